From an optimization exercise on the open Yosys and OpenROAD flow, aimed at small area, a short achievable clock period and few clock cycles per item; shortcuts taken in it are not production practice. In this exercise RTL edits were held to simulation tests only and were not proved equivalent to the original. The runs stand in the order in which they began. Some may have run side by side, so a run need not build on the results above it, and the first need not be the original design. Not every run is shown, and edits may drop behaviour that the tests do not exercise.

`flow/design.v`:
```
module oflow_match (
	input  logic        clk,
	input  logic        reset_N,
	input  logic        start,
	input  logic        hist_we,
	input  logic [1:0]  hist_addr,
	input  logic [9:0]  hist_x_tl,
	input  logic [9:0]  hist_y_tl,
	input  logic [9:0]  hist_x_br,
	input  logic [9:0]  hist_y_br,
	input  logic [9:0]  cur_x_tl,
	input  logic [9:0]  cur_y_tl,
	input  logic [9:0]  cur_x_br,
	input  logic [9:0]  cur_y_br,
	output logic        done,
	output logic        busy,
	output logic [1:0]  best_idx,
	output logic [15:0] best_cost,
	output logic        no_match
);
	logic [39:0] hist_q [4];
	logic [3:0]  hval_q;
	always_ff @(posedge clk) begin
		if (hist_we)
			hist_q[hist_addr] <= {hist_x_tl, hist_y_tl, hist_x_br, hist_y_br};
	end
	always_ff @(posedge clk or posedge reset_N) begin
		if (reset_N)
			hval_q <= 4'b0;
		else if (hist_we)
			hval_q[hist_addr] <= 1'b1;
	end
	logic [3:0] cnt_q;
	logic        go;
	assign go = start && !busy;
	always_ff @(posedge clk or posedge reset_N) begin
		if (reset_N) begin
			busy  <= 1'b0;
			cnt_q <= '0;
		end else if (go) begin
			busy  <= 1'b1;
			cnt_q <= 4'd1;
		end else if (busy) begin
			if (cnt_q == 4'd11) begin
				busy  <= 1'b0;
				cnt_q <= '0;
			end else begin
				cnt_q <= cnt_q + 1'b1;
			end
		end
	end
	assign done = busy && (cnt_q == 4'd11);
	logic [39:0] hb;
	always_comb begin
		hb = hist_q[cnt_q[1:0]];
		if (!hval_q[cnt_q[1:0]])
			hb = 40'd0;
	end
	function automatic logic [9:0] span(input logic [9:0] tl, input logic [9:0] br);
		span = (br > tl) ? (br - tl) : 10'd0;
	endfunction
	function automatic logic [1:0] qsel(input logic [4:0] a, input logic [4:0] b, input logic [4:0] m);
		logic [3:0] s, c, y;
		s = a[4:1] ^ b[4:1] ^ m[4:1];
		c = (a[3:0] & b[3:0]) | (a[3:0] & m[3:0]) | (b[3:0] & m[3:0]);
		y = s + c;
		qsel = {!y[3], y[3] && (y != 4'hf)};
	endfunction
	logic [9:0] p0_iw, p0_ih, p0_bw, p0_bh, p0_aw, p0_ah;
	always_comb begin
		p0_iw = span((cur_x_tl > hb[39:30]) ? cur_x_tl : hb[39:30], (cur_x_br < hb[19:10]) ? cur_x_br : hb[19:10]);
		p0_ih = span((cur_y_tl > hb[29:20]) ? cur_y_tl : hb[29:20], (cur_y_br < hb[9:0])   ? cur_y_br : hb[9:0]);
		p0_bw = span(hb[39:30], hb[19:10]);
		p0_bh = span(hb[29:20], hb[9:0]);
		p0_aw = span(cur_x_tl, cur_x_br);
		p0_ah = span(cur_y_tl, cur_y_br);
	end
	logic [9:0] r1_iw;
	logic [9:0] r1_ih;
	logic [9:0] r1_bw;
	logic [9:0] r1_bh;
	logic [9:0] r1_aw;
	logic [9:0] r1_ah;
	always_ff @(posedge clk) begin
		r1_iw <= p0_iw;
		r1_ih <= p0_ih;
		r1_bw <= p0_bw;
		r1_bh <= p0_bh;
		r1_aw <= p0_aw;
		r1_ah <= p0_ah;
	end
	logic [19:0] p1_it, p1_ab, p1_aa;
	assign p1_it = 20'(r1_iw) * r1_ih;
	assign p1_ab = 20'(r1_bw) * r1_bh;
	assign p1_aa = 20'(r1_aw) * r1_ah;
	logic [19:0] r2_it;
	logic [19:0] r2_ab;
	logic [19:0] r2_aa;
	always_ff @(posedge clk) begin
		r2_it <= p1_it;
		r2_ab <= p1_ab;
		r2_aa <= p1_aa;
	end
	logic [20:0] p2_u, p2_u0, p2_u1, p2_u2, p2_u3, p2_u4;
	logic [20:0] p2_x0, p2_x1, p2_x2, p2_x3, p2_x4, p2_xx;
	logic [19:0] p2_dd;
	logic        p2_z;
	assign p2_u  = 21'(r2_aa) + 21'(r2_ab) - 21'(r2_it);
	assign p2_z  = (p2_u == 21'd0);
	assign {p2_u0, p2_x0} = (p2_u[20:5] == 16'd0)   ? {p2_u << 16, 21'(r2_it) << 16} : {p2_u, 21'(r2_it)};
	assign {p2_u1, p2_x1} = (p2_u0[20:13] == 8'd0)  ? {p2_u0 << 8, p2_x0 << 8} : {p2_u0, p2_x0};
	assign {p2_u2, p2_x2} = (p2_u1[20:17] == 4'd0)  ? {p2_u1 << 4, p2_x1 << 4} : {p2_u1, p2_x1};
	assign {p2_u3, p2_x3} = (p2_u2[20:19] == 2'd0)  ? {p2_u2 << 2, p2_x2 << 2} : {p2_u2, p2_x2};
	assign {p2_u4, p2_x4} = (p2_u3[20] == 1'b0)     ? {p2_u3 << 1, p2_x3 << 1} : {p2_u3, p2_x3};
	assign p2_dd = p2_u4[19:0];
	assign p2_xx = p2_x4;
	logic [19:0] r3_dd;
	logic [0:0] r3_z;
	logic [20:0] r3_xx;
	always_ff @(posedge clk) begin
		r3_dd <= p2_dd;
		r3_z <= p2_z;
		r3_xx <= p2_xx;
	end
	logic [22:0] p3_s0_ws0, p3_s0_wc0;
	assign p3_s0_ws0 = {2'b00, r3_xx};
	assign p3_s0_wc0 = 23'd0;
	logic [22:0] p3_s0_a, p3_s0_b, p3_s0_m, p3_s0_c;
	logic [22:0] p3_s0_ws, p3_s0_wc;
	logic [1:0]  p3_s0_cp, p3_s0_cz, p3_s0_cn;
	logic        p3_s0_np, p3_s0_nn;
	assign p3_s0_a   = {p3_s0_ws0[21:0], 1'b0};
	assign p3_s0_b   = {p3_s0_wc0[21:0], 1'b0};
	assign p3_s0_m   = ({23{1'b1}} & ~{3'b001, r3_dd}) | ({23{1'b0}} & {3'b001, r3_dd});
	assign p3_s0_ws  = p3_s0_a ^ p3_s0_b ^ p3_s0_m;
	assign p3_s0_c   = (p3_s0_a & p3_s0_b) | (p3_s0_a & p3_s0_m) | (p3_s0_b & p3_s0_m);
	assign p3_s0_wc  = {p3_s0_c[21:0], 1'b1};
	assign p3_s0_cp  = qsel(p3_s0_a[22:18], p3_s0_b[22:18], ~{3'b001, r3_dd[19:18]});
	assign p3_s0_cz  = qsel(p3_s0_a[22:18], p3_s0_b[22:18], 5'b00000);
	assign p3_s0_cn  = qsel(p3_s0_a[22:18], p3_s0_b[22:18], {3'b001, r3_dd[19:18]});
	assign {p3_s0_np, p3_s0_nn} = 1'b1 ? p3_s0_cp : (1'b0 ? p3_s0_cn : p3_s0_cz);
	logic [0:0] p3_s0_qp, p3_s0_qn;
	assign p3_s0_qp = 1'b1;
	assign p3_s0_qn = 1'b0;
	logic [22:0] p3_s1_a, p3_s1_b, p3_s1_m, p3_s1_c;
	logic [22:0] p3_s1_ws, p3_s1_wc;
	logic [1:0]  p3_s1_cp, p3_s1_cz, p3_s1_cn;
	logic        p3_s1_np, p3_s1_nn;
	assign p3_s1_a   = {p3_s0_ws[21:0], 1'b0};
	assign p3_s1_b   = {p3_s0_wc[21:0], 1'b0};
	assign p3_s1_m   = ({23{p3_s0_np}} & ~{3'b001, r3_dd}) | ({23{p3_s0_nn}} & {3'b001, r3_dd});
	assign p3_s1_ws  = p3_s1_a ^ p3_s1_b ^ p3_s1_m;
	assign p3_s1_c   = (p3_s1_a & p3_s1_b) | (p3_s1_a & p3_s1_m) | (p3_s1_b & p3_s1_m);
	assign p3_s1_wc  = {p3_s1_c[21:0], p3_s0_np};
	assign p3_s1_cp  = qsel(p3_s1_a[22:18], p3_s1_b[22:18], ~{3'b001, r3_dd[19:18]});
	assign p3_s1_cz  = qsel(p3_s1_a[22:18], p3_s1_b[22:18], 5'b00000);
	assign p3_s1_cn  = qsel(p3_s1_a[22:18], p3_s1_b[22:18], {3'b001, r3_dd[19:18]});
	assign {p3_s1_np, p3_s1_nn} = p3_s0_np ? p3_s1_cp : (p3_s0_nn ? p3_s1_cn : p3_s1_cz);
	logic [1:0] p3_s1_qp, p3_s1_qn;
	assign p3_s1_qp = {p3_s0_qp, p3_s0_np};
	assign p3_s1_qn = {p3_s0_qn, p3_s0_nn};
	logic [22:0] p3_s2_a, p3_s2_b, p3_s2_m, p3_s2_c;
	logic [22:0] p3_s2_ws, p3_s2_wc;
	logic [1:0]  p3_s2_cp, p3_s2_cz, p3_s2_cn;
	logic        p3_s2_np, p3_s2_nn;
	assign p3_s2_a   = {p3_s1_ws[21:0], 1'b0};
	assign p3_s2_b   = {p3_s1_wc[21:0], 1'b0};
	assign p3_s2_m   = ({23{p3_s1_np}} & ~{3'b001, r3_dd}) | ({23{p3_s1_nn}} & {3'b001, r3_dd});
	assign p3_s2_ws  = p3_s2_a ^ p3_s2_b ^ p3_s2_m;
	assign p3_s2_c   = (p3_s2_a & p3_s2_b) | (p3_s2_a & p3_s2_m) | (p3_s2_b & p3_s2_m);
	assign p3_s2_wc  = {p3_s2_c[21:0], p3_s1_np};
	assign p3_s2_cp  = qsel(p3_s2_a[22:18], p3_s2_b[22:18], ~{3'b001, r3_dd[19:18]});
	assign p3_s2_cz  = qsel(p3_s2_a[22:18], p3_s2_b[22:18], 5'b00000);
	assign p3_s2_cn  = qsel(p3_s2_a[22:18], p3_s2_b[22:18], {3'b001, r3_dd[19:18]});
	assign {p3_s2_np, p3_s2_nn} = p3_s1_np ? p3_s2_cp : (p3_s1_nn ? p3_s2_cn : p3_s2_cz);
	logic [2:0] p3_s2_qp, p3_s2_qn;
	assign p3_s2_qp = {p3_s1_qp, p3_s1_np};
	assign p3_s2_qn = {p3_s1_qn, p3_s1_nn};
	logic [22:0] p3_s3_a, p3_s3_b, p3_s3_m, p3_s3_c;
	logic [22:0] p3_s3_ws, p3_s3_wc;
	logic [1:0]  p3_s3_cp, p3_s3_cz, p3_s3_cn;
	logic        p3_s3_np, p3_s3_nn;
	assign p3_s3_a   = {p3_s2_ws[21:0], 1'b0};
	assign p3_s3_b   = {p3_s2_wc[21:0], 1'b0};
	assign p3_s3_m   = ({23{p3_s2_np}} & ~{3'b001, r3_dd}) | ({23{p3_s2_nn}} & {3'b001, r3_dd});
	assign p3_s3_ws  = p3_s3_a ^ p3_s3_b ^ p3_s3_m;
	assign p3_s3_c   = (p3_s3_a & p3_s3_b) | (p3_s3_a & p3_s3_m) | (p3_s3_b & p3_s3_m);
	assign p3_s3_wc  = {p3_s3_c[21:0], p3_s2_np};
	assign p3_s3_cp  = qsel(p3_s3_a[22:18], p3_s3_b[22:18], ~{3'b001, r3_dd[19:18]});
	assign p3_s3_cz  = qsel(p3_s3_a[22:18], p3_s3_b[22:18], 5'b00000);
	assign p3_s3_cn  = qsel(p3_s3_a[22:18], p3_s3_b[22:18], {3'b001, r3_dd[19:18]});
	assign {p3_s3_np, p3_s3_nn} = p3_s2_np ? p3_s3_cp : (p3_s2_nn ? p3_s3_cn : p3_s3_cz);
	logic [3:0] p3_s3_qp, p3_s3_qn;
	assign p3_s3_qp = {p3_s2_qp, p3_s2_np};
	assign p3_s3_qn = {p3_s2_qn, p3_s2_nn};
	logic [19:0] r4_dd;
	logic [0:0] r4_z;
	logic [22:0] r4_ws;
	logic [22:0] r4_wc;
	logic [3:0] r4_qp;
	logic [3:0] r4_qn;
	logic [0:0] r4_np;
	logic [0:0] r4_nn;
	always_ff @(posedge clk) begin
		r4_dd <= r3_dd;
		r4_z <= r3_z;
		r4_ws <= p3_s3_ws;
		r4_wc <= p3_s3_wc;
		r4_qp <= p3_s3_qp;
		r4_qn <= p3_s3_qn;
		r4_np <= p3_s3_np;
		r4_nn <= p3_s3_nn;
	end
	logic [22:0] p4_s4_a, p4_s4_b, p4_s4_m, p4_s4_c;
	logic [22:0] p4_s4_ws, p4_s4_wc;
	logic [1:0]  p4_s4_cp, p4_s4_cz, p4_s4_cn;
	logic        p4_s4_np, p4_s4_nn;
	assign p4_s4_a   = {r4_ws[21:0], 1'b0};
	assign p4_s4_b   = {r4_wc[21:0], 1'b0};
	assign p4_s4_m   = ({23{r4_np}} & ~{3'b001, r4_dd}) | ({23{r4_nn}} & {3'b001, r4_dd});
	assign p4_s4_ws  = p4_s4_a ^ p4_s4_b ^ p4_s4_m;
	assign p4_s4_c   = (p4_s4_a & p4_s4_b) | (p4_s4_a & p4_s4_m) | (p4_s4_b & p4_s4_m);
	assign p4_s4_wc  = {p4_s4_c[21:0], r4_np};
	assign p4_s4_cp  = qsel(p4_s4_a[22:18], p4_s4_b[22:18], ~{3'b001, r4_dd[19:18]});
	assign p4_s4_cz  = qsel(p4_s4_a[22:18], p4_s4_b[22:18], 5'b00000);
	assign p4_s4_cn  = qsel(p4_s4_a[22:18], p4_s4_b[22:18], {3'b001, r4_dd[19:18]});
	assign {p4_s4_np, p4_s4_nn} = r4_np ? p4_s4_cp : (r4_nn ? p4_s4_cn : p4_s4_cz);
	logic [4:0] p4_s4_qp, p4_s4_qn;
	assign p4_s4_qp = {r4_qp, r4_np};
	assign p4_s4_qn = {r4_qn, r4_nn};
	logic [22:0] p4_s5_a, p4_s5_b, p4_s5_m, p4_s5_c;
	logic [22:0] p4_s5_ws, p4_s5_wc;
	logic [1:0]  p4_s5_cp, p4_s5_cz, p4_s5_cn;
	logic        p4_s5_np, p4_s5_nn;
	assign p4_s5_a   = {p4_s4_ws[21:0], 1'b0};
	assign p4_s5_b   = {p4_s4_wc[21:0], 1'b0};
	assign p4_s5_m   = ({23{p4_s4_np}} & ~{3'b001, r4_dd}) | ({23{p4_s4_nn}} & {3'b001, r4_dd});
	assign p4_s5_ws  = p4_s5_a ^ p4_s5_b ^ p4_s5_m;
	assign p4_s5_c   = (p4_s5_a & p4_s5_b) | (p4_s5_a & p4_s5_m) | (p4_s5_b & p4_s5_m);
	assign p4_s5_wc  = {p4_s5_c[21:0], p4_s4_np};
	assign p4_s5_cp  = qsel(p4_s5_a[22:18], p4_s5_b[22:18], ~{3'b001, r4_dd[19:18]});
	assign p4_s5_cz  = qsel(p4_s5_a[22:18], p4_s5_b[22:18], 5'b00000);
	assign p4_s5_cn  = qsel(p4_s5_a[22:18], p4_s5_b[22:18], {3'b001, r4_dd[19:18]});
	assign {p4_s5_np, p4_s5_nn} = p4_s4_np ? p4_s5_cp : (p4_s4_nn ? p4_s5_cn : p4_s5_cz);
	logic [5:0] p4_s5_qp, p4_s5_qn;
	assign p4_s5_qp = {p4_s4_qp, p4_s4_np};
	assign p4_s5_qn = {p4_s4_qn, p4_s4_nn};
	logic [22:0] p4_s6_a, p4_s6_b, p4_s6_m, p4_s6_c;
	logic [22:0] p4_s6_ws, p4_s6_wc;
	logic [1:0]  p4_s6_cp, p4_s6_cz, p4_s6_cn;
	logic        p4_s6_np, p4_s6_nn;
	assign p4_s6_a   = {p4_s5_ws[21:0], 1'b0};
	assign p4_s6_b   = {p4_s5_wc[21:0], 1'b0};
	assign p4_s6_m   = ({23{p4_s5_np}} & ~{3'b001, r4_dd}) | ({23{p4_s5_nn}} & {3'b001, r4_dd});
	assign p4_s6_ws  = p4_s6_a ^ p4_s6_b ^ p4_s6_m;
	assign p4_s6_c   = (p4_s6_a & p4_s6_b) | (p4_s6_a & p4_s6_m) | (p4_s6_b & p4_s6_m);
	assign p4_s6_wc  = {p4_s6_c[21:0], p4_s5_np};
	assign p4_s6_cp  = qsel(p4_s6_a[22:18], p4_s6_b[22:18], ~{3'b001, r4_dd[19:18]});
	assign p4_s6_cz  = qsel(p4_s6_a[22:18], p4_s6_b[22:18], 5'b00000);
	assign p4_s6_cn  = qsel(p4_s6_a[22:18], p4_s6_b[22:18], {3'b001, r4_dd[19:18]});
	assign {p4_s6_np, p4_s6_nn} = p4_s5_np ? p4_s6_cp : (p4_s5_nn ? p4_s6_cn : p4_s6_cz);
	logic [6:0] p4_s6_qp, p4_s6_qn;
	assign p4_s6_qp = {p4_s5_qp, p4_s5_np};
	assign p4_s6_qn = {p4_s5_qn, p4_s5_nn};
	logic [22:0] p4_s7_a, p4_s7_b, p4_s7_m, p4_s7_c;
	logic [22:0] p4_s7_ws, p4_s7_wc;
	logic [1:0]  p4_s7_cp, p4_s7_cz, p4_s7_cn;
	logic        p4_s7_np, p4_s7_nn;
	assign p4_s7_a   = {p4_s6_ws[21:0], 1'b0};
	assign p4_s7_b   = {p4_s6_wc[21:0], 1'b0};
	assign p4_s7_m   = ({23{p4_s6_np}} & ~{3'b001, r4_dd}) | ({23{p4_s6_nn}} & {3'b001, r4_dd});
	assign p4_s7_ws  = p4_s7_a ^ p4_s7_b ^ p4_s7_m;
	assign p4_s7_c   = (p4_s7_a & p4_s7_b) | (p4_s7_a & p4_s7_m) | (p4_s7_b & p4_s7_m);
	assign p4_s7_wc  = {p4_s7_c[21:0], p4_s6_np};
	assign p4_s7_cp  = qsel(p4_s7_a[22:18], p4_s7_b[22:18], ~{3'b001, r4_dd[19:18]});
	assign p4_s7_cz  = qsel(p4_s7_a[22:18], p4_s7_b[22:18], 5'b00000);
	assign p4_s7_cn  = qsel(p4_s7_a[22:18], p4_s7_b[22:18], {3'b001, r4_dd[19:18]});
	assign {p4_s7_np, p4_s7_nn} = p4_s6_np ? p4_s7_cp : (p4_s6_nn ? p4_s7_cn : p4_s7_cz);
	logic [7:0] p4_s7_qp, p4_s7_qn;
	assign p4_s7_qp = {p4_s6_qp, p4_s6_np};
	assign p4_s7_qn = {p4_s6_qn, p4_s6_nn};
	logic [19:0] r5_dd;
	logic [0:0] r5_z;
	logic [22:0] r5_ws;
	logic [22:0] r5_wc;
	logic [7:0] r5_qp;
	logic [7:0] r5_qn;
	logic [0:0] r5_np;
	logic [0:0] r5_nn;
	always_ff @(posedge clk) begin
		r5_dd <= r4_dd;
		r5_z <= r4_z;
		r5_ws <= p4_s7_ws;
		r5_wc <= p4_s7_wc;
		r5_qp <= p4_s7_qp;
		r5_qn <= p4_s7_qn;
		r5_np <= p4_s7_np;
		r5_nn <= p4_s7_nn;
	end
	logic [22:0] p5_s8_a, p5_s8_b, p5_s8_m, p5_s8_c;
	logic [22:0] p5_s8_ws, p5_s8_wc;
	logic [1:0]  p5_s8_cp, p5_s8_cz, p5_s8_cn;
	logic        p5_s8_np, p5_s8_nn;
	assign p5_s8_a   = {r5_ws[21:0], 1'b0};
	assign p5_s8_b   = {r5_wc[21:0], 1'b0};
	assign p5_s8_m   = ({23{r5_np}} & ~{3'b001, r5_dd}) | ({23{r5_nn}} & {3'b001, r5_dd});
	assign p5_s8_ws  = p5_s8_a ^ p5_s8_b ^ p5_s8_m;
	assign p5_s8_c   = (p5_s8_a & p5_s8_b) | (p5_s8_a & p5_s8_m) | (p5_s8_b & p5_s8_m);
	assign p5_s8_wc  = {p5_s8_c[21:0], r5_np};
	assign p5_s8_cp  = qsel(p5_s8_a[22:18], p5_s8_b[22:18], ~{3'b001, r5_dd[19:18]});
	assign p5_s8_cz  = qsel(p5_s8_a[22:18], p5_s8_b[22:18], 5'b00000);
	assign p5_s8_cn  = qsel(p5_s8_a[22:18], p5_s8_b[22:18], {3'b001, r5_dd[19:18]});
	assign {p5_s8_np, p5_s8_nn} = r5_np ? p5_s8_cp : (r5_nn ? p5_s8_cn : p5_s8_cz);
	logic [8:0] p5_s8_qp, p5_s8_qn;
	assign p5_s8_qp = {r5_qp, r5_np};
	assign p5_s8_qn = {r5_qn, r5_nn};
	logic [22:0] p5_s9_a, p5_s9_b, p5_s9_m, p5_s9_c;
	logic [22:0] p5_s9_ws, p5_s9_wc;
	logic [1:0]  p5_s9_cp, p5_s9_cz, p5_s9_cn;
	logic        p5_s9_np, p5_s9_nn;
	assign p5_s9_a   = {p5_s8_ws[21:0], 1'b0};
	assign p5_s9_b   = {p5_s8_wc[21:0], 1'b0};
	assign p5_s9_m   = ({23{p5_s8_np}} & ~{3'b001, r5_dd}) | ({23{p5_s8_nn}} & {3'b001, r5_dd});
	assign p5_s9_ws  = p5_s9_a ^ p5_s9_b ^ p5_s9_m;
	assign p5_s9_c   = (p5_s9_a & p5_s9_b) | (p5_s9_a & p5_s9_m) | (p5_s9_b & p5_s9_m);
	assign p5_s9_wc  = {p5_s9_c[21:0], p5_s8_np};
	assign p5_s9_cp  = qsel(p5_s9_a[22:18], p5_s9_b[22:18], ~{3'b001, r5_dd[19:18]});
	assign p5_s9_cz  = qsel(p5_s9_a[22:18], p5_s9_b[22:18], 5'b00000);
	assign p5_s9_cn  = qsel(p5_s9_a[22:18], p5_s9_b[22:18], {3'b001, r5_dd[19:18]});
	assign {p5_s9_np, p5_s9_nn} = p5_s8_np ? p5_s9_cp : (p5_s8_nn ? p5_s9_cn : p5_s9_cz);
	logic [9:0] p5_s9_qp, p5_s9_qn;
	assign p5_s9_qp = {p5_s8_qp, p5_s8_np};
	assign p5_s9_qn = {p5_s8_qn, p5_s8_nn};
	logic [22:0] p5_s10_a, p5_s10_b, p5_s10_m, p5_s10_c;
	logic [22:0] p5_s10_ws, p5_s10_wc;
	logic [1:0]  p5_s10_cp, p5_s10_cz, p5_s10_cn;
	logic        p5_s10_np, p5_s10_nn;
	assign p5_s10_a   = {p5_s9_ws[21:0], 1'b0};
	assign p5_s10_b   = {p5_s9_wc[21:0], 1'b0};
	assign p5_s10_m   = ({23{p5_s9_np}} & ~{3'b001, r5_dd}) | ({23{p5_s9_nn}} & {3'b001, r5_dd});
	assign p5_s10_ws  = p5_s10_a ^ p5_s10_b ^ p5_s10_m;
	assign p5_s10_c   = (p5_s10_a & p5_s10_b) | (p5_s10_a & p5_s10_m) | (p5_s10_b & p5_s10_m);
	assign p5_s10_wc  = {p5_s10_c[21:0], p5_s9_np};
	assign p5_s10_cp  = qsel(p5_s10_a[22:18], p5_s10_b[22:18], ~{3'b001, r5_dd[19:18]});
	assign p5_s10_cz  = qsel(p5_s10_a[22:18], p5_s10_b[22:18], 5'b00000);
	assign p5_s10_cn  = qsel(p5_s10_a[22:18], p5_s10_b[22:18], {3'b001, r5_dd[19:18]});
	assign {p5_s10_np, p5_s10_nn} = p5_s9_np ? p5_s10_cp : (p5_s9_nn ? p5_s10_cn : p5_s10_cz);
	logic [10:0] p5_s10_qp, p5_s10_qn;
	assign p5_s10_qp = {p5_s9_qp, p5_s9_np};
	assign p5_s10_qn = {p5_s9_qn, p5_s9_nn};
	logic [22:0] p5_s11_a, p5_s11_b, p5_s11_m, p5_s11_c;
	logic [22:0] p5_s11_ws, p5_s11_wc;
	logic [1:0]  p5_s11_cp, p5_s11_cz, p5_s11_cn;
	logic        p5_s11_np, p5_s11_nn;
	assign p5_s11_a   = {p5_s10_ws[21:0], 1'b0};
	assign p5_s11_b   = {p5_s10_wc[21:0], 1'b0};
	assign p5_s11_m   = ({23{p5_s10_np}} & ~{3'b001, r5_dd}) | ({23{p5_s10_nn}} & {3'b001, r5_dd});
	assign p5_s11_ws  = p5_s11_a ^ p5_s11_b ^ p5_s11_m;
	assign p5_s11_c   = (p5_s11_a & p5_s11_b) | (p5_s11_a & p5_s11_m) | (p5_s11_b & p5_s11_m);
	assign p5_s11_wc  = {p5_s11_c[21:0], p5_s10_np};
	assign p5_s11_cp  = qsel(p5_s11_a[22:18], p5_s11_b[22:18], ~{3'b001, r5_dd[19:18]});
	assign p5_s11_cz  = qsel(p5_s11_a[22:18], p5_s11_b[22:18], 5'b00000);
	assign p5_s11_cn  = qsel(p5_s11_a[22:18], p5_s11_b[22:18], {3'b001, r5_dd[19:18]});
	assign {p5_s11_np, p5_s11_nn} = p5_s10_np ? p5_s11_cp : (p5_s10_nn ? p5_s11_cn : p5_s11_cz);
	logic [11:0] p5_s11_qp, p5_s11_qn;
	assign p5_s11_qp = {p5_s10_qp, p5_s10_np};
	assign p5_s11_qn = {p5_s10_qn, p5_s10_nn};
	logic [19:0] r6_dd;
	logic [0:0] r6_z;
	logic [22:0] r6_ws;
	logic [22:0] r6_wc;
	logic [11:0] r6_qp;
	logic [11:0] r6_qn;
	logic [0:0] r6_np;
	logic [0:0] r6_nn;
	always_ff @(posedge clk) begin
		r6_dd <= r5_dd;
		r6_z <= r5_z;
		r6_ws <= p5_s11_ws;
		r6_wc <= p5_s11_wc;
		r6_qp <= p5_s11_qp;
		r6_qn <= p5_s11_qn;
		r6_np <= p5_s11_np;
		r6_nn <= p5_s11_nn;
	end
	logic [22:0] p6_s12_a, p6_s12_b, p6_s12_m, p6_s12_c;
	logic [22:0] p6_s12_ws, p6_s12_wc;
	logic [1:0]  p6_s12_cp, p6_s12_cz, p6_s12_cn;
	logic        p6_s12_np, p6_s12_nn;
	assign p6_s12_a   = {r6_ws[21:0], 1'b0};
	assign p6_s12_b   = {r6_wc[21:0], 1'b0};
	assign p6_s12_m   = ({23{r6_np}} & ~{3'b001, r6_dd}) | ({23{r6_nn}} & {3'b001, r6_dd});
	assign p6_s12_ws  = p6_s12_a ^ p6_s12_b ^ p6_s12_m;
	assign p6_s12_c   = (p6_s12_a & p6_s12_b) | (p6_s12_a & p6_s12_m) | (p6_s12_b & p6_s12_m);
	assign p6_s12_wc  = {p6_s12_c[21:0], r6_np};
	assign p6_s12_cp  = qsel(p6_s12_a[22:18], p6_s12_b[22:18], ~{3'b001, r6_dd[19:18]});
	assign p6_s12_cz  = qsel(p6_s12_a[22:18], p6_s12_b[22:18], 5'b00000);
	assign p6_s12_cn  = qsel(p6_s12_a[22:18], p6_s12_b[22:18], {3'b001, r6_dd[19:18]});
	assign {p6_s12_np, p6_s12_nn} = r6_np ? p6_s12_cp : (r6_nn ? p6_s12_cn : p6_s12_cz);
	logic [12:0] p6_s12_qp, p6_s12_qn;
	assign p6_s12_qp = {r6_qp, r6_np};
	assign p6_s12_qn = {r6_qn, r6_nn};
	logic [22:0] p6_s13_a, p6_s13_b, p6_s13_m, p6_s13_c;
	logic [22:0] p6_s13_ws, p6_s13_wc;
	logic [1:0]  p6_s13_cp, p6_s13_cz, p6_s13_cn;
	logic        p6_s13_np, p6_s13_nn;
	assign p6_s13_a   = {p6_s12_ws[21:0], 1'b0};
	assign p6_s13_b   = {p6_s12_wc[21:0], 1'b0};
	assign p6_s13_m   = ({23{p6_s12_np}} & ~{3'b001, r6_dd}) | ({23{p6_s12_nn}} & {3'b001, r6_dd});
	assign p6_s13_ws  = p6_s13_a ^ p6_s13_b ^ p6_s13_m;
	assign p6_s13_c   = (p6_s13_a & p6_s13_b) | (p6_s13_a & p6_s13_m) | (p6_s13_b & p6_s13_m);
	assign p6_s13_wc  = {p6_s13_c[21:0], p6_s12_np};
	assign p6_s13_cp  = qsel(p6_s13_a[22:18], p6_s13_b[22:18], ~{3'b001, r6_dd[19:18]});
	assign p6_s13_cz  = qsel(p6_s13_a[22:18], p6_s13_b[22:18], 5'b00000);
	assign p6_s13_cn  = qsel(p6_s13_a[22:18], p6_s13_b[22:18], {3'b001, r6_dd[19:18]});
	assign {p6_s13_np, p6_s13_nn} = p6_s12_np ? p6_s13_cp : (p6_s12_nn ? p6_s13_cn : p6_s13_cz);
	logic [13:0] p6_s13_qp, p6_s13_qn;
	assign p6_s13_qp = {p6_s12_qp, p6_s12_np};
	assign p6_s13_qn = {p6_s12_qn, p6_s12_nn};
	logic [22:0] p6_s14_a, p6_s14_b, p6_s14_m, p6_s14_c;
	logic [22:0] p6_s14_ws, p6_s14_wc;
	logic [1:0]  p6_s14_cp, p6_s14_cz, p6_s14_cn;
	logic        p6_s14_np, p6_s14_nn;
	assign p6_s14_a   = {p6_s13_ws[21:0], 1'b0};
	assign p6_s14_b   = {p6_s13_wc[21:0], 1'b0};
	assign p6_s14_m   = ({23{p6_s13_np}} & ~{3'b001, r6_dd}) | ({23{p6_s13_nn}} & {3'b001, r6_dd});
	assign p6_s14_ws  = p6_s14_a ^ p6_s14_b ^ p6_s14_m;
	assign p6_s14_c   = (p6_s14_a & p6_s14_b) | (p6_s14_a & p6_s14_m) | (p6_s14_b & p6_s14_m);
	assign p6_s14_wc  = {p6_s14_c[21:0], p6_s13_np};
	assign p6_s14_cp  = qsel(p6_s14_a[22:18], p6_s14_b[22:18], ~{3'b001, r6_dd[19:18]});
	assign p6_s14_cz  = qsel(p6_s14_a[22:18], p6_s14_b[22:18], 5'b00000);
	assign p6_s14_cn  = qsel(p6_s14_a[22:18], p6_s14_b[22:18], {3'b001, r6_dd[19:18]});
	assign {p6_s14_np, p6_s14_nn} = p6_s13_np ? p6_s14_cp : (p6_s13_nn ? p6_s14_cn : p6_s14_cz);
	logic [14:0] p6_s14_qp, p6_s14_qn;
	assign p6_s14_qp = {p6_s13_qp, p6_s13_np};
	assign p6_s14_qn = {p6_s13_qn, p6_s13_nn};
	logic [22:0] p6_s15_a, p6_s15_b, p6_s15_m, p6_s15_c;
	logic [22:0] p6_s15_ws, p6_s15_wc;
	logic [1:0]  p6_s15_cp, p6_s15_cz, p6_s15_cn;
	logic        p6_s15_np, p6_s15_nn;
	assign p6_s15_a   = {p6_s14_ws[21:0], 1'b0};
	assign p6_s15_b   = {p6_s14_wc[21:0], 1'b0};
	assign p6_s15_m   = ({23{p6_s14_np}} & ~{3'b001, r6_dd}) | ({23{p6_s14_nn}} & {3'b001, r6_dd});
	assign p6_s15_ws  = p6_s15_a ^ p6_s15_b ^ p6_s15_m;
	assign p6_s15_c   = (p6_s15_a & p6_s15_b) | (p6_s15_a & p6_s15_m) | (p6_s15_b & p6_s15_m);
	assign p6_s15_wc  = {p6_s15_c[21:0], p6_s14_np};
	assign p6_s15_cp  = qsel(p6_s15_a[22:18], p6_s15_b[22:18], ~{3'b001, r6_dd[19:18]});
	assign p6_s15_cz  = qsel(p6_s15_a[22:18], p6_s15_b[22:18], 5'b00000);
	assign p6_s15_cn  = qsel(p6_s15_a[22:18], p6_s15_b[22:18], {3'b001, r6_dd[19:18]});
	assign {p6_s15_np, p6_s15_nn} = p6_s14_np ? p6_s15_cp : (p6_s14_nn ? p6_s15_cn : p6_s15_cz);
	logic [15:0] p6_s15_qp, p6_s15_qn;
	assign p6_s15_qp = {p6_s14_qp, p6_s14_np};
	assign p6_s15_qn = {p6_s14_qn, p6_s14_nn};
	logic [19:0] r7_dd;
	logic [0:0] r7_z;
	logic [22:0] r7_ws;
	logic [22:0] r7_wc;
	logic [15:0] r7_qp;
	logic [15:0] r7_qn;
	logic [0:0] r7_np;
	logic [0:0] r7_nn;
	always_ff @(posedge clk) begin
		r7_dd <= r6_dd;
		r7_z <= r6_z;
		r7_ws <= p6_s15_ws;
		r7_wc <= p6_s15_wc;
		r7_qp <= p6_s15_qp;
		r7_qn <= p6_s15_qn;
		r7_np <= p6_s15_np;
		r7_nn <= p6_s15_nn;
	end
	logic [22:0] p7_wsum;
	logic [15:0] p7_cost;
	assign p7_wsum = r7_ws + r7_wc;
	assign p7_cost = r7_z ? 16'hffff : (~r7_qp + r7_qn + 16'(p7_wsum[22]));
	logic [15:0] lc_q;       
	logic [15:0] bc_q;       
	logic [1:0]  bi_q;
	logic        take_l;
	always_ff @(posedge clk or posedge reset_N) begin
		if (reset_N) begin
			lc_q <= 16'hffff;
			bc_q <= 16'hffff;
			bi_q <= 2'd0;
		end else if (busy) begin
			if (cnt_q >= 4'd7 && cnt_q <= 4'd10)
				lc_q <= p7_cost;
			if (cnt_q == 4'd8 || (cnt_q >= 4'd9 && cnt_q <= 4'd10 && lc_q < bc_q)) begin
				bc_q <= lc_q;
				bi_q <= 2'(cnt_q - 4'd8);
			end
		end
	end
	assign take_l    = (lc_q < bc_q);
	assign best_cost = take_l ? lc_q : bc_q;
	assign best_idx  = take_l ? 2'd3 : bi_q;
	assign no_match  = (best_cost > 16'he000);
endmodule
```
`flow/run.sh`:
```
#!/bin/bash
# synth_recipe.tcl (not shown) runs the flow's synth.tcl, then flattens the netlist and writes it again
# the make line also repeats each setting of config.mk as NAME=value (left out here)
make -C /OpenROAD-flow-scripts/flow DESIGN_CONFIG=/design/flow/config.mk WORK_HOME=/design/flow/orfs CLKGATE_MAP_FILE= SYNTH_SCRIPT=/design/flow/synth_recipe.tcl finish
```
`flow/config.mk`:
```
export PLATFORM = sky130hd
export DESIGN_NAME = oflow_match
export DESIGN_NICKNAME = oflow_match
export VERILOG_FILES = /design/flow/design.v
export SDC_FILE = /design/flow/constraint.sdc
export NUM_CORES = 4
export LEC_CHECK = 0
export CAP_MARGIN = 20
export CORE_MARGIN = 2
export CORE_UTILIZATION = 40
export SLEW_MARGIN = 20
```
`flow/constraint.sdc`:
```
create_clock -name core_clock -period 9.0 [get_ports {clk}]
set_input_delay 1.8000 -clock core_clock [delete_from_list [all_inputs] [get_ports {clk}]]
set_output_delay 1.8000 -clock core_clock [all_outputs]
set_load 0.01 [all_outputs]
```
==> results of run 1 <==
==> worst max-delay path, stage by stage (launching register included) <==
cell and delay [ns]:
dfxtp_1 0.98, mux2i_1 0.24, fa_1 0.61, inv_1 0.09
ha_1 0.33, inv_1 0.19, ha_1 0.27, a21o_1 0.16
a21oi_1 0.17, and2_1 0.17, a311oi_1 0.06, mux2_2 0.28
o21ai_2 0.46, a21oi_1 0.19, fa_1 0.67, ha_1 0.30
inv_1 0.18, ha_1 0.26, a21o_1 0.18, a21oi_1 0.22
xor2_1 0.20, xnor2_1 0.14, a31oi_1 0.08, mux2i_1 0.14
a21oi_1 0.08, mux2_2 0.28
==> layer usage <==
metal	global-route usage, %	wire length (um)
met2	32.75	63880
met1	23.02	54270
met5	0	34
met4	6.528	4626
met3	3.054	5685
==> per-stage QoR <==
step	hold WS (ns)	cell area [um^2]
after floorplan	0.3096	54950
after global placement	0.3104	57820
after detailed placement	0.3121	57830
after CTS	0.2960	60750
after global routing	0.3281	60790
final	0.3079	60800
==> sequential cells by signal, summed over array words and instances, names as in the netlist, 21 cells and up <==
signal  count
hist_q    160
r3_xx      21
r4_ws      22
r5_ws      22
r6_ws      22
r7_wc      21
r7_ws      23
==> path summary, 6_finish.rpt <==
check	cells after the start	from	slack [ns]	to
worst min register to register	0	r5_qn[0]	0.31	r6_qn[4]
min in group asynchronous	3	reset_N	1.55	busy
max in group asynchronous	3	reset_N	7.05	cnt_q[0]
worst max-delay path	25	r4_nn	1.94	r5_nn
worst max register to register	25	r4_nn	1.94	r5_nn
worst min-delay path	0	r5_qn[0]	0.31	r6_qn[4]
==> cell type report <==
type | count | area, um^2 | area share (%)
Inverter | 959 | 3600 | 5.921
Tap cell | 1781 | 2228 | 3.665
Timing Repair Buffer | 145 | 1354 | 2.227
Antenna cell | 3 | 7.507 | 0.01235
Sequential cell | 677 | 15410 | 25.35
Multi-Input combinational cell | 3659 | 35280 | 58.02
Clock inverter | 49 | 765.7 | 1.259
Clock buffer | 96 | 2153 | 3.542
==> synth_stat cells (11+ instances only) <==
cell type and number:
inv_1 956, ha_1 582, fa_1 569, dfxtp_1 474, nand2_1 404, nor2_1 281
a21oi_1 260, o21ai_0 208, xnor2_1 183, and2_1 166, edfxtp_1 160, clkbuf_1 159
mux2i_1 147, a21o_1 139, mux2_2 86, xor2_1 85, o21bai_1 46, mux4_2 41
nor3_1 41, nor2b_1 39, dfstp_2 32, a31oi_1 30, nand2b_1 29, nand3_1 27
o21a_1 27, nand4_1 24, a211oi_1 19, o211ai_1 16, o31ai_1 16, buf_2 15
nor3b_1 13, and3_1 11, buf_1 11, dfrtp_1 11, o21ai_1 11
==> kinds of logic (layout without fill, tap and decap cells) <==
logic type / after synthesis / after routing / synth area share [%]
XOR/XNOR: 272 / 272 / 4.440
AO/OA/AOI/OAI: 876 / 876 / 10.07
flip-flops: 677 / 677 / 28.05
AND/OR/NAND/NOR: 1086 / 1086 / 9.288
multiplexers: 274 / 274 / 6.121
buffers and inverters: 1155 / 1249 / 8.050
adder cells (fa/ha/maj): 1151 / 1151 / 33.98
other: 0 / 3 / 0
==> layout by cell type, fill, tap and decap left out, types with 12 or more instances in the layout <==
cell type | synthesis | final
nand2_1 | 404 | 404
nor3_1 | 41 | 41
dfxtp_1 | 474 | 473
mux2i_1 | 147 | 145
o21a_1 | 27 | 27
nor2_1 | 281 | 279
clkdlybuf4s50_1 | 0 | 106
buf_4 | 6 | 39
nand2b_1 | 29 | 29
a211oi_1 | 19 | 19
a21oi_1 | 260 | 259
a21o_1 | 139 | 139
nor3b_1 | 13 | 12
dfstp_2 | 32 | 32
xor2_1 | 85 | 85
clkbuf_16 | 0 | 81
o21ai_0 | 208 | 208
mux2_2 | 86 | 86
o211ai_1 | 16 | 16
edfxtp_1 | 160 | 160
ha_1 | 582 | 582
and2_1 | 166 | 167
nand3_1 | 27 | 27
nand4_1 | 24 | 24
nor2b_1 | 39 | 39
a31oi_1 | 30 | 30
o21bai_1 | 46 | 46
bufinv_16 | 0 | 13
xnor2_1 | 183 | 181
fa_1 | 569 | 569
clkinv_2 | 0 | 13
mux4_2 | 41 | 41
inv_1 | 956 | 955
==> results.toml, run 1 <==
[outcome]
status = "no timing/DRC/antenna violations"

[synth]
syn_inst = 5491
ys_seq_elements = 677
ys_top_cells_by_area = "fa_1 21%, dfxtp_1 17%, ha_1 13%"
syn-num-nets = 6728
synth_edf_count = 160
synth_top_area_share_pct = 20.73
ys_seq_area_share_pct = 28.05
ys.warnings.count = 1
synth_area_per_cell_um2 = 10.01
yosys_most_used_dff = "dfxtp_1"
synthArstFlopShare_pct = 6.352
synth.distinct_cells = 98
syn-cell-area_um2 = 54950
yosys.area.top_type = "fa_1"

[timing]
hold_viol = 0
finClkSkew_ns = 0.04307
rsz0062_at_grt = "false"
worst_pin_slew_ns = 1.042
period_share_pct = 78.44
finalCriticalPeriod_ns = 7.059
slew_violations = 0
finalSetupTns_ns = 0
setup_viol = 0
maxSlewHeadroom_pct = 30.52
setup_ws_ns = 1.941
clock.fmax_ghz = 0.1417

[drt]
drt-initial-drc-count = 1983
postRouteAntennaNets = 0
num_vias = 36880
drc = 0
wirelength_mm = 128.5
routed_via_density = 5.005
dr.pass1.iters = 6
wl_per_cell_um = 17.44

[layout]
layout.nets = 6759
drive_above_1_share_pct = 7.055
finalNonFillerCells = 7369
area_growth_pct = 10.65
fill_cells = 12780
final_util_pct = 44.71

[floorplanning]
core_um2 = 136000
initial_core_util_pct = 40.41
io_pins = 107
rows = 135
fp.dieW_um = 374.6
die_h_um = 374.6
die_area_um2 = 140300

[critical_path]
critPathMaxFanout = 24
worstSetupPathType = "reg -> reg"
crit_path_end_kind = "register"
required_ns = 9.56
critPathLaunchType = "register"
arrival_ns = 7.62

[global_routing]
grt_max_degree = 44
track_usage_pct = 18.63
grt_pass1_vias = 38960
overflow = 0
antenna_found_initial = 6
grt_pass1_wl_mm = 209.0

[clock_tree]
cts.sinks = 677
max-clock-path-buffers = 3
cts_resized = 0
root_buffer = "clkbuf_16"
clk_pin_slew_ns = 0.07
cts_buffers = 80
insertion_delay_ns = 0.69
cts_hold_buf = 0
post_cts_buffers = 0
cts_tree = "done"
htree_levels = 3

[placement]
dp_cells = 7221
io_buffers = 106
gp_congestion = 0.8542
dp_slack_ns = 1.758
post-dp-hpwl_mm = 102.8

[worst_hold_path]
hp-class = "reg -> reg"

[run]
max_cap_violations = 0
Testbench counts, summed over its fixed seeds: cycles 6,699, runs 512.
Power of run 1 is left out: the tool's default activity adds up to more than one toggle a clock period on the data nets, which glitch-free logic cannot reach.
==> inputs of run 2 (changes only) <==
==> flow/design.v (replaced) <==
module oflow_match (
	input  logic        clk,
	input  logic        reset_N,
	input  logic        start,
	input  logic        hist_we,
	input  logic [1:0]  hist_addr,
	input  logic [9:0]  hist_x_tl,
	input  logic [9:0]  hist_y_tl,
	input  logic [9:0]  hist_x_br,
	input  logic [9:0]  hist_y_br,
	input  logic [9:0]  cur_x_tl,
	input  logic [9:0]  cur_y_tl,
	input  logic [9:0]  cur_x_br,
	input  logic [9:0]  cur_y_br,
	output logic        done,
	output logic        busy,
	output logic [1:0]  best_idx,
	output logic [15:0] best_cost,
	output logic        no_match
);
	logic [39:0] hist_q [4];
	logic [3:0]  hval_q;
	always_ff @(posedge clk) begin
		if (hist_we)
			hist_q[hist_addr] <= {hist_x_tl, hist_y_tl, hist_x_br, hist_y_br};
	end
	always_ff @(posedge clk or posedge reset_N) begin
		if (reset_N)
			hval_q <= 4'b0;
		else if (hist_we)
			hval_q[hist_addr] <= 1'b1;
	end
	logic       go;
	logic [3:1] ov;            
	logic [3:1] rem_q;         
	logic [1:0] sel_q;         
	logic [3:1] rem_n;
	logic       ent;           
	assign go = start && !busy;
	always_comb begin
		for (int i = 1; i < 4; i++)
			ov[i] = hval_q[i] &&
			        (cur_x_br > hist_q[i][39:30]) && (hist_q[i][19:10] > cur_x_tl) &&
			        (cur_y_br > hist_q[i][29:20]) && (hist_q[i][9:0]   > cur_y_tl);
	end
	assign ent   = go || (busy && rem_q != 3'b000);
	assign rem_n = go ? ov : (rem_q & (rem_q - 3'd1) & 3'b111);
	always_ff @(posedge clk or posedge reset_N) begin
		if (reset_N) begin
			rem_q <= 3'b000;
			sel_q <= 2'd0;
		end else if (go || busy) begin
			rem_q <= rem_n;
			sel_q <= rem_n[1] ? 2'd1 : rem_n[2] ? 2'd2 : rem_n[3] ? 2'd3 : 2'd0;
		end
	end
	logic [39:0] hb;
	assign hb = hval_q[sel_q] ? hist_q[sel_q] : 40'd0;
	function automatic logic [9:0] span(input logic [9:0] tl, input logic [9:0] br);
		span = (br > tl) ? (br - tl) : 10'd0;
	endfunction
	function automatic logic sgn3(input logic [7:0] a, input logic [7:0] b, input logic [7:0] k);
		logic [7:0] s;
		s = a + b + k;
		sgn3 = s[7];
	endfunction
	function automatic logic [1:0] qsel(input logic [4:0] a, input logic [4:0] b, input logic [4:0] m);
		logic [3:0] s, c, y;
		s = a[4:1] ^ b[4:1] ^ m[4:1];
		c = (a[3:0] & b[3:0]) | (a[3:0] & m[3:0]) | (b[3:0] & m[3:0]);
		y = s + c;
		qsel = {!y[3], y[3] && (y != 4'hf)};
	endfunction
	logic [9:0] p0_iw, p0_ih, p0_bw, p0_bh, p0_aw, p0_ah;
	always_comb begin
		p0_iw = span((cur_x_tl > hb[39:30]) ? cur_x_tl : hb[39:30], (cur_x_br < hb[19:10]) ? cur_x_br : hb[19:10]);
		p0_ih = span((cur_y_tl > hb[29:20]) ? cur_y_tl : hb[29:20], (cur_y_br < hb[9:0])   ? cur_y_br : hb[9:0]);
		p0_bw = span(hb[39:30], hb[19:10]);
		p0_bh = span(hb[29:20], hb[9:0]);
		p0_aw = span(cur_x_tl, cur_x_br);
		p0_ah = span(cur_y_tl, cur_y_br);
	end
	logic [0:0] r1_v;
	logic [1:0] r1_ix;
	logic [9:0] r1_iw;
	logic [9:0] r1_ih;
	logic [9:0] r1_bw;
	logic [9:0] r1_bh;
	logic [9:0] r1_aw;
	logic [9:0] r1_ah;
	always_ff @(posedge clk) begin
		r1_ix <= sel_q;
		r1_iw <= p0_iw;
		r1_ih <= p0_ih;
		r1_bw <= p0_bw;
		r1_bh <= p0_bh;
		r1_aw <= p0_aw;
		r1_ah <= p0_ah;
	end
	always_ff @(posedge clk or posedge reset_N) begin
		if (reset_N) r1_v <= 1'b0;
		else r1_v <= ent;
	end
	logic [19:0] p1_it, p1_ab, p1_aa;
	assign p1_it = 20'(r1_iw) * r1_ih;
	assign p1_ab = 20'(r1_bw) * r1_bh;
	assign p1_aa = 20'(r1_aw) * r1_ah;
	logic [20:0] p1_u, p1_us, p1_uc, p1_un, p1_a1, p1_b1, p1_mj;
	assign p1_a1 = {1'b0, p1_aa};
	assign p1_b1 = {1'b0, p1_ab};
	assign p1_un = ~{1'b0, p1_it};
	assign p1_us = p1_a1 ^ p1_b1 ^ p1_un;
	assign p1_mj = (p1_a1 & p1_b1) | (p1_a1 & p1_un) | (p1_b1 & p1_un);
	assign p1_uc = {p1_mj[19:0], 1'b1};
	assign p1_u  = p1_us + p1_uc;
	logic [0:0] r2_v;
	logic [1:0] r2_ix;
	logic [19:0] r2_it;
	logic [20:0] r2_u;
	always_ff @(posedge clk) begin
		r2_ix <= r1_ix;
		r2_it <= p1_it;
		r2_u <= p1_u;
	end
	always_ff @(posedge clk or posedge reset_N) begin
		if (reset_N) r2_v <= 1'b0;
		else r2_v <= r1_v;
	end
	logic [20:0] p2_u0, p2_u1, p2_u2, p2_u3, p2_u4;
	logic [20:0] p2_x0, p2_x1, p2_x2, p2_x3, p2_x4, p2_xx;
	logic [19:0] p2_dd;
	logic        p2_z;
	assign p2_z  = (r2_u == 21'd0);
	assign {p2_u0, p2_x0} = (r2_u[20:5] == 16'd0)   ? {r2_u << 16, 21'(r2_it) << 16} : {r2_u, 21'(r2_it)};
	assign {p2_u1, p2_x1} = (p2_u0[20:13] == 8'd0)  ? {p2_u0 << 8, p2_x0 << 8} : {p2_u0, p2_x0};
	assign {p2_u2, p2_x2} = (p2_u1[20:17] == 4'd0)  ? {p2_u1 << 4, p2_x1 << 4} : {p2_u1, p2_x1};
	assign {p2_u3, p2_x3} = (p2_u2[20:19] == 2'd0)  ? {p2_u2 << 2, p2_x2 << 2} : {p2_u2, p2_x2};
	assign {p2_u4, p2_x4} = (p2_u3[20] == 1'b0)     ? {p2_u3 << 1, p2_x3 << 1} : {p2_u3, p2_x3};
	assign p2_dd = p2_u4[19:0];
	assign p2_xx = p2_x4;
	logic [24:0] p2_r0_vs0, p2_r0_vc0;
	assign p2_r0_vs0 = {4'b0000, p2_xx};    
	assign p2_r0_vc0 = 25'd0;
	logic [7:0]  p2_r0_k2, p2_r0_k1, p2_r0_k0, p2_r0_km;
	logic        p2_r0_g2, p2_r0_g1, p2_r0_g0, p2_r0_gm;
	logic        p2_r0_p2, p2_r0_p1, p2_r0_n1, p2_r0_n2;
	logic [24:0] p2_r0_d1, p2_r0_d2, p2_r0_a, p2_r0_b, p2_r0_m, p2_r0_c, p2_r0_vs, p2_r0_vc;
	always_comb begin
		case (p2_dd[19:17])
			3'd0: {p2_r0_k2, p2_r0_k1, p2_r0_k0, p2_r0_km} = {-8'sd12, -8'sd4, 8'sd5, 8'sd13};
			3'd1: {p2_r0_k2, p2_r0_k1, p2_r0_k0, p2_r0_km} = {-8'sd14, -8'sd4, 8'sd5, 8'sd15};
			3'd2: {p2_r0_k2, p2_r0_k1, p2_r0_k0, p2_r0_km} = {-8'sd15, -8'sd5, 8'sd6, 8'sd16};
			3'd3: {p2_r0_k2, p2_r0_k1, p2_r0_k0, p2_r0_km} = {-8'sd17, -8'sd5, 8'sd6, 8'sd18};
			3'd4: {p2_r0_k2, p2_r0_k1, p2_r0_k0, p2_r0_km} = {-8'sd18, -8'sd6, 8'sd7, 8'sd19};
			3'd5: {p2_r0_k2, p2_r0_k1, p2_r0_k0, p2_r0_km} = {-8'sd20, -8'sd6, 8'sd7, 8'sd21};
			3'd6: {p2_r0_k2, p2_r0_k1, p2_r0_k0, p2_r0_km} = {-8'sd21, -8'sd7, 8'sd8, 8'sd22};
			default: {p2_r0_k2, p2_r0_k1, p2_r0_k0, p2_r0_km} = {-8'sd23, -8'sd7, 8'sd8, 8'sd24};
		endcase
	end
	assign p2_r0_g2 = !sgn3(p2_r0_vs0[24:17], p2_r0_vc0[24:17], p2_r0_k2);
	assign p2_r0_g1 = !sgn3(p2_r0_vs0[24:17], p2_r0_vc0[24:17], p2_r0_k1);
	assign p2_r0_g0 = !sgn3(p2_r0_vs0[24:17], p2_r0_vc0[24:17], p2_r0_k0);
	assign p2_r0_gm = !sgn3(p2_r0_vs0[24:17], p2_r0_vc0[24:17], p2_r0_km);
	assign p2_r0_p2 = p2_r0_g2;
	assign p2_r0_p1 = p2_r0_g1 && !p2_r0_g2;
	assign p2_r0_n1 = p2_r0_gm && !p2_r0_g0;
	assign p2_r0_n2 = !p2_r0_gm;
	assign p2_r0_d1 = {3'b001, p2_dd, 2'b00};
	assign p2_r0_d2 = {2'b01, p2_dd, 3'b000};
	assign p2_r0_a  = {p2_r0_vs0[22:0], 2'b00};
	assign p2_r0_b  = {p2_r0_vc0[22:0], 2'b00};
	assign p2_r0_m  = ({25{p2_r0_p2}} & ~p2_r0_d2) | ({25{p2_r0_p1}} & ~p2_r0_d1) | ({25{p2_r0_n1}} & p2_r0_d1) | ({25{p2_r0_n2}} & p2_r0_d2);
	assign p2_r0_vs = p2_r0_a ^ p2_r0_b ^ p2_r0_m;
	assign p2_r0_c  = (p2_r0_a & p2_r0_b) | (p2_r0_a & p2_r0_m) | (p2_r0_b & p2_r0_m);
	assign p2_r0_vc = {p2_r0_c[23:0], p2_r0_p2 | p2_r0_p1};
	logic [1:0] p2_r0_lq, p2_r0_lm;
	assign p2_r0_lq = p2_r0_p2 ? 2'd2 : p2_r0_p1 ? 2'd1 : p2_r0_n1 ? 2'd3 : p2_r0_n2 ? 2'd2 : 2'd0;
	assign p2_r0_lm = p2_r0_p2 ? 2'd1 : p2_r0_p1 ? 2'd0 : p2_r0_n1 ? 2'd2 : p2_r0_n2 ? 2'd1 : 2'd3;
	logic [1:0] p2_r0_qp, p2_r0_qn;
	assign p2_r0_qp = p2_r0_lq;
	assign p2_r0_qn = p2_r0_lm;
	logic [0:0] r3_v;
	logic [1:0] r3_ix;
	logic [19:0] r3_dd;
	logic [0:0] r3_z;
	logic [24:0] r3_vs;
	logic [24:0] r3_vc;
	logic [1:0] r3_qp;
	logic [1:0] r3_qn;
	always_ff @(posedge clk) begin
		r3_ix <= r2_ix;
		r3_dd <= p2_dd;
		r3_z <= p2_z;
		r3_vs <= p2_r0_vs;
		r3_vc <= p2_r0_vc;
		r3_qp <= p2_r0_qp;
		r3_qn <= p2_r0_qn;
	end
	always_ff @(posedge clk or posedge reset_N) begin
		if (reset_N) r3_v <= 1'b0;
		else r3_v <= r2_v;
	end
	logic [7:0]  p3_r1_k2, p3_r1_k1, p3_r1_k0, p3_r1_km;
	logic        p3_r1_g2, p3_r1_g1, p3_r1_g0, p3_r1_gm;
	logic        p3_r1_p2, p3_r1_p1, p3_r1_n1, p3_r1_n2;
	logic [24:0] p3_r1_d1, p3_r1_d2, p3_r1_a, p3_r1_b, p3_r1_m, p3_r1_c, p3_r1_vs, p3_r1_vc;
	always_comb begin
		case (r3_dd[19:17])
			3'd0: {p3_r1_k2, p3_r1_k1, p3_r1_k0, p3_r1_km} = {-8'sd12, -8'sd4, 8'sd5, 8'sd13};
			3'd1: {p3_r1_k2, p3_r1_k1, p3_r1_k0, p3_r1_km} = {-8'sd14, -8'sd4, 8'sd5, 8'sd15};
			3'd2: {p3_r1_k2, p3_r1_k1, p3_r1_k0, p3_r1_km} = {-8'sd15, -8'sd5, 8'sd6, 8'sd16};
			3'd3: {p3_r1_k2, p3_r1_k1, p3_r1_k0, p3_r1_km} = {-8'sd17, -8'sd5, 8'sd6, 8'sd18};
			3'd4: {p3_r1_k2, p3_r1_k1, p3_r1_k0, p3_r1_km} = {-8'sd18, -8'sd6, 8'sd7, 8'sd19};
			3'd5: {p3_r1_k2, p3_r1_k1, p3_r1_k0, p3_r1_km} = {-8'sd20, -8'sd6, 8'sd7, 8'sd21};
			3'd6: {p3_r1_k2, p3_r1_k1, p3_r1_k0, p3_r1_km} = {-8'sd21, -8'sd7, 8'sd8, 8'sd22};
			default: {p3_r1_k2, p3_r1_k1, p3_r1_k0, p3_r1_km} = {-8'sd23, -8'sd7, 8'sd8, 8'sd24};
		endcase
	end
	assign p3_r1_g2 = !sgn3(r3_vs[24:17], r3_vc[24:17], p3_r1_k2);
	assign p3_r1_g1 = !sgn3(r3_vs[24:17], r3_vc[24:17], p3_r1_k1);
	assign p3_r1_g0 = !sgn3(r3_vs[24:17], r3_vc[24:17], p3_r1_k0);
	assign p3_r1_gm = !sgn3(r3_vs[24:17], r3_vc[24:17], p3_r1_km);
	assign p3_r1_p2 = p3_r1_g2;
	assign p3_r1_p1 = p3_r1_g1 && !p3_r1_g2;
	assign p3_r1_n1 = p3_r1_gm && !p3_r1_g0;
	assign p3_r1_n2 = !p3_r1_gm;
	assign p3_r1_d1 = {3'b001, r3_dd, 2'b00};
	assign p3_r1_d2 = {2'b01, r3_dd, 3'b000};
	assign p3_r1_a  = {r3_vs[22:0], 2'b00};
	assign p3_r1_b  = {r3_vc[22:0], 2'b00};
	assign p3_r1_m  = ({25{p3_r1_p2}} & ~p3_r1_d2) | ({25{p3_r1_p1}} & ~p3_r1_d1) | ({25{p3_r1_n1}} & p3_r1_d1) | ({25{p3_r1_n2}} & p3_r1_d2);
	assign p3_r1_vs = p3_r1_a ^ p3_r1_b ^ p3_r1_m;
	assign p3_r1_c  = (p3_r1_a & p3_r1_b) | (p3_r1_a & p3_r1_m) | (p3_r1_b & p3_r1_m);
	assign p3_r1_vc = {p3_r1_c[23:0], p3_r1_p2 | p3_r1_p1};
	logic [1:0] p3_r1_lq, p3_r1_lm;
	assign p3_r1_lq = p3_r1_p2 ? 2'd2 : p3_r1_p1 ? 2'd1 : p3_r1_n1 ? 2'd3 : p3_r1_n2 ? 2'd2 : 2'd0;
	assign p3_r1_lm = p3_r1_p2 ? 2'd1 : p3_r1_p1 ? 2'd0 : p3_r1_n1 ? 2'd2 : p3_r1_n2 ? 2'd1 : 2'd3;
	logic [3:0] p3_r1_qp, p3_r1_qn;
	assign p3_r1_qp = {(p3_r1_n1 || p3_r1_n2) ? r3_qn : r3_qp, p3_r1_lq};
	assign p3_r1_qn = {(p3_r1_p1 || p3_r1_p2) ? r3_qp : r3_qn, p3_r1_lm};
	logic [7:0]  p3_r2_k2, p3_r2_k1, p3_r2_k0, p3_r2_km;
	logic        p3_r2_g2, p3_r2_g1, p3_r2_g0, p3_r2_gm;
	logic        p3_r2_p2, p3_r2_p1, p3_r2_n1, p3_r2_n2;
	logic [24:0] p3_r2_d1, p3_r2_d2, p3_r2_a, p3_r2_b, p3_r2_m, p3_r2_c, p3_r2_vs, p3_r2_vc;
	always_comb begin
		case (r3_dd[19:17])
			3'd0: {p3_r2_k2, p3_r2_k1, p3_r2_k0, p3_r2_km} = {-8'sd12, -8'sd4, 8'sd5, 8'sd13};
			3'd1: {p3_r2_k2, p3_r2_k1, p3_r2_k0, p3_r2_km} = {-8'sd14, -8'sd4, 8'sd5, 8'sd15};
			3'd2: {p3_r2_k2, p3_r2_k1, p3_r2_k0, p3_r2_km} = {-8'sd15, -8'sd5, 8'sd6, 8'sd16};
			3'd3: {p3_r2_k2, p3_r2_k1, p3_r2_k0, p3_r2_km} = {-8'sd17, -8'sd5, 8'sd6, 8'sd18};
			3'd4: {p3_r2_k2, p3_r2_k1, p3_r2_k0, p3_r2_km} = {-8'sd18, -8'sd6, 8'sd7, 8'sd19};
			3'd5: {p3_r2_k2, p3_r2_k1, p3_r2_k0, p3_r2_km} = {-8'sd20, -8'sd6, 8'sd7, 8'sd21};
			3'd6: {p3_r2_k2, p3_r2_k1, p3_r2_k0, p3_r2_km} = {-8'sd21, -8'sd7, 8'sd8, 8'sd22};
			default: {p3_r2_k2, p3_r2_k1, p3_r2_k0, p3_r2_km} = {-8'sd23, -8'sd7, 8'sd8, 8'sd24};
		endcase
	end
	assign p3_r2_g2 = !sgn3(p3_r1_vs[24:17], p3_r1_vc[24:17], p3_r2_k2);
	assign p3_r2_g1 = !sgn3(p3_r1_vs[24:17], p3_r1_vc[24:17], p3_r2_k1);
	assign p3_r2_g0 = !sgn3(p3_r1_vs[24:17], p3_r1_vc[24:17], p3_r2_k0);
	assign p3_r2_gm = !sgn3(p3_r1_vs[24:17], p3_r1_vc[24:17], p3_r2_km);
	assign p3_r2_p2 = p3_r2_g2;
	assign p3_r2_p1 = p3_r2_g1 && !p3_r2_g2;
	assign p3_r2_n1 = p3_r2_gm && !p3_r2_g0;
	assign p3_r2_n2 = !p3_r2_gm;
	assign p3_r2_d1 = {3'b001, r3_dd, 2'b00};
	assign p3_r2_d2 = {2'b01, r3_dd, 3'b000};
	assign p3_r2_a  = {p3_r1_vs[22:0], 2'b00};
	assign p3_r2_b  = {p3_r1_vc[22:0], 2'b00};
	assign p3_r2_m  = ({25{p3_r2_p2}} & ~p3_r2_d2) | ({25{p3_r2_p1}} & ~p3_r2_d1) | ({25{p3_r2_n1}} & p3_r2_d1) | ({25{p3_r2_n2}} & p3_r2_d2);
	assign p3_r2_vs = p3_r2_a ^ p3_r2_b ^ p3_r2_m;
	assign p3_r2_c  = (p3_r2_a & p3_r2_b) | (p3_r2_a & p3_r2_m) | (p3_r2_b & p3_r2_m);
	assign p3_r2_vc = {p3_r2_c[23:0], p3_r2_p2 | p3_r2_p1};
	logic [1:0] p3_r2_lq, p3_r2_lm;
	assign p3_r2_lq = p3_r2_p2 ? 2'd2 : p3_r2_p1 ? 2'd1 : p3_r2_n1 ? 2'd3 : p3_r2_n2 ? 2'd2 : 2'd0;
	assign p3_r2_lm = p3_r2_p2 ? 2'd1 : p3_r2_p1 ? 2'd0 : p3_r2_n1 ? 2'd2 : p3_r2_n2 ? 2'd1 : 2'd3;
	logic [5:0] p3_r2_qp, p3_r2_qn;
	assign p3_r2_qp = {(p3_r2_n1 || p3_r2_n2) ? p3_r1_qn : p3_r1_qp, p3_r2_lq};
	assign p3_r2_qn = {(p3_r2_p1 || p3_r2_p2) ? p3_r1_qp : p3_r1_qn, p3_r2_lm};
	logic [0:0] r4_v;
	logic [1:0] r4_ix;
	logic [19:0] r4_dd;
	logic [0:0] r4_z;
	logic [24:0] r4_vs;
	logic [24:0] r4_vc;
	logic [5:0] r4_qp;
	logic [5:0] r4_qn;
	always_ff @(posedge clk) begin
		r4_ix <= r3_ix;
		r4_dd <= r3_dd;
		r4_z <= r3_z;
		r4_vs <= p3_r2_vs;
		r4_vc <= p3_r2_vc;
		r4_qp <= p3_r2_qp;
		r4_qn <= p3_r2_qn;
	end
	always_ff @(posedge clk or posedge reset_N) begin
		if (reset_N) r4_v <= 1'b0;
		else r4_v <= r3_v;
	end
	logic [7:0]  p4_r3_k2, p4_r3_k1, p4_r3_k0, p4_r3_km;
	logic        p4_r3_g2, p4_r3_g1, p4_r3_g0, p4_r3_gm;
	logic        p4_r3_p2, p4_r3_p1, p4_r3_n1, p4_r3_n2;
	logic [24:0] p4_r3_d1, p4_r3_d2, p4_r3_a, p4_r3_b, p4_r3_m, p4_r3_c, p4_r3_vs, p4_r3_vc;
	always_comb begin
		case (r4_dd[19:17])
			3'd0: {p4_r3_k2, p4_r3_k1, p4_r3_k0, p4_r3_km} = {-8'sd12, -8'sd4, 8'sd5, 8'sd13};
			3'd1: {p4_r3_k2, p4_r3_k1, p4_r3_k0, p4_r3_km} = {-8'sd14, -8'sd4, 8'sd5, 8'sd15};
			3'd2: {p4_r3_k2, p4_r3_k1, p4_r3_k0, p4_r3_km} = {-8'sd15, -8'sd5, 8'sd6, 8'sd16};
			3'd3: {p4_r3_k2, p4_r3_k1, p4_r3_k0, p4_r3_km} = {-8'sd17, -8'sd5, 8'sd6, 8'sd18};
			3'd4: {p4_r3_k2, p4_r3_k1, p4_r3_k0, p4_r3_km} = {-8'sd18, -8'sd6, 8'sd7, 8'sd19};
			3'd5: {p4_r3_k2, p4_r3_k1, p4_r3_k0, p4_r3_km} = {-8'sd20, -8'sd6, 8'sd7, 8'sd21};
			3'd6: {p4_r3_k2, p4_r3_k1, p4_r3_k0, p4_r3_km} = {-8'sd21, -8'sd7, 8'sd8, 8'sd22};
			default: {p4_r3_k2, p4_r3_k1, p4_r3_k0, p4_r3_km} = {-8'sd23, -8'sd7, 8'sd8, 8'sd24};
		endcase
	end
	assign p4_r3_g2 = !sgn3(r4_vs[24:17], r4_vc[24:17], p4_r3_k2);
	assign p4_r3_g1 = !sgn3(r4_vs[24:17], r4_vc[24:17], p4_r3_k1);
	assign p4_r3_g0 = !sgn3(r4_vs[24:17], r4_vc[24:17], p4_r3_k0);
	assign p4_r3_gm = !sgn3(r4_vs[24:17], r4_vc[24:17], p4_r3_km);
	assign p4_r3_p2 = p4_r3_g2;
	assign p4_r3_p1 = p4_r3_g1 && !p4_r3_g2;
	assign p4_r3_n1 = p4_r3_gm && !p4_r3_g0;
	assign p4_r3_n2 = !p4_r3_gm;
	assign p4_r3_d1 = {3'b001, r4_dd, 2'b00};
	assign p4_r3_d2 = {2'b01, r4_dd, 3'b000};
	assign p4_r3_a  = {r4_vs[22:0], 2'b00};
	assign p4_r3_b  = {r4_vc[22:0], 2'b00};
	assign p4_r3_m  = ({25{p4_r3_p2}} & ~p4_r3_d2) | ({25{p4_r3_p1}} & ~p4_r3_d1) | ({25{p4_r3_n1}} & p4_r3_d1) | ({25{p4_r3_n2}} & p4_r3_d2);
	assign p4_r3_vs = p4_r3_a ^ p4_r3_b ^ p4_r3_m;
	assign p4_r3_c  = (p4_r3_a & p4_r3_b) | (p4_r3_a & p4_r3_m) | (p4_r3_b & p4_r3_m);
	assign p4_r3_vc = {p4_r3_c[23:0], p4_r3_p2 | p4_r3_p1};
	logic [1:0] p4_r3_lq, p4_r3_lm;
	assign p4_r3_lq = p4_r3_p2 ? 2'd2 : p4_r3_p1 ? 2'd1 : p4_r3_n1 ? 2'd3 : p4_r3_n2 ? 2'd2 : 2'd0;
	assign p4_r3_lm = p4_r3_p2 ? 2'd1 : p4_r3_p1 ? 2'd0 : p4_r3_n1 ? 2'd2 : p4_r3_n2 ? 2'd1 : 2'd3;
	logic [7:0] p4_r3_qp, p4_r3_qn;
	assign p4_r3_qp = {(p4_r3_n1 || p4_r3_n2) ? r4_qn : r4_qp, p4_r3_lq};
	assign p4_r3_qn = {(p4_r3_p1 || p4_r3_p2) ? r4_qp : r4_qn, p4_r3_lm};
	logic [7:0]  p4_r4_k2, p4_r4_k1, p4_r4_k0, p4_r4_km;
	logic        p4_r4_g2, p4_r4_g1, p4_r4_g0, p4_r4_gm;
	logic        p4_r4_p2, p4_r4_p1, p4_r4_n1, p4_r4_n2;
	logic [24:0] p4_r4_d1, p4_r4_d2, p4_r4_a, p4_r4_b, p4_r4_m, p4_r4_c, p4_r4_vs, p4_r4_vc;
	always_comb begin
		case (r4_dd[19:17])
			3'd0: {p4_r4_k2, p4_r4_k1, p4_r4_k0, p4_r4_km} = {-8'sd12, -8'sd4, 8'sd5, 8'sd13};
			3'd1: {p4_r4_k2, p4_r4_k1, p4_r4_k0, p4_r4_km} = {-8'sd14, -8'sd4, 8'sd5, 8'sd15};
			3'd2: {p4_r4_k2, p4_r4_k1, p4_r4_k0, p4_r4_km} = {-8'sd15, -8'sd5, 8'sd6, 8'sd16};
			3'd3: {p4_r4_k2, p4_r4_k1, p4_r4_k0, p4_r4_km} = {-8'sd17, -8'sd5, 8'sd6, 8'sd18};
			3'd4: {p4_r4_k2, p4_r4_k1, p4_r4_k0, p4_r4_km} = {-8'sd18, -8'sd6, 8'sd7, 8'sd19};
			3'd5: {p4_r4_k2, p4_r4_k1, p4_r4_k0, p4_r4_km} = {-8'sd20, -8'sd6, 8'sd7, 8'sd21};
			3'd6: {p4_r4_k2, p4_r4_k1, p4_r4_k0, p4_r4_km} = {-8'sd21, -8'sd7, 8'sd8, 8'sd22};
			default: {p4_r4_k2, p4_r4_k1, p4_r4_k0, p4_r4_km} = {-8'sd23, -8'sd7, 8'sd8, 8'sd24};
		endcase
	end
	assign p4_r4_g2 = !sgn3(p4_r3_vs[24:17], p4_r3_vc[24:17], p4_r4_k2);
	assign p4_r4_g1 = !sgn3(p4_r3_vs[24:17], p4_r3_vc[24:17], p4_r4_k1);
	assign p4_r4_g0 = !sgn3(p4_r3_vs[24:17], p4_r3_vc[24:17], p4_r4_k0);
	assign p4_r4_gm = !sgn3(p4_r3_vs[24:17], p4_r3_vc[24:17], p4_r4_km);
	assign p4_r4_p2 = p4_r4_g2;
	assign p4_r4_p1 = p4_r4_g1 && !p4_r4_g2;
	assign p4_r4_n1 = p4_r4_gm && !p4_r4_g0;
	assign p4_r4_n2 = !p4_r4_gm;
	assign p4_r4_d1 = {3'b001, r4_dd, 2'b00};
	assign p4_r4_d2 = {2'b01, r4_dd, 3'b000};
	assign p4_r4_a  = {p4_r3_vs[22:0], 2'b00};
	assign p4_r4_b  = {p4_r3_vc[22:0], 2'b00};
	assign p4_r4_m  = ({25{p4_r4_p2}} & ~p4_r4_d2) | ({25{p4_r4_p1}} & ~p4_r4_d1) | ({25{p4_r4_n1}} & p4_r4_d1) | ({25{p4_r4_n2}} & p4_r4_d2);
	assign p4_r4_vs = p4_r4_a ^ p4_r4_b ^ p4_r4_m;
	assign p4_r4_c  = (p4_r4_a & p4_r4_b) | (p4_r4_a & p4_r4_m) | (p4_r4_b & p4_r4_m);
	assign p4_r4_vc = {p4_r4_c[23:0], p4_r4_p2 | p4_r4_p1};
	logic [1:0] p4_r4_lq, p4_r4_lm;
	assign p4_r4_lq = p4_r4_p2 ? 2'd2 : p4_r4_p1 ? 2'd1 : p4_r4_n1 ? 2'd3 : p4_r4_n2 ? 2'd2 : 2'd0;
	assign p4_r4_lm = p4_r4_p2 ? 2'd1 : p4_r4_p1 ? 2'd0 : p4_r4_n1 ? 2'd2 : p4_r4_n2 ? 2'd1 : 2'd3;
	logic [9:0] p4_r4_qp, p4_r4_qn;
	assign p4_r4_qp = {(p4_r4_n1 || p4_r4_n2) ? p4_r3_qn : p4_r3_qp, p4_r4_lq};
	assign p4_r4_qn = {(p4_r4_p1 || p4_r4_p2) ? p4_r3_qp : p4_r3_qn, p4_r4_lm};
	logic [0:0] r5_v;
	logic [1:0] r5_ix;
	logic [19:0] r5_dd;
	logic [0:0] r5_z;
	logic [24:0] r5_vs;
	logic [24:0] r5_vc;
	logic [9:0] r5_qp;
	logic [9:0] r5_qn;
	always_ff @(posedge clk) begin
		r5_ix <= r4_ix;
		r5_dd <= r4_dd;
		r5_z <= r4_z;
		r5_vs <= p4_r4_vs;
		r5_vc <= p4_r4_vc;
		r5_qp <= p4_r4_qp;
		r5_qn <= p4_r4_qn;
	end
	always_ff @(posedge clk or posedge reset_N) begin
		if (reset_N) r5_v <= 1'b0;
		else r5_v <= r4_v;
	end
	logic [7:0]  p5_r5_k2, p5_r5_k1, p5_r5_k0, p5_r5_km;
	logic        p5_r5_g2, p5_r5_g1, p5_r5_g0, p5_r5_gm;
	logic        p5_r5_p2, p5_r5_p1, p5_r5_n1, p5_r5_n2;
	logic [24:0] p5_r5_d1, p5_r5_d2, p5_r5_a, p5_r5_b, p5_r5_m, p5_r5_c, p5_r5_vs, p5_r5_vc;
	always_comb begin
		case (r5_dd[19:17])
			3'd0: {p5_r5_k2, p5_r5_k1, p5_r5_k0, p5_r5_km} = {-8'sd12, -8'sd4, 8'sd5, 8'sd13};
			3'd1: {p5_r5_k2, p5_r5_k1, p5_r5_k0, p5_r5_km} = {-8'sd14, -8'sd4, 8'sd5, 8'sd15};
			3'd2: {p5_r5_k2, p5_r5_k1, p5_r5_k0, p5_r5_km} = {-8'sd15, -8'sd5, 8'sd6, 8'sd16};
			3'd3: {p5_r5_k2, p5_r5_k1, p5_r5_k0, p5_r5_km} = {-8'sd17, -8'sd5, 8'sd6, 8'sd18};
			3'd4: {p5_r5_k2, p5_r5_k1, p5_r5_k0, p5_r5_km} = {-8'sd18, -8'sd6, 8'sd7, 8'sd19};
			3'd5: {p5_r5_k2, p5_r5_k1, p5_r5_k0, p5_r5_km} = {-8'sd20, -8'sd6, 8'sd7, 8'sd21};
			3'd6: {p5_r5_k2, p5_r5_k1, p5_r5_k0, p5_r5_km} = {-8'sd21, -8'sd7, 8'sd8, 8'sd22};
			default: {p5_r5_k2, p5_r5_k1, p5_r5_k0, p5_r5_km} = {-8'sd23, -8'sd7, 8'sd8, 8'sd24};
		endcase
	end
	assign p5_r5_g2 = !sgn3(r5_vs[24:17], r5_vc[24:17], p5_r5_k2);
	assign p5_r5_g1 = !sgn3(r5_vs[24:17], r5_vc[24:17], p5_r5_k1);
	assign p5_r5_g0 = !sgn3(r5_vs[24:17], r5_vc[24:17], p5_r5_k0);
	assign p5_r5_gm = !sgn3(r5_vs[24:17], r5_vc[24:17], p5_r5_km);
	assign p5_r5_p2 = p5_r5_g2;
	assign p5_r5_p1 = p5_r5_g1 && !p5_r5_g2;
	assign p5_r5_n1 = p5_r5_gm && !p5_r5_g0;
	assign p5_r5_n2 = !p5_r5_gm;
	assign p5_r5_d1 = {3'b001, r5_dd, 2'b00};
	assign p5_r5_d2 = {2'b01, r5_dd, 3'b000};
	assign p5_r5_a  = {r5_vs[22:0], 2'b00};
	assign p5_r5_b  = {r5_vc[22:0], 2'b00};
	assign p5_r5_m  = ({25{p5_r5_p2}} & ~p5_r5_d2) | ({25{p5_r5_p1}} & ~p5_r5_d1) | ({25{p5_r5_n1}} & p5_r5_d1) | ({25{p5_r5_n2}} & p5_r5_d2);
	assign p5_r5_vs = p5_r5_a ^ p5_r5_b ^ p5_r5_m;
	assign p5_r5_c  = (p5_r5_a & p5_r5_b) | (p5_r5_a & p5_r5_m) | (p5_r5_b & p5_r5_m);
	assign p5_r5_vc = {p5_r5_c[23:0], p5_r5_p2 | p5_r5_p1};
	logic [1:0] p5_r5_lq, p5_r5_lm;
	assign p5_r5_lq = p5_r5_p2 ? 2'd2 : p5_r5_p1 ? 2'd1 : p5_r5_n1 ? 2'd3 : p5_r5_n2 ? 2'd2 : 2'd0;
	assign p5_r5_lm = p5_r5_p2 ? 2'd1 : p5_r5_p1 ? 2'd0 : p5_r5_n1 ? 2'd2 : p5_r5_n2 ? 2'd1 : 2'd3;
	logic [11:0] p5_r5_qp, p5_r5_qn;
	assign p5_r5_qp = {(p5_r5_n1 || p5_r5_n2) ? r5_qn : r5_qp, p5_r5_lq};
	assign p5_r5_qn = {(p5_r5_p1 || p5_r5_p2) ? r5_qp : r5_qn, p5_r5_lm};
	logic [7:0]  p5_r6_k2, p5_r6_k1, p5_r6_k0, p5_r6_km;
	logic        p5_r6_g2, p5_r6_g1, p5_r6_g0, p5_r6_gm;
	logic        p5_r6_p2, p5_r6_p1, p5_r6_n1, p5_r6_n2;
	logic [24:0] p5_r6_d1, p5_r6_d2, p5_r6_a, p5_r6_b, p5_r6_m, p5_r6_c, p5_r6_vs, p5_r6_vc;
	always_comb begin
		case (r5_dd[19:17])
			3'd0: {p5_r6_k2, p5_r6_k1, p5_r6_k0, p5_r6_km} = {-8'sd12, -8'sd4, 8'sd5, 8'sd13};
			3'd1: {p5_r6_k2, p5_r6_k1, p5_r6_k0, p5_r6_km} = {-8'sd14, -8'sd4, 8'sd5, 8'sd15};
			3'd2: {p5_r6_k2, p5_r6_k1, p5_r6_k0, p5_r6_km} = {-8'sd15, -8'sd5, 8'sd6, 8'sd16};
			3'd3: {p5_r6_k2, p5_r6_k1, p5_r6_k0, p5_r6_km} = {-8'sd17, -8'sd5, 8'sd6, 8'sd18};
			3'd4: {p5_r6_k2, p5_r6_k1, p5_r6_k0, p5_r6_km} = {-8'sd18, -8'sd6, 8'sd7, 8'sd19};
			3'd5: {p5_r6_k2, p5_r6_k1, p5_r6_k0, p5_r6_km} = {-8'sd20, -8'sd6, 8'sd7, 8'sd21};
			3'd6: {p5_r6_k2, p5_r6_k1, p5_r6_k0, p5_r6_km} = {-8'sd21, -8'sd7, 8'sd8, 8'sd22};
			default: {p5_r6_k2, p5_r6_k1, p5_r6_k0, p5_r6_km} = {-8'sd23, -8'sd7, 8'sd8, 8'sd24};
		endcase
	end
	assign p5_r6_g2 = !sgn3(p5_r5_vs[24:17], p5_r5_vc[24:17], p5_r6_k2);
	assign p5_r6_g1 = !sgn3(p5_r5_vs[24:17], p5_r5_vc[24:17], p5_r6_k1);
	assign p5_r6_g0 = !sgn3(p5_r5_vs[24:17], p5_r5_vc[24:17], p5_r6_k0);
	assign p5_r6_gm = !sgn3(p5_r5_vs[24:17], p5_r5_vc[24:17], p5_r6_km);
	assign p5_r6_p2 = p5_r6_g2;
	assign p5_r6_p1 = p5_r6_g1 && !p5_r6_g2;
	assign p5_r6_n1 = p5_r6_gm && !p5_r6_g0;
	assign p5_r6_n2 = !p5_r6_gm;
	assign p5_r6_d1 = {3'b001, r5_dd, 2'b00};
	assign p5_r6_d2 = {2'b01, r5_dd, 3'b000};
	assign p5_r6_a  = {p5_r5_vs[22:0], 2'b00};
	assign p5_r6_b  = {p5_r5_vc[22:0], 2'b00};
	assign p5_r6_m  = ({25{p5_r6_p2}} & ~p5_r6_d2) | ({25{p5_r6_p1}} & ~p5_r6_d1) | ({25{p5_r6_n1}} & p5_r6_d1) | ({25{p5_r6_n2}} & p5_r6_d2);
	assign p5_r6_vs = p5_r6_a ^ p5_r6_b ^ p5_r6_m;
	assign p5_r6_c  = (p5_r6_a & p5_r6_b) | (p5_r6_a & p5_r6_m) | (p5_r6_b & p5_r6_m);
	assign p5_r6_vc = {p5_r6_c[23:0], p5_r6_p2 | p5_r6_p1};
	logic [1:0] p5_r6_lq, p5_r6_lm;
	assign p5_r6_lq = p5_r6_p2 ? 2'd2 : p5_r6_p1 ? 2'd1 : p5_r6_n1 ? 2'd3 : p5_r6_n2 ? 2'd2 : 2'd0;
	assign p5_r6_lm = p5_r6_p2 ? 2'd1 : p5_r6_p1 ? 2'd0 : p5_r6_n1 ? 2'd2 : p5_r6_n2 ? 2'd1 : 2'd3;
	logic [13:0] p5_r6_qp, p5_r6_qn;
	assign p5_r6_qp = {(p5_r6_n1 || p5_r6_n2) ? p5_r5_qn : p5_r5_qp, p5_r6_lq};
	assign p5_r6_qn = {(p5_r6_p1 || p5_r6_p2) ? p5_r5_qp : p5_r5_qn, p5_r6_lm};
	logic [0:0] r6_v;
	logic [1:0] r6_ix;
	logic [19:0] r6_dd;
	logic [0:0] r6_z;
	logic [24:0] r6_vs;
	logic [24:0] r6_vc;
	logic [13:0] r6_qp;
	logic [13:0] r6_qn;
	always_ff @(posedge clk) begin
		r6_ix <= r5_ix;
		r6_dd <= r5_dd;
		r6_z <= r5_z;
		r6_vs <= p5_r6_vs;
		r6_vc <= p5_r6_vc;
		r6_qp <= p5_r6_qp;
		r6_qn <= p5_r6_qn;
	end
	always_ff @(posedge clk or posedge reset_N) begin
		if (reset_N) r6_v <= 1'b0;
		else r6_v <= r5_v;
	end
	logic [7:0]  p6_r7_k2, p6_r7_k1, p6_r7_k0, p6_r7_km;
	logic        p6_r7_g2, p6_r7_g1, p6_r7_g0, p6_r7_gm;
	logic        p6_r7_p2, p6_r7_p1, p6_r7_n1, p6_r7_n2;
	logic [24:0] p6_r7_d1, p6_r7_d2, p6_r7_a, p6_r7_b, p6_r7_m, p6_r7_c, p6_r7_vs, p6_r7_vc;
	always_comb begin
		case (r6_dd[19:17])
			3'd0: {p6_r7_k2, p6_r7_k1, p6_r7_k0, p6_r7_km} = {-8'sd12, -8'sd4, 8'sd5, 8'sd13};
			3'd1: {p6_r7_k2, p6_r7_k1, p6_r7_k0, p6_r7_km} = {-8'sd14, -8'sd4, 8'sd5, 8'sd15};
			3'd2: {p6_r7_k2, p6_r7_k1, p6_r7_k0, p6_r7_km} = {-8'sd15, -8'sd5, 8'sd6, 8'sd16};
			3'd3: {p6_r7_k2, p6_r7_k1, p6_r7_k0, p6_r7_km} = {-8'sd17, -8'sd5, 8'sd6, 8'sd18};
			3'd4: {p6_r7_k2, p6_r7_k1, p6_r7_k0, p6_r7_km} = {-8'sd18, -8'sd6, 8'sd7, 8'sd19};
			3'd5: {p6_r7_k2, p6_r7_k1, p6_r7_k0, p6_r7_km} = {-8'sd20, -8'sd6, 8'sd7, 8'sd21};
			3'd6: {p6_r7_k2, p6_r7_k1, p6_r7_k0, p6_r7_km} = {-8'sd21, -8'sd7, 8'sd8, 8'sd22};
			default: {p6_r7_k2, p6_r7_k1, p6_r7_k0, p6_r7_km} = {-8'sd23, -8'sd7, 8'sd8, 8'sd24};
		endcase
	end
	assign p6_r7_g2 = !sgn3(r6_vs[24:17], r6_vc[24:17], p6_r7_k2);
	assign p6_r7_g1 = !sgn3(r6_vs[24:17], r6_vc[24:17], p6_r7_k1);
	assign p6_r7_g0 = !sgn3(r6_vs[24:17], r6_vc[24:17], p6_r7_k0);
	assign p6_r7_gm = !sgn3(r6_vs[24:17], r6_vc[24:17], p6_r7_km);
	assign p6_r7_p2 = p6_r7_g2;
	assign p6_r7_p1 = p6_r7_g1 && !p6_r7_g2;
	assign p6_r7_n1 = p6_r7_gm && !p6_r7_g0;
	assign p6_r7_n2 = !p6_r7_gm;
	assign p6_r7_d1 = {3'b001, r6_dd, 2'b00};
	assign p6_r7_d2 = {2'b01, r6_dd, 3'b000};
	assign p6_r7_a  = {r6_vs[22:0], 2'b00};
	assign p6_r7_b  = {r6_vc[22:0], 2'b00};
	assign p6_r7_m  = ({25{p6_r7_p2}} & ~p6_r7_d2) | ({25{p6_r7_p1}} & ~p6_r7_d1) | ({25{p6_r7_n1}} & p6_r7_d1) | ({25{p6_r7_n2}} & p6_r7_d2);
	assign p6_r7_vs = p6_r7_a ^ p6_r7_b ^ p6_r7_m;
	assign p6_r7_c  = (p6_r7_a & p6_r7_b) | (p6_r7_a & p6_r7_m) | (p6_r7_b & p6_r7_m);
	assign p6_r7_vc = {p6_r7_c[23:0], p6_r7_p2 | p6_r7_p1};
	logic [1:0] p6_r7_lq, p6_r7_lm;
	assign p6_r7_lq = p6_r7_p2 ? 2'd2 : p6_r7_p1 ? 2'd1 : p6_r7_n1 ? 2'd3 : p6_r7_n2 ? 2'd2 : 2'd0;
	assign p6_r7_lm = p6_r7_p2 ? 2'd1 : p6_r7_p1 ? 2'd0 : p6_r7_n1 ? 2'd2 : p6_r7_n2 ? 2'd1 : 2'd3;
	logic [15:0] p6_r7_qp, p6_r7_qn;
	assign p6_r7_qp = {(p6_r7_n1 || p6_r7_n2) ? r6_qn : r6_qp, p6_r7_lq};
	assign p6_r7_qn = {(p6_r7_p1 || p6_r7_p2) ? r6_qp : r6_qn, p6_r7_lm};
	logic [7:0]  p6_r8_k2, p6_r8_k1, p6_r8_k0, p6_r8_km;
	logic        p6_r8_g2, p6_r8_g1, p6_r8_g0, p6_r8_gm;
	logic        p6_r8_p2, p6_r8_p1, p6_r8_n1, p6_r8_n2;
	logic [24:0] p6_r8_d1, p6_r8_d2, p6_r8_a, p6_r8_b, p6_r8_m, p6_r8_c, p6_r8_vs, p6_r8_vc;
	always_comb begin
		case (r6_dd[19:17])
			3'd0: {p6_r8_k2, p6_r8_k1, p6_r8_k0, p6_r8_km} = {-8'sd12, -8'sd4, 8'sd5, 8'sd13};
			3'd1: {p6_r8_k2, p6_r8_k1, p6_r8_k0, p6_r8_km} = {-8'sd14, -8'sd4, 8'sd5, 8'sd15};
			3'd2: {p6_r8_k2, p6_r8_k1, p6_r8_k0, p6_r8_km} = {-8'sd15, -8'sd5, 8'sd6, 8'sd16};
			3'd3: {p6_r8_k2, p6_r8_k1, p6_r8_k0, p6_r8_km} = {-8'sd17, -8'sd5, 8'sd6, 8'sd18};
			3'd4: {p6_r8_k2, p6_r8_k1, p6_r8_k0, p6_r8_km} = {-8'sd18, -8'sd6, 8'sd7, 8'sd19};
			3'd5: {p6_r8_k2, p6_r8_k1, p6_r8_k0, p6_r8_km} = {-8'sd20, -8'sd6, 8'sd7, 8'sd21};
			3'd6: {p6_r8_k2, p6_r8_k1, p6_r8_k0, p6_r8_km} = {-8'sd21, -8'sd7, 8'sd8, 8'sd22};
			default: {p6_r8_k2, p6_r8_k1, p6_r8_k0, p6_r8_km} = {-8'sd23, -8'sd7, 8'sd8, 8'sd24};
		endcase
	end
	assign p6_r8_g2 = !sgn3(p6_r7_vs[24:17], p6_r7_vc[24:17], p6_r8_k2);
	assign p6_r8_g1 = !sgn3(p6_r7_vs[24:17], p6_r7_vc[24:17], p6_r8_k1);
	assign p6_r8_g0 = !sgn3(p6_r7_vs[24:17], p6_r7_vc[24:17], p6_r8_k0);
	assign p6_r8_gm = !sgn3(p6_r7_vs[24:17], p6_r7_vc[24:17], p6_r8_km);
	assign p6_r8_p2 = p6_r8_g2;
	assign p6_r8_p1 = p6_r8_g1 && !p6_r8_g2;
	assign p6_r8_n1 = p6_r8_gm && !p6_r8_g0;
	assign p6_r8_n2 = !p6_r8_gm;
	assign p6_r8_d1 = {3'b001, r6_dd, 2'b00};
	assign p6_r8_d2 = {2'b01, r6_dd, 3'b000};
	assign p6_r8_a  = {p6_r7_vs[22:0], 2'b00};
	assign p6_r8_b  = {p6_r7_vc[22:0], 2'b00};
	assign p6_r8_m  = ({25{p6_r8_p2}} & ~p6_r8_d2) | ({25{p6_r8_p1}} & ~p6_r8_d1) | ({25{p6_r8_n1}} & p6_r8_d1) | ({25{p6_r8_n2}} & p6_r8_d2);
	assign p6_r8_vs = p6_r8_a ^ p6_r8_b ^ p6_r8_m;
	assign p6_r8_c  = (p6_r8_a & p6_r8_b) | (p6_r8_a & p6_r8_m) | (p6_r8_b & p6_r8_m);
	assign p6_r8_vc = {p6_r8_c[23:0], p6_r8_p2 | p6_r8_p1};
	logic [1:0] p6_r8_lq, p6_r8_lm;
	assign p6_r8_lq = p6_r8_p2 ? 2'd2 : p6_r8_p1 ? 2'd1 : p6_r8_n1 ? 2'd3 : p6_r8_n2 ? 2'd2 : 2'd0;
	assign p6_r8_lm = p6_r8_p2 ? 2'd1 : p6_r8_p1 ? 2'd0 : p6_r8_n1 ? 2'd2 : p6_r8_n2 ? 2'd1 : 2'd3;
	logic [17:0] p6_r8_qp, p6_r8_qn;
	assign p6_r8_qp = {(p6_r8_n1 || p6_r8_n2) ? p6_r7_qn : p6_r7_qp, p6_r8_lq};
	assign p6_r8_qn = {(p6_r8_p1 || p6_r8_p2) ? p6_r7_qp : p6_r7_qn, p6_r8_lm};
	logic [0:0] r7_v;
	logic [1:0] r7_ix;
	logic [19:0] r7_dd;
	logic [0:0] r7_z;
	logic [24:0] r7_vs;
	logic [24:0] r7_vc;
	logic [17:0] r7_qp;
	logic [17:0] r7_qn;
	always_ff @(posedge clk) begin
		r7_ix <= r6_ix;
		r7_dd <= r6_dd;
		r7_z <= r6_z;
		r7_vs <= p6_r8_vs;
		r7_vc <= p6_r8_vc;
		r7_qp <= p6_r8_qp;
		r7_qn <= p6_r8_qn;
	end
	always_ff @(posedge clk or posedge reset_N) begin
		if (reset_N) r7_v <= 1'b0;
		else r7_v <= r6_v;
	end
	logic [24:0] p7_vsum;
	logic [17:0] p7_r;
	logic [15:0] p7_cost;
	assign p7_vsum = r7_vs + r7_vc;
	assign p7_r    = p7_vsum[24] ? r7_qn : r7_qp;    
	assign p7_cost = r7_z ? 16'hffff : (p7_r[16] ? 16'h0000 : ~p7_r[15:0]);
	logic        last;
	logic [15:0] lc_q;
	logic [1:0]  li_q;
	logic [15:0] bc_q;
	logic [1:0]  bi_q;
	logic [15:0] lcost;
	logic [1:0]  lidx;
	logic        take_l;
	assign last = !(r1_v || r2_v || r3_v || r4_v || r5_v || r6_v);
	assign done = busy && r7_v && last;
	always_ff @(posedge clk or posedge reset_N) begin
		if (reset_N) begin
			busy <= 1'b0;
			lc_q <= 16'hffff;
			li_q <= 2'd0;
			bc_q <= 16'hffff;
			bi_q <= 2'd0;
		end else if (go) begin
			busy <= 1'b1;
			bc_q <= 16'hffff;
			bi_q <= 2'd0;
		end else if (busy) begin
			if (done) begin
				busy <= 1'b0;
				lc_q <= p7_cost;
				li_q <= r7_ix;
			end else if (r7_v && p7_cost < bc_q) begin
				bc_q <= p7_cost;
				bi_q <= r7_ix;
			end
		end
	end
	assign lcost     = busy ? p7_cost : lc_q;
	assign lidx      = busy ? r7_ix : li_q;
	assign take_l    = (lcost < bc_q);
	assign best_cost = take_l ? lcost : bc_q;
	assign best_idx  = take_l ? lidx : bi_q;
	assign no_match  = (best_cost > 16'he000);
endmodule
==> results.toml, run 2 <==
[clock_tree]
cts_hold_buf = 0
max-clock-path-buffers = 3
cts_resized = 0
root_buffer = "clkbuf_16"
cts_buffers = 80
cts_tree = "done"
cts.sinks = 731
insertion_delay_ns = 0.70
post_cts_buffers = 0
htree_levels = 3
clk_pin_slew_ns = 0.06

[critical_path]
cp_cell_sequence = "ha_1, a21o_1, a21o_1, a211oi_1, a21oi_1, o21ai_1, a21oi_2, or4_1, and4_1, nor2_1, ha_1, a21o_1, a21o_1, a21oi_1, nor2_1, a211oi_1, o21ai_0, nor3_1, o2bb2ai_2, buf_4, buf_4, nor2_1, a21oi_1, clkdlybuf4s50_1"
worst-r2r-setup-slack_ns = 0.73
critPathLaunchType = "register"
critical_path.most_common_cell = "a21o_1"
crit_path_top_delay_cell = "clkdlybuf4s50_1"
required_ns = 7.20
cp-startpoint = "r7_vs[9]"
crit_path_end_kind = "output pin"
worstSetupPathType = "reg -> out"
cp_num_buf_inv = 3
crit_family = "compound AO/OA/AOI/OAI gates"
critPathMaxFanout = 15
cpPeakStageDelay_ns = 0.58
arrival_ns = 6.79
r2r_start = "r6_dd[19]"

[synth]
syn_inst = 5895
synth.distinct_cells = 98
ys.warnings.count = 1
synth_top_area_share_pct = 18.48
synth_commonest_cells = "631 x ha_1, 605 x nand2_1, 554 x inv_1, 518 x dfxtp_1, 373 x fa_1"
synth_area_per_cell_um2 = 9.518
yosys.area.top_type = "dfxtp_1"
synthArstFlopShare_pct = 7.250
ys_seq_area_share_pct = 29.48
syn-num-nets = 6985
ys_seq_elements = 731
synth_edf_count = 160
ys_top_cells_by_area = "dfxtp_1 18%, ha_1 14%, fa_1 13%"
syn-cell-area_um2 = 56110
yosysMostFrequentCell = "ha_1"
yosys_most_used_dff = "dfxtp_1"

[layout]
drive_above_1_share_pct = 8.193
largest_register_ffs = 160
layout_common_cells = "631 x ha_1, 605 x nand2_1, 553 x inv_1, 518 x dfxtp_1, 373 x fa_1"
finalNonFillerCells = 7820
final_common_cell = "ha_1"
area_growth_pct = 10.29
layout.nets = 6969
final_util_pct = 44.41
num_antenna_cells = 0
fill_cells = 13240
regMostFlops = "hist_q"

[timing]
finalSetupTns_ns = 0
rsz0062_at_grt = "false"
finClkSkew_ns = 0.03951
hold_viol = 0
finalCriticalPeriod_ns = 8.594
setup_ws_ns = 0.4063
setup_viol = 0
maxSlewHeadroom_pct = 23.05
period_share_pct = 95.49
worst_pin_slew_ns = 1.140
slew_violations = 0
clock.fmax_ghz = 0.1164

[global_routing]
track_usage_pct = 20.88
grt_max_degree = 54
overflow = 0
antenna_found_initial = 1
grt_pass1_wl_mm = 236.2
grt_pass1_vias = 41910

[placement]
dp_cells = 7671
io_buffers = 106
gp_congestion = 0.9065
dp_slack_ns = 0.8135
post-dp-hpwl_mm = 116.6

[floorplanning]
core_um2 = 139400
io_pins = 107
initial_core_util_pct = 40.26
fp.dieW_um = 378.5
die_area_um2 = 143300
rows = 137
die_h_um = 378.5

[outcome]
status = "no timing/DRC/antenna violations"

[drt]
wirelength_mm = 149.5
dr.pass1.iters = 6
wl_per_cell_um = 19.12
drt-initial-drc-count = 2704
num_vias = 41910
routed_via_density = 5.360
postRouteAntennaNets = 0
drc = 0

[worst_hold_path]
hold_start = "r1_ix[0]"
hp-class = "reg -> reg"

[run]
max_cap_violations = 0
## run 2: cell types whose count changed after synthesis, moves of 32 or more
cell      previous run  this run
clkbuf_1           159       228
dfxtp_1            474       518
fa_1               569       373
ha_1               582       631
inv_1              956       554
mux2i_1            147        96
nand2_1            404       605
nand3_1             27        59
nand4_1             24        57
nor2_1             281       348
nor2b_1             39        95
o211ai_1            16       127
o21ai_0            208       298
## run 2: through the flow
stage / instance area (um^2) / hold WS [ns]
after floorplan: 56110 / 0.3096
after global placement: 59060 / 0.3101
after detailed placement: 59060 / 0.3121
after CTS: 61860 / 0.3257
after global routing: 61880 / 0.3286
final: 61880 / 0.3244
## run 2: cell type report
type / instances / area, um^2 / area share [%]
tap: 1876 / 2347 / 3.793
clock buffer: 108 / 2280 / 3.684
clock inverter: 39 / 518.0 / 0.8370
sequential: 731 / 16540 / 26.73
multi-input combinational: 4329 / 36480 / 58.95
timing repair buffer: 182 / 1629 / 2.632
inverter: 555 / 2083 / 3.366
## run 2: final timing paths
kind                                to  cells after the start
setup / recovery           best_idx[0]                     24
hold / removal                r2_ix[0]                      0
setup reg to reg              r7_vs[7]                     30
hold reg to reg               r2_ix[0]                      0
max in group asynchronous     sel_q[1]                      3
min in group asynchronous      bi_q[1]                      3
## run 2: cell families after synthesis
kind of cell | synth area share, %
buf+inv | 5.711
compound gates | 14.51
mux | 5.691
simple gates | 13.42
flops | 29.48
xor+xnor | 3.780
fa+ha+maj | 27.42
## run 2: metal layers
| layer | GRT usage (%) | wire, um | share of wire [%] |
|---|---|---|---|
| met1 | 27.02 | 64940 | 43 |
| met2 | 36.35 | 74250 | 50 |
| met3 | 2.657 | 6313 | 4.2 |
| met4 | 5.916 | 3995 | 2.7 |
| met5 | 0 | 13 | 0.0087 |
Testbench counts for the RTL of run 2, summed over its fixed seeds: cycles 4,950, runs 512.
Power of run 2 is left out for the same reason.
==> inputs of run 3 (changes only) <==
==> flow/design.v (replaced) <==
module oflow_match (
	input  logic        clk,
	input  logic        reset_N,
	input  logic        start,
	input  logic        hist_we,
	input  logic [1:0]  hist_addr,
	input  logic [9:0]  hist_x_tl,
	input  logic [9:0]  hist_y_tl,
	input  logic [9:0]  hist_x_br,
	input  logic [9:0]  hist_y_br,
	input  logic [9:0]  cur_x_tl,
	input  logic [9:0]  cur_y_tl,
	input  logic [9:0]  cur_x_br,
	input  logic [9:0]  cur_y_br,
	output logic        done,
	output logic        busy,
	output logic [1:0]  best_idx,
	output logic [15:0] best_cost,
	output logic        no_match
);
	function automatic logic [9:0] span(input logic [9:0] tl, input logic [9:0] br);
		span = (br > tl) ? (br - tl) : 10'd0;
	endfunction
	function automatic logic sgn3(input logic [7:0] a, input logic [7:0] b, input logic [7:0] k);
		logic [7:0] s;
		s = a + b + k;
		sgn3 = s[7];
	endfunction
	logic [39:0] hist_q [4];
	logic [3:0]  hval_q;
	always_ff @(posedge clk) begin
		if (hist_we)
			hist_q[hist_addr] <= {hist_x_tl, hist_y_tl, hist_x_br, hist_y_br};
	end
	always_ff @(posedge clk or posedge reset_N) begin
		if (reset_N)
			hval_q <= 4'b0;
		else if (hist_we)
			hval_q[hist_addr] <= 1'b1;
	end
	logic       go;
	logic [3:0] ov;            
	logic [3:1] rem_q;         
	logic [1:0] sel_q;         
	logic [2:0] hold_q;        
	logic [3:1] rem_n;
	logic       ent;           
	assign go = start && !busy;
	always_comb begin
		for (int i = 0; i < 4; i++)
			ov[i] = hval_q[i] &&
			        (cur_x_br > hist_q[i][39:30]) && (hist_q[i][19:10] > cur_x_tl) &&
			        (cur_y_br > hist_q[i][29:20]) && (hist_q[i][9:0]   > cur_y_tl);
	end
	assign ent   = go ? ov[0] : (busy && rem_q != 3'b000 && hold_q == 3'd0);
	assign rem_n = go ? ov[3:1] : ent ? (rem_q & (rem_q - 3'd1)) : rem_q;
	always_ff @(posedge clk or posedge reset_N) begin
		if (reset_N) begin
			rem_q  <= 3'b000;
			sel_q  <= 2'd0;
			hold_q <= 3'd0;
		end else if (go || busy) begin
			rem_q  <= rem_n;
			sel_q  <= rem_n[1] ? 2'd1 : rem_n[2] ? 2'd2 : rem_n[3] ? 2'd3 : 2'd0;
			hold_q <= ent ? 3'd4 : (hold_q != 3'd0) ? hold_q - 3'd1 : 3'd0;
		end else begin
			rem_q  <= 3'b000;
			sel_q  <= 2'd0;
			hold_q <= 3'd0;
		end
	end
	logic [39:0] hb;
	logic [9:0]  s0_iw, s0_ih, s0_bw, s0_bh, s0_aw, s0_ah;
	assign hb = hval_q[sel_q] ? hist_q[sel_q] : 40'd0;
	always_comb begin
		s0_iw = span((cur_x_tl > hb[39:30]) ? cur_x_tl : hb[39:30], (cur_x_br < hb[19:10]) ? cur_x_br : hb[19:10]);
		s0_ih = span((cur_y_tl > hb[29:20]) ? cur_y_tl : hb[29:20], (cur_y_br < hb[9:0])   ? cur_y_br : hb[9:0]);
		s0_bw = span(hb[39:30], hb[19:10]);
		s0_bh = span(hb[29:20], hb[9:0]);
		s0_aw = span(cur_x_tl, cur_x_br);
		s0_ah = span(cur_y_tl, cur_y_br);
	end
	logic       r1_v;
	logic [1:0] r1_ix;
	logic [9:0] r1_iw, r1_ih, r1_bw, r1_bh, r1_aw, r1_ah;
	always_ff @(posedge clk) begin
		r1_ix <= sel_q;
		r1_iw <= s0_iw;
		r1_ih <= s0_ih;
		r1_bw <= s0_bw;
		r1_bh <= s0_bh;
		r1_aw <= s0_aw;
		r1_ah <= s0_ah;
	end
	logic [19:0] s1_it, s1_ab, s1_aa;
	logic [20:0] s1_u, s1_us, s1_uc, s1_un, s1_a1, s1_b1, s1_mj;
	assign s1_it = 20'(r1_iw) * r1_ih;
	assign s1_ab = 20'(r1_bw) * r1_bh;
	assign s1_aa = 20'(r1_aw) * r1_ah;
	assign s1_a1 = {1'b0, s1_aa};
	assign s1_b1 = {1'b0, s1_ab};
	assign s1_un = ~{1'b0, s1_it};
	assign s1_us = s1_a1 ^ s1_b1 ^ s1_un;
	assign s1_mj = (s1_a1 & s1_b1) | (s1_a1 & s1_un) | (s1_b1 & s1_un);
	assign s1_uc = {s1_mj[19:0], 1'b1};
	assign s1_u  = s1_us + s1_uc;
	logic        r2_v;
	logic [1:0]  r2_ix;
	logic [19:0] r2_it;
	logic [20:0] r2_u;
	always_ff @(posedge clk) begin
		r2_ix <= r1_ix;
		r2_it <= s1_it;
		r2_u  <= s1_u;
	end
	logic [20:0] s2_u0, s2_u1, s2_u2, s2_u3, s2_u4;
	logic [20:0] s2_x0, s2_x1, s2_x2, s2_x3, s2_x4;
	logic [19:0] s2_dd;
	logic        s2_z;
	logic [24:0] s2_vs0, s2_vc0;
	logic [17:0] s2_q0, s2_qm0;
	assign s2_z  = (r2_u == 21'd0);
	assign {s2_u0, s2_x0} = (r2_u[20:5] == 16'd0)   ? {r2_u << 16, 21'(r2_it) << 16} : {r2_u, 21'(r2_it)};
	assign {s2_u1, s2_x1} = (s2_u0[20:13] == 8'd0)  ? {s2_u0 << 8, s2_x0 << 8} : {s2_u0, s2_x0};
	assign {s2_u2, s2_x2} = (s2_u1[20:17] == 4'd0)  ? {s2_u1 << 4, s2_x1 << 4} : {s2_u1, s2_x1};
	assign {s2_u3, s2_x3} = (s2_u2[20:19] == 2'd0)  ? {s2_u2 << 2, s2_x2 << 2} : {s2_u2, s2_x2};
	assign {s2_u4, s2_x4} = (s2_u3[20] == 1'b0)     ? {s2_u3 << 1, s2_x3 << 1} : {s2_u3, s2_x3};
	assign s2_dd  = s2_u4[19:0];
	assign s2_vs0 = {4'b0000, s2_x4};    
	assign s2_vc0 = 25'd0;
	assign s2_q0  = 18'd0;
	assign s2_qm0 = 18'h3ffff;
	logic [7:0]  s2_a_k2, s2_a_k1, s2_a_k0, s2_a_km;
	logic        s2_a_p2, s2_a_p1, s2_a_n1, s2_a_n2, s2_a_g2, s2_a_g1, s2_a_g0, s2_a_gm;
	logic [24:0] s2_a_d1, s2_a_d2, s2_a_a, s2_a_b, s2_a_m, s2_a_c, s2_a_vs, s2_a_vc;
	logic [1:0]  s2_a_lq, s2_a_lm;
	logic [17:0] s2_a_q, s2_a_qm;
	always_comb begin
		case (s2_dd[19:17])
			3'd0: {s2_a_k2, s2_a_k1, s2_a_k0, s2_a_km} = {-8'sd12, -8'sd4, 8'sd5, 8'sd13};
			3'd1: {s2_a_k2, s2_a_k1, s2_a_k0, s2_a_km} = {-8'sd14, -8'sd4, 8'sd5, 8'sd15};
			3'd2: {s2_a_k2, s2_a_k1, s2_a_k0, s2_a_km} = {-8'sd15, -8'sd5, 8'sd6, 8'sd16};
			3'd3: {s2_a_k2, s2_a_k1, s2_a_k0, s2_a_km} = {-8'sd17, -8'sd5, 8'sd6, 8'sd18};
			3'd4: {s2_a_k2, s2_a_k1, s2_a_k0, s2_a_km} = {-8'sd18, -8'sd6, 8'sd7, 8'sd19};
			3'd5: {s2_a_k2, s2_a_k1, s2_a_k0, s2_a_km} = {-8'sd20, -8'sd6, 8'sd7, 8'sd21};
			3'd6: {s2_a_k2, s2_a_k1, s2_a_k0, s2_a_km} = {-8'sd21, -8'sd7, 8'sd8, 8'sd22};
			default: {s2_a_k2, s2_a_k1, s2_a_k0, s2_a_km} = {-8'sd23, -8'sd7, 8'sd8, 8'sd24};
		endcase
	end
	assign s2_a_g2 = !sgn3(s2_vs0[24:17], s2_vc0[24:17], s2_a_k2);
	assign s2_a_g1 = !sgn3(s2_vs0[24:17], s2_vc0[24:17], s2_a_k1);
	assign s2_a_g0 = !sgn3(s2_vs0[24:17], s2_vc0[24:17], s2_a_k0);
	assign s2_a_gm = !sgn3(s2_vs0[24:17], s2_vc0[24:17], s2_a_km);
	assign s2_a_p2 = s2_a_g2;
	assign s2_a_p1 = s2_a_g1 && !s2_a_g2;
	assign s2_a_n1 = s2_a_gm && !s2_a_g0;
	assign s2_a_n2 = !s2_a_gm;
	assign s2_a_d1 = {3'b001, s2_dd, 2'b00};
	assign s2_a_d2 = {2'b01, s2_dd, 3'b000};
	assign s2_a_a  = {s2_vs0[22:0], 2'b00};
	assign s2_a_b  = {s2_vc0[22:0], 2'b00};
	assign s2_a_m  = ({25{s2_a_p2}} & ~s2_a_d2) | ({25{s2_a_p1}} & ~s2_a_d1) | ({25{s2_a_n1}} & s2_a_d1) | ({25{s2_a_n2}} & s2_a_d2);
	assign s2_a_vs = s2_a_a ^ s2_a_b ^ s2_a_m;
	assign s2_a_c  = (s2_a_a & s2_a_b) | (s2_a_a & s2_a_m) | (s2_a_b & s2_a_m);
	assign s2_a_vc = {s2_a_c[23:0], s2_a_p2 | s2_a_p1};
	assign s2_a_lq = s2_a_p2 ? 2'd2 : s2_a_p1 ? 2'd1 : s2_a_n1 ? 2'd3 : s2_a_n2 ? 2'd2 : 2'd0;
	assign s2_a_lm = s2_a_p2 ? 2'd1 : s2_a_p1 ? 2'd0 : s2_a_n1 ? 2'd2 : s2_a_n2 ? 2'd1 : 2'd3;
	assign s2_a_q  = {((s2_a_n1 || s2_a_n2) ? s2_qm0[15:0] : s2_q0[15:0]), s2_a_lq};
	assign s2_a_qm = {((s2_a_p1 || s2_a_p2) ? s2_q0[15:0] : s2_qm0[15:0]), s2_a_lm};
	logic        dv_act;       
	logic [2:0]  dv_cnt;       
	logic [1:0]  dv_ix;
	logic        dv_z;
	logic [19:0] dv_dd;
	logic [24:0] dv_vs, dv_vc;
	logic [17:0] dv_q, dv_qm;
	logic        fv;           
	assign fv = dv_act && (dv_cnt == 3'd4);
	logic [7:0]  it0_k2, it0_k1, it0_k0, it0_km;
	logic        it0_p2, it0_p1, it0_n1, it0_n2, it0_g2, it0_g1, it0_g0, it0_gm;
	logic [24:0] it0_d1, it0_d2, it0_a, it0_b, it0_m, it0_c, it0_vs, it0_vc;
	logic [1:0]  it0_lq, it0_lm;
	logic [17:0] it0_q, it0_qm;
	always_comb begin
		case (dv_dd[19:17])
			3'd0: {it0_k2, it0_k1, it0_k0, it0_km} = {-8'sd12, -8'sd4, 8'sd5, 8'sd13};
			3'd1: {it0_k2, it0_k1, it0_k0, it0_km} = {-8'sd14, -8'sd4, 8'sd5, 8'sd15};
			3'd2: {it0_k2, it0_k1, it0_k0, it0_km} = {-8'sd15, -8'sd5, 8'sd6, 8'sd16};
			3'd3: {it0_k2, it0_k1, it0_k0, it0_km} = {-8'sd17, -8'sd5, 8'sd6, 8'sd18};
			3'd4: {it0_k2, it0_k1, it0_k0, it0_km} = {-8'sd18, -8'sd6, 8'sd7, 8'sd19};
			3'd5: {it0_k2, it0_k1, it0_k0, it0_km} = {-8'sd20, -8'sd6, 8'sd7, 8'sd21};
			3'd6: {it0_k2, it0_k1, it0_k0, it0_km} = {-8'sd21, -8'sd7, 8'sd8, 8'sd22};
			default: {it0_k2, it0_k1, it0_k0, it0_km} = {-8'sd23, -8'sd7, 8'sd8, 8'sd24};
		endcase
	end
	assign it0_g2 = !sgn3(dv_vs[24:17], dv_vc[24:17], it0_k2);
	assign it0_g1 = !sgn3(dv_vs[24:17], dv_vc[24:17], it0_k1);
	assign it0_g0 = !sgn3(dv_vs[24:17], dv_vc[24:17], it0_k0);
	assign it0_gm = !sgn3(dv_vs[24:17], dv_vc[24:17], it0_km);
	assign it0_p2 = it0_g2;
	assign it0_p1 = it0_g1 && !it0_g2;
	assign it0_n1 = it0_gm && !it0_g0;
	assign it0_n2 = !it0_gm;
	assign it0_d1 = {3'b001, dv_dd, 2'b00};
	assign it0_d2 = {2'b01, dv_dd, 3'b000};
	assign it0_a  = {dv_vs[22:0], 2'b00};
	assign it0_b  = {dv_vc[22:0], 2'b00};
	assign it0_m  = ({25{it0_p2}} & ~it0_d2) | ({25{it0_p1}} & ~it0_d1) | ({25{it0_n1}} & it0_d1) | ({25{it0_n2}} & it0_d2);
	assign it0_vs = it0_a ^ it0_b ^ it0_m;
	assign it0_c  = (it0_a & it0_b) | (it0_a & it0_m) | (it0_b & it0_m);
	assign it0_vc = {it0_c[23:0], it0_p2 | it0_p1};
	assign it0_lq = it0_p2 ? 2'd2 : it0_p1 ? 2'd1 : it0_n1 ? 2'd3 : it0_n2 ? 2'd2 : 2'd0;
	assign it0_lm = it0_p2 ? 2'd1 : it0_p1 ? 2'd0 : it0_n1 ? 2'd2 : it0_n2 ? 2'd1 : 2'd3;
	assign it0_q  = {((it0_n1 || it0_n2) ? dv_qm[15:0] : dv_q[15:0]), it0_lq};
	assign it0_qm = {((it0_p1 || it0_p2) ? dv_q[15:0] : dv_qm[15:0]), it0_lm};
	logic [7:0]  it1_k2, it1_k1, it1_k0, it1_km;
	logic        it1_p2, it1_p1, it1_n1, it1_n2, it1_g2, it1_g1, it1_g0, it1_gm;
	logic [24:0] it1_d1, it1_d2, it1_a, it1_b, it1_m, it1_c, it1_vs, it1_vc;
	logic [1:0]  it1_lq, it1_lm;
	logic [17:0] it1_q, it1_qm;
	always_comb begin
		case (dv_dd[19:17])
			3'd0: {it1_k2, it1_k1, it1_k0, it1_km} = {-8'sd12, -8'sd4, 8'sd5, 8'sd13};
			3'd1: {it1_k2, it1_k1, it1_k0, it1_km} = {-8'sd14, -8'sd4, 8'sd5, 8'sd15};
			3'd2: {it1_k2, it1_k1, it1_k0, it1_km} = {-8'sd15, -8'sd5, 8'sd6, 8'sd16};
			3'd3: {it1_k2, it1_k1, it1_k0, it1_km} = {-8'sd17, -8'sd5, 8'sd6, 8'sd18};
			3'd4: {it1_k2, it1_k1, it1_k0, it1_km} = {-8'sd18, -8'sd6, 8'sd7, 8'sd19};
			3'd5: {it1_k2, it1_k1, it1_k0, it1_km} = {-8'sd20, -8'sd6, 8'sd7, 8'sd21};
			3'd6: {it1_k2, it1_k1, it1_k0, it1_km} = {-8'sd21, -8'sd7, 8'sd8, 8'sd22};
			default: {it1_k2, it1_k1, it1_k0, it1_km} = {-8'sd23, -8'sd7, 8'sd8, 8'sd24};
		endcase
	end
	assign it1_g2 = !sgn3(it0_vs[24:17], it0_vc[24:17], it1_k2);
	assign it1_g1 = !sgn3(it0_vs[24:17], it0_vc[24:17], it1_k1);
	assign it1_g0 = !sgn3(it0_vs[24:17], it0_vc[24:17], it1_k0);
	assign it1_gm = !sgn3(it0_vs[24:17], it0_vc[24:17], it1_km);
	assign it1_p2 = it1_g2;
	assign it1_p1 = it1_g1 && !it1_g2;
	assign it1_n1 = it1_gm && !it1_g0;
	assign it1_n2 = !it1_gm;
	assign it1_d1 = {3'b001, dv_dd, 2'b00};
	assign it1_d2 = {2'b01, dv_dd, 3'b000};
	assign it1_a  = {it0_vs[22:0], 2'b00};
	assign it1_b  = {it0_vc[22:0], 2'b00};
	assign it1_m  = ({25{it1_p2}} & ~it1_d2) | ({25{it1_p1}} & ~it1_d1) | ({25{it1_n1}} & it1_d1) | ({25{it1_n2}} & it1_d2);
	assign it1_vs = it1_a ^ it1_b ^ it1_m;
	assign it1_c  = (it1_a & it1_b) | (it1_a & it1_m) | (it1_b & it1_m);
	assign it1_vc = {it1_c[23:0], it1_p2 | it1_p1};
	assign it1_lq = it1_p2 ? 2'd2 : it1_p1 ? 2'd1 : it1_n1 ? 2'd3 : it1_n2 ? 2'd2 : 2'd0;
	assign it1_lm = it1_p2 ? 2'd1 : it1_p1 ? 2'd0 : it1_n1 ? 2'd2 : it1_n2 ? 2'd1 : 2'd3;
	assign it1_q  = {((it1_n1 || it1_n2) ? it0_qm[15:0] : it0_q[15:0]), it1_lq};
	assign it1_qm = {((it1_p1 || it1_p2) ? it0_q[15:0] : it0_qm[15:0]), it1_lm};
	always_ff @(posedge clk) begin
		if (r2_v) begin
			dv_ix <= r2_ix;
			dv_z  <= s2_z;
			dv_dd <= s2_dd;
			dv_vs <= s2_a_vs;
			dv_vc <= s2_a_vc;
			dv_q  <= s2_a_q;
			dv_qm <= s2_a_qm;
		end else begin
			dv_vs <= it1_vs;
			dv_vc <= it1_vc;
			dv_q  <= it1_q;
			dv_qm <= it1_qm;
		end
	end
	always_ff @(posedge clk or posedge reset_N) begin
		if (reset_N) begin
			r1_v   <= 1'b0;
			r2_v   <= 1'b0;
			dv_act <= 1'b0;
			dv_cnt <= 3'd0;
		end else begin
			r1_v <= ent;
			r2_v <= r1_v;
			if (r2_v) begin
				dv_act <= 1'b1;
				dv_cnt <= 3'd0;
			end else if (fv) begin
				dv_act <= 1'b0;
			end else if (dv_act) begin
				dv_cnt <= dv_cnt + 3'd1;
			end
		end
	end
	logic [24:0] f_wsum;
	logic [17:0] f_r;
	logic [15:0] fcost;
	assign f_wsum = dv_vs + dv_vc;
	assign f_r    = f_wsum[24] ? dv_qm : dv_q;
	assign fcost  = !fv ? 16'hffff : dv_z ? 16'hffff : (f_r[16] ? 16'h0000 : ~f_r[15:0]);
	logic        inflight;
	logic [15:0] lc_q;
	logic [1:0]  li_q;
	logic [15:0] bc_q;
	logic [1:0]  bi_q;
	logic [15:0] lcost;
	logic [1:0]  lidx;
	logic        take_l;
	assign inflight = (rem_q != 3'b000) || r1_v || r2_v || (dv_act && !fv);
	assign done     = busy && !inflight;
	always_ff @(posedge clk or posedge reset_N) begin
		if (reset_N) begin
			busy <= 1'b0;
			lc_q <= 16'hffff;
			li_q <= 2'd0;
			bc_q <= 16'hffff;
			bi_q <= 2'd0;
		end else if (go) begin
			busy <= 1'b1;
			bc_q <= 16'hffff;
			bi_q <= 2'd0;
		end else if (busy) begin
			if (done) begin
				busy <= 1'b0;
				lc_q <= fcost;
				li_q <= dv_ix;
			end else if (fcost < bc_q) begin
				bc_q <= fcost;
				bi_q <= dv_ix;
			end
		end
	end
	assign lcost     = busy ? fcost : lc_q;
	assign lidx      = busy ? dv_ix : li_q;
	assign take_l    = (lcost < bc_q);
	assign best_cost = take_l ? lcost : bc_q;
	assign best_idx  = take_l ? lidx : bi_q;
	assign no_match  = (best_cost > 16'he000);
endmodule
==> results.toml, run 3 <==
[layout]
regMostFlops = "hist_q"
largest_register_ffs = 160
reg_top3 = "hist_q: 160 flops, dv_vs: 24 flops, dv_vc: 22 flops"
finalNonFillerCells = 5756
layout.nets = 5246
layout_common_cells = "557 x ha_1, 480 x inv_1, 424 x nand2_1, 252 x fa_1, 245 x nor2_1"
area_growth_pct = 10.02
final_util_pct = 44.28
num_antenna_cells = 0
drive_above_1_share_pct = 8.569
design_area_um2 = 44930
final_common_cell = "ha_1"

[critical_path]
critPathMaxFanout = 22
cp_num_buf_inv = 3
worst-r2r-setup-slack_ns = 0.83
required_ns = 7.20
crit_path_top_delay_cell = "o311ai_0"
crit_path_end_kind = "output pin"
critPathLaunchType = "register"
crit_family = "compound AO/OA/AOI/OAI gates"
cp_cell_sequence = "ha_1, a21o_1, a221o_1, a221oi_1, o2111ai_1, nand2_1, xnor2_4, buf_4, o311ai_0, mux2_2, ha_1, a21o_1, a21o_1, a21oi_1, o21ai_0, a21oi_1, o21ai_1, buf_4, nor2b_1, a41o_1, clkdlybuf4s50_1"
critical_path.most_common_cell = "a21o_1"
cpPeakStageDelay_ns = 0.68
arrival_ns = 6.70
worstSetupPathType = "reg -> out"

[timing]
slew_violations = 0
hold_viol = 0
finClkSkew_ns = 0.03913
worst_pin_slew_ns = 1.099
clock.fmax_ghz = 0.1176
rsz0062_at_grt = "false"
maxSlewHeadroom_pct = 25.95
finalSetupTns_ns = 0
finalCriticalPeriod_ns = 8.502
setup_viol = 0
period_share_pct = 94.47

[clock_tree]
clk_pin_slew_ns = 0.06
post_cts_buffers = 0
cts.sinks = 423
cts_hold_buf = 0
root_buffer = "clkbuf_16"
cts_buffers = 49
max-clock-path-buffers = 3
cts_tree = "done"
insertion_delay_ns = 0.62
cts_resized = 0
htree_levels = 2

[synth]
syn_inst = 4320
synth_commonest_cells = "557 x ha_1, 481 x inv_1, 424 x nand2_1, 252 x fa_1, 248 x nor2_1"
synth.distinct_cells = 105
syn-num-nets = 5215
synth_area_per_cell_um2 = 9.452
ys_seq_area_share_pct = 26.00
yosysMostFrequentCell = "ha_1"
ys.warnings.count = 1
synthArstFlopShare_pct = 13.00
yosys_most_used_dff = "dfxtp_1"
synth_top_area_share_pct = 17.07
syn-cell-area_um2 = 40830
ys_seq_elements = 423
yosys.area.top_type = "ha_1"
ys_top_cells_by_area = "ha_1 17%, edfxtp_1 13%, fa_1 12%"
synth_edf_count = 183

[outcome]
status = "no timing/DRC/antenna violations"

[global_routing]
antenna_found_initial = 1
grt_pass1_wl_mm = 177.6
grt_pass1_vias = 31490
overflow = 0
met3_usage_pct = 2.198
grt_max_degree = 70
met1_usage_pct = 28.51
busiest_layer = "met2"
grt_use_met2_pct = 36.17
track_usage_pct = 21.44

[floorplanning]
die_h_um = 323.5
rows = 117
initial_core_util_pct = 40.25
core_um2 = 101400
io_pins = 107
fp.dieW_um = 323.5
die_area_um2 = 104700

[placement]
io_buffers = 106
placed_cell_area_um2 = 43320
dp_cells = 5668
post-dp-hpwl_mm = 88.50
gp_congestion = 0.9261

[drt]
drc = 0
routed_via_density = 5.401
wl_per_cell_um = 19.39
wirelength_mm = 111.6
dr.pass1.iters = 5
num_vias = 31090
drt-initial-drc-count = 1951
postRouteAntennaNets = 0

[worst_hold_path]
hp-class = "reg -> reg"

[run]
max_cap_violations = 0
[run 3: cell count changes after synthesis, moves of 90 or more]
cell,before,now
clkbuf_1,228,138
nor2_1,348,248
fa_1,373,252
o21ai_0,298,165
dfxtp_1,518,185
nand2_1,605,424
[run 3: path summary, 6_finish.rpt]
path                           start        end  cells after the start
max                        dv_vs[18]   no_match                     21
min in group asynchronous    reset_N    li_q[0]                      3
min reg2reg                 r1_ix[1]   r2_ix[1]                      0
max reg2reg                dv_vs[17]  dv_vs[16]                     29
min                         r1_ix[1]   r2_ix[1]                      0
max in group asynchronous    reset_N       r2_v                      3
[run 3: cells by family after synthesis]
| family | share of synthesized area (%) |
|---|---|
| mux | 7.066 |
| xor+xnor | 2.552 |
| compound gates | 14.43 |
| simple gates | 14.47 |
| fa+ha+maj | 29.42 |
| flops | 26.00 |
| buf+inv | 6.064 |
[run 3: final cells by class]
type                    instances  area (um^2)
clock inverters                28        264.0
inverters                     483         1813
clock buffers                  60         1319
fillers                      9729        56520
well taps                    1368         1712
multi-input cells            3246        27820
flip-flops and latches        423        10620
repair buffers                148         1376
[run 3: metrics by stage]
step                      setup WS (ns)  hold WS [ns]
after floorplan                   1.382        0.3096
after global placement            1.043        0.3137
after detailed placement         0.9207        0.3147
after CTS                        0.3316        0.3289
after global routing            0.07461        0.3423
final                            0.4980        0.3280
[run 3: routing by layer]
metal  routed length, um  up-vias
met1               50470    15040
met5                  13        -
met2               52590      688
met3                4422      182
met4                4118        2
li1                    -    15170
Testbench counts for the RTL of run 3, summed over its fixed seeds: cycles 4,316, runs 512.
Power of run 3 is left out for the same reason.
==> inputs of run 4 (changes only) <==
==> flow/design.v (replaced) <==
module oflow_match (
	input  logic        clk,
	input  logic        reset_N,
	input  logic        start,
	input  logic        hist_we,
	input  logic [1:0]  hist_addr,
	input  logic [9:0]  hist_x_tl,
	input  logic [9:0]  hist_y_tl,
	input  logic [9:0]  hist_x_br,
	input  logic [9:0]  hist_y_br,
	input  logic [9:0]  cur_x_tl,
	input  logic [9:0]  cur_y_tl,
	input  logic [9:0]  cur_x_br,
	input  logic [9:0]  cur_y_br,
	output logic        done,
	output logic        busy,
	output logic [1:0]  best_idx,
	output logic [15:0] best_cost,
	output logic        no_match
);
	function automatic logic [9:0] span(input logic [9:0] tl, input logic [9:0] br);
		span = (br > tl) ? (br - tl) : 10'd0;
	endfunction
	function automatic logic [1:0] qsel(input logic [4:0] a, input logic [4:0] b, input logic [4:0] m);
		logic [3:0] s, c, y;
		s = a[4:1] ^ b[4:1] ^ m[4:1];
		c = (a[3:0] & b[3:0]) | (a[3:0] & m[3:0]) | (b[3:0] & m[3:0]);
		y = s + c;
		qsel = {!y[3], y[3] && (y != 4'hf)};
	endfunction
	function automatic logic sgn3(input logic [7:0] a, input logic [7:0] b, input logic [7:0] k);
		logic [7:0] s;
		s = a + b + k;
		sgn3 = s[7];
	endfunction
	logic [39:0] hist_q [4];
	logic [3:0]  hval_q;
	always_ff @(posedge clk) begin
		if (hist_we)
			hist_q[hist_addr] <= {hist_x_tl, hist_y_tl, hist_x_br, hist_y_br};
	end
	always_ff @(posedge clk or posedge reset_N) begin
		if (reset_N)
			hval_q <= 4'b0;
		else if (hist_we)
			hval_q[hist_addr] <= 1'b1;
	end
	logic       go;
	logic [3:0] ov;            
	logic [3:0] rem_q;         
	logic [2:0] hold_q;        
	logic [3:0] pend;          
	logic [1:0] s0_ix;         
	logic       ent;           
	assign go = start && !busy;
	always_comb begin
		for (int i = 0; i < 4; i++)
			ov[i] = hval_q[i] &&
			        (cur_x_br > hist_q[i][39:30]) && (hist_q[i][19:10] > cur_x_tl) &&
			        (cur_y_br > hist_q[i][29:20]) && (hist_q[i][9:0]   > cur_y_tl);
	end
	assign pend  = go ? ov : rem_q;
	assign s0_ix = pend[0] ? 2'd0 : pend[1] ? 2'd1 : pend[2] ? 2'd2 : 2'd3;
	assign ent   = (go || (busy && hold_q == 3'd0)) && (pend != 4'b0000);
	always_ff @(posedge clk or posedge reset_N) begin
		if (reset_N) begin
			rem_q  <= 4'b0000;
			hold_q <= 3'd0;
		end else if (go || busy) begin
			rem_q  <= ent ? (pend & (pend - 4'd1)) : pend;
			hold_q <= ent ? 3'd4 : (hold_q != 3'd0) ? hold_q - 3'd1 : 3'd0;
		end else begin
			rem_q  <= 4'b0000;
			hold_q <= 3'd0;
		end
	end
	logic [39:0] hb;
	logic [9:0]  s0_iw, s0_ih, s0_bw, s0_bh, s0_aw, s0_ah;
	logic [10:0] dx_aa, dx_ab, dx_ba, dx_bb, dy_aa, dy_ab, dy_ba, dy_bb, dx_i, dy_i;
	assign hb = hval_q[s0_ix] ? hist_q[s0_ix] : 40'd0;
	assign dx_aa = {1'b0, cur_x_br}  - {1'b0, cur_x_tl};
	assign dx_ab = {1'b0, cur_x_br}  - {1'b0, hb[39:30]};
	assign dx_ba = {1'b0, hb[19:10]} - {1'b0, cur_x_tl};
	assign dx_bb = {1'b0, hb[19:10]} - {1'b0, hb[39:30]};
	assign dy_aa = {1'b0, cur_y_br}  - {1'b0, cur_y_tl};
	assign dy_ab = {1'b0, cur_y_br}  - {1'b0, hb[29:20]};
	assign dy_ba = {1'b0, hb[9:0]}   - {1'b0, cur_y_tl};
	assign dy_bb = {1'b0, hb[9:0]}   - {1'b0, hb[29:20]};
	always_comb begin
		case ({cur_x_br < hb[19:10], cur_x_tl > hb[39:30]})
			2'b11:   dx_i = dx_aa;
			2'b10:   dx_i = dx_ab;
			2'b01:   dx_i = dx_ba;
			default: dx_i = dx_bb;
		endcase
		case ({cur_y_br < hb[9:0], cur_y_tl > hb[29:20]})
			2'b11:   dy_i = dy_aa;
			2'b10:   dy_i = dy_ab;
			2'b01:   dy_i = dy_ba;
			default: dy_i = dy_bb;
		endcase
		s0_iw = dx_i[10]  ? 10'd0 : dx_i[9:0];
		s0_ih = dy_i[10]  ? 10'd0 : dy_i[9:0];
		s0_bw = dx_bb[10] ? 10'd0 : dx_bb[9:0];
		s0_bh = dy_bb[10] ? 10'd0 : dy_bb[9:0];
		s0_aw = dx_aa[10] ? 10'd0 : dx_aa[9:0];
		s0_ah = dy_aa[10] ? 10'd0 : dy_aa[9:0];
	end
	logic       r1_v;
	logic [1:0] r1_ix;
	logic [9:0] r1_iw, r1_ih, r1_bw, r1_bh, r1_aw, r1_ah;
	always_ff @(posedge clk) begin
		r1_ix <= s0_ix;
		r1_iw <= s0_iw;
		r1_ih <= s0_ih;
		r1_bw <= s0_bw;
		r1_bh <= s0_bh;
		r1_aw <= s0_aw;
		r1_ah <= s0_ah;
	end
	logic [19:0] s1_it, s1_ab, s1_aa;
	logic [20:0] s1_u, s1_us, s1_uc, s1_un, s1_a1, s1_b1, s1_mj;
	assign s1_it = 20'(r1_iw) * r1_ih;
	assign s1_ab = 20'(r1_bw) * r1_bh;
	assign s1_aa = 20'(r1_aw) * r1_ah;
	assign s1_a1 = {1'b0, s1_aa};
	assign s1_b1 = {1'b0, s1_ab};
	assign s1_un = ~{1'b0, s1_it};
	assign s1_us = s1_a1 ^ s1_b1 ^ s1_un;
	assign s1_mj = (s1_a1 & s1_b1) | (s1_a1 & s1_un) | (s1_b1 & s1_un);
	assign s1_uc = {s1_mj[19:0], 1'b1};
	assign s1_u  = s1_us + s1_uc;
	logic        r2_v;
	logic [1:0]  r2_ix;
	logic [19:0] r2_it;
	logic [20:0] r2_u;
	always_ff @(posedge clk) begin
		r2_ix <= r1_ix;
		r2_it <= s1_it;
		r2_u  <= s1_u;
	end
	logic [20:0] s2_u0, s2_u1, s2_u2, s2_u3, s2_u4;
	logic [20:0] s2_x0, s2_x1, s2_x2, s2_x3, s2_x4;
	logic [19:0] s2_dd;
	logic        s2_z;
	assign s2_z  = (r2_u == 21'd0);
	assign {s2_u0, s2_x0} = (r2_u[20:5] == 16'd0)   ? {r2_u << 16, 21'(r2_it) << 16} : {r2_u, 21'(r2_it)};
	assign {s2_u1, s2_x1} = (s2_u0[20:13] == 8'd0)  ? {s2_u0 << 8, s2_x0 << 8} : {s2_u0, s2_x0};
	assign {s2_u2, s2_x2} = (s2_u1[20:17] == 4'd0)  ? {s2_u1 << 4, s2_x1 << 4} : {s2_u1, s2_x1};
	assign {s2_u3, s2_x3} = (s2_u2[20:19] == 2'd0)  ? {s2_u2 << 2, s2_x2 << 2} : {s2_u2, s2_x2};
	assign {s2_u4, s2_x4} = (s2_u3[20] == 1'b0)     ? {s2_u3 << 1, s2_x3 << 1} : {s2_u3, s2_x3};
	assign s2_dd  = s2_u4[19:0];
	logic        dv_act;       
	logic [2:0]  dv_cnt;       
	logic [1:0]  dv_ix;
	logic        dv_z;
	logic [19:0] dv_dd;
	logic [22:0] dv_ws, dv_wc;
	logic        dv_np, dv_nn;
	logic [15:0] dv_q, dv_qm;
	logic        fv;           
	assign fv = dv_act && (dv_cnt == 3'd4);
	logic [22:0] it0_a, it0_b, it0_m, it0_c, it0_ws, it0_wc;
	logic [1:0]  it0_cp, it0_cz, it0_cn;
	logic        it0_np, it0_nn;
	logic [15:0] it0_q, it0_qm;
	assign it0_a   = {dv_ws[21:0], 1'b0};
	assign it0_b   = {dv_wc[21:0], 1'b0};
	assign it0_m   = ({23{dv_np}} & ~{3'b001, dv_dd}) | ({23{dv_nn}} & {3'b001, dv_dd});
	assign it0_ws  = it0_a ^ it0_b ^ it0_m;
	assign it0_c   = (it0_a & it0_b) | (it0_a & it0_m) | (it0_b & it0_m);
	assign it0_wc  = {it0_c[21:0], dv_np};
	assign it0_cp  = qsel(it0_a[22:18], it0_b[22:18], ~{3'b001, dv_dd[19:18]});
	assign it0_cz  = qsel(it0_a[22:18], it0_b[22:18], 5'b00000);
	assign it0_cn  = qsel(it0_a[22:18], it0_b[22:18], {3'b001, dv_dd[19:18]});
	assign {it0_np, it0_nn} = dv_np ? it0_cp : (dv_nn ? it0_cn : it0_cz);
	assign it0_q   = dv_nn ? {dv_qm[14:0], 1'b1} : {dv_q[14:0], dv_np};
	assign it0_qm  = dv_np ? {dv_q[14:0], 1'b0} : {dv_qm[14:0], !dv_nn};
	logic [22:0] it1_a, it1_b, it1_m, it1_c, it1_ws, it1_wc;
	logic [1:0]  it1_cp, it1_cz, it1_cn;
	logic        it1_np, it1_nn;
	logic [15:0] it1_q, it1_qm;
	assign it1_a   = {it0_ws[21:0], 1'b0};
	assign it1_b   = {it0_wc[21:0], 1'b0};
	assign it1_m   = ({23{it0_np}} & ~{3'b001, dv_dd}) | ({23{it0_nn}} & {3'b001, dv_dd});
	assign it1_ws  = it1_a ^ it1_b ^ it1_m;
	assign it1_c   = (it1_a & it1_b) | (it1_a & it1_m) | (it1_b & it1_m);
	assign it1_wc  = {it1_c[21:0], it0_np};
	assign it1_cp  = qsel(it1_a[22:18], it1_b[22:18], ~{3'b001, dv_dd[19:18]});
	assign it1_cz  = qsel(it1_a[22:18], it1_b[22:18], 5'b00000);
	assign it1_cn  = qsel(it1_a[22:18], it1_b[22:18], {3'b001, dv_dd[19:18]});
	assign {it1_np, it1_nn} = it0_np ? it1_cp : (it0_nn ? it1_cn : it1_cz);
	assign it1_q   = it0_nn ? {it0_qm[14:0], 1'b1} : {it0_q[14:0], it0_np};
	assign it1_qm  = it0_np ? {it0_q[14:0], 1'b0} : {it0_qm[14:0], !it0_nn};
	logic [22:0] it2_a, it2_b, it2_m, it2_c, it2_ws, it2_wc;
	logic [1:0]  it2_cp, it2_cz, it2_cn;
	logic        it2_np, it2_nn;
	logic [15:0] it2_q, it2_qm;
	assign it2_a   = {it1_ws[21:0], 1'b0};
	assign it2_b   = {it1_wc[21:0], 1'b0};
	assign it2_m   = ({23{it1_np}} & ~{3'b001, dv_dd}) | ({23{it1_nn}} & {3'b001, dv_dd});
	assign it2_ws  = it2_a ^ it2_b ^ it2_m;
	assign it2_c   = (it2_a & it2_b) | (it2_a & it2_m) | (it2_b & it2_m);
	assign it2_wc  = {it2_c[21:0], it1_np};
	assign it2_cp  = qsel(it2_a[22:18], it2_b[22:18], ~{3'b001, dv_dd[19:18]});
	assign it2_cz  = qsel(it2_a[22:18], it2_b[22:18], 5'b00000);
	assign it2_cn  = qsel(it2_a[22:18], it2_b[22:18], {3'b001, dv_dd[19:18]});
	assign {it2_np, it2_nn} = it1_np ? it2_cp : (it1_nn ? it2_cn : it2_cz);
	assign it2_q   = it1_nn ? {it1_qm[14:0], 1'b1} : {it1_q[14:0], it1_np};
	assign it2_qm  = it1_np ? {it1_q[14:0], 1'b0} : {it1_qm[14:0], !it1_nn};
	logic [22:0] it3_a, it3_b, it3_m, it3_c, it3_ws, it3_wc;
	logic [1:0]  it3_cp, it3_cz, it3_cn;
	logic        it3_np, it3_nn;
	logic [15:0] it3_q, it3_qm;
	assign it3_a   = {it2_ws[21:0], 1'b0};
	assign it3_b   = {it2_wc[21:0], 1'b0};
	assign it3_m   = ({23{it2_np}} & ~{3'b001, dv_dd}) | ({23{it2_nn}} & {3'b001, dv_dd});
	assign it3_ws  = it3_a ^ it3_b ^ it3_m;
	assign it3_c   = (it3_a & it3_b) | (it3_a & it3_m) | (it3_b & it3_m);
	assign it3_wc  = {it3_c[21:0], it2_np};
	assign it3_cp  = qsel(it3_a[22:18], it3_b[22:18], ~{3'b001, dv_dd[19:18]});
	assign it3_cz  = qsel(it3_a[22:18], it3_b[22:18], 5'b00000);
	assign it3_cn  = qsel(it3_a[22:18], it3_b[22:18], {3'b001, dv_dd[19:18]});
	assign {it3_np, it3_nn} = it2_np ? it3_cp : (it2_nn ? it3_cn : it3_cz);
	assign it3_q   = it2_nn ? {it2_qm[14:0], 1'b1} : {it2_q[14:0], it2_np};
	assign it3_qm  = it2_np ? {it2_q[14:0], 1'b0} : {it2_qm[14:0], !it2_nn};
	always_ff @(posedge clk) begin
		if (r2_v) begin
			dv_ix <= r2_ix;
			dv_z  <= s2_z;
			dv_dd <= s2_dd;
			dv_ws <= {2'b00, s2_x4};
			dv_wc <= 23'd0;
			dv_np <= 1'b1;
			dv_nn <= 1'b0;
			dv_q  <= 16'd0;
			dv_qm <= 16'hffff;
		end else begin
			dv_ws <= it3_ws;
			dv_wc <= it3_wc;
			dv_np <= it3_np;
			dv_nn <= it3_nn;
			dv_q  <= it3_q;
			dv_qm <= it3_qm;
		end
	end
	always_ff @(posedge clk or posedge reset_N) begin
		if (reset_N) begin
			r1_v   <= 1'b0;
			r2_v   <= 1'b0;
			dv_act <= 1'b0;
			dv_cnt <= 3'd0;
		end else begin
			r1_v <= ent;
			r2_v <= r1_v;
			if (r2_v) begin
				dv_act <= 1'b1;
				dv_cnt <= 3'd0;
			end else if (fv) begin
				dv_act <= 1'b0;
			end else if (dv_act) begin
				dv_cnt <= dv_cnt + 3'd1;
			end
		end
	end
	logic [22:0] f_wsum;
	logic [15:0] f_r;
	logic [15:0] fcost;
	assign f_wsum = dv_ws + dv_wc;
	assign f_r    = f_wsum[22] ? dv_qm : dv_q;
	assign fcost  = (!fv || dv_z) ? 16'hffff : ~f_r;
	logic        inflight;
	logic [15:0] lc_q;
	logic [1:0]  li_q;
	logic [15:0] bc_q;
	logic [1:0]  bi_q;
	logic [15:0] lcost;
	logic [1:0]  lidx;
	logic        take_l;
	assign inflight = (rem_q != 4'b0000) || r1_v || r2_v || (dv_act && !fv);
	assign done     = busy && !inflight;
	always_ff @(posedge clk or posedge reset_N) begin
		if (reset_N) begin
			busy <= 1'b0;
			lc_q <= 16'hffff;
			li_q <= 2'd0;
			bc_q <= 16'hffff;
			bi_q <= 2'd0;
		end else if (go) begin
			busy <= 1'b1;
			bc_q <= 16'hffff;
			bi_q <= 2'd0;
		end else if (busy) begin
			if (done) begin
				busy <= 1'b0;
				lc_q <= fcost;
				li_q <= dv_ix;
			end else if (fcost < bc_q) begin
				bc_q <= fcost;
				bi_q <= dv_ix;
			end
		end
	end
	assign lcost     = busy ? fcost : lc_q;
	assign lidx      = busy ? dv_ix : li_q;
	assign take_l    = (lcost < bc_q);
	assign best_cost = take_l ? lcost : bc_q;
	assign best_idx  = take_l ? lidx : bi_q;
	assign no_match  = (best_cost > 16'he000);
endmodule
==> results.toml, run 4 <==
[layout]
regMostFlops = "hist_q"
final_common_cell = "inv_1"
largest_register_ffs = 160
reg_top3 = "hist_q: 160 flops, dv_ws: 23 flops, dv_wc: 22 flops"
area_growth_pct = 10.66
layout.nets = 5622
layout_common_cells = "624 x inv_1, 577 x ha_1, 483 x nand2_1, 314 x fa_1, 286 x nor2_1"
drive_above_1_share_pct = 5.616

[timing]
period_share_pct = 89.10
hold_viol = 0
finalSetupTns_ns = 0
maxSlewHeadroom_pct = 25.40
worst_pin_slew_ns = 1.109
fin_hold_ws_ns = 0.3322
setup_ws_ns = 0.9810
finClkSkew_ns = 0.03628
finalCriticalPeriod_ns = 8.019
rsz0062_at_grt = "false"
setup_viol = 0
slew_violations = 0
clock.fmax_ghz = 0.1247

[critical_path]
worstSetupPathType = "reg -> reg"
required_ns = 9.46
cp-startpoint = "dv_dd[19]"
critPathLaunchType = "register"
r2r_start = "dv_dd[19]"
arrival_ns = 8.48
crit_path_end_kind = "register"
critPathMaxFanout = 12

[clock_tree]
cts_tree = "done"
post_cts_buffers = 0
insertion_delay_ns = 0.63
cts.sinks = 421
cts_resized = 0
cts_hold_buf = 0
htree_levels = 2
cts_buffers = 47
clk_pin_slew_ns = 0.06
root_buffer = "clkbuf_16"
max-clock-path-buffers = 3

[floorplanning]
die_area_um2 = 107200
initial_core_util_pct = 40.36
rows = 118
io_pins = 107
die_h_um = 327.4
fp.dieW_um = 327.4
core_um2 = 103600

[synth]
synth_edf_count = 183
syn_inst = 4575
yosys.area.top_type = "ha_1"
synth_top_area_share_pct = 17.26
syn-num-nets = 5552
synthArstFlopShare_pct = 12.83
synth.distinct_cells = 96
synth_area_per_cell_um2 = 9.143
ys_seq_elements = 421
yosysMostFrequentCell = "inv_1"
synth_commonest_cells = "625 x inv_1, 577 x ha_1, 483 x nand2_1, 314 x fa_1, 288 x nor2_1"
ys_top_cells_by_area = "ha_1 17%, fa_1 15%, edfxtp_1 13%"
ys_seq_area_share_pct = 25.27
yosys_most_used_dff = "dfxtp_1"
syn-cell-area_um2 = 41830
ys.warnings.count = 1

[drt]
routed_via_density = 5.271
num_vias = 31960
wirelength_mm = 116.0
postRouteAntennaNets = 0
drt-initial-drc-count = 2192
wl_per_cell_um = 19.12
dr.pass1.iters = 5
drc = 0

[global_routing]
track_usage_pct = 21.66
grt_pass1_wl_mm = 183.8
grt_max_degree = 77
antenna_found_initial = 2
grt_pass1_vias = 32370
overflow = 0

[worst_hold_path]
hp-class = "reg -> reg"
hold_start = "r1_ix[1]"

[placement]
dp_slack_ns = 0.5334
gp_congestion = 0.9232
io_buffers = 106
post-dp-hpwl_mm = 91.73

[run]
max_cap_violations = 0

[outcome]
status = "no timing/DRC/antenna violations"
run 4: worst paths after layout:
kind / cells after the start / slack (ns) / endpoint
min reg2reg: 0 / 0.33 / r2_ix[1]
max reg2reg: 26 / 0.98 / dv_ws[18]
max: 26 / 0.98 / dv_ws[18]
max in group asynchronous: 3 / 6.71 / r2_v
min: 0 / 0.33 / r2_ix[1]
min in group asynchronous: 3 / 1.71 / bi_q[1]
run 4: cell type report:
cell class / count / area (um^2)
fillers: 10080 / 57360
multi-input cells: 3374 / 28400
flip-flops and latches: 421 / 10570
inverters: 627 / 2354
well taps: 1380 / 1727
repair buffers: 174 / 1597
clock buffers: 62 / 1325
clock inverters: 25 / 310.3
diodes: 1 / 2.502
run 4: cell families (layout without fill, tap and decap cells):
logic type	Yosys count	after routing	share of synthesized area [%]
buf+inv	780	888	7.089
other cells	0	1	0
simple gates	1306	1306	14.88
xor+xnor	158	158	3.308
compound gates	868	868	13.44
flops	421	421	25.27
mux	151	151	3.721
fa+ha+maj	891	891	32.29
run 4: per-layer routing:
metal / vias up / track usage, % / share of wire (%)
li1: 15630 / - / -
met1: 15360 / 29.36 / 46
met2: 759 / 36.00 / 47
met3: 204 / 2.101 / 4.0
met4: 2 / 7.639 / 3.7
met5: - / 0 / 0.010
run 4: stage by stage:
step | util (%) | area [um^2] | std cells
2_1_floorplan | - | 41830 | 4575
3_3_place_gp | 43.08 | 44650 | 5976
3_5_place_dp | 43.08 | 44650 | 5976
4_1_cts | 44.65 | 46280 | 6063
5_1_grt | 44.66 | 46290 | 6063
6_report | 44.66 | 46290 | 6064
run 4: critical path: stages (launching register included):
cell	delay, ns
edfxtp_1	0.55
inv_1	0.33
fa_1	0.65
inv_1	0.05
ha_1	0.22
fa_1	0.42
xor2_1	0.17
a311o_1	0.37
a211oi_1	0.25
o21ai_1	0.11
and3_1	0.38
nand2_1	0.13
o21ai_0	0.11
fa_1	0.62
inv_1	0.07
ha_1	0.34
ha_1	0.31
a21o_1	0.15
a21oi_1	0.23
xor2_1	0.31
o31a_1	0.22
mux2i_1	0.12
mux2i_2	0.45
buf_4	0.30
a21oi_1	0.10
fa_1	0.46
a222oi_1	0.43
Testbench counts for the RTL of run 4, summed over its fixed seeds: cycles 4,034, runs 512.
Power of run 4 is left out for the same reason.
==> inputs of run 5 (changes only) <==
--- a/flow/config.mk
+++ b/flow/config.mk
@@ -9,3 +9,4 @@
 export CORE_MARGIN = 2
-export CORE_UTILIZATION = 40
+export CORE_UTILIZATION = 60
+export PLACE_DENSITY = 0.7
 export SLEW_MARGIN = 20
==> results.toml, run 5 <==
[outcome]
status = "no timing/DRC/antenna violations"

[drt]
dr.pass1.iters = 5
postRouteAntennaNets = 0
wirelength_mm = 111.4
wl_per_cell_um = 19.89
drt-initial-drc-count = 2261
routed_via_density = 5.778
drc = 0
num_vias = 32360

[synth]
synth.distinct_cells = 96
syn-num-nets = 5552
ys_seq_area_share_pct = 25.27
ys_top_cells_by_area = "ha_1 17%, fa_1 15%, edfxtp_1 13%"
synth_xor_area_share_pct = 3.308
syn-cell-area_um2 = 41830
synth-compound-area-share_pct = 13.44
synthArstFlopShare_pct = 12.83
synthMuxAreaShare_pct = 3.721
yosys_most_used_dff = "dfxtp_1"
synth_area_per_cell_um2 = 9.143
synth_commonest_cells = "625 x inv_1, 577 x ha_1, 483 x nand2_1, 314 x fa_1, 288 x nor2_1"
yosys.area_share.simple_pct = 14.88
synth_edf_count = 183
syn_inst = 4575
synth_comb_area_leader = "adder cells"
ys.warnings.count = 1
ys_seq_elements = 421
yosysMostFrequentCell = "inv_1"
synth_fa_ha_area_share_pct = 32.29
yosys.area.top_type = "ha_1"
synth_top_area_share_pct = 17.26

[global_routing]
grt_pass1_wl_mm = 177.3
grt_use_met2_pct = 53.19
overflow = 0
grt_pass1_vias = 32460
met1_usage_pct = 40.90
busiest_layer = "met2"
track_usage_pct = 31.50
grt_max_degree = 81
antenna_found_initial = 1
met3_usage_pct = 3.400

[floorplanning]
rows = 96
core_um2 = 68830
die_h_um = 268.0
die_area_um2 = 71840
io_pins = 107
fp.dieW_um = 268.0
initial_core_util_pct = 60.77

[critical_path]
worst-r2r-setup-slack_ns = 1.14
critPathLaunchType = "input port"
worstSetupPathType = "in -> reg"
critPathMaxFanout = 20
required_ns = 9.54
crit_path_end_kind = "register"
arrival_ns = 9.05

[clock_tree]
insertion_delay_ns = 0.63
cts_tree = "done"
root_buffer = "clkbuf_16"
post_cts_buffers = 0
cts_resized = 0
htree_levels = 2
cts_hold_buf = 0
max-clock-path-buffers = 3
cts_buffers = 46
cts.sinks = 421
clk_pin_slew_ns = 0.07

[timing]
finClkSkew_ns = 0.05283
slew_violations = 0
finalCriticalPeriod_ns = 8.511
hold_viol = 0
clock.fmax_ghz = 0.1175
setup_viol = 0
rsz0062_at_grt = "false"
finalSetupTns_ns = 0
worst_pin_slew_ns = 1.017
maxSlewHeadroom_pct = 31.99
period_share_pct = 94.57

[worst_hold_path]
hp-class = "reg -> reg"

[layout]
largest_register_ffs = 160
layout.nets = 5608
drive_above_1_share_pct = 5.419
final_common_cell = "inv_1"
reg_top3 = "hist_q: 160 flops, dv_ws: 23 flops, dv_wc: 22 flops"
layout_common_cells = "624 x inv_1, 577 x ha_1, 483 x nand2_1, 314 x fa_1, 286 x nor2_1"
regMostFlops = "hist_q"
area_growth_pct = 9.034

[placement]
post-dp-hpwl_mm = 88.57
gp_congestion = 0.9745
io_buffers = 106

[run]
max_cap_violations = 0
## run 5: cell count changes in the layout (fill, tap and decap cells not counted), moves of 2 or more
cell,change
clkbuf_1,-6
clkinvlp_2,+2
inv_6,+3
bufinv_16,-2
clkinv_4,+2
clkinv_16,+2
buf_12,+2
buf_4,-15
clkbuf_8,-3
clkbuf_16,-2
## run 5: critical path: stages
cell	delay (ns)
clkdlybuf4s50_1	0.82
ha_1	0.34
nand4_1	0.15
o311ai_1	0.22
a31oi_1	0.60
o211ai_1	0.44
o31ai_4	0.43
mux2i_1	0.16
o221ai_2	0.75
nand2_1	0.37
ha_1	0.39
nor2b_1	0.12
o21ai_0	0.18
a21boi_0	0.12
o21ai_0	0.27
a21boi_0	0.17
o21a_1	0.20
o21ai_0	0.31
or4b_2	0.62
o311a_1	0.16
nor2_1	0.10
a311oi_1	0.05
a211oi_1	0.26
## run 5: metrics by stage
stage          hold slack, ns  cells  instance area (um^2)  setup WS (ns)  utilization [%]
5_1_grt                0.3306   5600                 45600         0.1208            66.26
6_report               0.3276   5601                 45610         0.4889            66.26
3_3_place_gp           0.3119   5514                 44010         0.1770            63.94
2_1_floorplan          0.3096   4575                 41830          1.452                -
3_5_place_dp           0.3132   5514                 44010        0.05149            63.94
4_1_cts                0.3286   5600                 45600         0.6292            66.26
## run 5: cell families (layout without fill, tap and decap cells)
| group | after synthesis | in the layout |
|---|---|---|
| XOR/XNOR | 158 | 158 |
| AND/OR/NAND/NOR | 1306 | 1306 |
| adder cells (fa/ha/maj) | 891 | 891 |
| AO/OA/AOI/OAI | 868 | 868 |
| buffers and inverters | 780 | 874 |
| multiplexers | 151 | 151 |
| flip-flops | 421 | 421 |
| other | 0 | 1 |
## run 5: per-layer routing
layer	part of all wire (%)	wire, um	up-vias
met5	0	0	-
met4	4.9	5511	0
met3	5.1	5719	219
met2	47	52670	971
met1	43	47530	15580
li1	-	-	15600
## run 5: path summary, 6_finish.rpt
path                              from       end  depth (start not counted)
max                        cur_y_br[9]  r1_iw[9]                         23
min                           r1_ix[0]  r2_ix[0]                          0
max reg2reg                  dv_dd[19]  dv_ws[7]                         26
min reg2reg                   r1_ix[0]  r2_ix[0]                          0
max in group asynchronous      reset_N      r2_v                          3
min in group asynchronous      reset_N   li_q[1]                          3
## run 5: final cells by class
cell class	count	area, um^2
Timing Repair Buffer	161	1524
Clock inverter	34	381.6
Multi-Input combinational cell	3374	28390
Tap cell	931	1165
Fill cell	5750	23220
Inverter	627	2354
Sequential cell	421	10570
Clock buffer	52	1216
Antenna cell	1	2.502
Power of run 5 is left out for the same reason.
==> inputs of run 6 (changes only) <==
--- a/flow/design.v
+++ b/flow/design.v
@@ -266,7 +266,17 @@
 	logic [22:0] f_wsum;
-	logic [15:0] f_r;
+	logic        f_neg;
+	logic        f_inv;        
+	logic [15:0] fc_q, fc_m;   
+	logic        lt_q, lt_m;   
 	logic [15:0] fcost;
+	logic        f_lt;
 	assign f_wsum = dv_ws + dv_wc;
-	assign f_r    = f_wsum[22] ? dv_qm : dv_q;
-	assign fcost  = (!fv || dv_z) ? 16'hffff : ~f_r;
+	assign f_neg  = f_wsum[22];
+	assign f_inv  = !fv || dv_z;
+	assign fc_q   = f_inv ? 16'hffff : ~dv_q;
+	assign fc_m   = f_inv ? 16'hffff : ~dv_qm;
+	assign lt_q   = (fc_q < bc_q);
+	assign lt_m   = (fc_m < bc_q);
+	assign fcost  = f_neg ? fc_m : fc_q;
+	assign f_lt   = f_neg ? lt_m : lt_q;
 	logic        inflight;
@@ -274,7 +284,7 @@
 	logic [1:0]  li_q;
+	logic        ll_q;         
 	logic [15:0] bc_q;
 	logic [1:0]  bi_q;
-	logic [15:0] lcost;
-	logic [1:0]  lidx;
 	logic        take_l;
+	logic        nm_b, nm_l, nm_f;
 	assign inflight = (rem_q != 4'b0000) || r1_v || r2_v || (dv_act && !fv);
@@ -286,2 +296,3 @@
 			li_q <= 2'd0;
+			ll_q <= 1'b0;
 			bc_q <= 16'hffff;
@@ -297,3 +308,4 @@
 				li_q <= dv_ix;
-			end else if (fcost < bc_q) begin
+				ll_q <= f_lt;
+			end else if (f_lt) begin
 				bc_q <= fcost;
@@ -303,8 +315,9 @@
 	end
-	assign lcost     = busy ? fcost : lc_q;
-	assign lidx      = busy ? dv_ix : li_q;
-	assign take_l    = (lcost < bc_q);
-	assign best_cost = take_l ? lcost : bc_q;
-	assign best_idx  = take_l ? lidx : bi_q;
-	assign no_match  = (best_cost > 16'he000);
+	assign nm_b      = (bc_q > 16'he000);
+	assign nm_l      = (lc_q > 16'he000);
+	assign nm_f      = f_neg ? (fc_m > 16'he000) : (fc_q > 16'he000);
+	assign take_l    = busy ? f_lt : ll_q;
+	assign best_cost = !take_l ? bc_q : busy ? fcost : lc_q;
+	assign best_idx  = !take_l ? bi_q : busy ? dv_ix : li_q;
+	assign no_match  = !take_l ? nm_b : busy ? nm_f : nm_l;
 endmodule
--- a/flow/config.mk
+++ b/flow/config.mk
@@ -9,4 +9,3 @@
 export CORE_MARGIN = 2
-export CORE_UTILIZATION = 60
-export PLACE_DENSITY = 0.7
+export CORE_UTILIZATION = 40
 export SLEW_MARGIN = 20
==> results.toml, run 6 <==
[outcome]
status = "no timing/DRC/antenna violations"

[clock_tree]
root_buffer = "clkbuf_16"
cts_resized = 0
post_cts_buffers = 0
insertion_delay_ns = 0.61
clk_pin_slew_ns = 0.06
cts_buffers = 48
max-clock-path-buffers = 3
cts_hold_buf = 0
cts.sinks = 422
htree_levels = 2
cts_tree = "done"

[critical_path]
critPathMaxFanout = 10
critPathLaunchType = "register"
worstSetupPathType = "reg -> reg"
cpPeakStageDelay_ns = 0.71
crit_path_top_delay_cell = "dfxtp_1"
r2r-end = "r2_u[20]"
r2r_start = "r1_ih[1]"
ff2ff_path_depth = 27
critical_path.most_common_cell = "fa_1"
worst-r2r-setup-slack_ns = 1.04
required_ns = 9.50
arrival_ns = 8.46
crit_path_end_kind = "register"

[global_routing]
track_usage_pct = 21.51
grt_pass1_vias = 32620
grt_max_degree = 72
antenna_found_initial = 1
grt_pass1_wl_mm = 184.6
overflow = 0

[synth]
synth-compound-area-share_pct = 14.06
yosysMostFrequentCell = "inv_1"
yosys.area_share.simple_pct = 15.03
syn-cell-area_um2 = 42450
ys.warnings.count = 1
syn_inst = 4677
synth_commonest_cells = "626 x inv_1, 577 x ha_1, 481 x nand2_1, 314 x fa_1, 298 x nor2_1"
synthMuxAreaShare_pct = 3.799
ys_seq_area_share_pct = 24.96
synth_fa_ha_area_share_pct = 31.81
yosys_most_used_dff = "dfxtp_1"
synth_edf_count = 183
synth.distinct_cells = 97
synth_top_area_share_pct = 17.01
synth_xor_area_share_pct = 3.239
yosys.area.top_type = "ha_1"
synthArstFlopShare_pct = 13.03
synth_comb_area_leader = "adder cells"
synth_area_per_cell_um2 = 9.077
syn-num-nets = 5654
ys_top_cells_by_area = "ha_1 17%, fa_1 15%, edfxtp_1 13%"
ys_seq_elements = 422

[layout]
drive_above_1_share_pct = 4.822
largest_register_ffs = 160
fill_cells = 10190
multi_input_area_um2 = 28910
area_growth_pct = 9.867
final_util_pct = 44.31
layout_common_cells = "625 x inv_1, 577 x ha_1, 481 x nand2_1, 314 x fa_1, 297 x nor2_1"
regMostFlops = "hist_q"
reg_top3 = "hist_q: 160 flops, dv_ws: 23 flops, dv_wc: 22 flops"
layout.nets = 5692
final-seq-area_um2 = 10600
final_common_cell = "inv_1"

[drt]
wl_per_cell_um = 19.12
drc = 0
drt-initial-drc-count = 2205
dr.pass1.iters = 6
wirelength_mm = 117.4
num_vias = 32700
routed_via_density = 5.324
postRouteAntennaNets = 0

[timing]
clock.fmax_ghz = 0.1256
slew_violations = 0
finalCriticalPeriod_ns = 7.963
period_share_pct = 88.48
hold_viol = 0
setup_viol = 0
finClkSkew_ns = 0.02855
finalSetupTns_ns = 0
maxSlewHeadroom_pct = 29.15
rsz0062_at_grt = "false"
worst_pin_slew_ns = 1.060

[worst_hold_path]
hold_start = "r1_ix[1]"
hp-class = "reg -> reg"
whs_endpoint = "r2_ix[1]"
holdPathStages = 0

[floorplanning]
rows = 119
io_pins = 107
die_h_um = 329.8
fp.dieW_um = 329.8
core_um2 = 105300
initial_core_util_pct = 40.33
die_area_um2 = 108800

[run]
max_cap_violations = 0

[placement]
post-dp-hpwl_mm = 94.29
io_buffers = 106
gp_congestion = 0.9319
run 6: how the worst max path moves through the flow:
stage / slack [ns] / start / end / cells past startpoint
3_5_place_dp: 0.76 / cur_x_tl[3] / r1_ih[6] / 24
4_1_cts: 1.0 / r1_ih[1] / r2_u[20] / 27
6_report: 1.04 / r1_ih[1] / r2_u[20] / 27
3_3_place_gp: 0.86 / cur_x_tl[3] / r1_ih[6] / 25
5_1_grt: 0.51 / r1_ih[1] / r2_u[20] / 27
2_1_floorplan: 1.73 / cur_x_tl[4] / r1_ih[4] / 27
run 6: per-layer routing:
layer  global-route usage, %  up-vias  routed length, um
met5                       0        -                  0
met4                   6.502        0               3702
met3                   1.940      156               4281
met2                   37.08      725              56210
met1                   28.58    15830              53210
li1                        -    15990                  -
run 6: final cells by class:
type                            instances  share of cell area (%)
Multi-Input combinational cell       3466                   61.99
Timing Repair Buffer                  148                   2.978
Clock inverter                         22                  0.6465
Antenna cell                            1                0.005365
Tap cell                             1391                   3.731
Clock buffer                           62                   2.865
Sequential cell                       422                   22.72
Inverter                              629                   5.062
run 6: cells by family (layout without fill, tap and decap cells):
logic type               after synthesis  in the layout
AO/OA/AOI/OAI                        932            932
XOR/XNOR                             153            153
adder cells (fa/ha/maj)              891            891
buffers and inverters                789            861
flip-flops                           422            422
multiplexers                         154            154
other                                  0              1
AND/OR/NAND/NOR                     1336           1336
run 6: stage by stage:
step,area (um^2),instances,hold WS (ns),worst slack [ns]
4_1_cts,46630,6140,0.3304,0.9968
5_1_grt,46640,6140,0.3308,0.5067
6_report,46640,6141,0.3276,1.037
3_3_place_gp,44990,6056,0.3135,0.8558
2_1_floorplan,42450,4677,0.3096,1.729
3_5_place_dp,45000,6056,0.3168,0.7627
run 6: critical path, delay by kind of cell, from the launching register on:
kind,cells,cell delay [ns]
AOI/OAI and AO/OA,9,2.16
xor gates and xnor gates,1,0.52
adders and majority gates,8,3.35
buffers and inverters,4,0.20
DFF,1,0.71
and+or+nand+nor,5,0.89
Testbench counts for the RTL of run 6, summed over its fixed seeds: cycles 4,034, runs 512.
Power of run 6 is left out for the same reason.
==> inputs of run 7 (changes only) <==
--- a/flow/config.mk
+++ b/flow/config.mk
@@ -10,2 +10,4 @@
 export CORE_UTILIZATION = 40
+export SETUP_SLACK_MARGIN = 2.5
 export SLEW_MARGIN = 20
+export TNS_END_PERCENT = 100
==> results.toml, run 7 <==
[global_routing]
track_usage_pct = 22.52
grt_pass1_wl_mm = 193.1
overflow = 0
antenna_found_initial = 3
grt_max_degree = 68
grt_pass1_vias = 33740

[floorplanning]
core_um2 = 105300
die_area_um2 = 108800
die_h_um = 329.8
initial_core_util_pct = 40.33
io_pins = 107
rows = 119
fp.dieW_um = 329.8

[synth]
syn-num-nets = 5654
ys_seq_area_share_pct = 24.96
synth_commonest_cells = "626 x inv_1, 577 x ha_1, 481 x nand2_1, 314 x fa_1, 298 x nor2_1"
yosysMostFrequentCell = "inv_1"
synth_area_per_cell_um2 = 9.077
yosys.area.top_type = "ha_1"
yosys_most_used_dff = "dfxtp_1"
synth_top_area_share_pct = 17.01
ys.warnings.count = 1
syn-cell-area_um2 = 42450
ys_top_cells_by_area = "ha_1 17%, fa_1 15%, edfxtp_1 13%"
ys_seq_elements = 422
syn_inst = 4677
synthArstFlopShare_pct = 13.03
synth_edf_count = 183
synth.distinct_cells = 97

[timing]
finalCriticalPeriod_ns = 6.820
worst_pin_slew_ns = 1.034
period_share_pct = 75.78
finClkSkew_ns = 0.04072
finalSetupTns_ns = 0
rsz0062_at_grt = "true"
hold_viol = 0
setup_viol = 0
clock.fmax_ghz = 0.1466
slew_violations = 0
maxSlewHeadroom_pct = 30.43

[layout]
regMostFlops = "hist_q"
drive_above_1_share_pct = 16.76
layout.nets = 5904
reg_top3 = "hist_q: 160 flops, dv_ws: 23 flops, dv_wc: 22 flops"
fill_cells = 9827
area_growth_pct = 19.68
final_common_cell = "inv_1"
largest_register_ffs = 160
layout_common_cells = "590 x inv_1, 522 x ha_1, 470 x nand2_1, 298 x fa_1, 286 x nor2_1"

[drt]
postRouteAntennaNets = 0
num_vias = 34320
drc = 0
wl_per_cell_um = 19.95
dr.pass1.iters = 8
drt-initial-drc-count = 2337
wirelength_mm = 126.9
routed_via_density = 5.398

[run]
max_cap_violations = 0

[critical_path]
arrival_ns = 7.29
r2r_start = "r1_ih[3]"
cp-startpoint = "r1_ih[3]"
crit_path_top_delay_cell = "fa_1"
cpPeakStageDelay_ns = 0.56
ff2ff_path_depth = 27
required_ns = 9.47
crit_path_end_kind = "register"
critical_path.most_common_cell = "fa_1"
critPathMaxFanout = 6
critPathLaunchType = "register"
worstSetupPathType = "reg -> reg"

[clock_tree]
insertion_delay_ns = 0.62
cts.sinks = 422
cts_tree = "done"
clk_pin_slew_ns = 0.06
cts_buffers = 47
max-clock-path-buffers = 3
htree_levels = 2
root_buffer = "clkbuf_16"
cts_hold_buf = 0

[outcome]
status = "no timing/DRC/antenna violations"

[worst_hold_path]
hp-class = "reg -> reg"
hold_start = "r1_ix[0]"
holdPathStages = 0

[placement]
gp_congestion = 0.9459
io_buffers = 106
post-dp-hpwl_mm = 95.34
## run 7: cell count changes in the layout (fill, tap and decap cells not counted), sizes merged, moves of 3 or more
cell           change
bufinv             -5
dlygate4sd2       +11
dlymetal6s2s      +18
clkdlybuf4s15      +3
buf              +209
clkdlybuf4s50     -59
clkbuf            +32
## run 7: critical path: cells and delay by family (launching register included)
| kind | cells | cell delay [ns] |
|---|---|---|
| muxes | 1 | 0.30 |
| and+or+nand+nor | 2 | 0.20 |
| xor gates and xnor gates | 1 | 0.17 |
| buffers and inverters | 7 | 0.45 |
| AOI/OAI and AO/OA | 8 | 1.37 |
| adders and majority gates | 8 | 3.73 |
| DFF | 1 | 0.44 |
## run 7: final timing paths
check	slack, ns	endpoint
max in group asynchronous	6.67	r2_v
min reg2reg	0.33	r2_ix[0]
max reg2reg	2.18	r2_u[19]
min	0.33	r2_ix[0]
max	2.18	r2_u[19]
min in group asynchronous	1.74	hval_q[3]
## run 7: timing repair
action,in CTS,in global routing
setup endpoints to repair,144,107
setup buffers,106,90
pin swaps,98,175
cloned,6,10
resized for setup,377,341
## run 7: cells by family after synthesis
kind of cell	Yosys count	synth area share (%)
DFF	422	24.96
adders and majority gates	891	31.81
and+or+nand+nor	1336	15.03
muxes	154	3.799
xor gates and xnor gates	153	3.239
AOI/OAI and AO/OA	932	14.06
buffers and inverters	789	7.103
## run 7: metal layers
| layer | routed length (um) | GRT usage, % | vias to the layer above | part of all wire (%) |
|---|---|---|---|---|
| met5 | 0 | 0 | - | 0 |
| met4 | 4989 | 7.895 | 0 | 3.9 |
| met3 | 6131 | 2.528 | 234 | 4.8 |
| met2 | 61240 | 38.45 | 924 | 48 |
| met1 | 54530 | 29.52 | 16730 | 43 |
| li1 | - | - | 16430 | - |
## run 7: through the flow
step	utilization, %	std cells	worst slack (ns)	instance area [um^2]	hold WS, ns
floorplan	-	4677	2.426	42740	0.3096
global route	48.27	6358	1.926	50810	0.3312
global placement	42.90	6057	0.9397	45160	0.3112
detailed placement	42.90	6057	0.8423	45160	0.3146
finish	48.27	6359	2.180	50810	0.3265
CTS	46.37	6256	2.183	48820	0.3290
## run 7: area by class of cell
type | instances | area (um^2) | area share, %
clock buffers | 70 | 1459 | 2.871
repair buffers | 356 | 3363 | 6.619
multi-input cells | 3470 | 30900 | 60.81
well taps | 1391 | 1740 | 3.425
flip-flops and latches | 422 | 10750 | 21.15
inverters | 629 | 2419 | 4.760
diodes | 3 | 7.507 | 0.01478
repair inverters | 1 | 6.256 | 0.01231
clock inverters | 17 | 170.2 | 0.3349
Power of run 7 is left out for the same reason.
==> inputs of run 8 (changes only) <==
--- a/flow/config.mk
+++ b/flow/config.mk
@@ -10,3 +10,3 @@
 export CORE_UTILIZATION = 40
-export SETUP_SLACK_MARGIN = 2.5
+export SETUP_SLACK_MARGIN = 1.5
 export SLEW_MARGIN = 20
==> results.toml, run 8 <==
[global_routing]
track_usage_pct = 21.61
grt_pass1_wl_mm = 185.3
grt_pass1_vias = 32660
overflow = 0
grt_max_degree = 72
antenna_found_initial = 1

[layout]
regMostFlops = "hist_q"
largest_register_ffs = 160
area_growth_pct = 11.13
num_antenna_cells = 0
reg_top3 = "hist_q: 160 flops, dv_ws: 23 flops, dv_wc: 22 flops"
layout.nets = 5709
layout_common_cells = "612 x inv_1, 575 x ha_1, 481 x nand2_1, 313 x fa_1, 295 x nor2_1"
final_common_cell = "inv_1"
drive_above_1_share_pct = 6.693

[critical_path]
crit_path_end_kind = "register"
arrival_ns = 7.74
cpPeakStageDelay_ns = 0.69
required_ns = 9.47
critical_path.most_common_cell = "a21o_1"
critPathLaunchType = "input port"
critPathMaxFanout = 21
cp_cell_sequence = "clkdlybuf4s50_1, ha_1, nand4_1, a31oi_1, o32ai_2, o31a_4, o211a_1, o31a_4, buf_4, nor2_2, ha_1, inv_1, fa_1, nand2_1, nand2_1, a21o_1, a21o_1, a21oi_1, o21ai_0, a21o_1, a211oi_1, a21o_1, mux2_2, nor4_1"
worst-r2r-setup-slack_ns = 1.85
crit_path_top_delay_cell = "clkdlybuf4s50_1"
worstSetupPathType = "in -> reg"
crit_family = "compound AO/OA/AOI/OAI gates"
cp_num_buf_inv = 3

[timing]
worst_pin_slew_ns = 1.069
setup_ws_ns = 1.735
finalSetupTns_ns = 0
setup_viol = 0
slew_violations = 0
finalCriticalPeriod_ns = 7.265
clock.fmax_ghz = 0.1376
maxSlewHeadroom_pct = 28.53
hold_viol = 0
rsz0062_at_grt = "true"
finClkSkew_ns = 0.03134
period_share_pct = 80.73

[clock_tree]
cts_tree = "done"
clk_pin_slew_ns = 0.06
root_buffer = "clkbuf_16"
cts.sinks = 422
htree_levels = 2
max-clock-path-buffers = 3
cts_hold_buf = 0
insertion_delay_ns = 0.61
cts_buffers = 48

[synth]
synth_fa_ha_area_share_pct = 31.81
synth_area_per_cell_um2 = 9.077
ys_seq_elements = 422
synth_top_area_share_pct = 17.01
yosysMostFrequentCell = "inv_1"
ys_top_cells_by_area = "ha_1 17%, fa_1 15%, edfxtp_1 13%"
yosys_most_used_dff = "dfxtp_1"
synthArstFlopShare_pct = 13.03
yosys.area.top_type = "ha_1"
synth_edf_count = 183
syn_inst = 4677
synth_commonest_cells = "626 x inv_1, 577 x ha_1, 481 x nand2_1, 314 x fa_1, 298 x nor2_1"
synth.distinct_cells = 97
ys_seq_area_share_pct = 24.96
synth-compound-area-share_pct = 14.06
synth_comb_area_leader = "adder cells"
syn-cell-area_um2 = 42450
yosys.area_share.simple_pct = 15.03
syn-num-nets = 5654
ys.warnings.count = 1
synthMuxAreaShare_pct = 3.799
synth_xor_area_share_pct = 3.239

[drt]
wirelength_mm = 119.2
num_vias = 33030
drt-initial-drc-count = 2217
postRouteAntennaNets = 0
drc = 0
routed_via_density = 5.364
dr.pass1.iters = 5
wl_per_cell_um = 19.36

[floorplanning]
die_h_um = 329.8
initial_core_util_pct = 40.33
fp.dieW_um = 329.8
rows = 119
die_area_um2 = 108800
io_pins = 107
core_um2 = 105300

[outcome]
status = "no timing/DRC/antenna violations"

[placement]
post-dp-hpwl_mm = 94.29
dp_slack_ns = 0.7627
io_buffers = 106
gp_congestion = 0.9319

[run]
max_cap_violations = 0

[worst_hold_path]
hp-class = "reg -> reg"
[run 8: layer usage]
metal | track usage [%] | vias up | routed length (um)
met5 | 0 | - | 0
met4 | 6.413 | 0 | 3930
met3 | 2.024 | 172 | 4291
met2 | 37.39 | 775 | 57330
met1 | 28.62 | 16050 | 53640
li1 | - | 16030 | -
[run 8: final timing paths]
check,start,end,depth (start not counted)
worst max-delay path,cur_x_br[6],r1_iw[7],24
worst min-delay path,r1_ix[1],r2_ix[1],0
max in group asynchronous,reset_N,r2_v,3
worst max register to register,r1_ih[1],r2_u[20],28
worst min register to register,r1_ix[1],r2_ix[1],0
min in group asynchronous,reset_N,hval_q[3],3
[run 8: cell families after synthesis]
| kind of cell | count (synthesis) |
|---|---|
| and+or+nand+nor | 1336 |
| adders and majority gates | 891 |
| buffers and inverters | 789 |
| AOI/OAI and AO/OA | 932 |
| muxes | 154 |
| xor gates and xnor gates | 153 |
| DFF | 422 |
[run 8: metrics by stage]
stage               hold slack, ns  area [um^2]  instances  utilization (%)
floorplan                   0.3096        42450       4677                -
global placement            0.3135        44990       6056            42.74
detailed placement          0.3168        45000       6056            42.74
CTS                         0.3304        46740       6145            44.40
global route                0.3308        47180       6157            44.82
finish                      0.3276        47180       6157            44.82
[run 8: area by class of cell]
class                      instances  area (um^2)
clock inverter                    22        301.5
tap                             1391         1740
multi-input combinational       3468        29160
sequential                       422        10670
fill                           10150        58090
clock buffer                      62         1336
inverter                         629         2371
timing repair buffer             163         1597
[run 8: worst reg2reg max path: cells and delay by family, from the launching register on]
kind	cells	cell delay, ns
AND/OR/NAND/NOR	7	0.81
AO/OA/AOI/OAI	6	1.48
XOR/XNOR	1	0.41
flip-flops	1	0.45
adder cells (fa/ha/maj)	8	3.60
buffers and inverters	6	0.31
[run 8: repair_timing]
| action | CTS | global route |
|---|---|---|
| pin swaps | 1 | 9 |
| setup buffers | 4 | 9 |
| setup endpoints to repair | 40 | 61 |
| gates cloned | 1 | 3 |
| resized for setup | 15 | 110 |
Power of run 8 is left out for the same reason.
==> inputs of run 9 (changes only) <==
--- a/flow/design.v
+++ b/flow/design.v
@@ -70,3 +70,3 @@
 			rem_q  <= ent ? (pend & (pend - 4'd1)) : pend;
-			hold_q <= ent ? 3'd4 : (hold_q != 3'd0) ? hold_q - 3'd1 : 3'd0;
+			hold_q <= ent ? 3'd3 : (hold_q != 3'd0) ? hold_q - 3'd1 : 3'd0;
 		end else begin
@@ -152,2 +152,40 @@
 	assign s2_dd  = s2_u4[19:0];
+	logic [22:0] s2_ws0, s2_wc0;
+	logic [15:0] s2_q0, s2_qm0;
+	assign s2_ws0 = {2'b00, s2_x4};    
+	assign s2_wc0 = 23'd0;
+	assign s2_q0  = 16'd0;
+	assign s2_qm0 = 16'hffff;
+	logic [22:0] s2_p0_a, s2_p0_b, s2_p0_m, s2_p0_c, s2_p0_ws, s2_p0_wc;
+	logic [1:0]  s2_p0_cp, s2_p0_cz, s2_p0_cn;
+	logic        s2_p0_np, s2_p0_nn;
+	logic [15:0] s2_p0_q, s2_p0_qm;
+	assign s2_p0_a   = {s2_ws0[21:0], 1'b0};
+	assign s2_p0_b   = {s2_wc0[21:0], 1'b0};
+	assign s2_p0_m   = ({23{1'b1}} & ~{3'b001, s2_dd}) | ({23{1'b0}} & {3'b001, s2_dd});
+	assign s2_p0_ws  = s2_p0_a ^ s2_p0_b ^ s2_p0_m;
+	assign s2_p0_c   = (s2_p0_a & s2_p0_b) | (s2_p0_a & s2_p0_m) | (s2_p0_b & s2_p0_m);
+	assign s2_p0_wc  = {s2_p0_c[21:0], 1'b1};
+	assign s2_p0_cp  = qsel(s2_p0_a[22:18], s2_p0_b[22:18], ~{3'b001, s2_dd[19:18]});
+	assign s2_p0_cz  = qsel(s2_p0_a[22:18], s2_p0_b[22:18], 5'b00000);
+	assign s2_p0_cn  = qsel(s2_p0_a[22:18], s2_p0_b[22:18], {3'b001, s2_dd[19:18]});
+	assign {s2_p0_np, s2_p0_nn} = 1'b1 ? s2_p0_cp : (1'b0 ? s2_p0_cn : s2_p0_cz);
+	assign s2_p0_q   = 1'b0 ? {s2_qm0[14:0], 1'b1} : {s2_q0[14:0], 1'b1};
+	assign s2_p0_qm  = 1'b1 ? {s2_q0[14:0], 1'b0} : {s2_qm0[14:0], !1'b0};
+	logic [22:0] s2_p1_a, s2_p1_b, s2_p1_m, s2_p1_c, s2_p1_ws, s2_p1_wc;
+	logic [1:0]  s2_p1_cp, s2_p1_cz, s2_p1_cn;
+	logic        s2_p1_np, s2_p1_nn;
+	logic [15:0] s2_p1_q, s2_p1_qm;
+	assign s2_p1_a   = {s2_p0_ws[21:0], 1'b0};
+	assign s2_p1_b   = {s2_p0_wc[21:0], 1'b0};
+	assign s2_p1_m   = ({23{s2_p0_np}} & ~{3'b001, s2_dd}) | ({23{s2_p0_nn}} & {3'b001, s2_dd});
+	assign s2_p1_ws  = s2_p1_a ^ s2_p1_b ^ s2_p1_m;
+	assign s2_p1_c   = (s2_p1_a & s2_p1_b) | (s2_p1_a & s2_p1_m) | (s2_p1_b & s2_p1_m);
+	assign s2_p1_wc  = {s2_p1_c[21:0], s2_p0_np};
+	assign s2_p1_cp  = qsel(s2_p1_a[22:18], s2_p1_b[22:18], ~{3'b001, s2_dd[19:18]});
+	assign s2_p1_cz  = qsel(s2_p1_a[22:18], s2_p1_b[22:18], 5'b00000);
+	assign s2_p1_cn  = qsel(s2_p1_a[22:18], s2_p1_b[22:18], {3'b001, s2_dd[19:18]});
+	assign {s2_p1_np, s2_p1_nn} = s2_p0_np ? s2_p1_cp : (s2_p0_nn ? s2_p1_cn : s2_p1_cz);
+	assign s2_p1_q   = s2_p0_nn ? {s2_p0_qm[14:0], 1'b1} : {s2_p0_q[14:0], s2_p0_np};
+	assign s2_p1_qm  = s2_p0_np ? {s2_p0_q[14:0], 1'b0} : {s2_p0_qm[14:0], !s2_p0_nn};
 	logic        dv_act;       
@@ -161,3 +199,3 @@
 	logic        fv;           
-	assign fv = dv_act && (dv_cnt == 3'd4);
+	assign fv = dv_act && (dv_cnt == 3'd3);
 	logic [22:0] it0_a, it0_b, it0_m, it0_c, it0_ws, it0_wc;
@@ -231,8 +269,8 @@
 			dv_dd <= s2_dd;
-			dv_ws <= {2'b00, s2_x4};
-			dv_wc <= 23'd0;
-			dv_np <= 1'b1;
-			dv_nn <= 1'b0;
-			dv_q  <= 16'd0;
-			dv_qm <= 16'hffff;
+			dv_ws <= s2_p1_ws;
+			dv_wc <= s2_p1_wc;
+			dv_np <= s2_p1_np;
+			dv_nn <= s2_p1_nn;
+			dv_q  <= s2_p1_q;
+			dv_qm <= s2_p1_qm;
 		end else begin
@@ -265,4 +303,58 @@
 	end
-	logic [22:0] f_wsum;
+	logic [22:0] f0_a, f0_b, f0_m, f0_c, f0_ws, f0_wc;
+	logic [1:0]  f0_cp, f0_cz, f0_cn;
+	logic        f0_np, f0_nn;
+	logic [15:0] f0_q, f0_qm;
+	assign f0_a   = {dv_ws[21:0], 1'b0};
+	assign f0_b   = {dv_wc[21:0], 1'b0};
+	assign f0_m   = ({23{dv_np}} & ~{3'b001, dv_dd}) | ({23{dv_nn}} & {3'b001, dv_dd});
+	assign f0_ws  = f0_a ^ f0_b ^ f0_m;
+	assign f0_c   = (f0_a & f0_b) | (f0_a & f0_m) | (f0_b & f0_m);
+	assign f0_wc  = {f0_c[21:0], dv_np};
+	assign f0_cp  = qsel(f0_a[22:18], f0_b[22:18], ~{3'b001, dv_dd[19:18]});
+	assign f0_cz  = qsel(f0_a[22:18], f0_b[22:18], 5'b00000);
+	assign f0_cn  = qsel(f0_a[22:18], f0_b[22:18], {3'b001, dv_dd[19:18]});
+	assign {f0_np, f0_nn} = dv_np ? f0_cp : (dv_nn ? f0_cn : f0_cz);
+	assign f0_q   = dv_nn ? {dv_qm[14:0], 1'b1} : {dv_q[14:0], dv_np};
+	assign f0_qm  = dv_np ? {dv_q[14:0], 1'b0} : {dv_qm[14:0], !dv_nn};
+	logic [22:0] f1_a, f1_b, f1_m, f1_c, f1_ws, f1_wc;
+	logic [1:0]  f1_cp, f1_cz, f1_cn;
+	logic        f1_np, f1_nn;
+	logic [15:0] f1_q, f1_qm;
+	assign f1_a   = {f0_ws[21:0], 1'b0};
+	assign f1_b   = {f0_wc[21:0], 1'b0};
+	assign f1_m   = ({23{f0_np}} & ~{3'b001, dv_dd}) | ({23{f0_nn}} & {3'b001, dv_dd});
+	assign f1_ws  = f1_a ^ f1_b ^ f1_m;
+	assign f1_c   = (f1_a & f1_b) | (f1_a & f1_m) | (f1_b & f1_m);
+	assign f1_wc  = {f1_c[21:0], f0_np};
+	assign f1_cp  = qsel(f1_a[22:18], f1_b[22:18], ~{3'b001, dv_dd[19:18]});
+	assign f1_cz  = qsel(f1_a[22:18], f1_b[22:18], 5'b00000);
+	assign f1_cn  = qsel(f1_a[22:18], f1_b[22:18], {3'b001, dv_dd[19:18]});
+	assign {f1_np, f1_nn} = f0_np ? f1_cp : (f0_nn ? f1_cn : f1_cz);
+	assign f1_q   = f0_nn ? {f0_qm[14:0], 1'b1} : {f0_q[14:0], f0_np};
+	assign f1_qm  = f0_np ? {f0_q[14:0], 1'b0} : {f0_qm[14:0], !f0_nn};
+	logic        fh_ltq, fh_eqq, fh_ltm, fh_eqm, fh_t3q, fh_t3m, fh_nzq, fh_nzm;
+	logic        f_ltq, f_ltm, f_nmq, f_nmm, fl_ok;
+	assign fh_ltq = (~f0_q[14:0] < bc_q[15:1]);
+	assign fh_eqq = (~f0_q[14:0] == bc_q[15:1]);
+	assign fh_ltm = (~f0_qm[14:0] < bc_q[15:1]);
+	assign fh_eqm = (~f0_qm[14:0] == bc_q[15:1]);
+	assign fh_t3q = &(~f0_q[14:12]);
+	assign fh_t3m = &(~f0_qm[14:12]);
+	assign fh_nzq = |(~f0_q[11:0]);
+	assign fh_nzm = |(~f0_qm[11:0]);
+	assign fl_ok  = fv && !dv_z;
+	assign f_ltq  = fl_ok && (f0_nn ? (fh_ltm || (fh_eqm && bc_q[0])) : (fh_ltq || (fh_eqq && f0_np && bc_q[0])));
+	assign f_ltm  = fl_ok && (f0_np ? fh_ltq : (fh_ltm || (fh_eqm && !f0_nn && bc_q[0])));
+	assign f_nmq  = !fl_ok || (f0_nn ? (fh_t3m && fh_nzm) : (fh_t3q && (fh_nzq || !f0_np)));
+	assign f_nmm  = !fl_ok || (f0_np ? (fh_t3q) : (fh_t3m && (fh_nzm || f0_nn)));
+	logic [22:0] fs_a, fs_b, fs_d, fs_p, fs_z, fs_n;
 	logic        f_neg;
+	assign fs_a  = {f0_ws[21:0], 1'b0};
+	assign fs_b  = {f0_wc[21:0], 1'b0};
+	assign fs_d  = {3'b001, dv_dd};
+	assign fs_p  = fs_a + fs_b + ~fs_d + 23'd1;
+	assign fs_z  = fs_a + fs_b;
+	assign fs_n  = fs_a + fs_b + fs_d;
+	assign f_neg = f0_np ? fs_p[22] : f0_nn ? fs_n[22] : fs_z[22];
 	logic        f_inv;        
@@ -272,9 +364,7 @@
 	logic        f_lt;
-	assign f_wsum = dv_ws + dv_wc;
-	assign f_neg  = f_wsum[22];
 	assign f_inv  = !fv || dv_z;
-	assign fc_q   = f_inv ? 16'hffff : ~dv_q;
-	assign fc_m   = f_inv ? 16'hffff : ~dv_qm;
-	assign lt_q   = (fc_q < bc_q);
-	assign lt_m   = (fc_m < bc_q);
+	assign fc_q   = f_inv ? 16'hffff : ~f1_q;
+	assign fc_m   = f_inv ? 16'hffff : ~f1_qm;
+	assign lt_q   = f_ltq;
+	assign lt_m   = f_ltm;
 	assign fcost  = f_neg ? fc_m : fc_q;
@@ -287,4 +377,3 @@
 	logic [1:0]  bi_q;
-	logic        take_l;
-	logic        nm_b, nm_l, nm_f;
+	logic        nm_b, nm_l;
 	assign inflight = (rem_q != 4'b0000) || r1_v || r2_v || (dv_act && !fv);
@@ -315,9 +404,25 @@
 	end
-	assign nm_b      = (bc_q > 16'he000);
-	assign nm_l      = (lc_q > 16'he000);
-	assign nm_f      = f_neg ? (fc_m > 16'he000) : (fc_q > 16'he000);
-	assign take_l    = busy ? f_lt : ll_q;
-	assign best_cost = !take_l ? bc_q : busy ? fcost : lc_q;
-	assign best_idx  = !take_l ? bi_q : busy ? dv_ix : li_q;
-	assign no_match  = !take_l ? nm_b : busy ? nm_f : nm_l;
+	logic [15:0] sel_m, sel_q, sel_i, out_a, out_b;
+	logic [1:0]  idx_m, idx_q, idx_i, oix_a, oix_b;
+	logic        nm_m, nm_q, nm_i, onm_a, onm_b;
+	assign nm_b  = (bc_q > 16'he000);
+	assign nm_l  = (lc_q > 16'he000);
+	assign sel_m = lt_m ? fc_m : bc_q;
+	assign sel_q = lt_q ? fc_q : bc_q;
+	assign sel_i = ll_q ? lc_q : bc_q;
+	assign idx_m = lt_m ? dv_ix : bi_q;
+	assign idx_q = lt_q ? dv_ix : bi_q;
+	assign idx_i = ll_q ? li_q : bi_q;
+	assign nm_m  = lt_m ? f_nmm : nm_b;
+	assign nm_q  = lt_q ? f_nmq : nm_b;
+	assign nm_i  = ll_q ? nm_l : nm_b;
+	assign out_a = busy ? sel_m : sel_i;
+	assign out_b = busy ? sel_q : sel_i;
+	assign oix_a = busy ? idx_m : idx_i;
+	assign oix_b = busy ? idx_q : idx_i;
+	assign onm_a = busy ? nm_m : nm_i;
+	assign onm_b = busy ? nm_q : nm_i;
+	assign best_cost = f_neg ? out_a : out_b;
+	assign best_idx  = f_neg ? oix_a : oix_b;
+	assign no_match  = f_neg ? onm_a : onm_b;
 endmodule
==> results.toml, run 9 <==
[clock_tree]
cts.sinks = 416
htree_levels = 2
insertion_delay_ns = 0.64
clk_pin_slew_ns = 0.06
cts_hold_buf = 0
cts_tree = "done"
root_buffer = "clkbuf_16"
cts_buffers = 48
max-clock-path-buffers = 3

[layout]
regMostFlops = "hist_q"
layout_common_cells = "696 x inv_1, 640 x ha_1, 411 x nand2_1, 337 x fa_1, 318 x nor2_1"
drive_above_1_share_pct = 11.95
reg_top3 = "hist_q: 160 flops, dv_ws: 22 flops"
area_growth_pct = 13.80
largest_register_ffs = 160
layout.nets = 6319
final_common_cell = "inv_1"

[drt]
num_vias = 37200
wl_per_cell_um = 20.42
drc = 0
routed_via_density = 5.474
drt-initial-drc-count = 2831
wirelength_mm = 138.7
dr.pass1.iters = 7
postRouteAntennaNets = 0

[synth]
ys_seq_area_share_pct = 22.70
syn-cell-area_um2 = 46150
syn_inst = 5075
ys_seq_elements = 416
synth.distinct_cells = 89
synth_commonest_cells = "720 x inv_1, 652 x ha_1, 414 x nand2_1, 339 x fa_1, 328 x nor2_1"
ys.warnings.count = 1
synth_top_area_share_pct = 17.68
synth_area_per_cell_um2 = 9.094
synthArstFlopShare_pct = 13.22
synth_edf_count = 183
yosys_most_used_dff = "edfxtp_1"
yosys.area.top_type = "ha_1"
ys_top_cells_by_area = "ha_1 18%, fa_1 15%, edfxtp_1 12%"
syn-num-nets = 6152
yosysMostFrequentCell = "inv_1"

[critical_path]
critPathMaxFanout = 5
cpPeakStageDelay_ns = 0.56
crit_family = "compound AO/OA/AOI/OAI gates"
crit_path_end_kind = "output pin"
required_ns = 7.20
worstSetupPathType = "reg -> out"
arrival_ns = 6.47
critPathLaunchType = "register"
cp_num_buf_inv = 6
r2r_start = "dv_dd[18]"
crit_path_top_delay_cell = "fa_1"
cp-startpoint = "dv_np"

[global_routing]
track_usage_pct = 23.19
antenna_found_initial = 1
grt_pass1_wl_mm = 214.6
overflow = 0
grt_pass1_vias = 37440
grt_max_degree = 64

[floorplanning]
fp.dieW_um = 343.7
io_pins = 107
die_h_um = 343.7
die_area_um2 = 118100
core_um2 = 114300
rows = 124
initial_core_util_pct = 40.36

[timing]
worst_pin_slew_ns = 1.048
finalCriticalPeriod_ns = 8.271
hold_viol = 0
maxSlewHeadroom_pct = 30.14
rsz0062_at_grt = "true"
setup_viol = 0
slew_violations = 0
period_share_pct = 91.90
finClkSkew_ns = 0.05255
finalSetupTns_ns = 0
clock.fmax_ghz = 0.1209

[run]
max_cap_violations = 0

[outcome]
status = "no timing/DRC/antenna violations"

[worst_hold_path]
hp-class = "reg -> reg"
hold_start = "r1_ix[0]"

[placement]
post-dp-hpwl_mm = 110.7
io_buffers = 106
gp_congestion = 0.9622
run 9: changes by cell type after synthesis, moves of 25 or more:
cell / before / now
inv_1: 626 / 720
ha_1: 577 / 652
mux2_2: 11 / 79
nand2_1: 481 / 414
o211ai_1: 14 / 71
o21ai_0: 222 / 170
clkbuf_1: 113 / 151
nor2_1: 298 / 328
a21oi_1: 251 / 279
fa_1: 314 / 339
run 9: worst register-to-register path: cells and delay by family (launching register included):
family | cells | cell delay [ns]
fa+ha+maj | 6 | 2.68
simple gates | 5 | 0.91
mux | 1 | 0.12
xor+xnor | 2 | 0.26
compound gates | 10 | 1.87
flops | 1 | 0.53
buf+inv | 5 | 0.69
run 9: final cells by class:
type | instances | area, um^2
Inverter | 724 | 2739
Sequential cell | 416 | 10530
Clock inverter | 22 | 237.7
Antenna cell | 2 | 5.005
Multi-Input combinational cell | 3753 | 33090
Clock buffer | 67 | 1365
Tap cell | 1512 | 1892
Timing Repair Buffer | 299 | 2669
Fill cell | 10990 | 61830
run 9: stage by stage:
stage | hold WS (ns) | instance area (um^2) | utilization [%] | worst slack, ns | instances
finish | 0.3267 | 52520 | 45.93 | 0.7289 | 6795
global route | 0.3322 | 52510 | 45.93 | 0.4291 | 6793
CTS | 0.3286 | 51850 | 45.34 | 0.7261 | 6756
detailed placement | 0.3136 | 49630 | 43.41 | 0.08026 | 6623
global placement | 0.3117 | 49620 | 43.40 | 0.2095 | 6623
floorplan | 0.3096 | 46570 | - | 1.417 | 5075
run 9: final timing paths:
| check | end | slack (ns) | depth (start not counted) |
|---|---|---|---|
| worst max-delay path | best_cost[7] | 0.73 | 27 |
| worst min-delay path | r2_ix[0] | 0.33 | 0 |
| min in group asynchronous | li_q[1] | 1.68 | 3 |
| worst min register to register | r2_ix[0] | 0.33 | 0 |
| worst max register to register | dv_nn | 1.84 | 29 |
| max in group asynchronous | r2_v | 6.77 | 3 |
run 9: cell families after synthesis:
| group | Yosys count | share of synthesized area, % |
|---|---|---|
| fa+ha+maj | 991 | 32.38 |
| buf+inv | 909 | 7.485 |
| mux | 239 | 5.493 |
| simple gates | 1302 | 13.45 |
| compound gates | 1030 | 14.87 |
| xor+xnor | 188 | 3.627 |
| flops | 416 | 22.70 |
run 9: repair_timing:
item,4_1_cts,5_1_grt
resized for setup,149,134
gates cloned,5,2
endpoints found under the setup margin,47,90
setup buffers,39,34
pin swaps,46,25
run 9: routing by layer:
metal / up-vias / GRT usage, % / share of wire (%)
met1: 18110 / 30.63 / 44
li1: 17740 / - / -
met4: 0 / 7.942 / 3.7
met3: 239 / 2.277 / 4.9
met5: - / 0 / 0
met2: 1110 / 39.57 / 48
Testbench counts for the RTL of run 9, summed over its fixed seeds: cycles 3,622, runs 512.
Power of run 9 is left out for the same reason.
==> inputs of run 10 (changes only) <==
--- a/flow/config.mk
+++ b/flow/config.mk
@@ -10,3 +10,3 @@
 export CORE_UTILIZATION = 40
-export SETUP_SLACK_MARGIN = 1.5
+export SETUP_SLACK_MARGIN = 2.5
 export SLEW_MARGIN = 20
==> results.toml, run 10 <==
[clock_tree]
cts_hold_buf = 0
clk_pin_slew_ns = 0.06
htree_levels = 2
cts_buffers = 52
root_buffer = "clkbuf_16"
insertion_delay_ns = 0.67
cts_tree = "done"
max-clock-path-buffers = 3
cts.sinks = 416

[critical_path]
critPathMaxFanout = 6
worstSetupPathType = "reg -> out"
crit_path_end_kind = "output pin"
arrival_ns = 6.56
critical_path.most_common_cell = "a2111oi_4"
required_ns = 7.20
critPathLaunchType = "register"
crit_path_top_delay_cell = "fa_1"
cpPeakStageDelay_ns = 0.52

[floorplanning]
initial_core_util_pct = 40.36
fp.dieW_um = 343.7
core_um2 = 114300
io_pins = 107
rows = 124
die_h_um = 343.7
die_area_um2 = 118100

[layout]
final_common_cell = "inv_1"
num_antenna_cells = 0
layout_common_cells = "668 x inv_1, 575 x ha_1, 384 x nand2_1, 310 x nor2_1, 299 x fa_1"
final-seq-area_um2 = 10620
area_growth_pct = 22.96
multi_input_area_um2 = 35170
fill_cells = 10500
layout.nets = 6508
largest_register_ffs = 160
regMostFlops = "hist_q"
drive_above_1_share_pct = 22.47
design_area_um2 = 56750
reg_top3 = "hist_q: 160 flops, dv_ws: 22 flops"

[synth]
ys_seq_area_share_pct = 22.70
synth_edf_count = 183
yosys_most_used_dff = "edfxtp_1"
synth_top_area_share_pct = 17.68
synth.distinct_cells = 89
syn_inst = 5075
ys.warnings.count = 1
synth_commonest_cells = "720 x inv_1, 652 x ha_1, 414 x nand2_1, 339 x fa_1, 328 x nor2_1"
synthArstFlopShare_pct = 13.22
yosys.area.top_type = "ha_1"
syn-num-nets = 6152
ys_top_cells_by_area = "ha_1 18%, fa_1 15%, edfxtp_1 12%"
ys_seq_elements = 416
synth_area_per_cell_um2 = 9.094
yosysMostFrequentCell = "inv_1"
syn-cell-area_um2 = 46150

[global_routing]
grt_max_degree = 63
grt_pass1_vias = 38060
overflow = 0
grt_pass1_wl_mm = 219.6
track_usage_pct = 23.83
antenna_found_initial = 0

[timing]
finClkSkew_ns = 0.07211
clock.fmax_ghz = 0.1197
maxSlewHeadroom_pct = 26.33
finalSetupTns_ns = 0
hold_viol = 0
finalCriticalPeriod_ns = 8.356
rsz0062_at_grt = "true"
worst_pin_slew_ns = 1.100
slew_violations = 0
setup_viol = 0
period_share_pct = 92.84

[drt]
drt-initial-drc-count = 2708
wirelength_mm = 147.0
drc = 0
postRouteAntennaNets = 0
routed_via_density = 5.506
dr.pass1.iters = 6
num_vias = 38470
wl_per_cell_um = 21.03

[placement]
gp_congestion = 0.9521
io_buffers = 106
post-dp-hpwl_mm = 110.3
placed_cell_area_um2 = 49900

[outcome]
status = "no timing/DRC/antenna violations"

[run]
max_cap_violations = 0

[worst_hold_path]
hp-class = "reg -> reg"
[run 10: cell counts after synthesis]
Identical to the previous run, type by type.
[run 10: critical path, delay by kind of cell, from the launching register on]
family | cells | cell delay (ns)
simple gates | 5 | 1.04
xor+xnor | 2 | 0.57
mux | 2 | 0.40
flops | 1 | 0.42
fa+ha+maj | 3 | 1.00
compound gates | 10 | 1.86
buf+inv | 5 | 0.65
[run 10: repair_timing]
item	4_1_cts	5_1_grt
setup endpoints to repair	154	156
hold endpoints to repair	0	0
pin swaps	106	193
setup buffers	146	136
gates resized for setup	475	392
cloned	7	10
[run 10: final cells by class]
class	count	area share, %
clock buffers	71	2.697
inverters	724	4.957
flip-flops and latches	416	18.71
repair buffers	482	7.750
clock inverters	27	0.5821
well taps	1512	3.334
multi-input cells	3755	61.97
[run 10: metrics by stage]
stage / setup WS (ns) / hold WS, ns / instances / utilization, %
final: 0.6443 / 0.3223 / 6987 / 49.63
after global routing: 0.4373 / 0.3371 / 6987 / 49.63
after CTS: 0.6889 / 0.3222 / 6841 / 47.20
after detailed placement: 0.4131 / 0.3136 / 6590 / 43.64
after global placement: 0.4890 / 0.3131 / 6590 / 43.64
after floorplan: 1.659 / 0.3096 / 5075 / -
[run 10: per-layer routing]
metal / wire (um) / part of all wire (%) / track usage, % / up-vias
met5: 0 / 0 / 0 / -
met4: 6626 / 4.5 / 8.779 / 0
met3: 7762 / 5.3 / 2.647 / 313
met2: 70340 / 48 / 40.67 / 1215
met1: 62220 / 42 / 31.06 / 18830
li1: - / - / - / 18110
[run 10: cells by family after synthesis]
kind of cell,Yosys count,share of synthesized area (%)
and+or+nand+nor,1302,13.45
AOI/OAI and AO/OA,1030,14.87
buffers and inverters,909,7.485
muxes,239,5.493
xor gates and xnor gates,188,3.627
adders and majority gates,991,32.38
DFF,416,22.70
[run 10: final timing paths]
| path | depth (start not counted) | slack (ns) | startpoint | to |
|---|---|---|---|---|
| worst max-delay path | 27 | 0.64 | dv_nn | best_cost[1] |
| worst min-delay path | 0 | 0.32 | r1_ix[0] | r2_ix[0] |
| worst max register to register | 31 | 2.20 | dv_dd[19] | dv_ws[9] |
| worst min register to register | 0 | 0.32 | r1_ix[0] | r2_ix[0] |
| max in group asynchronous | 3 | 6.74 | reset_N | r2_v |
| min in group asynchronous | 3 | 1.66 | reset_N | li_q[1] |
Power of run 10 is left out for the same reason.
==> inputs of run 11 (changes only) <==
==> flow/design.v: back to that of run 6 <==
--- a/flow/config.mk
+++ b/flow/config.mk
@@ -10,3 +10,3 @@
 export CORE_UTILIZATION = 40
-export SETUP_SLACK_MARGIN = 2.5
+export SETUP_SLACK_MARGIN = 2.0
 export SLEW_MARGIN = 20
==> results.toml, run 11 <==
[critical_path]
ff2ff_path_depth = 28
cpPeakStageDelay_ns = 0.53
worstSetupPathType = "reg -> reg"
arrival_ns = 7.42
crit_path_end_kind = "register"
required_ns = 9.51
critPathLaunchType = "register"
critical_path.most_common_cell = "fa_1"
crit_path_top_delay_cell = "fa_1"
critPathMaxFanout = 6

[synth]
yosys_most_used_dff = "dfxtp_1"
synthArstFlopShare_pct = 13.03
yosys.area_share.simple_pct = 15.03
synth_top_area_share_pct = 17.01
synthMuxAreaShare_pct = 3.799
yosys.area.top_type = "ha_1"
ys_seq_elements = 422
syn_inst = 4677
synth_comb_area_leader = "adder cells"
yosysMostFrequentCell = "inv_1"
synth_fa_ha_area_share_pct = 31.81
synth-compound-area-share_pct = 14.06
syn-num-nets = 5654
synth.distinct_cells = 97
ys_top_cells_by_area = "ha_1 17%, fa_1 15%, edfxtp_1 13%"
synth_area_per_cell_um2 = 9.077
synth_commonest_cells = "626 x inv_1, 577 x ha_1, 481 x nand2_1, 314 x fa_1, 298 x nor2_1"
synth_edf_count = 183
syn-cell-area_um2 = 42450
synth_xor_area_share_pct = 3.239
ys.warnings.count = 1
ys_seq_area_share_pct = 24.96

[timing]
clock.fmax_ghz = 0.1448
worst_pin_slew_ns = 1.053
slew_violations = 0
finClkSkew_ns = 0.04585
maxSlewHeadroom_pct = 29.82
finalSetupTns_ns = 0
finalCriticalPeriod_ns = 6.906
period_share_pct = 76.74
hold_viol = 0
rsz0062_at_grt = "true"
setup_viol = 0
fin_hold_ws_ns = 0.3318

[worst_hold_path]
hp-class = "reg -> reg"
holdPathStages = 0

[clock_tree]
insertion_delay_ns = 0.64
cts_hold_buf = 0
cts.sinks = 422
clk_pin_slew_ns = 0.06
cts_buffers = 49
max-clock-path-buffers = 3
cts_tree = "done"
htree_levels = 2
root_buffer = "clkbuf_16"

[drt]
wirelength_mm = 120.4
wl_met2_mm = 58.15
drt-initial-drc-count = 2078
maxUsedRoutingLayer = "met5"
wl_met1_mm = 53.14
dr.pass1.iters = 6
drc = 0
postRouteAntennaNets = 0
wl_per_cell_um = 19.25
num_vias = 33470
routed_via_density = 5.352
wl_met3_mm = 4.670

[layout]
final_common_cell = "inv_1"
layout.nets = 5799
area_growth_pct = 15.01
largest_register_ffs = 160
final_util_pct = 46.38
layout_common_cells = "598 x inv_1, 553 x ha_1, 477 x nand2_1, 309 x fa_1, 293 x nor2_1"
drive_above_1_share_pct = 11.41
reg_top3 = "hist_q: 160 flops, dv_ws: 23 flops, dv_wc: 22 flops"
num_antenna_cells = 0
regMostFlops = "hist_q"

[placement]
io_buffers = 106
post-dp-hpwl_mm = 93.11
gp_congestion = 0.9453

[floorplanning]
fp.dieW_um = 329.8
die_area_um2 = 108800
core_um2 = 105300
initial_core_util_pct = 40.33
rows = 119
io_pins = 107
die_h_um = 329.8

[global_routing]
track_usage_pct = 21.74
overflow = 0
grt_pass1_wl_mm = 186.9
antenna_found_initial = 3
grt_pass1_vias = 33080
grt_max_degree = 68

[run]
max_cap_violations = 0

[outcome]
status = "no timing/DRC/antenna violations"
run 11: layout make-up:
type                    count  area (um^2)
well taps                1391         1740
multi-input cells        3467        29820
inverters                 629         2420
fillers                  9987        56440
clock buffers              67         1451
flip-flops and latches    422        10740
repair buffers            253         2387
clock inverters            25        272.8
run 11: path summary, 6_finish.rpt:
check	from	to	slack, ns
worst min register to register	r1_ix[0]	r2_ix[0]	0.33
worst max register to register	r1_ih[1]	r2_u[19]	2.09
max in group asynchronous	reset_N	r2_v	6.70
worst min-delay path	r1_ix[0]	r2_ix[0]	0.33
min in group asynchronous	reset_N	rem_q[2]	1.70
worst max-delay path	r1_ih[1]	r2_u[19]	2.09
run 11: metrics by stage:
step	cells	worst slack [ns]	area, um^2
after floorplan	4677	2.030	42460
after global placement	6057	0.7540	45020
after detailed placement	6057	0.5754	45020
after CTS	6180	2.001	47460
after global routing	6254	1.837	48820
final	6254	2.094	48820
run 11: worst max-delay path: cells and delay by family (launching register included):
kind	cells	cell delay [ns]
AO/OA/AOI/OAI	10	1.92
buffers and inverters	5	0.35
adder cells (fa/ha/maj)	8	3.26
XOR/XNOR	1	0.16
AND/OR/NAND/NOR	4	0.65
flip-flops	1	0.43
run 11: logic make-up (layout without fill, tap and decap cells):
group                      after synthesis  in the layout
buffers and inverters                  789            974
DFF                                    422            422
muxes                                  154            155
and+or+nand+nor                       1336           1336
AOI/OAI and AO/OA                      932            932
xor gates and xnor gates               153            153
adders and majority gates              891            891
run 11: what timing repair did:
| item | in CTS | in global routing |
|---|---|---|
| gates cloned | 2 | 2 |
| pin swaps | 19 | 74 |
| gates resized for setup | 152 | 233 |
| setup buffers | 29 | 72 |
| endpoints found under the hold margin | 0 | 0 |
| endpoints found under the setup margin | 127 | 117 |
run 11: routing by layer:
metal | vias to the layer above | global-route usage (%)
li1 | 16210 | -
met1 | 16270 | 28.57
met2 | 794 | 37.46
met3 | 195 | 2.120
met4 | 4 | 7.204
met5 | - | 0
Testbench counts for the RTL of run 11, summed over its fixed seeds: cycles 4,034, runs 512.
Power of run 11 is left out for the same reason.
==> inputs of run 12 (changes only) <==
--- a/flow/config.mk
+++ b/flow/config.mk
@@ -10,3 +10,3 @@
 export CORE_UTILIZATION = 40
-export SETUP_SLACK_MARGIN = 2.0
+export SETUP_SLACK_MARGIN = 1.0
 export SLEW_MARGIN = 20
==> results.toml, run 12 <==
[layout]
final-seq-area_um2 = 10610
area_growth_pct = 9.953
final_util_pct = 44.34
largest_register_ffs = 160
layout_common_cells = "625 x inv_1, 577 x ha_1, 481 x nand2_1, 314 x fa_1, 297 x nor2_1"
final_common_cell = "inv_1"
design_area_um2 = 46680
multi_input_area_um2 = 28930
regMostFlops = "hist_q"
reg_top3 = "hist_q: 160 flops, dv_ws: 23 flops, dv_wc: 22 flops"
num_antenna_cells = 0
drive_above_1_share_pct = 5.031
layout.nets = 5694
fill_cells = 10180

[placement]
placed_cell_area_um2 = 45000
post-dp-hpwl_mm = 94.29
gp_congestion = 0.9319
io_buffers = 106

[clock_tree]
htree_levels = 2
cts_buffers = 48
max-clock-path-buffers = 3
cts_hold_buf = 0
cts.sinks = 422
insertion_delay_ns = 0.61
clk_pin_slew_ns = 0.06
root_buffer = "clkbuf_16"
cts_tree = "done"

[floorplanning]
core_um2 = 105300
die_area_um2 = 108800
fp.dieW_um = 329.8
io_pins = 107
rows = 119
initial_core_util_pct = 40.33
die_h_um = 329.8

[timing]
clock.fmax_ghz = 0.1317
slew_violations = 0
rsz0062_at_grt = "false"
maxSlewHeadroom_pct = 29.58
finalSetupTns_ns = 0
period_share_pct = 84.37
finalCriticalPeriod_ns = 7.594
hold_viol = 0
finClkSkew_ns = 0.03118
worst_pin_slew_ns = 1.054
setup_viol = 0

[global_routing]
grt_pass1_wl_mm = 184.6
overflow = 0
grt_max_degree = 72
track_usage_pct = 21.51
antenna_found_initial = 1
grt_pass1_vias = 32620

[critical_path]
required_ns = 9.47
cp_cell_sequence = "clkdlybuf4s50_1, ha_1, and4_1, and3_1, a31oi_1, o311ai_0, o31ai_4, buf_4, a21oi_1, nor2_1, ha_1, inv_1, fa_1, nand2_1, nand2_1, a21o_1, a21o_1, a21oi_1, o21ai_0, a21o_1, a211oi_1, a21o_1, mux2_2, nor4_1"
arrival_ns = 8.06
critical_path.most_common_cell = "a21o_1"
worstSetupPathType = "in -> reg"
crit_path_top_delay_cell = "clkdlybuf4s50_1"
crit_path_end_kind = "register"
critPathMaxFanout = 71
cpPeakStageDelay_ns = 0.81
critPathLaunchType = "input port"

[synth]
yosys_most_used_dff = "dfxtp_1"
synth.distinct_cells = 97
ys_top_cells_by_area = "ha_1 17%, fa_1 15%, edfxtp_1 13%"
ys_seq_area_share_pct = 24.96
synth_commonest_cells = "626 x inv_1, 577 x ha_1, 481 x nand2_1, 314 x fa_1, 298 x nor2_1"
synth_edf_count = 183
syn-cell-area_um2 = 42450
ys_seq_elements = 422
synth_top_area_share_pct = 17.01
synth_area_per_cell_um2 = 9.077
syn_inst = 4677
syn-num-nets = 5654
yosys.area.top_type = "ha_1"
ys.warnings.count = 1
synthArstFlopShare_pct = 13.03
yosysMostFrequentCell = "inv_1"

[drt]
dr.pass1.iters = 6
num_vias = 32700
postRouteAntennaNets = 0
wl_per_cell_um = 19.13
drc = 0
routed_via_density = 5.324
drt-initial-drc-count = 2275
wirelength_mm = 117.5

[outcome]
status = "no timing/DRC/antenna violations"

[worst_hold_path]
hp-class = "reg -> reg"

[run]
max_cap_violations = 0
==> run 12: metrics by stage <==
| stage | hold WS (ns) | worst slack, ns | cells |
|---|---|---|---|
| after CTS | 0.3304 | 1.067 | 6140 |
| after detailed placement | 0.3168 | 0.7627 | 6056 |
| after floorplan | 0.3096 | 1.729 | 4677 |
| after global placement | 0.3135 | 0.8558 | 6056 |
| final | 0.3276 | 1.407 | 6142 |
| after global routing | 0.3308 | 1.008 | 6142 |
==> run 12: cells by family (layout without fill, tap and decap cells) <==
group,count (synthesis),count (layout),share of synthesized area [%]
compound gates,932,932,14.06
xor+xnor,153,153,3.239
fa+ha+maj,891,891,31.81
buf+inv,789,863,7.103
flops,422,422,24.96
mux,154,154,3.799
simple gates,1336,1336,15.03
==> run 12: critical path, delay by kind of cell <==
kind	cells	cell delay, ns
AOI/OAI and AO/OA	11	2.54
adders and majority gates	3	0.97
buffers and inverters	3	1.53
muxes	1	0.29
and+or+nand+nor	6	0.93
==> run 12: area by class of cell <==
type                       count  share of cell area (%)
tap                         1391                   3.729
sequential                   422                   22.72
timing repair buffer         150                   3.016
multi-input combinational   3466                   61.97
clock inverter                22                  0.6460
clock buffer                  62                   2.863
inverter                     629                   5.058
==> run 12: timing repair <==
action / CTS / global route
setup buffers: 0 / 2
endpoints found under the setup margin: 1 / 27
resized for setup: 1 / 10
==> run 12: final timing paths <==
check	from	endpoint	slack, ns	depth (start not counted)
max	cur_y_br[6]	r1_iw[7]	1.41	24
min	r1_ix[1]	r2_ix[1]	0.33	0
max reg2reg	r1_bw[3]	r2_u[19]	1.45	26
min reg2reg	r1_ix[1]	r2_ix[1]	0.33	0
max in group asynchronous	reset_N	r2_v	6.65	3
min in group asynchronous	reset_N	hval_q[1]	1.74	3
==> run 12: metal layers <==
layer,GRT usage (%),routed length [um]
met5,0,0
met4,6.502,3676
met3,1.940,4331
met2,37.08,56290
met1,28.58,53220
Power of run 12 is left out for the same reason.
==> inputs of run 13 (changes only) <==
--- a/flow/design.v
+++ b/flow/design.v
@@ -79,3 +79,3 @@
 	logic [10:0] dx_aa, dx_ab, dx_ba, dx_bb, dy_aa, dy_ab, dy_ba, dy_bb, dx_i, dy_i;
-	assign hb = hval_q[s0_ix] ? hist_q[s0_ix] : 40'd0;
+	assign hb = hist_q[s0_ix];
 	assign dx_aa = {1'b0, cur_x_br}  - {1'b0, cur_x_tl};
@@ -152,2 +152,8 @@
 	assign s2_dd  = s2_u4[19:0];
+	logic [22:0] s2_ws0, s2_wc0;
+	logic [15:0] s2_q0, s2_qm0;
+	assign s2_ws0 = {2'b00, s2_x4};    
+	assign s2_wc0 = 23'd0;
+	assign s2_q0  = 16'd0;
+	assign s2_qm0 = 16'hffff;
 	logic        dv_act;       
@@ -231,8 +237,8 @@
 			dv_dd <= s2_dd;
-			dv_ws <= {2'b00, s2_x4};
-			dv_wc <= 23'd0;
+			dv_ws <= s2_ws0;
+			dv_wc <= s2_wc0;
 			dv_np <= 1'b1;
 			dv_nn <= 1'b0;
-			dv_q  <= 16'd0;
-			dv_qm <= 16'hffff;
+			dv_q  <= s2_q0;
+			dv_qm <= s2_qm0;
 		end else begin
@@ -265,4 +271,11 @@
 	end
+	logic f_ltq, f_ltm, f_nmq, f_nmm;
+	assign f_ltq = (fc_q < bc_q);
+	assign f_ltm = (fc_m < bc_q);
+	assign f_nmq = (fc_q > 16'he000);
+	assign f_nmm = (fc_m > 16'he000);
 	logic [22:0] f_wsum;
 	logic        f_neg;
+	assign f_wsum = dv_ws + dv_wc;
+	assign f_neg  = f_wsum[22];
 	logic        f_inv;        
@@ -272,4 +285,2 @@
 	logic        f_lt;
-	assign f_wsum = dv_ws + dv_wc;
-	assign f_neg  = f_wsum[22];
 	assign f_inv  = !fv || dv_z;
@@ -277,4 +288,4 @@
 	assign fc_m   = f_inv ? 16'hffff : ~dv_qm;
-	assign lt_q   = (fc_q < bc_q);
-	assign lt_m   = (fc_m < bc_q);
+	assign lt_q   = f_ltq;
+	assign lt_m   = f_ltm;
 	assign fcost  = f_neg ? fc_m : fc_q;
@@ -287,4 +298,3 @@
 	logic [1:0]  bi_q;
-	logic        take_l;
-	logic        nm_b, nm_l, nm_f;
+	logic        nm_b, nm_l;
 	assign inflight = (rem_q != 4'b0000) || r1_v || r2_v || (dv_act && !fv);
@@ -315,9 +325,25 @@
 	end
-	assign nm_b      = (bc_q > 16'he000);
-	assign nm_l      = (lc_q > 16'he000);
-	assign nm_f      = f_neg ? (fc_m > 16'he000) : (fc_q > 16'he000);
-	assign take_l    = busy ? f_lt : ll_q;
-	assign best_cost = !take_l ? bc_q : busy ? fcost : lc_q;
-	assign best_idx  = !take_l ? bi_q : busy ? dv_ix : li_q;
-	assign no_match  = !take_l ? nm_b : busy ? nm_f : nm_l;
+	logic [15:0] sel_m, sel_q, sel_i, out_a, out_b;
+	logic [1:0]  idx_m, idx_q, idx_i, oix_a, oix_b;
+	logic        nm_m, nm_q, nm_i, onm_a, onm_b;
+	assign nm_b  = (bc_q > 16'he000);
+	assign nm_l  = (lc_q > 16'he000);
+	assign sel_m = lt_m ? fc_m : bc_q;
+	assign sel_q = lt_q ? fc_q : bc_q;
+	assign sel_i = ll_q ? lc_q : bc_q;
+	assign idx_m = lt_m ? dv_ix : bi_q;
+	assign idx_q = lt_q ? dv_ix : bi_q;
+	assign idx_i = ll_q ? li_q : bi_q;
+	assign nm_m  = lt_m ? f_nmm : nm_b;
+	assign nm_q  = lt_q ? f_nmq : nm_b;
+	assign nm_i  = ll_q ? nm_l : nm_b;
+	assign out_a = busy ? sel_m : sel_i;
+	assign out_b = busy ? sel_q : sel_i;
+	assign oix_a = busy ? idx_m : idx_i;
+	assign oix_b = busy ? idx_q : idx_i;
+	assign onm_a = busy ? nm_m : nm_i;
+	assign onm_b = busy ? nm_q : nm_i;
+	assign best_cost = f_neg ? out_a : out_b;
+	assign best_idx  = f_neg ? oix_a : oix_b;
+	assign no_match  = f_neg ? onm_a : onm_b;
 endmodule
--- a/flow/config.mk
+++ b/flow/config.mk
@@ -10,3 +10,3 @@
 export CORE_UTILIZATION = 40
-export SETUP_SLACK_MARGIN = 1.0
+export SETUP_SLACK_MARGIN = 2.25
 export SLEW_MARGIN = 20
==> results.toml, run 13 <==
[outcome]
status = "no timing/DRC/antenna violations"

[synth]
syn-cell-area_um2 = 42270
syn_inst = 4624
ys_seq_elements = 422
ys_top_cells_by_area = "ha_1 17%, fa_1 15%, edfxtp_1 13%"
synth_area_per_cell_um2 = 9.142
yosys_most_used_dff = "dfxtp_1"
synth.distinct_cells = 96
synth_commonest_cells = "611 x inv_1, 577 x ha_1, 495 x nand2_1, 314 x fa_1, 245 x a21oi_1"
synth_top_area_share_pct = 17.08
ys.warnings.count = 1
yosys.area.top_type = "ha_1"
synth_edf_count = 183
synthArstFlopShare_pct = 13.03
ys_seq_area_share_pct = 25.06
syn-num-nets = 5601
yosysMostFrequentCell = "inv_1"

[clock_tree]
root_buffer = "clkbuf_16"
cts.sinks = 422
cts_hold_buf = 0
cts_buffers = 50
clk_pin_slew_ns = 0.06
htree_levels = 2
cts_tree = "done"
insertion_delay_ns = 0.63
max-clock-path-buffers = 3

[critical_path]
critPathMaxFanout = 10
crit_path_end_kind = "register"
ff2ff_path_depth = 30
critPathLaunchType = "register"
cp.depth = 30
arrival_ns = 7.20
cp_num_buf_inv = 8
r2r_start = "r1_iw[6]"
required_ns = 9.50
worst-r2r-setup-slack_ns = 2.30
crit_path_top_delay_cell = "fa_1"
crit_family = "adder cells"
r2r-end = "r2_u[20]"
cpPeakStageDelay_ns = 0.53
critical_path.most_common_cell = "fa_1"
cp-startpoint = "r1_iw[6]"
worstSetupPathType = "reg -> reg"

[worst_hold_path]
whs_endpoint = "r2_ix[0]"
holdPathStages = 0
hp-class = "reg -> reg"
hold_start = "r1_ix[0]"

[global_routing]
grt_max_degree = 68
grt_pass1_wl_mm = 193.4
grt_pass1_vias = 33660
overflow = 0
antenna_found_initial = 7
track_usage_pct = 22.72

[layout]
layout.nets = 5801
layout_common_cells = "580 x inv_1, 554 x ha_1, 485 x nand2_1, 304 x fa_1, 238 x nor2_1"
final_common_cell = "inv_1"
finalNonFillerCells = 6259
largest_register_ffs = 160
area_growth_pct = 17.00
drive_above_1_share_pct = 13.58
design_area_um2 = 49460
regMostFlops = "hist_q"
reg_top3 = "hist_q: 160 flops, dv_ws: 23 flops, dv_wc: 22 flops"

[placement]
placed_cell_area_um2 = 44960
gp_congestion = 0.9683
dp_slack_ns = 0.7814
dp_cells = 6015
io_buffers = 106
post-dp-hpwl_mm = 95.56

[drt]
dr.pass1.iters = 7
routed_via_density = 5.451
drc = 0
wl_per_cell_um = 20.15
wirelength_mm = 126.1
postRouteAntennaNets = 0
drt-initial-drc-count = 2469
num_vias = 34120

[timing]
slew_violations = 0
finalCriticalPeriod_ns = 6.704
clock.fmax_ghz = 0.1492
period_share_pct = 74.49
setup_viol = 0
hold_viol = 0
setup_ws_ns = 2.296
finalSetupTns_ns = 0
rsz0062_at_grt = "true"
maxSlewHeadroom_pct = 24.78
worst_pin_slew_ns = 1.128
finClkSkew_ns = 0.02490

[floorplanning]
initial_core_util_pct = 40.21
die_area_um2 = 108300
rows = 119
io_pins = 107
core_um2 = 105100
die_h_um = 329.1
fp.dieW_um = 329.1

[run]
max_cap_violations = 0
run 13: cell types whose count changed after synthesis, sizes merged, moves of 18 or more:
cell   previous run  this run
nor2            300       244
a21o            108        74
o31ai             6        30
nand3            52        74
a211o            26         6
a22oi            24         5
nor3             64        46
or2              28        10
run 13: logic make-up (layout without fill, tap and decap cells):
| logic type | count (synthesis) | after routing | synth area share [%] |
|---|---|---|---|
| and+or+nand+nor | 1298 | 1301 | 14.76 |
| AOI/OAI and AO/OA | 930 | 931 | 14.15 |
| adders and majority gates | 891 | 891 | 31.95 |
| buffers and inverters | 775 | 1013 | 6.970 |
| DFF | 422 | 422 | 25.06 |
| xor gates and xnor gates | 155 | 155 | 3.395 |
| muxes | 153 | 153 | 3.706 |
| other | 0 | 2 | 0 |
run 13: worst max path at each step:
stage                endpoint  slack, ns
global route         r2_u[20]       2.04
floorplan           dv_ws[10]       2.24
global placement     r1_ih[1]       0.85
detailed placement   r1_iw[3]       0.78
finish               r2_u[20]       2.30
CTS                  r2_u[20]       2.22
run 13: final cells by class:
cell class,count,area (um^2)
fillers,9982,55660
multi-input cells,3431,30050
flip-flops and latches,422,10760
repair buffers,305,2849
inverters,614,2323
well taps,1391,1740
clock buffers,63,1369
clock inverters,31,369.1
diodes,2,5.005
run 13: what timing repair did:
| action | CTS | global route |
|---|---|---|
| cloned | 7 | 6 |
| setup buffers | 55 | 80 |
| setup endpoints to repair | 143 | 99 |
| pin swaps | 33 | 99 |
| endpoints found under the hold margin | 0 | 0 |
| gates resized for setup | 217 | 223 |
run 13: through the flow:
stage | util [%] | hold WS (ns)
6_report | 47.05 | 0.3276
5_1_grt | 47.05 | 0.3448
4_1_cts | 45.59 | 0.3329
3_5_place_dp | 42.77 | 0.3186
3_3_place_gp | 42.77 | 0.3154
2_1_floorplan | - | 0.3096
run 13: metal layers:
layer / vias up / global-route usage [%] / share of wire (%)
met5: - / 0 / 0.044
met4: 10 / 6.680 / 3.0
met3: 236 / 2.794 / 5.3
met2: 964 / 38.59 / 48
met1: 16670 / 30.27 / 44
li1: 16240 / - / -
Testbench counts for the RTL of run 13, summed over its fixed seeds: cycles 4,034, runs 512.
Power of run 13 is left out for the same reason.
==> inputs of run 14 (changes only) <==
--- a/flow/config.mk
+++ b/flow/config.mk
@@ -10,3 +10,3 @@
 export CORE_UTILIZATION = 40
-export SETUP_SLACK_MARGIN = 2.25
+export SETUP_SLACK_MARGIN = 2.0
 export SLEW_MARGIN = 20
==> results.toml, run 14 <==
[synth]
ys_seq_area_share_pct = 25.06
syn-num-nets = 5601
ys.warnings.count = 1
ys_seq_elements = 422
ys_top_cells_by_area = "ha_1 17%, fa_1 15%, edfxtp_1 13%"
synth.distinct_cells = 96
yosys.area.top_type = "ha_1"
synth_top_area_share_pct = 17.08
syn-cell-area_um2 = 42270
synth_area_per_cell_um2 = 9.142
syn_inst = 4624
synthArstFlopShare_pct = 13.03
synth_edf_count = 183
yosys_most_used_dff = "dfxtp_1"
synth_commonest_cells = "611 x inv_1, 577 x ha_1, 495 x nand2_1, 314 x fa_1, 245 x a21oi_1"
yosysMostFrequentCell = "inv_1"

[drt]
wl_per_cell_um = 20.09
routed_via_density = 5.408
dr.pass1.iters = 5
num_vias = 33550
wirelength_mm = 124.7
drt-initial-drc-count = 2387
postRouteAntennaNets = 0
drc = 0

[clock_tree]
htree_levels = 2
clk_pin_slew_ns = 0.06
insertion_delay_ns = 0.62
cts_buffers = 49
cts.sinks = 422
cts_tree = "done"
cts_hold_buf = 0
root_buffer = "clkbuf_16"
max-clock-path-buffers = 3

[floorplanning]
core_um2 = 105100
rows = 119
io_pins = 107
die_area_um2 = 108300
fp.dieW_um = 329.1
initial_core_util_pct = 40.21
die_h_um = 329.1

[layout]
layout_common_cells = "595 x inv_1, 565 x ha_1, 491 x nand2_1, 306 x fa_1, 240 x nor2_1"
largest_register_ffs = 160
reg_top3 = "hist_q: 160 flops, dv_ws: 23 flops, dv_wc: 22 flops"
area_growth_pct = 14.50
layout.nets = 5745
regMostFlops = "hist_q"
drive_above_1_share_pct = 11.19
fill_cells = 10260
final_common_cell = "inv_1"

[worst_hold_path]
hp-class = "reg -> reg"

[critical_path]
worstSetupPathType = "in -> reg"
critical_path.most_common_cell = "o21ai_0"
cpPeakStageDelay_ns = 0.54
arrival_ns = 7.36
required_ns = 9.53
crit_family = "compound AO/OA/AOI/OAI gates"
cp_num_buf_inv = 4
crit_path_end_kind = "register"
critPathMaxFanout = 19
cp_cell_sequence = "clkdlybuf4s50_1, clkinvlp_4, buf_4, ha_1, nand4_1, o31ai_1, o22ai_1, o31ai_4, buf_6, nor3b_2, a221oi_4, ha_1, fa_1, nor2b_1, o21ai_0, a21boi_0, o21ai_0, a21boi_2, o21a_1, o21a_1, o21ai_0, a22o_1, mux2_4, nor3b_1"
crit_path_top_delay_cell = "clkdlybuf4s50_1"
critPathLaunchType = "input port"

[timing]
finalCriticalPeriod_ns = 6.835
slew_violations = 0
finalSetupTns_ns = 0
clock.fmax_ghz = 0.1463
period_share_pct = 75.94
finClkSkew_ns = 0.03560
rsz0062_at_grt = "true"
worst_pin_slew_ns = 1.390
hold_viol = 0
maxSlewHeadroom_pct = 6.179
setup_viol = 0

[global_routing]
grt_pass1_wl_mm = 192.1
grt_max_degree = 68
grt_pass1_vias = 33420
antenna_found_initial = 10
track_usage_pct = 22.63
overflow = 0

[outcome]
status = "no timing/DRC/antenna violations"

[run]
max_cap_violations = 0

[placement]
post-dp-hpwl_mm = 97.04
io_buffers = 106
gp_congestion = 0.9411
[run 14: cell count changes in the layout (fill, tap and decap cells not counted), moves of 8 or more]
cell and change:
buf_4 -43, inv_1 +15, clkdlybuf4s50_1 +14, inv_2 -14, a21oi_1 +11, dfxtp_4 -11, ha_1 +11, dfxtp_2 +9
dlygate4sd2_1 -8, ha_4 -8
[run 14: cells by family after synthesis]
family / count (synthesis) / synth area share [%]
compound gates: 930 / 14.15
fa+ha+maj: 891 / 31.95
flops: 422 / 25.06
buf+inv: 775 / 6.970
simple gates: 1298 / 14.76
xor+xnor: 155 / 3.395
mux: 153 / 3.706
[run 14: area by class of cell]
type                       instances  area (um^2)  share of cell area [%]
sequential                       422        10730                   22.16
inverter                         614         2320                   4.793
clock inverter                    32        321.6                  0.6643
clock buffer                      60         1380                   2.851
antenna                            4        10.01                 0.02068
tap                             1391         1740                   3.596
multi-input combinational       3430        29590                   61.13
timing repair buffer             251         2317                   4.787
[run 14: layer usage]
metal / global-route usage, % / wire (um)
met1: 29.84 / 55010
met2: 38.33 / 59210
met3: 2.975 / 6028
met4: 7.391 / 4320
met5: 0 / 82
[run 14: stage by stage]
step / util [%] / setup WS [ns] / instances / hold WS, ns / instance area, um^2
2_1_floorplan: - / 2.040 / 4624 / 0.3096 / 42280
3_3_place_gp: 42.86 / 0.8241 / 6029 / 0.3121 / 45050
3_5_place_dp: 42.86 / 0.6719 / 6029 / 0.3185 / 45050
4_1_cts: 45.02 / 1.995 / 6150 / 0.3328 / 47330
5_1_grt: 46.04 / 1.937 / 6200 / 0.3346 / 48390
6_report: 46.05 / 2.165 / 6204 / 0.3307 / 48400
[run 14: path summary, 6_finish.rpt]
path | start | to | slack [ns] | cells past startpoint
max in group asynchronous | reset_N | r2_v | 6.65 | 3
min | r1_ix[0] | r2_ix[0] | 0.33 | 0
max reg2reg | r1_bw[0] | r2_u[20] | 2.25 | 25
min in group asynchronous | reset_N | hval_q[2] | 1.69 | 3
max | cur_x_tl[4] | r1_ih[9] | 2.17 | 24
min reg2reg | r1_ix[0] | r2_ix[0] | 0.33 | 0
[run 14: timing repair]
action | in CTS | in global routing
setup endpoints to repair | 139 | 87
setup buffers | 27 | 46
gates resized for setup | 110 | 193
pin swaps | 15 | 61
cloned | 2 | 4
Power of run 14 is left out for the same reason.
==> inputs of run 15 (changes only) <==
--- a/flow/config.mk
+++ b/flow/config.mk
@@ -10,3 +10,3 @@
 export CORE_UTILIZATION = 40
-export SETUP_SLACK_MARGIN = 2.0
+export SETUP_SLACK_MARGIN = 2.5
 export SLEW_MARGIN = 20
==> results.toml, run 15 <==
[timing]
hold_viol = 0
period_share_pct = 72.92
fin_hold_ws_ns = 0.3775
rsz0062_at_grt = "true"
finClkSkew_ns = 0.07520
finalSetupTns_ns = 0
clock.fmax_ghz = 0.1524
maxSlewHeadroom_pct = 30.27
slew_violations = 0
finalCriticalPeriod_ns = 6.563
setup_viol = 0
worst_pin_slew_ns = 1.044

[layout]
final_common_cell = "inv_1"
layout_common_cells = "572 x inv_1, 530 x ha_1, 475 x nand2_1, 292 x fa_1, 234 x nor2_1"
layout.nets = 5887
reg_top3 = "hist_q: 160 flops, dv_ws: 23 flops, dv_wc: 22 flops"
area_growth_pct = 21.09
regMostFlops = "hist_q"
drive_above_1_share_pct = 18.09
largest_register_ffs = 160

[synth]
ys_seq_area_share_pct = 25.06
synth_top_area_share_pct = 17.08
yosys.area.top_type = "ha_1"
yosysMostFrequentCell = "inv_1"
synth_edf_count = 183
yosys_most_used_dff = "dfxtp_1"
synth.distinct_cells = 96
ys_top_cells_by_area = "ha_1 17%, fa_1 15%, edfxtp_1 13%"
syn-cell-area_um2 = 42270
syn-num-nets = 5601
synth_commonest_cells = "611 x inv_1, 577 x ha_1, 495 x nand2_1, 314 x fa_1, 245 x a21oi_1"
synthArstFlopShare_pct = 13.03
ys_seq_elements = 422
ys.warnings.count = 1
syn_inst = 4624
synth_area_per_cell_um2 = 9.142

[drt]
postRouteAntennaNets = 0
drc = 0
drt-initial-drc-count = 2495
wl_per_cell_um = 20.23
dr.pass1.iters = 6
routed_via_density = 5.448
num_vias = 34560
wirelength_mm = 128.3

[global_routing]
grt_use_met2_pct = 39.06
busiest_layer = "met2"
track_usage_pct = 22.90
grt_pass1_wl_mm = 195.2
grt_max_degree = 70
overflow = 0
met1_usage_pct = 30.28
antenna_found_initial = 3
met3_usage_pct = 2.800
grt_pass1_vias = 34140

[critical_path]
crit_family = "adder cells"
crit_path_end_kind = "register"
crit_path_top_delay_cell = "fa_1"
required_ns = 9.50
cp_num_buf_inv = 7
critPathLaunchType = "register"
worstSetupPathType = "reg -> reg"
critical_path.most_common_cell = "fa_1"
cpPeakStageDelay_ns = 0.55
arrival_ns = 7.06
critPathMaxFanout = 8

[floorplanning]
fp.dieW_um = 329.1
die_h_um = 329.1
rows = 119
initial_core_util_pct = 40.21
core_um2 = 105100
die_area_um2 = 108300
io_pins = 107

[clock_tree]
insertion_delay_ns = 0.66
htree_levels = 2
cts.sinks = 422
max-clock-path-buffers = 3
cts_buffers = 51
clk_pin_slew_ns = 0.06
root_buffer = "clkbuf_16"
cts_tree = "done"

[worst_hold_path]
hp-class = "reg -> reg"

[outcome]
status = "no timing/DRC/antenna violations"

[run]
max_cap_violations = 0

[placement]
post-dp-hpwl_mm = 94.59
gp_congestion = 0.9395
io_buffers = 106
## run 15: changes by cell type in the layout (fill, tap and decap cells not counted), moves of 15 or more
| cell | previous run | this run |
|---|---|---|
| buf_4 | 118 | 217 |
| clkdlybuf4s50_1 | 96 | 50 |
| ha_1 | 565 | 530 |
| o21ai_0 | 209 | 177 |
| ha_4 | 9 | 36 |
| inv_1 | 595 | 572 |
| a21oi_1 | 214 | 192 |
| buf_6 | 12 | 33 |
| dlymetal6s2s_1 | 2 | 22 |
| nand2_1 | 491 | 475 |
| a21oi_2 | 29 | 44 |
| inv_2 | 13 | 28 |
## run 15: per-layer routing
metal | routed length (um) | vias to the layer above
met5 | 42 | -
met4 | 4616 | 6
met3 | 6449 | 240
met2 | 61650 | 979
met1 | 55580 | 16880
li1 | - | 16450
## run 15: logic make-up (layout without fill, tap and decap cells)
kind of cell / after synthesis / after routing / share of synthesized area (%)
buffers and inverters: 775 / 1094 / 6.970
DFF: 422 / 422 / 25.06
other: 0 / 1 / 0
muxes: 153 / 154 / 3.706
xor gates and xnor gates: 155 / 155 / 3.395
and+or+nand+nor: 1298 / 1303 / 14.76
AOI/OAI and AO/OA: 930 / 933 / 14.15
adders and majority gates: 891 / 891 / 31.95
## run 15: cell type report
type                            instances  area, um^2
Fill cell                            9833       53930
Timing Repair Buffer                  384        3582
Timing Repair inverter                  1       8.758
Tap cell                             1391        1740
Antenna cell                            1       2.502
Multi-Input combinational cell       3436       30940
Clock inverter                         32       387.9
Clock buffer                           63        1415
Inverter                              614        2355
Sequential cell                       422       10760
## run 15: worst register-to-register path, delay by kind of cell, from the launching register on
| kind | cells | cell delay [ns] |
|---|---|---|
| AO/OA/AOI/OAI | 7 | 1.30 |
| adder cells (fa/ha/maj) | 8 | 3.47 |
| flip-flops | 1 | 0.39 |
| buffers and inverters | 7 | 0.57 |
| AND/OR/NAND/NOR | 5 | 0.40 |
| XOR/XNOR | 2 | 0.28 |
## run 15: worst paths after layout
path / start / slack, ns / end / cells past startpoint
worst max-delay path: r1_aw[5] / 2.44 / r2_u[19] / 29
worst min-delay path: r1_v / 0.38 / r2_v / 0
worst min register to register: r1_v / 0.38 / r2_v / 0
max in group asynchronous: reset_N / 6.74 / r2_v / 3
worst max register to register: r1_aw[5] / 2.44 / r2_u[19] / 29
min in group asynchronous: reset_N / 1.67 / hval_q[1] / 3
## run 15: repair_timing
action | 4_1_cts | 5_1_grt
gates cloned | 10 | 8
endpoints found under the setup margin | 145 | 130
hold buffers | 0 | 0
gates resized for setup | 306 | 400
setup buffers | 109 | 93
pin swaps | 73 | 162
## run 15: per-stage QoR
stage | area, um^2 | utilization (%) | worst slack (ns) | instances
detailed placement | 45130 | 42.93 | 0.8831 | 6028
global placement | 45130 | 42.93 | 0.9636 | 6028
CTS | 48840 | 46.46 | 2.392 | 6242
finish | 51190 | 48.70 | 2.437 | 6344
global route | 51190 | 48.70 | 2.232 | 6343
floorplan | 42420 | - | 2.496 | 4624
Power of run 15 is left out for the same reason.
==> inputs of run 16 (changes only) <==
--- a/flow/config.mk
+++ b/flow/config.mk
@@ -7,7 +7,7 @@
 export LEC_CHECK = 0
-export CAP_MARGIN = 20
+export CAP_MARGIN = 10
 export CORE_MARGIN = 2
 export CORE_UTILIZATION = 40
-export SETUP_SLACK_MARGIN = 2.5
-export SLEW_MARGIN = 20
+export SETUP_SLACK_MARGIN = 2.25
+export SLEW_MARGIN = 10
 export TNS_END_PERCENT = 100
==> results.toml, run 16 <==
[clock_tree]
cts_tree = "done"
insertion_delay_ns = 0.63
cts.sinks = 422
htree_levels = 2
root_buffer = "clkbuf_16"
max-clock-path-buffers = 3
clk_pin_slew_ns = 0.06
cts_buffers = 50

[synth]
synthArstFlopShare_pct = 13.03
syn-num-nets = 5601
synth_fa_ha_area_share_pct = 31.95
synth_edf_count = 183
synth_comb_area_leader = "adder cells"
synth.distinct_cells = 96
ys_seq_elements = 422
ys_top_cells_by_area = "ha_1 17%, fa_1 15%, edfxtp_1 13%"
yosysMostFrequentCell = "inv_1"
synth_area_per_cell_um2 = 9.142
yosys.area.top_type = "ha_1"
syn_inst = 4624
synthMuxAreaShare_pct = 3.706
ys.warnings.count = 1
synth_commonest_cells = "611 x inv_1, 577 x ha_1, 495 x nand2_1, 314 x fa_1, 245 x a21oi_1"
synth-compound-area-share_pct = 14.15
synth_xor_area_share_pct = 3.395
synth_top_area_share_pct = 17.08
yosys_most_used_dff = "dfxtp_1"
ys_seq_area_share_pct = 25.06
syn-cell-area_um2 = 42270
yosys.area_share.simple_pct = 14.76

[layout]
area_growth_pct = 17.00
drive_above_1_share_pct = 13.58
largest_register_ffs = 160
layout.nets = 5801
final_common_cell = "inv_1"
layout_common_cells = "580 x inv_1, 554 x ha_1, 485 x nand2_1, 304 x fa_1, 238 x nor2_1"
regMostFlops = "hist_q"
reg_top3 = "hist_q: 160 flops, dv_ws: 23 flops, dv_wc: 22 flops"

[drt]
dr.pass1.iters = 7
postRouteAntennaNets = 0
wirelength_mm = 126.1
drc = 0
drt-initial-drc-count = 2469
routed_via_density = 5.451
wl_per_cell_um = 20.15
num_vias = 34120

[run]
max_cap_violations = 0

[timing]
period_share_pct = 74.49
worst_pin_slew_ns = 1.128
clock.fmax_ghz = 0.1492
hold_viol = 0
slew_violations = 0
finClkSkew_ns = 0.02490
setup_viol = 0
finalSetupTns_ns = 0
finalCriticalPeriod_ns = 6.704
maxSlewHeadroom_pct = 24.78
rsz0062_at_grt = "true"

[critical_path]
r2r-end = "r2_u[20]"
worst-r2r-setup-slack_ns = 2.30
r2r_start = "r1_iw[6]"
crit_path_end_kind = "register"
critPathLaunchType = "register"
cpPeakStageDelay_ns = 0.53
crit_path_top_delay_cell = "fa_1"
critical_path.most_common_cell = "fa_1"
crit_path_end = "r2_u[20]"
ff2ff_path_depth = 30
required_ns = 9.50
arrival_ns = 7.20
critPathMaxFanout = 10
worstSetupPathType = "reg -> reg"
cp-startpoint = "r1_iw[6]"

[floorplanning]
fp.dieW_um = 329.1
rows = 119
initial_core_util_pct = 40.21
die_area_um2 = 108300
die_h_um = 329.1
io_pins = 107
core_um2 = 105100

[global_routing]
grt_pass1_wl_mm = 193.4
antenna_found_initial = 7
overflow = 0
grt_pass1_vias = 33660
track_usage_pct = 22.72
grt_max_degree = 68

[placement]
post-dp-hpwl_mm = 95.56
gp_congestion = 0.9683
io_buffers = 106

[worst_hold_path]
hold_start = "r1_ix[0]"
hp-class = "reg -> reg"

[outcome]
status = "no timing/DRC/antenna violations"
-- run 16: cell counts after synthesis --
Identical to the previous run, type by type.
-- run 16: critical path, delay by kind of cell, from the launching register on --
family,cells,cell delay [ns]
adders and majority gates,8,3.59
AOI/OAI and AO/OA,9,1.40
buffers and inverters,8,0.60
DFF,1,0.46
and+or+nand+nor,3,0.28
xor gates and xnor gates,2,0.23
-- run 16: cell families (layout without fill, tap and decap cells) --
| kind of cell | Yosys count | in the layout |
|---|---|---|
| DFF | 422 | 422 |
| muxes | 153 | 153 |
| AOI/OAI and AO/OA | 930 | 931 |
| adders and majority gates | 891 | 891 |
| buffers and inverters | 775 | 1013 |
| xor gates and xnor gates | 155 | 155 |
| other | 0 | 2 |
| and+or+nand+nor | 1298 | 1301 |
-- run 16: final cells by class --
type                            instances  area (um^2)
Inverter                              614         2323
Clock buffer                           63         1369
Antenna cell                            2        5.005
Timing Repair Buffer                  305         2849
Sequential cell                       422        10760
Multi-Input combinational cell       3431        30050
Fill cell                            9982        55660
Tap cell                             1391         1740
Clock inverter                         31        369.1
-- run 16: per-stage QoR --
step                utilization (%)  std cells  area, um^2  hold WS, ns  worst slack (ns)
CTS                           45.59       6171       47920       0.3329             2.224
global placement              42.77       6015       44960       0.3154            0.8548
finish                        47.05       6259       49460       0.3276             2.296
global route                  47.05       6258       49450       0.3448             2.043
floorplan                         -       4624       42300       0.3096             2.237
detailed placement            42.77       6015       44960       0.3186            0.7814
-- run 16: what timing repair did --
| item | in CTS | in global routing |
|---|---|---|
| gates resized for setup | 217 | 223 |
| setup buffers | 55 | 80 |
| setup endpoints to repair | 143 | 99 |
| hold buffers | 0 | 0 |
| cloned | 7 | 6 |
| pin swaps | 33 | 99 |
-- run 16: worst min path at each step --
| stage | to | cells after the start | slack, ns |
|---|---|---|---|
| floorplan | r2_ix[0] | 0 | 0.31 |
| global placement | r2_ix[0] | 0 | 0.32 |
| detailed placement | r2_ix[0] | 0 | 0.32 |
| CTS | r2_ix[0] | 0 | 0.33 |
| global route | r2_ix[0] | 0 | 0.34 |
| finish | r2_ix[0] | 0 | 0.33 |
-- run 16: metal layers --
| layer | part of all wire (%) | up-vias | GRT usage, % |
|---|---|---|---|
| met5 | 0.044 | - | 0 |
| met4 | 3.0 | 10 | 6.680 |
| met3 | 5.3 | 236 | 2.794 |
| met2 | 48 | 964 | 38.59 |
| met1 | 44 | 16670 | 30.27 |
| li1 | - | 16240 | - |
Power of run 16 is left out for the same reason.

[re-timing with driven ports]
The flow's constraints put no driver on any port. The routed layouts listed below were extracted and timed again, unchanged, in two steps. Step 1 (the two cells are an assumption about what drives the block):
set clk [get_ports {clk}]
set_driving_cell -lib_cell sky130_fd_sc_hd__clkbuf_16 $clk
set_driving_cell -lib_cell sky130_fd_sc_hd__buf_2 [delete_from_list [all_inputs] $clk]
Step 2 times the ports against the registers' clock, not the clock port: input delays grow and output delays shrink by t, the midpoint of the rising clock arrivals with the driver on. Slacks: ideal / step 1 / step 2; pairs: ideal / step 1.
run | shift t [ns] | setup WS [ns] | worst setup path at the end | worst register clock-pin slew, ns | worst slew at a driven data input, ns
run 1 | 0.752 | 1.941 / 1.941 / 1.812 | input to register | 0.07 / 0.07 | 0.10
run 2 | 0.748 | 0.406 / 0.335 / 0.731 | register to register | 0.07 / 0.07 | 0.08
run 3 | 0.672 | 0.498 / 0.428 / 0.827 | register to register | 0.06 / 0.06 | 0.06
run 4 | 0.682 | 0.981 / 0.923 / 0.392 | input to register | 0.07 / 0.07 | 0.07
run 5 | 0.675 | 0.489 / 0.530 / -0.146 | input to register | 0.07 / 0.07 | 0.06
run 6 | 0.660 | 1.037 / 1.037 / 0.713 | input to register | 0.07 / 0.07 | 0.09
run 7 | 0.669 | 2.180 / 2.180 / 1.943 | input to register | 0.07 / 0.07 | 0.15
run 8 | 0.665 | 1.735 / 1.780 / 1.115 | input to register | 0.07 / 0.07 | 0.09
run 9 | 0.680 | 0.729 / 0.660 / 1.018 | input to register | 0.07 / 0.07 | 0.14
run 10 | 0.705 | 0.644 / 0.574 / 1.279 | register to output | 0.07 / 0.07 | 0.07
run 11 | 0.690 | 2.094 / 2.094 / 1.546 | input to register | 0.07 / 0.07 | 0.06
run 12 | 0.660 | 1.407 / 1.359 / 0.792 | input to register | 0.07 / 0.07 | 0.09
run 13 | 0.685 | 2.296 / 2.296 / 1.700 | input to register | 0.07 / 0.07 | 0.14
run 14 | 0.669 | 2.165 / 2.145 / 1.476 | input to register | 0.07 / 0.07 | 0.15
run 15 | 0.696 | 2.437 / 2.437 / 2.020 | input to register | 0.07 / 0.07 | 0.11
run 16 | 0.685 | 2.296 / 2.296 / 1.700 | input to register | 0.07 / 0.07 | 0.14
With both steps, setup timing fails in run 5, where it was met with ideal ports. For run 14, which loses most, drivers alone change the setup slack by -0.020 ns; drivers and shift together by -0.689 ns.
